This is an optimization exercise on Yosys and OpenROAD, whose aim is small area, a short achievable clock period and few clock cycles, not a production implementation. RTL that was checked went through simulation tests only; none was proved equivalent to the original. Runs are listed by start time; runs that overlapped did not see each other's results, and the first one shown may already differ from the original design. The series may have gaps, and a smaller design here may also do less where the tests do not look. Only the layout flow was run in runs 2 to 4, 7, 17 and 18; the RTL was not checked for function there. Power figures rest on the tool's default switching activity, not on a simulated workload.

<file path="flow/run.sh">
#!/bin/bash
# synth_recipe.tcl (not shown) runs the flow's synth.tcl, then flattens the netlist and writes it again
# the make line also repeats each setting of config.mk as NAME=value (left out here)
make -C /OpenROAD-flow-scripts/flow DESIGN_CONFIG=/design/flow/config.mk WORK_HOME=/design/flow/orfs CLKGATE_MAP_FILE= SYNTH_SCRIPT=/design/flow/synth_recipe.tcl finish
</file>
<file path="flow/config.mk">
export PLATFORM = sky130hd
export DESIGN_NAME = fifo_icache_fetch_decode
export DESIGN_NICKNAME = fifo_icache_fetch_decode
export VERILOG_FILES = /design/flow/design.v
export SDC_FILE = /design/flow/constraint.sdc
export NUM_CORES = 4
export LEC_CHECK = 0
export CAP_MARGIN = 20
export CORE_MARGIN = 2
export CORE_UTILIZATION = 40
export SLEW_MARGIN = 20
</file>
<file path="flow/design.v">
`default_nettype none
package fifd_pkg;
   localparam int CACHE_ENTRIES = 16;
   localparam int SLOT_W = (CACHE_ENTRIES > 1) ? $clog2(CACHE_ENTRIES) : 1;
   localparam logic OP_LOOKUP = 1'b0;
   localparam logic OP_FILL   = 1'b1;
endpackage
`default_nettype wire
`default_nettype none
module fifd_cell
(
   input  wire logic        clock,
   input  wire logic        reset,
   input  wire logic        wr_en,
   input  wire logic [31:0] wr_addr,
   input  wire logic [31:0] wr_word,
   input  wire logic [31:0] probe_addr,
   output logic             match,
   output logic [31:0]      word
);
   logic [31:0] tag_ff;
   logic [31:0] word_ff;
   logic        valid_ff;
   always_ff @(posedge clock) begin
      if (reset) begin
         valid_ff <= 1'b0;
      end else if (wr_en) begin
         valid_ff <= 1'b1;
      end
      if (wr_en) begin
         tag_ff  <= wr_addr;
         word_ff <= wr_word;
      end
   end
   assign match = valid_ff && (tag_ff == probe_addr);
   assign word  = word_ff;
endmodule
`default_nettype wire
`default_nettype none
module fifd_decode
(
   input  wire logic [31:0] raw,
   output logic [31:0]      instruction,
   output logic [5:0]       major_op,
   output logic             imm_flag,
   output logic             branch_mode,
   output logic [3:0]       reg_a,
   output logic [3:0]       reg_b,
   output logic [3:0]       reg_c,
   output logic [15:0]      immediate
);
   logic [31:0] ir;
   assign ir          = {raw[7:0], raw[15:8], raw[23:16], raw[31:24]};
   assign instruction = ir;
   assign major_op    = ir[31:26];
   assign imm_flag    = ir[25];
   assign branch_mode = ir[24];
   assign reg_a       = ir[23:20];
   assign reg_b       = ir[19:16];
   assign reg_c       = ir[15:12];
   assign immediate   = {ir[7:0], ir[15:8]};
endmodule
`default_nettype wire
`default_nettype none
module fifo_icache_fetch_decode
(
   input  wire logic        clock,
   input  wire logic        reset,
   input  wire logic        start,
   output logic             busy,
   input  wire logic        req_opcode,
   input  wire logic [31:0] req_fetch_address,
   input  wire logic [31:0] req_memory_word,
   output logic             rsp_valid,
   output logic             rsp_hit,
   output logic [31:0]      rsp_instruction,
   output logic [5:0]       rsp_major_op,
   output logic             rsp_imm_flag,
   output logic             rsp_branch_mode,
   output logic [3:0]       rsp_reg_a,
   output logic [3:0]       rsp_reg_b,
   output logic [3:0]       rsp_reg_c,
   output logic [15:0]      rsp_immediate
);
   localparam int N      = fifd_pkg::CACHE_ENTRIES;
   localparam int SLOT_W = fifd_pkg::SLOT_W;
   logic              s1_valid;
   logic              s1_fill;
   logic [31:0]       s1_addr;
   logic [31:0]       s1_word;
   logic [SLOT_W-1:0] slot_ff;
   logic [N-1:0]      match;
   logic [N-1:0]      first;
   logic [N-1:0]      wr_en;
   logic [N-1:0]      s2_sel;
   logic              s2_valid;
   logic [N-1:0][31:0] words;
   logic [31:0]       read_word;
   logic              out_valid;
   logic              out_hit;
   logic [31:0]       out_word;
   assign busy = 1'b0;
   always_ff @(posedge clock) begin
      if (reset) begin
         s1_valid <= 1'b0;
      end else begin
         s1_valid <= start;
      end
      s1_fill <= (req_opcode == fifd_pkg::OP_FILL);
      s1_addr <= req_fetch_address;
      s1_word <= req_memory_word;
   end
   for (genvar i = 0; i < N; i++) begin : g_cell
      assign wr_en[i] = s1_valid && s1_fill && (slot_ff == SLOT_W'(i));
      fifd_cell u_cell (
         .clock      (clock),
         .reset      (reset),
         .wr_en      (wr_en[i]),
         .wr_addr    (s1_addr),
         .wr_word    (s1_word),
         .probe_addr (s1_addr),
         .match      (match[i]),
         .word       (words[i])
      );
   end
   always_comb begin
      logic seen;
      seen = 1'b0;
      for (int i = 0; i < N; i++) begin
         first[i] = match[i] && !seen;
         seen     = seen || match[i];
      end
   end
   always_ff @(posedge clock) begin
      if (reset) begin
         slot_ff  <= '0;
         s2_valid <= 1'b0;
      end else begin
         if (s1_valid && s1_fill) begin
            slot_ff <= slot_ff + 1'b1;
         end
         s2_valid <= s1_valid;
      end
      s2_sel <= s1_fill ? wr_en : first;
   end
   always_comb begin
      read_word = '0;
      for (int i = 0; i < N; i++) begin
         read_word = read_word | (words[i] & {32{s2_sel[i]}});
      end
   end
   always_ff @(posedge clock) begin
      if (reset) begin
         out_valid <= 1'b0;
      end else begin
         out_valid <= s2_valid;
      end
      out_hit  <= |s2_sel;
      out_word <= read_word;
   end
   assign rsp_valid = out_valid;
   assign rsp_hit   = out_hit;
   fifd_decode u_decode (
      .raw         (out_word),
      .instruction (rsp_instruction),
      .major_op    (rsp_major_op),
      .imm_flag    (rsp_imm_flag),
      .branch_mode (rsp_branch_mode),
      .reg_a       (rsp_reg_a),
      .reg_b       (rsp_reg_b),
      .reg_c       (rsp_reg_c),
      .immediate   (rsp_immediate)
   );
endmodule
`default_nettype wire
</file>
<file path="flow/constraint.sdc">
create_clock -name core_clock -period 5.0 [get_ports {clock}]
set_input_delay 1.0000 -clock core_clock [delete_from_list [all_inputs] [get_ports {clock}]]
set_output_delay 1.0000 -clock core_clock [all_outputs]
set_load 0.01 [all_outputs]
</file>
==> results.json, run 1 <==
{
  "outcome": "timing/DRC/antenna clean",
  "worst_path_largest_cell_delay_ns": 0.83,
  "postCtsSetupBuffers": 0,
  "fin_cells": 4147,
  "worstSetupPathType": "reg -> reg",
  "fillers": 9082,
  "cts_resized": 0,
  "drt-pass1-iter-count": 5,
  "fmax_mhz": 307,
  "cts_hold_buf": 0,
  "nets": 2701,
  "synth_area_um2": 43700,
  "die_w_um": 334,
  "setup.worst_path.end": "s2_sel[11]",
  "setup.worst_path.start": "s1_addr[13]",
  "clock_path_buffers": 3,
  "die_y_um": 334,
  "syn_nets": 2517,
  "synth-seq-cells": 1161,
  "placedCellCount": 3921,
  "power_leakage_uw": 0.0160,
  "synthDistinctLibCells": 48,
  "io_buffers": 137,
  "drive_above_1_share_pct": 12.7,
  "syn_area_per_cell_um2": 17.9,
  "drcViolationCount": 0,
  "crit_path_cell_trace": "buf_4, xor2_1, nor4_1, nand2_2, nor4_2, a2111oi_4, nand4b_2, nor3_1, or2_1",
  "grt_max_degree": 55,
  "core-area_um2": 109000,
  "period_share_pct": 65.1,
  "clock_skew_ns": 0.0750,
  "initial_core_util_pct": 40.2,
  "viasPerCell": 5.53,
  "numClockSinks": 1161,
  "dp_hpwl_mm": 63.2,
  "synth_flop_cell": "edfxtp_1",
  "ys_top_cells_by_area": "edfxtp_1, dfxtp_1, xnor2_1",
  "synth_most_common_cell": "edfxtp_1",
  "detail-route-antenna-nets": 0,
  "start_kind": "register",
  "synth_edf_count": 1024,
  "maxCapViolCount": 0,
  "reg2reg_slack_ns": 1.75,
  "worstPathArrival_ns": 3.87,
  "antenna_cells": 0,
  "antenna_found_initial": 2,
  "layout-area-overhead-vs-synth_pct": 16.2,
  "io_pins": 139,
  "numCtsBuffers": 116,
  "r2r.worst_path.cells": 9,
  "path_max_fanout": 21,
  "powerDensity_nw_per_um2": 403,
  "htreeDepth": 3,
  "syn_inst": 2445,
  "rows": 121,
  "vias": 22900,
  "setup_viol": 0,
  "synth-warning-count": 2,
  "multiInputGateArea_um2": 8920,
  "required_ns": 5.61,
  "wl_per_cell_um": 27.3,
  "report.final.slew_viol_count": 0,
  "grt_pass1_vias": 23100,
  "dieArea_um2": 112000,
  "fin_total_pwr_uw": 20500,
  "regArea_um2": 33600,
  "final.setup.tns_ns": 0,
  "slew_headroom_pct": 20.2,
  "cts_tree": "built",
  "ir_drop_uv": 295,
  "synth_top_area_cell": "edfxtp_1",
  "place.gp.congestion": 0.805,
  "ys_seq_area_share_pct": 76.7,
  "synth-async-reset-ratio_pct": 0,
  "routed_wl_mm": 113,
  "r2r-start": "s1_addr[13]",
  "r2r-end": "s2_sel[11]",
  "drt_iter0_markers": 2594,
  "path_clk_slew_ns": 0.06,
  "hold_class": "reg -> reg",
  "post-route-min-period_ns": 3.25,
  "endpoint_kind": "register",
  "crit_slowest_cell": "dfxtp_2",
  "synth_top_area_share_pct": 70.4,
  "clock-root-buffer": "clkbuf_16",
  "finish.utilization_pct": 46.8,
  "grt_pass1_wl_mm": 164,
  "rsz0062_at_grt": "false",
  "gr-usage-all-layers_pct": 20.2,
  "synth_common_cells": "edfxtp_1, xnor2_1, xor2_1",
  "finalHoldViolations": 0,
  "gr-total-overflow": 0,
  "clkLatencyLatePin_ns": 0.76,
  "worst_pin_slew_ns": 1.20
}
==> routing by layer <==
layer | vias up | share of wire (%) | track usage [%]
li1 | 9833 | - | -
met1 | 11900 | 42 | 27.4
met2 | 980 | 48 | 33.0
met3 | 216 | 7.3 | 3.71
met4 | 2 | 3.2 | 6.54
met5 | - | 0.016 | 0
==> where the power goes <==
| part | switching [µW] | total (µW) | internal, µW |
|---|---|---|---|
| logic | 301 | 550 | 249 |
| registers | 179 | 10800 | 10600 |
| clock network | 3780 | 9140 | 5360 |
==> stage by stage <==
stage               setup WS [ns]  area (µm²)  hold slack [ns]
finish                       1.75       50800            0.456
global route                 1.59       50800            0.465
CTS                          1.65       50700            0.461
detailed placement           1.73       46600            0.452
global placement             1.59       46400            0.434
floorplan                   0.875       43700            0.414
==> worst max-delay path: cells and delay by family (launching register included) <==
family,cells,cell delay (ns)
buffers and inverters,1,0.36
AND/OR/NAND/NOR,6,1.72
XOR/XNOR,1,0.09
AO/OA/AOI/OAI,1,0.12
flip-flops,1,0.83
==> flip-flops by register name (all words and copies together), names as in the netlist <==
signal and cells:
g_cell.u_cell.tag_ff 512, g_cell.u_cell.word_ff 512, out_word 32, s1_addr 32
s1_word 32, g_cell.u_cell.valid_ff 16, s2_sel 16, slot_ff 4
out_hit 1, out_valid 1, s1_fill 1, s1_valid 1
s2_valid 1
==> worst min-delay path by stage <==
stage | cells after the start | from | slack, ns | endpoint
finish | 1 | s2_valid | 0.46 | out_valid
global route | 1 | s2_valid | 0.46 | out_valid
CTS | 1 | s2_valid | 0.46 | out_valid
detailed placement | 1 | s2_valid | 0.45 | out_valid
global placement | 1 | s2_valid | 0.43 | out_valid
floorplan | 1 | s2_valid | 0.41 | out_valid
==> cell type report <==
class / count / area share [%]
flip-flops and latches: 1161 / 66.1
multi-input cells: 1112 / 17.6
clock buffers: 143 / 6.02
repair buffers: 233 / 4.80
well taps: 1414 / 3.48
clock inverters: 79 / 1.99
inverters: 5 / 0.0370
==> cell usage in the layout (no fill, tap or decap), drive strengths merged, types with 2 or more instances in the layout <==
| cell type | netlist | routed |
|---|---|---|
| edfxtp | 1024 | 1024 |
| xnor2 | 278 | 278 |
| xor2 | 234 | 234 |
| clkbuf | 63 | 143 |
| clkdlybuf4s50 | 0 | 137 |
| dfxtp | 137 | 137 |
| a22o | 128 | 128 |
| a221oi | 128 | 128 |
| nand4 | 109 | 109 |
| buf | 104 | 96 |
| nor4 | 69 | 69 |
| nor2 | 57 | 57 |
| clkinv | 0 | 52 |
| nand3 | 19 | 19 |
| bufinv | 0 | 19 |
| nand2 | 18 | 18 |
| nor3 | 18 | 18 |
| inv | 5 | 11 |
| nand2b | 8 | 8 |
| or4 | 6 | 6 |
| o22ai | 6 | 6 |
| o21bai | 6 | 6 |
| ha | 4 | 4 |
| nor2b | 3 | 3 |
| or2 | 3 | 3 |
| or3 | 2 | 2 |
| o2111ai | 2 | 2 |
| clkinvlp | 0 | 2 |
| nand3b | 2 | 2 |
| a2111oi | 2 | 2 |
| nand4b | 2 | 2 |
==> kinds of logic after synthesis <==
kind of cell / after synthesis / synth area share [%]
simple gates: 320 / 4.21
buf+inv: 172 / 3.19
xor+xnor: 512 / 10.3
other cells: 1 / 0.00859
fa+ha+maj: 4 / 0.115
compound gates: 274 / 5.48
flops: 1161 / 76.7
mux: 1 / 0.0229
Testbench counts, summed over its fixed seeds: cycles 12,024.
==> run 2, diff against run 1 <==
--- a/flow/design.v
+++ b/flow/design.v
@@ -92,3 +92,2 @@
    logic [N-1:0]      match;
-   logic [N-1:0]      first;
    logic [N-1:0]      wr_en;
@@ -97,2 +96,3 @@
    logic [N-1:0][31:0] words;
+   logic [N-1:0]      first;
    logic [31:0]       read_word;
@@ -125,10 +125,2 @@
    end
-   always_comb begin
-      logic seen;
-      seen = 1'b0;
-      for (int i = 0; i < N; i++) begin
-         first[i] = match[i] && !seen;
-         seen     = seen || match[i];
-      end
-   end
    always_ff @(posedge clock) begin
@@ -143,3 +135,11 @@
       end
-      s2_sel <= s1_fill ? wr_en : first;
+      s2_sel <= s1_fill ? wr_en : match;
+   end
+   always_comb begin
+      logic seen;
+      seen = 1'b0;
+      for (int i = 0; i < N; i++) begin
+         first[i] = s2_sel[i] && !seen;
+         seen     = seen || s2_sel[i];
+      end
    end
@@ -148,3 +148,3 @@
       for (int i = 0; i < N; i++) begin
-         read_word = read_word | (words[i] & {32{s2_sel[i]}});
+         read_word = read_word | (words[i] & {32{first[i]}});
       end
--- a/flow/config.mk
+++ b/flow/config.mk
@@ -10,2 +10,3 @@
 export CORE_UTILIZATION = 40
+export SETUP_SLACK_MARGIN = 2.6
 export SLEW_MARGIN = 20
==> run 2 against run 1 <==
Compared with the run above:
- sequential share of layout area is 0.76 points lower
- clock skew is 0.054 ns lower
- setup slack better by 0.90 ns
- hold slack worse by 0.010 ns
- synthesized area is 0.51% higher
- die area is 0.50% higher
- final area is 1.4% higher
- maximum frequency is 38% higher
- highest routed layer unchanged
==> results.json, run 2 <==
{
  "ys_top_cells_by_area": "edfxtp_1, xor2_1, dfxtp_1",
  "worst_path_largest_cell_delay_ns": 0.39,
  "outcome": "timing/DRC/antenna clean",
  "setup_viol": 0,
  "rsz0062_at_grt": "true",
  "die_w_um": 335,
  "clock_skew_ns": 0.0207,
  "clock-root-buffer": "clkbuf_16",
  "rows": 121,
  "synth_common_cells": "edfxtp_1, xor2_1, nand2_1",
  "crit_path_cell_trace": "clkdlybuf4s15_1",
  "period_share_pct": 47.0,
  "fillers": 9138,
  "synth-async-reset-ratio_pct": 0,
  "dr_wl_met2_mm": 53.4,
  "numClockSinks": 1161,
  "nets": 3002,
  "report.final.slew_viol_count": 0,
  "synth-warning-count": 2,
  "ys_seq_area_share_pct": 76.3,
  "detail-route-antenna-nets": 0,
  "routed.top_layer": "met5",
  "endpoint_kind": "output port",
  "r2r.worst_path.cells": 5,
  "synth_most_common_cell": "edfxtp_1",
  "layout_common_cells": "edfxtp_1, xor2_1, xnor2_1, nand2_1, o21ai_0",
  "whs_path_depth": 1,
  "path_max_fanout": 2,
  "crit_slowest_cell": "dfxtp_1",
  "drcViolationCount": 0,
  "dr_wl_met3_mm": 6.56,
  "start_kind": "register",
  "final.setup.tns_ns": 0,
  "synth-seq-cells": 1161,
  "initial_core_util_pct": 40.3,
  "core-area_um2": 109000,
  "fmax_mhz": 425,
  "routed_wl_mm": 111,
  "top_regs": "g_cell.u_cell.tag_ff (512), g_cell.u_cell.word_ff (512)",
  "slew_headroom_pct": 24.9,
  "worst_pin_slew_ns": 1.12,
  "drt_iter0_markers": 2179,
  "required_ns": 4.00,
  "powerDensity_nw_per_um2": 385,
  "drt-pass1-iter-count": 5,
  "finalHoldViolations": 0,
  "io_buffers": 137,
  "power_leakage_uw": 0.0168,
  "hold_class": "reg -> reg",
  "gr-total-overflow": 0,
  "clock_path_buffers": 3,
  "cts_tree": "built",
  "final_common_cell": "edfxtp_1",
  "gr-usage-all-layers_pct": 19.1,
  "cts_hold_buf": 0,
  "synth_top_area_share_pct": 70.1,
  "antenna_found_initial": 3,
  "place.gp.congestion": 0.783,
  "layout-area-overhead-vs-synth_pct": 17.3,
  "grt_pass1_wl_mm": 158,
  "syn_area_per_cell_um2": 16.1,
  "maxCapViolCount": 0,
  "wl_per_cell_um": 24.9,
  "vias": 24000,
  "htreeDepth": 3,
  "fin_total_pwr_uw": 19800,
  "syn_inst": 2729,
  "ir_drop_uv": 322,
  "antenna_cells": 0,
  "syn_nets": 2801,
  "path_clk_slew_ns": 0.06,
  "post-route-min-period_ns": 2.35,
  "drive_above_1_share_pct": 13.5,
  "clkLatencyLatePin_ns": 0.70,
  "grt_max_degree": 67,
  "synthDistinctLibCells": 44,
  "viasPerCell": 5.40,
  "dieArea_um2": 112000,
  "numCtsBuffers": 115,
  "worstSetupPathType": "reg -> out",
  "grt_pass1_vias": 23300,
  "cp_top_family": "flip-flops",
  "worstPathArrival_ns": 1.35,
  "synth_edf_count": 1024,
  "reg2reg_slack_ns": 2.66,
  "die_y_um": 335,
  "io_pins": 139,
  "regArea_um2": 33600,
  "synth_flop_cell": "edfxtp_1",
  "synth_top_area_cell": "edfxtp_1",
  "routedLengthMet1_mm": 48.0,
  "multiInputGateArea_um2": 9700,
  "path_depth": 1,
  "dp_hpwl_mm": 59.9,
  "crit_buf_inv": 1,
  "synth_area_um2": 43900
}
## run 2: cell count changes in the layout (fill, tap and decap cells not counted), moves of 25 or more
cell	previous run	this run
o21ai_0	1	122
a221oi_1	128	96
a22oi_1	0	64
xnor2_1	278	164
buf_4	71	96
dfxtp_4	5	31
dlygate4sd2_1	0	48
clkdlybuf4s50_1	137	66
xor2_1	233	346
inv_1	5	39
nand2_1	16	160
a22o_1	128	1
nor2b_1	3	35
a21oi_1	0	33
## run 2: final cells by class
type | count | area share, %
sequential | 1161 | 65.3
multi-input combinational | 1347 | 18.8
clock buffer | 167 | 6.33
timing repair buffer | 264 | 4.89
tap | 1414 | 3.44
clock inverter | 52 | 0.870
inverter | 41 | 0.299
## run 2: final timing paths
check | endpoint | start
worst min-delay path | out_valid | s2_valid
worst max-delay path | rsp_instruction[29] | out_word[5]
worst max register to register | out_word[15] | s2_sel[12]
worst min register to register | out_valid | s2_valid
## run 2: metrics by stage
step	util (%)	hold WS, ns	setup WS [ns]	cells	cell area (µm²)
global placement	43.2	0.430	1.96	4171	47100
finish	47.3	0.446	2.65	4446	51500
detailed placement	43.3	0.444	1.88	4172	47100
CTS	46.9	0.456	2.33	4410	51100
global route	47.3	0.469	2.58	4446	51500
floorplan	-	0.414	2.25	2729	44200
## run 2: where the power goes
part           switching [µW]  leakage (µW)  internal [µW]
registers                 198        0.0104          10600
logic                     351       0.00465            274
clock network            3580       0.00181           4830
## run 2: cells by family (layout without fill, tap and decap cells)
kind of cell	after synthesis	after routing	share of synthesized area, %
flops	1161	1161	76.3
compound gates	342	342	5.22
other cells	1	1	0.00854
xor+xnor	510	510	10.2
fa+ha+maj	4	4	0.114
mux	1	1	0.0228
simple gates	483	489	5.67
buf+inv	227	524	2.49
## run 2: timing repair
item	4_1_cts	5_1_grt
pin swaps	10	2
gates resized for setup	149	23
endpoints found under the setup margin	612	292
setup buffers	15	33
gates cloned	4	2
## run 2: per-layer routing
layer,global-route usage (%),vias up
met5,0,-
met2,31.7,873
met4,5.08,4
li1,-,10600
met1,26.6,12400
met3,2.56,182
==> run 3, diff against run 2 <==
--- a/flow/config.mk
+++ b/flow/config.mk
@@ -10,3 +10,2 @@
 export CORE_UTILIZATION = 40
-export SETUP_SLACK_MARGIN = 2.6
 export SLEW_MARGIN = 20
==> run 3 against run 2 <==
Compared with the run above:
- routed wire length shrank 4.4%
- clock-buffer cell count shrank 1
- final area shrank 1.2%
- via count shrank 2.4%
- sequential power is essentially flat
- register-to-register slack lost 0.90 ns
==> results.json, run 3 <==
{
  "report.final.slew_viol_count": 0,
  "ir_drop_uv": 321,
  "numClockSinks": 1161,
  "finalHoldViolations": 0,
  "initial_core_util_pct": 40.3,
  "path_clk_slew_ns": 0.06,
  "hold_class": "reg -> reg",
  "synth-async-reset-ratio_pct": 0,
  "cts_resized": 0,
  "clock_skew_ns": 0.0261,
  "rsz0062_at_grt": "false",
  "start_kind": "register",
  "power_leakage_uw": 0.0164,
  "synth_top_area_share_pct": 70.1,
  "gr-total-overflow": 0,
  "io_buffers": 137,
  "post-route-min-period_ns": 3.24,
  "r2r-end": "out_word[3]",
  "top_regs": "g_cell.u_cell.tag_ff (512), g_cell.u_cell.word_ff (512)",
  "setup_viol": 0,
  "grt_pass1_wl_mm": 155,
  "maxCapViolCount": 0,
  "numCtsBuffers": 117,
  "die_y_um": 335,
  "worst_pin_slew_ns": 1.15,
  "period_share_pct": 64.8,
  "synth-warning-count": 2,
  "r2r-start": "s2_sel[6]",
  "reg2reg_slack_ns": 1.76,
  "routed_wl_mm": 106,
  "synth_common_cells": "edfxtp_1, xor2_1, nand2_1",
  "syn_nets": 2801,
  "synth_most_common_cell": "edfxtp_1",
  "synth_top_area_cell": "edfxtp_1",
  "endpoint_kind": "register",
  "wl_per_cell_um": 24.0,
  "required_ns": 5.64,
  "fmax_mhz": 308,
  "clock_path_buffers": 3,
  "fin_total_pwr_uw": 20000,
  "cts_hold_buf": 0,
  "die_w_um": 335,
  "gr-usage-all-layers_pct": 18.8,
  "whs_path_depth": 1,
  "grt_max_degree": 67,
  "slew_headroom_pct": 23.2,
  "antenna_found_initial": 2,
  "vias": 23500,
  "path_max_fanout": 34,
  "worstSetupPathType": "reg -> reg",
  "ys_seq_area_share_pct": 76.3,
  "layout_common_cells": "edfxtp_1, xor2_1, nand2_1, xnor2_1, clkdlybuf4s50_1",
  "place.gp.congestion": 0.781,
  "powerDensity_nw_per_um2": 394,
  "r2r.worst_path.cells": 7,
  "worstPathArrival_ns": 3.88,
  "grt_pass1_vias": 23600,
  "hp-start": "s2_valid",
  "final_common_cell": "edfxtp_1",
  "core-area_um2": 109000,
  "rows": 121,
  "syn_area_per_cell_um2": 16.1,
  "cts_tree": "built",
  "htreeDepth": 3,
  "whs_endpoint": "out_valid",
  "drt-pass1-iter-count": 5,
  "synth_area_um2": 43900,
  "drive_above_1_share_pct": 11.0,
  "postCtsSetupBuffers": 0,
  "syn_inst": 2729,
  "nets": 2957,
  "layout-area-overhead-vs-synth_pct": 15.9,
  "clkLatencyLatePin_ns": 0.71,
  "drcViolationCount": 0,
  "dieArea_um2": 112000,
  "synth_edf_count": 1024,
  "antenna_cells": 0,
  "outcome": "timing/DRC/antenna clean",
  "ys_top_cells_by_area": "edfxtp_1, xor2_1, dfxtp_1",
  "io_pins": 139,
  "viasPerCell": 5.33,
  "synthDistinctLibCells": 44,
  "dp_hpwl_mm": 62.9,
  "fillers": 9128,
  "drt_iter0_markers": 2055,
  "clock-root-buffer": "clkbuf_16",
  "synth_flop_cell": "edfxtp_1",
  "synth-seq-cells": 1161,
  "detail-route-antenna-nets": 0,
  "final.setup.tns_ns": 0
}
==> run 3: final cells by class <==
class,instances,area (µm²),area share (%)
Clock inverter,54,576,1.13
Timing Repair Buffer,223,2090,4.10
Tap cell,1414,1770,3.48
Clock buffer,166,3250,6.40
Multi-Input combinational cell,1341,9490,18.7
Sequential cell,1161,33500,65.9
Inverter,41,154,0.303
==> run 3: critical path: stages (launching register included) <==
cell     delay [ns]
dfxtp_2        0.63
or4_1          0.69
nor2_2         0.11
buf_4          0.35
and4b_1        0.76
buf_4          0.39
nand2_1        0.09
nand4_1        0.10
==> run 3: worst max path at each step <==
| stage | startpoint | end | slack (ns) | cells after the start |
|---|---|---|---|---|
| 2_1_floorplan | s1_fill | g_cell[11].u_cell.tag_ff[0] | 0.89 | 4 |
| 3_3_place_gp | s2_sel[6] | out_word[3] | 1.80 | 7 |
| 3_5_place_dp | s2_sel[6] | out_word[3] | 1.76 | 7 |
| 4_1_cts | s2_sel[6] | out_word[3] | 1.74 | 7 |
| 5_1_grt | s2_sel[6] | out_word[3] | 1.59 | 7 |
| 6_report | s2_sel[6] | out_word[3] | 1.76 | 7 |
==> run 3: power breakdown <==
group	leakage [µW]	switching [µW]	internal (µW)
registers	0.0103	191	10600
clock network	0.00188	3620	5000
logic	0.00413	332	265
total	0.0164	4140	15900
==> run 3: cells by family after synthesis <==
logic type / count (synthesis) / synth area share [%]
buffers and inverters: 227 / 2.49
AOI/OAI and AO/OA: 342 / 5.22
DFF: 1161 / 76.3
and+or+nand+nor: 483 / 5.67
adders and majority gates: 4 / 0.114
xor gates and xnor gates: 510 / 10.2
muxes: 1 / 0.0228
other: 1 / 0.00854
==> run 3: metrics by stage <==
stage | instance area, µm² | utilization [%] | hold WS [ns] | worst slack (ns) | instances
floorplan | 43900 | - | 0.414 | 0.886 | 2729
global placement | 47000 | 43.2 | 0.426 | 1.80 | 4178
detailed placement | 47000 | 43.2 | 0.427 | 1.76 | 4178
CTS | 50800 | 46.7 | 0.442 | 1.74 | 4398
global route | 50900 | 46.7 | 0.459 | 1.59 | 4400
finish | 50900 | 46.7 | 0.444 | 1.76 | 4400
==> run 3: layer usage <==
metal / vias to the layer above / share of wire (%) / wire length [µm] / track usage [%]
met1: 11900 / 42 / 44800 / 25.3
met4: 2 / 2.8 / 2940 / 5.83
met3: 181 / 6.3 / 6720 / 3.00
met5: - / 0.010 / 11 / 0
li1: 10500 / - / - / -
met2: 833 / 48 / 51300 / 31.3
==> run 4, diff against run 3 <==
--- a/flow/config.mk
+++ b/flow/config.mk
@@ -10,2 +10,3 @@
 export CORE_UTILIZATION = 40
+export SETUP_SLACK_MARGIN = 3.0
 export SLEW_MARGIN = 20
==> run 4 against run 3 <==
Compared with the run above:
- register-to-register slack improved by 1.1 ns
- final cell count rose by 4.4%
- sequential power barely moved
- hold slack got worse by 0.00054 ns
- routed wire length rose by 16%
- largest power group unchanged
==> results.json, run 4 <==
{
  "outcome": "timing/DRC/antenna clean",
  "synth-async-reset-ratio_pct": 0,
  "multiInputGateArea_um2": 10300,
  "fillers": 8822,
  "io_buffers": 137,
  "place_ws_ns": 1.80,
  "drcViolationCount": 0,
  "maxCapViolCount": 0,
  "synth_top_area_cell": "edfxtp_1",
  "final.setup.tns_ns": 0,
  "start_kind": "register",
  "synth-warning-count": 2,
  "p_seq_share_pct": 52.7,
  "io_pins": 139,
  "wl_per_cell_um": 26.6,
  "path_max_fanout": 3,
  "syn_inst": 2729,
  "synthDistinctLibCells": 44,
  "rows": 121,
  "reg2reg_slack_ns": 2.81,
  "dieArea_um2": 112000,
  "clock_path_buffers": 3,
  "place.gp.congestion": 0.784,
  "finish.utilization_pct": 50.0,
  "finalHoldViolations": 0,
  "detail-route-antenna-nets": 0,
  "power_frac_clock_pct": 43.0,
  "clock-root-buffer": "clkbuf_16",
  "synth_area_um2": 43900,
  "clock_skew_ns": 0.0329,
  "nets": 3147,
  "hold_class": "reg -> reg",
  "syn_nets": 2801,
  "regArea_um2": 33700,
  "die_y_um": 335,
  "final_common_cell": "edfxtp_1",
  "whs_path_depth": 1,
  "r2r.worst_path.cells": 10,
  "swShare_pct": 21.0,
  "drt-pass1-iter-count": 7,
  "intPower_uw": 16100,
  "top_regs": "g_cell.u_cell.tag_ff (512), g_cell.u_cell.word_ff (512)",
  "synth_most_common_cell": "edfxtp_1",
  "gr-total-overflow": 0,
  "post-route-min-period_ns": 2.27,
  "clkLatencyLatePin_ns": 0.71,
  "hold_ws_ns": 0.443,
  "path_clk_slew_ns": 0.06,
  "setup_ws_ns": 2.73,
  "core-area_um2": 109000,
  "setup.worst_path.start": "out_word[22]",
  "drive_above_1_share_pct": 23.6,
  "worstPathArrival_ns": 1.27,
  "grt_pass1_wl_mm": 175,
  "pwr-share-comb_pct": 4.3,
  "initial_core_util_pct": 40.3,
  "vias": 25200,
  "power_leakage_uw": 0.0182,
  "worst_pin_slew_ns": 0.926,
  "period_share_pct": 45.5,
  "setup_viol": 0,
  "p_sw_uw": 4270,
  "viasPerCell": 5.49,
  "synth_common_cells": "edfxtp_1, xor2_1, nand2_1",
  "synth-seq-cells": 1161,
  "endpoint_kind": "output port",
  "synth_flop_cell": "edfxtp_1",
  "r2r-start": "s2_sel[6]",
  "htreeDepth": 3,
  "ys_top_cells_by_area": "edfxtp_1, xor2_1, dfxtp_1",
  "syn_area_per_cell_um2": 16.1,
  "numCtsBuffers": 115,
  "report.final.slew_viol_count": 0,
  "rsz0062_at_grt": "true",
  "synth_edf_count": 1024,
  "fmax_mhz": 440,
  "ys_seq_area_share_pct": 76.3,
  "ir_drop_uv": 301,
  "numClockSinks": 1161,
  "required_ns": 4.00,
  "r2r-end": "out_word[10]",
  "dp_hpwl_mm": 62.6,
  "slew_headroom_pct": 38.2,
  "layout-area-overhead-vs-synth_pct": 24.1,
  "worstSetupPathType": "reg -> out",
  "drt_iter0_markers": 2643,
  "die_w_um": 335,
  "antenna_found_initial": 5,
  "grt_pass1_vias": 24700,
  "setup.worst_path.end": "rsp_reg_c[2]",
  "grt_max_degree": 67,
  "cts_tree": "built",
  "layout_common_cells": "edfxtp_1, xor2_1, xnor2_1, buf_4, clkbuf_16",
  "powerDensity_nw_per_um2": 374,
  "gr-usage-all-layers_pct": 21.5,
  "routed_wl_mm": 122,
  "synth_top_area_share_pct": 70.1
}
-- run 4: kinds of logic (layout without fill, tap and decap cells) --
kind of cell / Yosys count / count (layout) / share of synthesized area (%)
buf+inv: 227 / 665 / 2.49
mux: 1 / 1 / 0.0228
flops: 1161 / 1161 / 76.3
simple gates: 483 / 493 / 5.67
xor+xnor: 510 / 510 / 10.2
compound gates: 342 / 342 / 5.22
other cells: 1 / 2 / 0.00854
fa+ha+maj: 4 / 4 / 0.114
-- run 4: worst min-delay path by stage --
stage                     startpoint         to
after floorplan             s2_valid  out_valid
after global placement      s2_valid  out_valid
after detailed placement    s2_valid  out_valid
after CTS                   s2_valid  out_valid
after global routing        s2_valid  out_valid
final                       s2_valid  out_valid
-- run 4: final cells by class --
class                           instances  area share, %
Sequential cell                      1161           61.9
Clock buffer                          153           5.83
Antenna cell                            1        0.00459
Timing Repair Buffer                  405           8.46
Clock inverter                         66           1.27
Tap cell                             1414           3.25
Inverter                               41          0.289
Multi-Input combinational cell       1351           19.0
-- run 4: power by group through the flow --
stage	sequential, µW	clock [µW]	combinational [µW]
2_1_floorplan	10900	0	359
3_3_place_gp	11000	0	593
3_5_place_dp	11000	0	601
4_1_cts	10700	8880	836
5_1_grt	10700	9270	924
6_report	10700	8750	878
-- run 4: worst max-delay path, cell delays in order, from the launching register on --
cell and delay (ns):
dfxtp_4 0.36, buf_6 0.11, buf_6 0.11
-- run 4: metal layers --
metal / vias to the layer above / global-route usage, % / share of wire (%) / wire length, µm
met4: 2 / 6.34 / 2.7 / 3290
met2: 1085 / 35.0 / 48 / 58500
met3: 207 / 3.00 / 7.0 / 8560
li1: 10900 / - / - / -
met1: 13000 / 30.1 / 42 / 51800
met5: - / 0 / 0.011 / 13
-- run 4: repair_timing --
action | CTS | global route
pin swaps | 76 | 58
endpoints found under the setup margin | 1108 | 399
hold buffers | 0 | 0
gates resized for setup | 605 | 111
setup buffers | 142 | 23
gates cloned | 21 | 2
endpoints found under the hold margin | 0 | 0
-- run 4: metrics by stage --
step,total power (µW),cells,instance area (µm²)
3_3_place_gp,11600,4184,47100
4_1_cts,20400,4566,53700
3_5_place_dp,11600,4184,47100
5_1_grt,20900,4592,54500
2_1_floorplan,11300,2729,44200
6_report,20300,4592,54500
==> run 5, diff against run 4 <==
--- a/flow/design.v
+++ b/flow/design.v
@@ -86,6 +86,3 @@
    localparam int SLOT_W = fifd_pkg::SLOT_W;
-   logic              s1_valid;
-   logic              s1_fill;
-   logic [31:0]       s1_addr;
-   logic [31:0]       s1_word;
+   logic              fill_accept;
    logic [SLOT_W-1:0] slot_ff;
@@ -93,4 +90,4 @@
    logic [N-1:0]      wr_en;
-   logic [N-1:0]      s2_sel;
-   logic              s2_valid;
+   logic [N-1:0]      s1_sel;
+   logic              s1_valid;
    logic [N-1:0][31:0] words;
@@ -101,15 +98,6 @@
    logic [31:0]       out_word;
-   assign busy = 1'b0;
-   always_ff @(posedge clock) begin
-      if (reset) begin
-         s1_valid <= 1'b0;
-      end else begin
-         s1_valid <= start;
-      end
-      s1_fill <= (req_opcode == fifd_pkg::OP_FILL);
-      s1_addr <= req_fetch_address;
-      s1_word <= req_memory_word;
-   end
+   assign busy        = 1'b0;
+   assign fill_accept = start && (req_opcode == fifd_pkg::OP_FILL);
    for (genvar i = 0; i < N; i++) begin : g_cell
-      assign wr_en[i] = s1_valid && s1_fill && (slot_ff == SLOT_W'(i));
+      assign wr_en[i] = fill_accept && (slot_ff == SLOT_W'(i));
       fifd_cell u_cell (
@@ -118,5 +106,5 @@
          .wr_en      (wr_en[i]),
-         .wr_addr    (s1_addr),
-         .wr_word    (s1_word),
-         .probe_addr (s1_addr),
+         .wr_addr    (req_fetch_address),
+         .wr_word    (req_memory_word),
+         .probe_addr (req_fetch_address),
          .match      (match[i]),
@@ -128,10 +116,10 @@
          slot_ff  <= '0;
-         s2_valid <= 1'b0;
+         s1_valid <= 1'b0;
       end else begin
-         if (s1_valid && s1_fill) begin
+         if (fill_accept) begin
             slot_ff <= slot_ff + 1'b1;
          end
-         s2_valid <= s1_valid;
+         s1_valid <= start;
       end
-      s2_sel <= s1_fill ? wr_en : match;
+      s1_sel <= (req_opcode == fifd_pkg::OP_FILL) ? wr_en : match;
    end
@@ -141,4 +129,4 @@
       for (int i = 0; i < N; i++) begin
-         first[i] = s2_sel[i] && !seen;
-         seen     = seen || s2_sel[i];
+         first[i] = s1_sel[i] && !seen;
+         seen     = seen || s1_sel[i];
       end
@@ -155,5 +143,5 @@
       end else begin
-         out_valid <= s2_valid;
+         out_valid <= s1_valid;
       end
-      out_hit  <= |s2_sel;
+      out_hit  <= |s1_sel;
       out_word <= read_word;
--- a/flow/config.mk
+++ b/flow/config.mk
@@ -10,3 +10,6 @@
 export CORE_UTILIZATION = 40
-export SETUP_SLACK_MARGIN = 3.0
+export CTS_BUF_LIST = sky130_fd_sc_hd__clkbuf_8
+export CTS_CLUSTER_DIAMETER = 40
+export CTS_CLUSTER_SIZE = 16
+export SETUP_SLACK_MARGIN = 2.7
 export SLEW_MARGIN = 20
==> run 5 against run 4 <==
Compared with the run above:
- clock-buffer cell count shrank 17
- critical path type unchanged
- hold slack lost 0.0094 ns
- first-iteration DRC count shrank 17%
- clock power shrank 16%
- critical path depth shrank 1
- register-to-register slack lost 0.08 ns
- non-clock buffer count shrank 169
==> results.json, run 5 <==
{
  "setup_viol": 0,
  "layout_common_cells": "edfxtp_1, xor2_1, xnor2_1, clkbuf_8, a22oi_1",
  "powerDensity_nw_per_um2": 373,
  "ys_seq_area_share_pct": 75.8,
  "path_max_fanout": 2,
  "maxCapViolCount": 0,
  "synth_most_common_cell": "edfxtp_1",
  "io_buffers": 137,
  "worstSetupPathType": "reg -> out",
  "syn_area_per_cell_um2": 16.7,
  "synth-warning-count": 2,
  "worst_path_largest_cell_delay_ns": 0.39,
  "grt_max_degree": 67,
  "synth-async-reset-ratio_pct": 0,
  "antenna_found_initial": 2,
  "numClockSinks": 1095,
  "initial_core_util_pct": 40.3,
  "dp_hpwl_mm": 57.2,
  "layout-area-overhead-vs-synth_pct": 16.3,
  "routed_wl_mm": 106,
  "crit_path_cell_trace": "buf_6",
  "wl_per_cell_um": 25.0,
  "synth_top_area_cell": "edfxtp_1",
  "clock_skew_ns": 0.0541,
  "r2r-end": "out_word[23]",
  "synth-seq-cells": 1095,
  "hold_ws_ns": 0.434,
  "synthDistinctLibCells": 46,
  "cts_hold_buf": 0,
  "crit_slowest_cell": "dfxtp_4",
  "grt_pass1_wl_mm": 156,
  "placedCellCount": 3965,
  "drt_iter0_markers": 2204,
  "synth_edf_count": 1024,
  "worst_pin_slew_ns": 1.13,
  "report.final.slew_viol_count": 0,
  "htreeDepth": 4,
  "post-route-min-period_ns": 2.36,
  "outcome": "timing/DRC/antenna clean",
  "drive_above_1_share_pct": 18.1,
  "io_pins": 139,
  "fmax_mhz": 424,
  "top_regs": "g_cell.u_cell.tag_ff (512), g_cell.u_cell.word_ff (512), out_word (32)",
  "synth_common_cells": "edfxtp_1, xor2_1, xnor2_1",
  "rsz0062_at_grt": "true",
  "cp_top_family": "flip-flops",
  "endpoint_kind": "output port",
  "drcViolationCount": 0,
  "clock_path_buffers": 3,
  "gr-total-overflow": 0,
  "period_share_pct": 47.2,
  "synth_flop_cell": "edfxtp_1",
  "grt_pass1_vias": 23500,
  "cts_tree": "built",
  "start_kind": "register",
  "r2r.worst_path.cells": 5,
  "setup.worst_path.start": "out_word[0]",
  "ys_top_cells_by_area": "edfxtp_1, xor2_1, xnor2_1",
  "required_ns": 4.00,
  "synth_area_um2": 42500,
  "crit_buf_inv": 1,
  "core-area_um2": 105000,
  "clkLatencyLatePin_ns": 0.85,
  "die_w_um": 330,
  "synth_top_area_share_pct": 72.4,
  "clock-root-buffer": "clkbuf_8",
  "syn_nets": 2608,
  "nets": 2801,
  "numCtsBuffers": 133,
  "gr-usage-all-layers_pct": 19.6,
  "hp-start": "s1_valid",
  "die_y_um": 330,
  "fin_cells": 4232,
  "power_leakage_uw": 0.0160,
  "vias": 23000,
  "slew_headroom_pct": 24.2,
  "place.gp.congestion": 0.769,
  "r2r-start": "s1_sel[4]",
  "path_depth": 1,
  "final.setup.tns_ns": 0,
  "viasPerCell": 5.43,
  "setup.worst_path.end": "rsp_instruction[24]",
  "rows": 119,
  "final_common_cell": "edfxtp_1",
  "worstPathArrival_ns": 1.36,
  "hold_class": "reg -> reg",
  "reg2reg_slack_ns": 2.73,
  "drt-pass1-iter-count": 6,
  "dieArea_um2": 109000,
  "ir_drop_uv": 295,
  "path_clk_slew_ns": 0.08,
  "syn_inst": 2536,
  "detail-route-antenna-nets": 0,
  "finalHoldViolations": 0
}
-- run 5: cell types whose count changed in the layout (fill, tap and decap cells not counted), sizes merged, moves of 29 or more --
cell           before  now
a221o               0   30
a222oi              1   61
clkdlybuf4s50      66   35
o21ai             127   67
a221oi             96    4
dfxtp             137   71
buf               334  187
a22oi              64   94
nand2             165   70
nand2b              2   34
o211a               0   29
a22o                1   33
nand4              97   57
a21oi              33    1
-- run 5: logic make-up (layout without fill, tap and decap cells) --
family                   Yosys count  in the layout  share of synthesized area (%)
buffers and inverters            191            487                           2.15
multiplexers                       1              1                         0.0236
other                              1              3                        0.00883
flip-flops                      1095           1095                           75.8
AO/OA/AOI/OAI                    340            340                           6.43
XOR/XNOR                         512            512                           10.6
AND/OR/NAND/NOR                  392            399                           4.93
adder cells (fa/ha/maj)            4              4                          0.118
-- run 5: metrics by stage --
step	setup WS [ns]	total power (µW)	instance area [µm²]	util, %
final	2.64	18400	49400	46.9
after global routing	2.57	19000	49400	46.9
after CTS	2.56	18600	49200	46.7
after detailed placement	1.47	11200	45600	43.3
after global placement	1.52	11200	45600	43.3
after floorplan	1.57	10800	42800	-
-- run 5: worst min-delay path by stage --
stage                     depth (start not counted)        end  slack [ns]
after floorplan                                   1    out_hit        0.41
after global placement                            1  out_valid        0.43
after detailed placement                          1  out_valid        0.42
after CTS                                         1  out_valid        0.44
after global routing                              1  out_valid        0.45
final                                             1  out_valid        0.43
-- run 5: cell type report --
cell class,instances,area (µm²)
sequential,1095,32300
fill,8867,55900
timing repair buffer,236,2410
clock inverter,109,1300
inverter,6,22.5
multi-input combinational,1257,9740
tap,1391,1740
antenna,2,5.00
clock buffer,136,1870
-- run 5: what timing repair did --
action / in CTS / in global routing
cloned: 9 / 0
endpoints found under the hold margin: 0 / 0
gates resized for setup: 418 / 43
endpoints found under the setup margin: 638 / 332
setup buffers: 8 / 3
pin swaps: 8 / 4
-- run 5: routing by layer --
layer / wire length (µm) / vias to the layer above / track usage [%]
li1: - / 10100 / -
met1: 45700 / 11900 / 26.3
met2: 51700 / 796 / 32.6
met3: 6290 / 162 / 3.25
met4: 2190 / 2 / 6.12
met5: 13 / - / 0
-- run 5: power by group --
part	total [µW]	switching, µW	internal, µW	leakage, µW
combinational	924	572	352	0.00452
clock	7370	3590	3780	0.00164
sequential	10100	46.6	10100	0.00983
total	18400	4210	14200	0.0160
Testbench counts for the RTL of run 5, summed over its fixed seeds: cycles 12,016.
==> run 6, diff against run 5 <==
--- a/flow/config.mk
+++ b/flow/config.mk
@@ -10,5 +10,2 @@
 export CORE_UTILIZATION = 40
-export CTS_BUF_LIST = sky130_fd_sc_hd__clkbuf_8
-export CTS_CLUSTER_DIAMETER = 40
-export CTS_CLUSTER_SIZE = 16
 export SETUP_SLACK_MARGIN = 2.7
==> run 6 against run 5 <==
Compared with the run above:
- non-clock buffer count increased by 4
- first-iteration DRC count increased by 6.3%
- final area increased by 0.93%
- die area unchanged
- global-route usage about the same
- largest power group unchanged
- routed wire length increased by 0.81%
- sequential power about the same
- highest routed layer unchanged
==> results.json, run 6 <==
{
  "required_ns": 5.33,
  "slew_headroom_pct": 30.5,
  "core-area_um2": 105000,
  "grt_pass1_vias": 23300,
  "place_ws_ns": 1.47,
  "synth-async-reset-ratio_pct": 0,
  "post-route-min-period_ns": 2.29,
  "worstSetupPathType": "in -> reg",
  "drt-pass1-iter-count": 8,
  "grt_pass1_wl_mm": 156,
  "synth_compound_area_share_pct": 6.43,
  "synth_flop_cell": "edfxtp_1",
  "synth_common_cells": "edfxtp_1, xor2_1, xnor2_1",
  "routed_wl_mm": 107,
  "worstPathArrival_ns": 2.62,
  "gr-total-overflow": 0,
  "synth_top_area_cell": "edfxtp_1",
  "met1_usage_pct": 26.4,
  "drive_above_1_share_pct": 16.0,
  "detail-route-antenna-nets": 0,
  "multiInputGateArea_um2": 9750,
  "initial_core_util_pct": 40.3,
  "regArea_um2": 32200,
  "synth-seq-cells": 1095,
  "grt_max_degree": 67,
  "synth_mux_area_share_pct": 0.0236,
  "drcViolationCount": 0,
  "syn_nets": 2608,
  "endpoint_kind": "register",
  "io_buffers": 137,
  "antenna_found_initial": 4,
  "syn_area_per_cell_um2": 16.7,
  "layout_common_cells": "edfxtp_1, xor2_1, xnor2_1, clkbuf_16, a22oi_1",
  "rows": 119,
  "final_area_um2": 49800,
  "maxCapViolCount": 0,
  "fillers": 8776,
  "layout-area-overhead-vs-synth_pct": 17.4,
  "synthDistinctLibCells": 46,
  "report.final.slew_viol_count": 0,
  "path_clk_slew_ns": 0.06,
  "synth_area_um2": 42500,
  "clock_skew_ns": 0.0248,
  "path_max_fanout": 66,
  "synth_xor_xnor_area_share_pct": 10.6,
  "drt_iter0_markers": 2342,
  "synth_comb_area_leader": "XOR/XNOR gates",
  "rsz0062_at_grt": "true",
  "synth-warning-count": 2,
  "dpl-instance-area_um2": 45600,
  "r2r.worst_path.cells": 5,
  "vias": 23000,
  "htreeDepth": 3,
  "synth_edf_count": 1024,
  "final.setup.tns_ns": 0,
  "antenna_cells": 0,
  "final_common_cell": "edfxtp_1",
  "start_kind": "input pin",
  "powerDensity_nw_per_um2": 392,
  "synth_top_area_share_pct": 72.4,
  "gr-usage-all-layers_pct": 19.6,
  "numCtsBuffers": 110,
  "cts_tree": "built",
  "synth_most_common_cell": "edfxtp_1",
  "power_leakage_uw": 0.0161,
  "cts_hold_buf": 0,
  "finish.utilization_pct": 47.3,
  "numClockSinks": 1095,
  "viasPerCell": 5.48,
  "fmax_mhz": 437,
  "hold_class": "reg -> reg",
  "grt.busiest_layer": "met2",
  "whs_path_depth": 1,
  "worst_pin_slew_ns": 1.04,
  "grtUsageMet2_pct": 32.4,
  "dp_hpwl_mm": 57.2,
  "place.gp.congestion": 0.769,
  "synth-adder-area-share_pct": 0.118,
  "period_share_pct": 45.8,
  "setup_ws_ns": 2.71,
  "outcome": "timing/DRC/antenna clean",
  "wl_per_cell_um": 25.4,
  "dieArea_um2": 109000,
  "clock-root-buffer": "clkbuf_16",
  "syn_inst": 2536,
  "setup_viol": 0,
  "met3_usage_pct": 3.25,
  "die_y_um": 330,
  "finalHoldViolations": 0,
  "top_regs": "g_cell.u_cell.tag_ff (512), g_cell.u_cell.word_ff (512), out_word (32)",
  "clock_path_buffers": 3,
  "die_w_um": 330,
  "ir_drop_uv": 294,
  "clkLatencyLatePin_ns": 0.70,
  "synthSimpleGateAreaFrac_pct": 4.93,
  "hold_ws_ns": 0.435,
  "io_pins": 139,
  "ys_seq_area_share_pct": 75.8,
  "ys_top_cells_by_area": "edfxtp_1, xor2_1, xnor2_1",
  "nets": 2782
}
run 6: changes by cell type in the layout (fill, tap and decap cells not counted), sizes merged:
cell | before | now
buf | 187 | 160
bufinv | 20 | 14
inv | 49 | 8
clkbuf | 150 | 170
clkdlybuf4s15 | 0 | 26
diode | 2 | 0
clkinvlp | 8 | 3
bufbuf | 0 | 1
run 6: cell type report:
type,instances,share of cell area (%)
inverters,6,0.0452
clock inverters,57,1.38
well taps,1391,3.49
repair buffers,240,4.62
clock buffers,152,6.21
multi-input cells,1257,19.6
flip-flops and latches,1095,64.7
run 6: critical path, stage by stage:
cell and delay, ns:
clkdlybuf4s50_1 0.51, buf_12 0.12, and2_4 0.21, buf_12 0.14
nand2_8 0.07, nor2_4 0.13, buf_16 0.34
run 6: timing repair:
action,CTS,global route
setup endpoints to repair,1159,371
hold endpoints to repair,0,0
gates resized for setup,310,43
setup buffers,11,3
gates cloned,9,1
pin swaps,8,3
run 6: cells by family after synthesis:
kind of cell	Yosys count
other	1
adder cells (fa/ha/maj)	4
multiplexers	1
flip-flops	1095
buffers and inverters	191
AND/OR/NAND/NOR	392
AO/OA/AOI/OAI	340
XOR/XNOR	512
run 6: layer usage:
layer | share of wire, % | vias to the layer above
li1 | - | 10100
met1 | 42 | 11900
met2 | 48 | 860
met3 | 6.7 | 178
met4 | 2.8 | 4
met5 | 0.032 | -
run 6: path summary, 6_finish.rpt:
| kind | from | end | slack, ns |
|---|---|---|---|
| setup / recovery | req_opcode | g_cell[8].u_cell.tag_ff[23] | 2.71 |
| hold / removal | s1_valid | out_valid | 0.44 |
| hold reg to reg | s1_valid | out_valid | 0.44 |
| setup reg to reg | s1_sel[11] | out_word[20] | 2.72 |
run 6: power by group:
group	internal, µW	total [µW]	switching, µW
clock	5050	8500	3450
combinational	320	895	574
sequential	10100	10100	36.9
run 6: through the flow:
stage / power (µW) / cells
4_1_cts: 19700 / 4194
3_3_place_gp: 11200 / 3965
2_1_floorplan: 10800 / 2536
6_report: 19500 / 4198
3_5_place_dp: 11200 / 3965
5_1_grt: 20100 / 4198
==> run 7, diff against run 6 <==
--- a/flow/design.v
+++ b/flow/design.v
@@ -17,3 +17,3 @@
    input  wire logic [31:0] probe_addr,
-   output logic             match,
+   output logic [1:0]       match,
    output logic [31:0]      word
@@ -34,4 +34,5 @@
    end
-   assign match = valid_ff && (tag_ff == probe_addr);
-   assign word  = word_ff;
+   assign match[0] = valid_ff && (tag_ff[15:0] == probe_addr[15:0]);
+   assign match[1] = (tag_ff[31:16] == probe_addr[31:16]);
+   assign word     = word_ff;
 endmodule
@@ -88,5 +89,6 @@
    logic [SLOT_W-1:0] slot_ff;
-   logic [N-1:0]      match;
+   logic [N-1:0][1:0] match;
    logic [N-1:0]      wr_en;
-   logic [N-1:0]      s1_sel;
+   logic [N-1:0][1:0] s1_sel;
+   logic [N-1:0]      sel;
    logic              s1_valid;
@@ -123,3 +125,8 @@
       end
-      s1_sel <= (req_opcode == fifd_pkg::OP_FILL) ? wr_en : match;
+      for (int i = 0; i < N; i++) begin
+         s1_sel[i] <= (req_opcode == fifd_pkg::OP_FILL) ? {2{wr_en[i]}} : match[i];
+      end
+   end
+   for (genvar i = 0; i < N; i++) begin : g_sel
+      assign sel[i] = s1_sel[i][0] && s1_sel[i][1];
    end
@@ -129,4 +136,4 @@
       for (int i = 0; i < N; i++) begin
-         first[i] = s1_sel[i] && !seen;
-         seen     = seen || s1_sel[i];
+         first[i] = sel[i] && !seen;
+         seen     = seen || sel[i];
       end
@@ -145,3 +152,3 @@
       end
-      out_hit  <= |s1_sel;
+      out_hit  <= |sel;
       out_word <= read_word;
--- a/flow/config.mk
+++ b/flow/config.mk
@@ -9,4 +9,4 @@
 export CORE_MARGIN = 2
-export CORE_UTILIZATION = 40
-export SETUP_SLACK_MARGIN = 2.7
+export CORE_UTILIZATION = 65
+export SETUP_SLACK_MARGIN = 2.8
 export SLEW_MARGIN = 20
==> run 7 against run 6 <==
Compared with the run above:
- maximum frequency is 3.3% higher
- utilization is 28 points higher
- still clean on timing, DRC and antenna
- routed wire length is 0.30% lower
- final cell count is 7.7% lower
- critical path type is now reg -> reg
- hold slack better by 0.015 ns
- highest routed layer unchanged
- register-to-register slack better by 0.07 ns
- critical path depth stayed put
- final area is 0.15% lower
==> results.json, run 7 <==
{
  "synth_most_common_cell": "edfxtp_1",
  "path_max_fanout": 32,
  "core-area_um2": 66100,
  "reg2reg_slack_ns": 2.79,
  "ys_top_cells_by_area": "edfxtp_1, xor2_1, dfxtp_1",
  "cts_hold_buf": 0,
  "dpl-instance-area_um2": 45700,
  "outcome": "timing/DRC/antenna clean",
  "layout-area-overhead-vs-synth_pct": 14.0,
  "final_common_cell": "edfxtp_1",
  "final.setup.tns_ns": 0,
  "post-route-min-period_ns": 2.21,
  "worst_pin_slew_ns": 0.934,
  "nets": 2991,
  "endpoint_kind": "register",
  "antenna_found_initial": 1,
  "grt_max_degree": 66,
  "fin_total_pwr_uw": 18600,
  "start_kind": "register",
  "final_area_um2": 49800,
  "io_buffers": 137,
  "slew_headroom_pct": 37.7,
  "synth-seq-cells": 1111,
  "dieArea_um2": 69200,
  "die_y_um": 263,
  "hold_class": "reg -> reg",
  "required_ns": 5.57,
  "vias": 24400,
  "path_clk_slew_ns": 0.06,
  "numCtsBuffers": 106,
  "finalHoldViolations": 0,
  "top_regs": "g_cell.u_cell.tag_ff (512), g_cell.u_cell.word_ff (512)",
  "place.gp.congestion": 0.828,
  "drcViolationCount": 0,
  "synth-async-reset-ratio_pct": 0,
  "syn_area_per_cell_um2": 15.9,
  "viasPerCell": 6.31,
  "dp_hpwl_mm": 56.0,
  "clock_path_buffers": 3,
  "antenna_cells": 0,
  "grt_pass1_wl_mm": 157,
  "detail-route-antenna-nets": 0,
  "synth-warning-count": 2,
  "synth_area_um2": 43600,
  "synthDistinctLibCells": 50,
  "drive_above_1_share_pct": 15.5,
  "ys_seq_area_share_pct": 74.5,
  "clkLatencyLatePin_ns": 0.66,
  "drt_iter0_markers": 2800,
  "dr_wl_met2_mm": 52.3,
  "ir_drop_uv": 330,
  "dr_wl_met3_mm": 8.03,
  "wl_per_cell_um": 27.5,
  "initial_core_util_pct": 66.0,
  "grt_pass1_vias": 24500,
  "worstSetupPathType": "reg -> reg",
  "io_pins": 139,
  "syn_inst": 2742,
  "routed.top_layer": "met5",
  "synth_flop_cell": "edfxtp_1",
  "synth_common_cells": "edfxtp_1, xor2_1, nand2_1",
  "drt-pass1-iter-count": 5,
  "worstPathArrival_ns": 2.79,
  "layout_common_cells": "edfxtp_1, xor2_1, nand2_1, clkbuf_16, nor4_1",
  "synth_edf_count": 1024,
  "numClockSinks": 1111,
  "die_w_um": 263,
  "gr-total-overflow": 0,
  "routedLengthMet1_mm": 42.4,
  "gr-usage-all-layers_pct": 30.8,
  "hold_ws_ns": 0.451,
  "report.final.slew_viol_count": 0,
  "clock-root-buffer": "clkbuf_16",
  "maxCapViolCount": 0,
  "htreeDepth": 3,
  "setup_viol": 0,
  "cts_tree": "built",
  "routed_wl_mm": 106,
  "powerDensity_nw_per_um2": 375,
  "synth_top_area_cell": "edfxtp_1",
  "rows": 94,
  "synth_top_area_share_pct": 70.5,
  "power_leakage_uw": 0.0170,
  "period_share_pct": 44.3,
  "clock_skew_ns": 0.0182,
  "syn_nets": 2814,
  "rsz0062_at_grt": "false",
  "fmax_mhz": 452
}
run 7: worst max-delay path: stages, from the launching register on:
cell and delay [ns]:
dfxtp_1 0.34, a222oi_1 0.36, buf_4 0.19, nor2b_2 0.13, buf_4 0.52, a221o_1 0.31
a22oi_1 0.11, nand4_1 0.17
run 7: where the power goes:
group	internal [µW]	switching [µW]
clock network	4460	3320
registers	10200	21.1
logic	211	444
total	14900	3780
run 7: final cells by class:
cell class	count	area, µm²
Sequential cell	1111	32500
Fill cell	3966	16300
Multi-Input combinational cell	1414	10100
Clock buffer	162	3090
Timing Repair Buffer	259	2440
Tap cell	864	1080
Clock inverter	38	314
Inverter	18	128
Timing Repair inverter	9	67.6
run 7: timing repair:
item / CTS / global route
pin swaps: 9 / 5
gates resized for setup: 392 / 27
gates cloned: 15 / 1
setup buffers: 39 / 4
endpoints found under the setup margin: 1125 / 312
run 7: kinds of logic (layout without fill, tap and decap cells):
logic type                 count (synthesis)  after routing  synth area share [%]
muxes                                      1              1                0.0229
other                                      1              1               0.00860
DFF                                     1111           1111                  74.5
adders and majority gates                  4              4                 0.115
buffers and inverters                    217            486                  2.72
and+or+nand+nor                          535            535                  6.50
xor gates and xnor gates                 515            515                  10.3
AOI/OAI and AO/OA                        358            358                  5.83
run 7: worst paths after layout:
check	cells after the start	from	to
setup / recovery	7	s1_sel[14]	out_word[11]
hold / removal	1	s1_valid	out_valid
setup reg to reg	7	s1_sel[14]	out_word[11]
hold reg to reg	1	s1_valid	out_valid
run 7: per-layer routing:
| layer | global-route usage, % | vias up |
|---|---|---|
| li1 | - | 10700 |
| met1 | 42.5 | 12300 |
| met2 | 50.8 | 1159 |
| met3 | 4.39 | 236 |
| met4 | 11.3 | 2 |
| met5 | 0 | - |
run 7: metrics by stage:
stage	instances	util [%]	setup slack (ns)
after floorplan	2742	-	2.18
after global placement	3615	69.1	1.22
after detailed placement	3616	69.2	1.17
after CTS	3870	75.1	2.80
after global routing	3875	75.3	2.79
final	3875	75.3	2.79
==> run 8, diff against run 7 <==
--- a/flow/design.v
+++ b/flow/design.v
@@ -17,3 +17,3 @@
    input  wire logic [31:0] probe_addr,
-   output logic [1:0]       match,
+   output logic             match,
    output logic [31:0]      word
@@ -34,5 +34,4 @@
    end
-   assign match[0] = valid_ff && (tag_ff[15:0] == probe_addr[15:0]);
-   assign match[1] = (tag_ff[31:16] == probe_addr[31:16]);
-   assign word     = word_ff;
+   assign match = valid_ff && (tag_ff == probe_addr);
+   assign word  = word_ff;
 endmodule
@@ -89,6 +88,5 @@
    logic [SLOT_W-1:0] slot_ff;
-   logic [N-1:0][1:0] match;
+   logic [N-1:0]      match;
    logic [N-1:0]      wr_en;
-   logic [N-1:0][1:0] s1_sel;
-   logic [N-1:0]      sel;
+   logic [N-1:0]      s1_sel;
    logic              s1_valid;
@@ -125,8 +123,3 @@
       end
-      for (int i = 0; i < N; i++) begin
-         s1_sel[i] <= (req_opcode == fifd_pkg::OP_FILL) ? {2{wr_en[i]}} : match[i];
-      end
-   end
-   for (genvar i = 0; i < N; i++) begin : g_sel
-      assign sel[i] = s1_sel[i][0] && s1_sel[i][1];
+      s1_sel <= (req_opcode == fifd_pkg::OP_FILL) ? wr_en : match;
    end
@@ -136,4 +129,4 @@
       for (int i = 0; i < N; i++) begin
-         first[i] = sel[i] && !seen;
-         seen     = seen || sel[i];
+         first[i] = s1_sel[i] && !seen;
+         seen     = seen || s1_sel[i];
       end
@@ -152,3 +145,3 @@
       end
-      out_hit  <= |sel;
+      out_hit  <= |s1_sel;
       out_word <= read_word;
--- a/flow/config.mk
+++ b/flow/config.mk
@@ -7,2 +7,3 @@
 export LEC_CHECK = 0
+export ABC_AREA = 1
 export CAP_MARGIN = 20
==> run 8 against run 7 <==
Compared with the run above:
- largest cell class unchanged
- final cell count up 27%
- hold slack got worse by 0.034 ns
- clock-buffer cell count shrank 8
- highest routed layer is now met4
- setup slack lost 0.049 ns
- routed wire length is 22% higher
- maximum frequency is 2.2% lower
- still clean on timing, DRC and antenna
- critical endpoint is now g_cell[15].u_cell.tag_ff[14]
- non-clock buffer count grew 71
- synthesized area rose by 2.7%
==> results.json, run 8 <==
{
  "gr-usage-all-layers_pct": 36.2,
  "finalHoldViolations": 0,
  "endpoint_kind": "register",
  "wl_per_cell_um": 26.4,
  "fmax_mhz": 442,
  "hold_ws_ns": 0.417,
  "synth_area_um2": 44800,
  "synth_common_cells": "edfxtp_1, nand2_1, nor2_1",
  "layout_common_cells": "edfxtp_1, nand2_1, nor2_1, inv_1, nand3_1",
  "synth_compound_area_share_pct": 2.90,
  "io_buffers": 137,
  "detail-route-antenna-nets": 0,
  "synth-warning-count": 2,
  "reg2reg_slack_ns": 2.80,
  "drive_above_1_share_pct": 15.1,
  "syn_nets": 3761,
  "rsz0062_at_grt": "true",
  "antenna_cells": 0,
  "io_pins": 139,
  "drt-pass1-iter-count": 6,
  "setup.worst_path.end": "g_cell[15].u_cell.tag_ff[14]",
  "clock_skew_ns": 0.0195,
  "synth_top_area_cell": "edfxtp_1",
  "die_y_um": 267,
  "synth-adder-area-share_pct": 0.112,
  "ir_drop_uv": 392,
  "drt_iter0_markers": 3639,
  "worst_pin_slew_ns": 0.682,
  "rows": 96,
  "maxCapViolCount": 0,
  "powerDensity_nw_per_um2": 365,
  "antenna_found_initial": 3,
  "final_common_cell": "edfxtp_1",
  "gr-total-overflow": 0,
  "viasPerCell": 6.15,
  "path_max_fanout": 65,
  "post-route-min-period_ns": 2.26,
  "synth_comb_area_leader": "simple AND/OR/NAND/NOR gates",
  "synth_edf_count": 1024,
  "grt_pass1_vias": 29500,
  "dieArea_um2": 71000,
  "r2r.worst_path.cells": 12,
  "grt_pass1_wl_mm": 185,
  "syn_inst": 3689,
  "layout-area-overhead-vs-synth_pct": 16.6,
  "clock-root-buffer": "clkbuf_16",
  "synthDistinctLibCells": 41,
  "synth-seq-cells": 1095,
  "worstPathArrival_ns": 2.56,
  "r2r-start": "s1_sel[1]",
  "die_w_um": 267,
  "vias": 30300,
  "r2r-end": "out_word[12]",
  "clkLatencyLatePin_ns": 0.67,
  "htreeDepth": 3,
  "core-area_um2": 68500,
  "numClockSinks": 1095,
  "ys_top_cells_by_area": "edfxtp_1, nand2_1, nor2_1",
  "dp_hpwl_mm": 72.2,
  "worstSetupPathType": "in -> reg",
  "period_share_pct": 45.3,
  "syn_area_per_cell_um2": 12.1,
  "setup_viol": 0,
  "slew_headroom_pct": 54.2,
  "final.setup.tns_ns": 0,
  "report.final.slew_viol_count": 0,
  "grt_max_degree": 67,
  "drcViolationCount": 0,
  "initial_core_util_pct": 65.4,
  "setup.worst_path.start": "start",
  "outcome": "timing/DRC/antenna clean",
  "fin_total_pwr_uw": 19100,
  "required_ns": 5.30,
  "synth_xor_xnor_area_share_pct": 3.89,
  "hold_class": "reg -> reg",
  "clock_path_buffers": 3,
  "top_regs": "g_cell.u_cell.tag_ff (512), g_cell.u_cell.word_ff (512), out_word (32)",
  "routed_wl_mm": 130,
  "cts_tree": "built",
  "synth_flop_cell": "edfxtp_1",
  "finish.utilization_pct": 76.3,
  "nets": 4025,
  "ys_seq_area_share_pct": 71.8,
  "synthSimpleGateAreaFrac_pct": 16.4,
  "synth_most_common_cell": "edfxtp_1",
  "synth_top_area_share_pct": 68.6,
  "power_leakage_uw": 0.0193,
  "synth-async-reset-ratio_pct": 0,
  "numCtsBuffers": 107,
  "path_clk_slew_ns": 0.06,
  "start_kind": "input pin",
  "synth_mux_area_share_pct": 0,
  "place.gp.congestion": 0.960
}
run 8: cell count changes in the layout (fill, tap and decap cells not counted), moves of 132 or more:
cell	before	now
nand2_1	139	641
nor2_1	36	464
xor2_1	497	119
inv_1	2	285
nand3_1	54	194
nand4_1	51	183
run 8: routing by layer:
layer / track usage, % / routed length [µm] / up-vias / share of wire, %
met3: 4.57 / 12300 / 367 / 9.5
met2: 59.4 / 62700 / 1807 / 48
met4: 21.8 / 8400 / 0 / 6.5
li1: - / - / 13300 / -
met5: 0 / 0 / - / 0
met1: 46.6 / 46500 / 14800 / 36
run 8: cell type report:
class | count | area [µm²]
timing repair inverter | 9 | 65.1
sequential | 1095 | 32200
multi-input combinational | 2090 | 10900
fill | 4347 | 16200
clock buffer | 154 | 3020
inverter | 320 | 1290
tap | 882 | 1100
timing repair buffer | 330 | 3250
clock inverter | 39 | 390
run 8: stage by stage:
step | setup slack [ns] | cells | cell area, µm²
after floorplan | 2.33 | 3689 | 45000
after global placement | 0.925 | 4617 | 47300
after detailed placement | 0.948 | 4617 | 47300
after CTS | 2.60 | 4889 | 51700
after global routing | 2.71 | 4919 | 52200
final | 2.74 | 4919 | 52200
run 8: timing repair:
action,in CTS,in global routing
pin swaps,14,8
hold buffers,0,0
cloned,14,6
setup buffers,65,24
setup endpoints to repair,1159,453
resized for setup,431,90
endpoints found under the hold margin,0,0
run 8: worst min-delay path by stage:
stage                        start         to  depth (start not counted)
after CTS                 s1_valid  out_valid                          2
after global routing      s1_valid  out_valid                          2
after detailed placement  s1_valid  out_valid                          2
after global placement    s1_valid  out_valid                          2
final                     s1_valid  out_valid                          2
after floorplan           s1_valid  out_valid                          2
run 8: cell families (layout without fill, tap and decap cells):
family,count (synthesis),after routing
XOR/XNOR,199,199
buffers and inverters,509,852
other,1,1
flip-flops,1095,1095
adder cells (fa/ha/maj),4,4
AO/OA/AOI/OAI,210,210
AND/OR/NAND/NOR,1671,1676
run 8: worst max-delay path: stages:
cell and delay, ns:
clkdlybuf4s50_1 0.58, nand2_8 0.10, inv_12 0.12, nand2_4 0.08
nor2_4 0.12, clkbuf_16 0.29
run 8: power breakdown:
group          switching, µW  total (µW)  internal (µW)
clock network           3340        7870           4540
registers               28.2       10100          10100
logic                    729        1060            336
Testbench counts for the RTL of run 8, summed over its fixed seeds: cycles 12,016.
==> run 9, diff against run 8 <==
--- a/flow/config.mk
+++ b/flow/config.mk
@@ -7,3 +7,2 @@
 export LEC_CHECK = 0
-export ABC_AREA = 1
 export CAP_MARGIN = 20
@@ -11,2 +10,3 @@
 export CORE_UTILIZATION = 65
+export CTS_BUF_LIST = sky130_fd_sc_hd__clkbuf_8 sky130_fd_sc_hd__clkbuf_16
 export SETUP_SLACK_MARGIN = 2.8
==> run 9 against run 8 <==
Compared with the run above:
- still clean on timing, DRC and antenna
- sequential share of layout area grew 3.7 points
- hold slack gained 0.015 ns
- via count shrank 22%
- sequential cell count is the same
- first-iteration DRC count shrank 19%
- synthesized area shrank 5.2%
- combinational power shrank 11%
==> results.json, run 9 <==
{
  "setup_viol": 0,
  "synthDistinctLibCells": 46,
  "die_w_um": 260,
  "finalHoldViolations": 0,
  "power_frac_clock_pct": 41.3,
  "drt_iter0_markers": 2930,
  "antenna_found_initial": 3,
  "synth_most_common_cell": "edfxtp_1",
  "syn_area_per_cell_um2": 16.7,
  "report.final.slew_viol_count": 0,
  "start_kind": "register",
  "grt_pass1_vias": 23400,
  "gr-total-overflow": 0,
  "top_regs": "g_cell.u_cell.tag_ff (512), g_cell.u_cell.word_ff (512), out_word (32)",
  "synth_common_cells": "edfxtp_1, xor2_1, xnor2_1",
  "vias": 23700,
  "crit_buf_inv": 1,
  "clkLatencyLatePin_ns": 0.66,
  "synth_area_um2": 42500,
  "synth-seq-cells": 1095,
  "worst_pin_slew_ns": 1.17,
  "hold_ws_ns": 0.431,
  "path_max_fanout": 10,
  "dp_hpwl_mm": 57.2,
  "power_leakage_uw": 0.0165,
  "hold_class": "reg -> reg",
  "final_common_cell": "edfxtp_1",
  "gr-usage-all-layers_pct": 31.8,
  "syn_nets": 2608,
  "wl_per_cell_um": 29.3,
  "detail-route-antenna-nets": 0,
  "cts_hold_buf": 0,
  "nets": 2816,
  "worst_path_largest_cell_delay_ns": 0.60,
  "synth_top_area_share_pct": 72.4,
  "io_pins": 139,
  "maxCapViolCount": 0,
  "synth_edf_count": 1024,
  "die_y_um": 260,
  "dpl-instance-area_um2": 44900,
  "clock-root-buffer": "clkbuf_16",
  "drt-pass1-iter-count": 6,
  "initial_core_util_pct": 65.9,
  "layout_common_cells": "edfxtp_1, xor2_1, xnor2_1, clkbuf_16, a22oi_1",
  "path_clk_slew_ns": 0.06,
  "worstPathArrival_ns": 2.73,
  "cp_top_family": "simple AND/OR/NAND/NOR gates",
  "place.gp.congestion": 0.801,
  "rows": 93,
  "numClockSinks": 1095,
  "cts_tree": "built",
  "period_share_pct": 43.7,
  "drive_above_1_share_pct": 16.7,
  "endpoint_kind": "register",
  "synth_flop_cell": "edfxtp_1",
  "final_area_um2": 49400,
  "final.setup.tns_ns": 0,
  "pwr-share-comb_pct": 5.0,
  "powerDensity_nw_per_um2": 382,
  "crit_path_cell_trace": "or4_4, or4b_4, buf_12, or3_1",
  "syn_inst": 2536,
  "slew_headroom_pct": 21.7,
  "fillers": 3739,
  "clock_skew_ns": 0.0290,
  "grt_max_degree": 67,
  "io_buffers": 137,
  "worstSetupPathType": "reg -> reg",
  "multiInputGateArea_um2": 9780,
  "rsz0062_at_grt": "true",
  "regArea_um2": 32200,
  "layout-area-overhead-vs-synth_pct": 16.3,
  "viasPerCell": 6.42,
  "outcome": "timing/DRC/antenna clean",
  "htreeDepth": 3,
  "ys_top_cells_by_area": "edfxtp_1, xor2_1, xnor2_1",
  "intPower_uw": 14900,
  "grt_pass1_wl_mm": 154,
  "routed_wl_mm": 108,
  "synth-async-reset-ratio_pct": 0,
  "p_sw_uw": 3930,
  "ir_drop_uv": 395,
  "ys_seq_area_share_pct": 75.8,
  "post-route-min-period_ns": 2.18,
  "core-area_um2": 64500,
  "clock_path_buffers": 3,
  "synth-warning-count": 2,
  "crit_slowest_cell": "or4_4",
  "fmax_mhz": 458,
  "synth_top_area_cell": "edfxtp_1",
  "required_ns": 5.55,
  "dieArea_um2": 67400,
  "numCtsBuffers": 104,
  "swShare_pct": 20.8,
  "p_seq_share_pct": 53.7,
  "drcViolationCount": 0
}
run 9: cell count changes in the layout (fill, tap and decap cells not counted), moves of 94 or more:
cell     change
xor2_1     +206
nand4_1    -126
xnor2_1    +107
nand2_1    -575
nor2_1     -394
a22oi_1     +94
inv_1      -243
nand3_1    -189
run 9: worst paths after layout:
path                            startpoint   endpoint  slack [ns]  cells after the start
worst max-delay path             s1_sel[6]    out_hit        2.82                      4
worst min register to register    s1_valid  out_valid        0.43                      1
worst min-delay path              s1_valid  out_valid        0.43                      1
worst max register to register   s1_sel[6]    out_hit        2.82                      4
run 9: metal layers:
metal	share of wire [%]	wire length (µm)	global-route usage (%)
met4	3.1	3310	11.3
met5	0.011	12	0
met2	50	54000	53.2
met3	8.5	9160	5.55
met1	39	41700	42.5
run 9: cells by family after synthesis:
logic type,count (synthesis),synth area share (%)
buffers and inverters,191,2.15
adder cells (fa/ha/maj),4,0.118
XOR/XNOR,512,10.6
multiplexers,1,0.0236
flip-flops,1095,75.8
AND/OR/NAND/NOR,392,4.93
AO/OA/AOI/OAI,340,6.43
other,1,0.00883
run 9: cell type report:
class | instances | area share, %
diodes | 1 | 0.00507
clock buffers | 124 | 5.94
clock inverters | 74 | 1.00
inverters | 6 | 0.0456
multi-input cells | 1256 | 19.8
flip-flops and latches | 1095 | 65.3
well taps | 855 | 2.17
repair buffers | 281 | 5.75
run 9: what timing repair did:
| action | 4_1_cts | 5_1_grt |
|---|---|---|
| endpoints found under the hold margin | 0 | 0 |
| setup buffers | 30 | 10 |
| setup endpoints to repair | 851 | 586 |
| gates cloned | 11 | 9 |
| pin swaps | 16 | 13 |
| gates resized for setup | 383 | 59 |
run 9: power groups by stage:
stage                     logic (µW)  clock network, µW  registers [µW]
final                            945               7790           10100
after global routing             997               8190           10100
after CTS                        922               7840           10100
after detailed placement         911                  0           10300
after global placement           891                  0           10300
after floorplan                  465                  0           10300
run 9: through the flow:
stage	instances	power (µW)	setup slack, ns	utilization, %
2_1_floorplan	2536	10800	1.57	-
3_3_place_gp	3433	11200	1.59	69.7
3_5_place_dp	3433	11200	1.66	69.7
4_1_cts	3672	18900	2.76	75.9
5_1_grt	3691	19300	2.73	76.6
6_report	3692	18900	2.82	76.6
run 9: worst register-to-register path, cell delays in order, from the launching register on:
cell and delay (ns):
dfxtp_4 0.39, or4_4 0.61, or4b_4 0.61, buf_12 0.18, or3_1 0.31
==> run 10, diff against run 9 <==
--- a/flow/config.mk
+++ b/flow/config.mk
@@ -9,4 +9,3 @@
 export CORE_MARGIN = 2
-export CORE_UTILIZATION = 65
-export CTS_BUF_LIST = sky130_fd_sc_hd__clkbuf_8 sky130_fd_sc_hd__clkbuf_16
+export CORE_UTILIZATION = 80
 export SETUP_SLACK_MARGIN = 2.8
==> run 10 against run 9 <==
Compared with the run above:
- highest routed layer unchanged
- synthesized area did not move
- die area decreased by 18%
- largest cell class unchanged
- final cell count down 4.8%
- sequential share of layout area is 0.32 points higher
- clock skew grew 0.022 ns
- hold slack gained 0.064 ns
- routed wire length increased by 31%
- largest power group unchanged
- final area decreased by 0.43%
- sequential cell count did not move
- now fails the layout checks on slew limit
- synthesized cell count stayed put
- power grew 2.4%
- register-to-register slack lost 1.4 ns
- critical path type unchanged
==> results.json, run 10 <==
{
  "cp_common_cell": "buf_12",
  "synth-seq-cells": 1095,
  "layout-area-overhead-vs-synth_pct": 15.8,
  "top_regs": "g_cell.u_cell.tag_ff (512), g_cell.u_cell.word_ff (512), out_word (32)",
  "worst_path_largest_cell_delay_ns": 1.72,
  "grt_pass1_wl_mm": 176,
  "synth_edf_count": 1024,
  "synth_flop_cell": "edfxtp_1",
  "initial_core_util_pct": 80.8,
  "syn_nets": 2608,
  "synth-async-reset-ratio_pct": 0,
  "place.gp.congestion": 0.823,
  "period_share_pct": 70.8,
  "crit_buf_inv": 3,
  "synth_top_area_share_pct": 72.4,
  "endpoint_kind": "register",
  "clock-root-buffer": "clkbuf_16",
  "failed_checks": "slew limit",
  "report.final.slew_viol_count": 5,
  "hold_class": "reg -> reg",
  "io_pins": 139,
  "start_kind": "register",
  "vias": 27600,
  "syn_inst": 2536,
  "worstSetupPathType": "reg -> reg",
  "syn_area_per_cell_um2": 16.7,
  "post-route-min-period_ns": 3.54,
  "layout_common_cells": "edfxtp_1, xor2_1, xnor2_1, clkbuf_16, a22oi_1",
  "viasPerCell": 7.85,
  "dieArea_um2": 54900,
  "clkLatencyLatePin_ns": 0.73,
  "final.setup.tns_ns": 0,
  "power_frac_clock_pct": 41.6,
  "crit_slowest_cell": "a222oi_1",
  "cts_hold_buf": 0,
  "synth_common_cells": "edfxtp_1, xor2_1, xnor2_1",
  "setup_ws_ns": 1.46,
  "swShare_pct": 23.1,
  "drt_iter0_markers": 6100,
  "synth-warning-count": 2,
  "clock_skew_ns": 0.0506,
  "drive_above_1_share_pct": 17.8,
  "worstPathArrival_ns": 4.11,
  "cp_top_family": "compound AO/OA/AOI/OAI gates",
  "ys_seq_area_share_pct": 75.8,
  "setup.worst_path.start": "s1_sel[0]",
  "synth_most_common_cell": "edfxtp_1",
  "gr-total-overflow": 0,
  "detail-route-antenna-nets": 0,
  "grt_max_degree": 67,
  "gr-usage-all-layers_pct": 45.9,
  "fmax_mhz": 283,
  "outcome": "complete, but fails checks",
  "synth_area_um2": 42500,
  "synthDistinctLibCells": 46,
  "nets": 2808,
  "p_sw_uw": 4460,
  "antenna_found_initial": 22,
  "finalHoldViolations": 0,
  "wl_per_cell_um": 40.3,
  "die_y_um": 234,
  "ys_top_cells_by_area": "edfxtp_1, xor2_1, xnor2_1",
  "hp-start": "g_cell[6].u_cell.valid_ff",
  "rows": 84,
  "p_seq_share_pct": 52.5,
  "crit_path_cell_trace": "buf_12, buf_12, buf_12, nand2b_1, a222oi_1, o211a_1, nand2_1",
  "dp_hpwl_mm": 59.9,
  "numClockSinks": 1095,
  "synth_top_area_cell": "edfxtp_1",
  "grt_pass1_vias": 26300,
  "required_ns": 5.57,
  "path_clk_slew_ns": 0.07,
  "pwr-share-comb_pct": 5.9,
  "maxCapViolCount": 1,
  "cts_tree": "built",
  "drt-pass1-iter-count": 11,
  "slew_headroom_pct": -48.3,
  "core-area_um2": 52600,
  "final_common_cell": "edfxtp_1",
  "routed_wl_mm": 142,
  "io_buffers": 137,
  "place_ws_ns": 1.92,
  "ir_drop_uv": 500,
  "intPower_uw": 14800,
  "htreeDepth": 3,
  "path_max_fanout": 12,
  "rsz0062_at_grt": "true",
  "die_w_um": 234,
  "clock_path_buffers": 3,
  "power_leakage_uw": 0.0163,
  "drcViolationCount": 0,
  "powerDensity_nw_per_um2": 393,
  "worst_pin_slew_ns": 2.22,
  "setup_viol": 0,
  "r2r-start": "s1_sel[0]",
  "numCtsBuffers": 101
}
run 10: cell types whose count changed in the layout (fill, tap and decap cells not counted), sizes merged, moves of 4 or more:
| cell | before | now |
|---|---|---|
| diode | 1 | 6 |
| inv | 44 | 9 |
| clkinv | 29 | 47 |
| clkinvlp | 0 | 4 |
| buf | 237 | 231 |
| clkbuf | 132 | 138 |
run 10: path summary, 6_finish.rpt:
kind / to / slack, ns / depth (start not counted)
worst max register to register: out_word[15] / 1.46 / 7
worst max-delay path: out_word[15] / 1.46 / 7
worst min register to register: g_cell[6].u_cell.valid_ff / 0.50 / 2
worst min-delay path: g_cell[6].u_cell.valid_ff / 0.50 / 2
run 10: power groups by stage:
stage | Sequential (µW) | Combinational (µW) | Clock (µW)
finish | 10100 | 1140 | 8030
global placement | 10300 | 898 | 0
detailed placement | 10300 | 931 | 0
CTS | 10100 | 976 | 7750
floorplan | 10300 | 465 | 0
global route | 10100 | 1140 | 8260
run 10: cell type report:
cell class / instances / area (µm²)
sequential: 1095 / 32200
multi-input combinational: 1254 / 9910
fill: 1321 / 3400
timing repair buffer: 278 / 2780
clock buffer: 126 / 2770
tap: 688 / 861
clock inverter: 63 / 552
inverter: 6 / 22.5
antenna: 6 / 15.0
run 10: per-stage QoR:
step | hold slack [ns] | cells | power, µW | area (µm²) | util, %
2_1_floorplan | 0.406 | 2536 | 10800 | 42800 | -
3_3_place_gp | 0.417 | 3262 | 11200 | 44700 | 85.1
3_5_place_dp | 0.455 | 3262 | 11300 | 44700 | 85.1
4_1_cts | 0.467 | 3473 | 18800 | 48300 | 91.9
5_1_grt | 0.517 | 3510 | 19500 | 49100 | 93.5
6_report | 0.495 | 3516 | 19300 | 49200 | 93.5
run 10: logic make-up (layout without fill, tap and decap cells):
logic type / count (synthesis) / count (layout) / synth area share (%)
DFF: 1095 / 1095 / 75.8
and+or+nand+nor: 392 / 396 / 4.93
adders and majority gates: 4 / 4 / 0.118
AOI/OAI and AO/OA: 340 / 340 / 6.43
xor gates and xnor gates: 512 / 512 / 10.6
muxes: 1 / 1 / 0.0236
other: 1 / 7 / 0.00883
buffers and inverters: 191 / 473 / 2.15
run 10: worst reg2reg max path, cell delays in order, from the launching register on:
cell,delay [ns]
dfxtp_4,0.48
buf_12,0.16
buf_12,0.10
buf_12,0.15
nand2b_1,0.10
a222oi_1,1.72
o211a_1,0.62
nand2_1,0.10
run 10: metal layers:
layer,share of wire [%],GRT usage (%)
met1,28,54.8
met2,45,72.3
met3,17,12.0
met4,10,35.5
met5,0.17,0
run 10: what timing repair did:
item / in CTS / in global routing
hold endpoints to repair: 0 / 0
pin swaps: 25 / 25
setup buffers: 15 / 24
gates cloned: 7 / 11
endpoints found under the setup margin: 475 / 646
resized for setup: 392 / 96
==> run 11, diff against run 10 <==
--- a/flow/config.mk
+++ b/flow/config.mk
@@ -7,6 +7,6 @@
 export LEC_CHECK = 0
-export CAP_MARGIN = 20
+export CAP_MARGIN = 0
 export CORE_MARGIN = 2
-export CORE_UTILIZATION = 80
+export CORE_UTILIZATION = 65
 export SETUP_SLACK_MARGIN = 2.8
-export SLEW_MARGIN = 20
+export SLEW_MARGIN = 0
==> run 11 against run 10 <==
Compared with the run above:
- the run now finishes clean
- maximum frequency is 61% higher
- largest cell class unchanged
- critical endpoint is now g_cell[2].u_cell.word_ff[21]
- critical path type is now in -> reg
- setup slack improved by 1.3 ns
- via count is 15% lower
- sequential cell count unchanged
- power shrank 1.9%
- final cell count grew 4.9%
==> results.json, run 11 <==
{
  "htreeDepth": 3,
  "die_y_um": 260,
  "crit_buf_inv": 4,
  "hold_class": "reg -> reg",
  "layout_common_cells": "edfxtp_1, xor2_1, xnor2_1, clkbuf_16, a22oi_1",
  "final_common_cell": "edfxtp_1",
  "gr-usage-all-layers_pct": 31.8,
  "drcViolationCount": 0,
  "drive_above_1_share_pct": 16.6,
  "drt-pass1-iter-count": 7,
  "power_leakage_uw": 0.0164,
  "synth_top_area_cell": "edfxtp_1",
  "synth_common_cells": "edfxtp_1, xor2_1, xnor2_1",
  "required_ns": 5.33,
  "post-route-min-period_ns": 2.20,
  "io_buffers": 137,
  "cp_common_cell": "buf_12",
  "rsz0062_at_grt": "true",
  "powerDensity_nw_per_um2": 384,
  "clock_skew_ns": 0.0286,
  "fin_cells": 3687,
  "synth_top_area_share_pct": 72.4,
  "numCtsBuffers": 104,
  "routed_wl_mm": 108,
  "synth_most_common_cell": "edfxtp_1",
  "final.setup.tns_ns": 0,
  "clock_path_buffers": 3,
  "vias": 23500,
  "worst_path_largest_cell_delay_ns": 0.48,
  "cts_tree": "built",
  "synth-warning-count": 2,
  "drt_iter0_markers": 2927,
  "clkLatencyLatePin_ns": 0.66,
  "synth_area_um2": 42500,
  "path_max_fanout": 15,
  "antenna_found_initial": 2,
  "initial_core_util_pct": 65.9,
  "io_pins": 139,
  "cp_top_family": "buffers and inverters",
  "numClockSinks": 1095,
  "wl_per_cell_um": 29.2,
  "ys_seq_area_share_pct": 75.8,
  "fmax_mhz": 455,
  "viasPerCell": 6.38,
  "endpoint_kind": "register",
  "worst_pin_slew_ns": 1.16,
  "maxCapViolCount": 0,
  "report.final.slew_viol_count": 0,
  "setup_ws_ns": 2.80,
  "grt_pass1_vias": 23400,
  "place_ws_ns": 1.59,
  "crit_path_cell_trace": "clkdlybuf4s50_1, and2_4, buf_12, nand2_8, nor3_4, buf_12, buf_6",
  "synth-async-reset-ratio_pct": 0,
  "nets": 2812,
  "crit_slowest_cell": "clkdlybuf4s50_1",
  "ir_drop_uv": 391,
  "grt_pass1_wl_mm": 154,
  "path_clk_slew_ns": 0.06,
  "start_kind": "input pin",
  "worstPathArrival_ns": 2.53,
  "synth-seq-cells": 1095,
  "rows": 93,
  "clock-root-buffer": "clkbuf_16",
  "core-area_um2": 64500,
  "ys_top_cells_by_area": "edfxtp_1, xor2_1, xnor2_1",
  "worstSetupPathType": "in -> reg",
  "finalHoldViolations": 0,
  "dieArea_um2": 67400,
  "detail-route-antenna-nets": 0,
  "synthDistinctLibCells": 46,
  "grt_max_degree": 67,
  "period_share_pct": 43.9,
  "placedCellCount": 3433,
  "setup_viol": 0,
  "gr-total-overflow": 0,
  "antenna_cells": 0,
  "synth_flop_cell": "edfxtp_1",
  "syn_inst": 2536,
  "top_regs": "g_cell.u_cell.tag_ff (512), g_cell.u_cell.word_ff (512), out_word (32)",
  "outcome": "timing/DRC/antenna clean",
  "slew_headroom_pct": 22.2,
  "place.gp.congestion": 0.801,
  "layout-area-overhead-vs-synth_pct": 16.1,
  "die_w_um": 260,
  "synth_edf_count": 1024,
  "syn_nets": 2608,
  "syn_area_per_cell_um2": 16.7,
  "cts_hold_buf": 0,
  "dp_hpwl_mm": 57.2
}
==> run 11: cell counts after synthesis <==
Identical to the previous run, type by type.
==> run 11: layout make-up <==
cell class,count,area (µm²)
fill,3759,15200
multi-input combinational,1255,9760
sequential,1095,32200
clock inverter,38,360
inverter,6,22.5
clock buffer,160,3070
tap,855,1070
timing repair buffer,278,2780
==> run 11: logic make-up after synthesis <==
kind of cell    after synthesis  synth area share, %
mux                           1               0.0236
buf+inv                     191                 2.15
compound gates              340                 6.43
fa+ha+maj                     4                0.118
flops                      1095                 75.8
simple gates                392                 4.93
other cells                   1              0.00883
xor+xnor                    512                 10.6
==> run 11: power breakdown <==
group	switching (µW)	internal, µW	total [µW]
sequential	33.3	10100	10100
combinational	604	337	941
clock	3290	4580	7870
==> run 11: repair_timing <==
action                                 in CTS  in global routing
gates cloned                               11                  7
gates resized for setup                   383                 53
endpoints found under the hold margin       0                  0
setup endpoints to repair                 851                578
setup buffers                              32                  6
pin swaps                                  17                 10
==> run 11: worst paths after layout <==
path | end | depth (start not counted) | slack, ns | from
hold / removal | out_valid | 1 | 0.43 | s1_valid
hold reg to reg | out_valid | 1 | 0.43 | s1_valid
setup / recovery | g_cell[2].u_cell.word_ff[21] | 7 | 2.80 | req_opcode
setup reg to reg | out_hit | 4 | 2.82 | s1_sel[9]
==> run 11: per-stage QoR <==
stage,cell area (µm²),power [µW],util [%],hold slack (ns)
final,49300,18900,76.5,0.433
after global routing,49300,19400,76.5,0.459
after CTS,48900,19000,75.9,0.432
after detailed placement,44900,11200,69.7,0.431
after global placement,44900,11200,69.7,0.419
after floorplan,42800,10800,-,0.406
==> run 11: per-layer routing <==
| metal | track usage [%] | up-vias | wire [µm] |
|---|---|---|---|
| li1 | - | 10100 | - |
| met3 | 5.51 | 181 | 9340 |
| met5 | 0 | - | 12 |
| met4 | 10.8 | 2 | 3120 |
| met2 | 53.5 | 1186 | 53700 |
| met1 | 42.6 | 12000 | 41600 |
==> run 11: worst register-to-register path, stage by stage, from the launching register on <==
cell     delay (ns)
dfxtp_4        0.47
or4_4          0.54
or4b_4         0.55
buf_12         0.18
or3_1          0.31
==> run 12, diff against run 11 <==
--- a/flow/config.mk
+++ b/flow/config.mk
@@ -7,3 +7,3 @@
 export LEC_CHECK = 0
-export CAP_MARGIN = 0
+export CAP_MARGIN = 20
 export CORE_MARGIN = 2
@@ -11,2 +11,2 @@
 export SETUP_SLACK_MARGIN = 2.8
-export SLEW_MARGIN = 0
+export SLEW_MARGIN = 20
==> run 12 against run 11 <==
Compared with the run above:
- setup slack gained 0.015 ns
- clock skew grew 0.0040 ns
- die area unchanged
- clock-buffer cell count unchanged
- first-iteration DRC count increased by 2.2%
- hold slack hardly changed
- global-route usage about the same
- final area is 0.15% higher
- via count is 0.59% higher
- combinational power is essentially flat
- routed wire length increased by 0.57%
==> results.json, run 12 <==
{
  "outcome": "timing/DRC/antenna clean",
  "grt_max_degree": 67,
  "start_kind": "input pin",
  "power_leakage_uw": 0.0164,
  "path_clk_slew_ns": 0.06,
  "hp-start": "s1_valid",
  "top_regs": "g_cell.u_cell.tag_ff (512), g_cell.u_cell.word_ff (512), out_word (32)",
  "routed_wl_mm": 108,
  "io_pins": 139,
  "clock_skew_ns": 0.0326,
  "drcViolationCount": 0,
  "crit_path_cell_trace": "clkdlybuf4s50_1, and2_4, buf_12, nand2_8, nor2_4, clkbuf_16",
  "fmax_mhz": 458,
  "drt-pass1-iter-count": 7,
  "worstPathArrival_ns": 2.52,
  "dp_hpwl_mm": 57.2,
  "vias": 23600,
  "nets": 2816,
  "viasPerCell": 6.41,
  "setup_ws_ns": 2.82,
  "ir_drop_uv": 393,
  "report.final.slew_viol_count": 0,
  "synth_most_common_cell": "edfxtp_1",
  "hold_class": "reg -> reg",
  "io_buffers": 137,
  "grt_pass1_vias": 23400,
  "crit_buf_inv": 3,
  "core-area_um2": 64500,
  "synthDistinctLibCells": 46,
  "cp_top_family": "buffers and inverters",
  "final.setup.tns_ns": 0,
  "gr-usage-all-layers_pct": 31.8,
  "synth_edf_count": 1024,
  "drive_above_1_share_pct": 16.7,
  "gr-total-overflow": 0,
  "hold_ws_ns": 0.432,
  "place.gp.congestion": 0.801,
  "path_max_fanout": 28,
  "cts_tree": "built",
  "die_w_um": 260,
  "synth_flop_cell": "edfxtp_1",
  "layout-area-overhead-vs-synth_pct": 16.3,
  "ys_seq_area_share_pct": 75.8,
  "cts_hold_buf": 0,
  "antenna_cells": 0,
  "worstSetupPathType": "in -> reg",
  "initial_core_util_pct": 65.9,
  "numClockSinks": 1095,
  "synth-warning-count": 2,
  "synth_top_area_share_pct": 72.4,
  "dieArea_um2": 67400,
  "syn_nets": 2608,
  "final_common_cell": "edfxtp_1",
  "r2r-start": "s1_sel[6]",
  "synth_common_cells": "edfxtp_1, xor2_1, xnor2_1",
  "maxCapViolCount": 0,
  "syn_inst": 2536,
  "crit_slowest_cell": "clkdlybuf4s50_1",
  "ys_top_cells_by_area": "edfxtp_1, xor2_1, xnor2_1",
  "die_y_um": 260,
  "reg2reg_slack_ns": 2.82,
  "finalHoldViolations": 0,
  "powerDensity_nw_per_um2": 383,
  "synth-async-reset-ratio_pct": 0,
  "place_ws_ns": 1.66,
  "rsz0062_at_grt": "true",
  "syn_area_per_cell_um2": 16.7,
  "clock-root-buffer": "clkbuf_16",
  "slew_headroom_pct": 20.9,
  "rows": 93,
  "drt_iter0_markers": 2991,
  "synth-seq-cells": 1095,
  "antenna_found_initial": 3,
  "synth_area_um2": 42500,
  "worst_path_largest_cell_delay_ns": 0.48,
  "clock_path_buffers": 3,
  "worst_pin_slew_ns": 1.18,
  "layout_common_cells": "edfxtp_1, xor2_1, xnor2_1, clkbuf_16, a22oi_1",
  "endpoint_kind": "register",
  "clkLatencyLatePin_ns": 0.66,
  "required_ns": 5.34,
  "synth_top_area_cell": "edfxtp_1",
  "htreeDepth": 3,
  "wl_per_cell_um": 29.4,
  "post-route-min-period_ns": 2.18,
  "period_share_pct": 43.6,
  "setup_viol": 0,
  "numCtsBuffers": 104,
  "detail-route-antenna-nets": 0,
  "fin_total_pwr_uw": 18900,
  "setup.worst_path.start": "req_opcode",
  "grt_pass1_wl_mm": 154
}
run 12: changes by cell type in the layout (fill, tap and decap cells not counted), sizes merged:
cell / before / now
buf: 235 / 237
clkbuf: 167 / 168
or4b: 2 / 3
run 12: what timing repair did:
action,CTS,global route
endpoints found under the setup margin,851,586
cloned,11,9
setup buffers,30,10
resized for setup,383,59
pin swaps,16,13
run 12: metrics by stage:
stage                     utilization (%)  area [µm²]  instances
after detailed placement             69.7       44900       3433
after floorplan                         -       42800       2536
after CTS                            75.9       48900       3672
after global routing                 76.6       49400       3691
final                                76.6       49400       3691
after global placement               69.7       44900       3433
run 12: layer usage:
layer / routed length (µm) / global-route usage, % / vias up
li1: - / - / 10100
met1: 41700 / 42.5 / 12100
met2: 54100 / 53.2 / 1266
met3: 9370 / 5.55 / 181
met4: 3220 / 11.3 / 2
met5: 12 / 0 / -
run 12: final cells by class:
class	instances	area, µm²
fillers	3742	15100
multi-input cells	1256	9780
inverters	6	22.5
repair buffers	281	2840
flip-flops and latches	1095	32200
well taps	855	1070
clock buffers	160	3070
clock inverters	38	360
run 12: worst paths after layout:
| kind | end | depth (start not counted) |
|---|---|---|
| worst max-delay path | g_cell[13].u_cell.tag_ff[12] | 6 |
| worst min-delay path | out_valid | 1 |
| worst max register to register | out_hit | 4 |
| worst min register to register | out_valid | 1 |
run 12: cell families after synthesis:
family          Yosys count  share of synthesized area (%)
flops                  1095                           75.8
xor+xnor                512                           10.6
simple gates            392                           4.93
compound gates          340                           6.43
buf+inv                 191                           2.15
fa+ha+maj                 4                          0.118
other cells               1                        0.00883
mux                       1                         0.0236
run 12: report_power, final:
part / internal [µW] / switching [µW] / total [µW]
combinational: 339 / 605 / 944
clock: 4580 / 3280 / 7860
sequential: 10100 / 33.3 / 10100
==> run 13, diff against run 12 <==
--- a/flow/config.mk
+++ b/flow/config.mk
@@ -10,3 +10,3 @@
 export CORE_UTILIZATION = 65
-export SETUP_SLACK_MARGIN = 2.8
+export SETUP_SLACK_MARGIN = 3.0
 export SLEW_MARGIN = 20
==> run 13 against run 12 <==
Compared with the run above:
- still clean on timing, DRC and antenna
- synthesized area is the same
- clock skew rose by 0.0029 ns
- sequential share of layout area shrank 1.7 points
- largest cell class unchanged
- largest power group unchanged
==> results.json, run 13 <==
{
  "maxCapViolCount": 0,
  "ir_drop_uv": 395,
  "worst_pin_slew_ns": 1.19,
  "report.final.slew_viol_count": 0,
  "dieArea_um2": 67400,
  "synth_edf_count": 1024,
  "layout-area-overhead-vs-synth_pct": 19.6,
  "initial_core_util_pct": 65.9,
  "synth_flop_cell": "edfxtp_1",
  "dp_hpwl_mm": 57.2,
  "period_share_pct": 48.0,
  "synth-seq-cells": 1095,
  "path_max_fanout": 6,
  "top_regs": "g_cell.u_cell.tag_ff (512), g_cell.u_cell.word_ff (512), out_word (32)",
  "synth-warning-count": 2,
  "rows": 93,
  "hold_class": "reg -> reg",
  "routed_wl_mm": 112,
  "grtUsageMet2_pct": 55.9,
  "syn_area_per_cell_um2": 16.7,
  "clkLatencyLatePin_ns": 0.67,
  "drive_above_1_share_pct": 19.2,
  "met1_usage_pct": 44.1,
  "post-route-min-period_ns": 2.40,
  "cts_tree": "built",
  "wl_per_cell_um": 30.2,
  "final_area_um2": 50800,
  "outcome": "timing/DRC/antenna clean",
  "synth-async-reset-ratio_pct": 0,
  "start_kind": "register",
  "endpoint_kind": "register",
  "synth_top_area_share_pct": 72.4,
  "worstPathArrival_ns": 2.94,
  "required_ns": 5.54,
  "synth_most_common_cell": "edfxtp_1",
  "vias": 24100,
  "cts_hold_buf": 0,
  "numCtsBuffers": 104,
  "gr-usage-all-layers_pct": 33.2,
  "antenna_cells": 0,
  "reg2reg_slack_ns": 2.60,
  "detail-route-antenna-nets": 0,
  "grt_max_degree": 67,
  "syn_nets": 2608,
  "gr-total-overflow": 0,
  "powerDensity_nw_per_um2": 377,
  "antenna_found_initial": 3,
  "synth_area_um2": 42500,
  "finish.utilization_pct": 78.7,
  "fillers": 3540,
  "place.gp.congestion": 0.801,
  "power_leakage_uw": 0.0169,
  "synthDistinctLibCells": 46,
  "grt_pass1_wl_mm": 160,
  "grt.busiest_layer": "met2",
  "multiInputGateArea_um2": 9960,
  "ys_seq_area_share_pct": 75.8,
  "clock-root-buffer": "clkbuf_16",
  "ys_top_cells_by_area": "edfxtp_1, xor2_1, xnor2_1",
  "dpl-instance-area_um2": 44900,
  "synth_top_area_cell": "edfxtp_1",
  "io_pins": 139,
  "synth_common_cells": "edfxtp_1, xor2_1, xnor2_1",
  "final.setup.tns_ns": 0,
  "layout_common_cells": "edfxtp_1, xor2_1, xnor2_1, buf_6, clkbuf_16",
  "clock_path_buffers": 3,
  "clock_skew_ns": 0.0355,
  "path_clk_slew_ns": 0.07,
  "syn_inst": 2536,
  "die_y_um": 260,
  "viasPerCell": 6.45,
  "slew_headroom_pct": 20.3,
  "nets": 2854,
  "fmax_mhz": 417,
  "drt-pass1-iter-count": 7,
  "rsz0062_at_grt": "true",
  "drcViolationCount": 0,
  "die_w_um": 260,
  "core-area_um2": 64500,
  "place_ws_ns": 1.66,
  "grt_pass1_vias": 23900,
  "worstSetupPathType": "reg -> reg",
  "numClockSinks": 1095,
  "htreeDepth": 3,
  "drt_iter0_markers": 3024,
  "io_buffers": 137,
  "finalHoldViolations": 0,
  "final_common_cell": "edfxtp_1",
  "met3_usage_pct": 5.41,
  "regArea_um2": 32300,
  "setup_viol": 0,
  "setup_ws_ns": 2.60
}
-- run 13: layout make-up --
type                       instances  share of cell area [%]
tap                              855                    2.11
sequential                      1095                    63.6
inverter                           6                  0.0444
timing repair buffer             319                    7.89
clock buffer                     160                    6.05
multi-input combinational       1256                    19.6
clock inverter                    38                   0.710
-- run 13: final timing paths --
path	endpoint	cells past startpoint	start
setup / recovery	out_word[11]	8	s1_sel[1]
hold / removal	out_valid	1	s1_valid
setup reg to reg	out_word[11]	8	s1_sel[1]
hold reg to reg	out_valid	1	s1_valid
-- run 13: worst max-delay path, cell delays in order (launching register included) --
cell	delay, ns
dfxtp_4	0.41
buf_6	0.12
buf_12	0.10
nor2b_4	0.04
buf_12	0.13
a221o_1	0.32
a222oi_1	0.86
o211a_1	0.26
nand2_1	0.05
-- run 13: through the flow --
stage / hold WS (ns) / cells / total power (µW)
2_1_floorplan: 0.406 / 2536 / 10800
3_3_place_gp: 0.419 / 3433 / 11200
3_5_place_dp: 0.431 / 3433 / 11200
4_1_cts: 0.432 / 3711 / 19100
5_1_grt: 0.457 / 3729 / 19500
6_report: 0.428 / 3729 / 19100
-- run 13: cells by family after synthesis --
group | count (synthesis) | share of synthesized area (%)
other | 1 | 0.00883
AND/OR/NAND/NOR | 392 | 4.93
buffers and inverters | 191 | 2.15
XOR/XNOR | 512 | 10.6
multiplexers | 1 | 0.0236
AO/OA/AOI/OAI | 340 | 6.43
flip-flops | 1095 | 75.8
adder cells (fa/ha/maj) | 4 | 0.118
-- run 13: routing by layer --
metal / up-vias / wire length, µm
met5: - / 12
met4: 2 / 4320
met3: 261 / 9490
met2: 1277 / 55900
met1: 12300 / 42800
li1: 10200 / -
-- run 13: what timing repair did --
item / CTS / global route
cloned: 21 / 3
pin swaps: 43 / 42
setup endpoints to repair: 1112 / 116
resized for setup: 576 / 74
setup buffers: 59 / 15
-- run 13: power by group --
group | switching (µW) | internal (µW) | leakage (µW)
registers | 44.7 | 10100 | 0.00983
logic | 646 | 457 | 0.00536
clock network | 3300 | 4580 | 0.00169
total | 3990 | 15100 | 0.0169
==> run 14, diff against run 13 <==
--- a/flow/config.mk
+++ b/flow/config.mk
@@ -9,4 +9,4 @@
 export CORE_MARGIN = 2
-export CORE_UTILIZATION = 65
-export SETUP_SLACK_MARGIN = 3.0
+export CORE_UTILIZATION = 70
+export SETUP_SLACK_MARGIN = 2.8
 export SLEW_MARGIN = 20
==> run 14 against run 13 <==
Compared with the run above:
- still clean
- largest power group unchanged
- global-route usage up 0.78 points
- final cell count down 3.4%
- combinational power decreased by 14%
==> results.json, run 14 <==
{
  "layout_common_cells": "edfxtp_1, xor2_1, xnor2_1, clkbuf_16, buf_4",
  "drt-pass1-iter-count": 8,
  "power_leakage_uw": 0.0162,
  "dpl-instance-area_um2": 44800,
  "ys_seq_area_share_pct": 75.8,
  "synth_top_area_cell": "edfxtp_1",
  "drt_iter0_markers": 3161,
  "synth-seq-cells": 1095,
  "antenna_found_initial": 1,
  "htreeDepth": 3,
  "detail-route-antenna-nets": 0,
  "report.final.slew_viol_count": 0,
  "gr-usage-all-layers_pct": 34.0,
  "endpoint_kind": "register",
  "synth_most_common_cell": "edfxtp_1",
  "worstSetupPathType": "reg -> reg",
  "finalHoldViolations": 0,
  "fmax_mhz": 438,
  "gr-total-overflow": 0,
  "worstPathArrival_ns": 2.87,
  "synth_edf_count": 1024,
  "syn_area_per_cell_um2": 16.7,
  "core-area_um2": 60100,
  "drive_above_1_share_pct": 16.6,
  "numCtsBuffers": 105,
  "synth_area_um2": 42500,
  "io_buffers": 137,
  "synth-warning-count": 2,
  "viasPerCell": 6.63,
  "synth_common_cells": "edfxtp_1, xor2_1, xnor2_1",
  "wl_per_cell_um": 29.4,
  "initial_core_util_pct": 70.6,
  "path_max_fanout": 18,
  "rows": 90,
  "syn_nets": 2608,
  "grt_pass1_wl_mm": 154,
  "post-route-min-period_ns": 2.28,
  "clock_skew_ns": 0.0222,
  "rsz0062_at_grt": "true",
  "die_y_um": 250,
  "cts_tree": "built",
  "drcViolationCount": 0,
  "final_area_um2": 48800,
  "dieArea_um2": 62600,
  "cts_hold_buf": 0,
  "setup_viol": 0,
  "clock_path_buffers": 3,
  "synth-async-reset-ratio_pct": 0,
  "io_pins": 139,
  "synthDistinctLibCells": 46,
  "antenna_cells": 0,
  "fillers": 3049,
  "die_w_um": 250,
  "grt_max_degree": 67,
  "clkLatencyLatePin_ns": 0.67,
  "worst_pin_slew_ns": 1.08,
  "period_share_pct": 45.6,
  "slew_headroom_pct": 27.8,
  "routed_wl_mm": 106,
  "syn_inst": 2536,
  "ys_top_cells_by_area": "edfxtp_1, xor2_1, xnor2_1",
  "vias": 23900,
  "place.gp.congestion": 0.815,
  "layout-area-overhead-vs-synth_pct": 14.9,
  "start_kind": "register",
  "nets": 2800,
  "outcome": "timing/DRC/antenna clean",
  "final.setup.tns_ns": 0,
  "dp_hpwl_mm": 56.6,
  "synth_flop_cell": "edfxtp_1",
  "numClockSinks": 1095,
  "powerDensity_nw_per_um2": 385,
  "ir_drop_uv": 397,
  "clock-root-buffer": "clkbuf_16",
  "synth_top_area_share_pct": 72.4,
  "required_ns": 5.59,
  "top_regs": "g_cell.u_cell.tag_ff (512), g_cell.u_cell.word_ff (512), out_word (32)",
  "final_common_cell": "edfxtp_1",
  "grt_pass1_vias": 23500,
  "path_clk_slew_ns": 0.06,
  "maxCapViolCount": 0,
  "hold_class": "reg -> reg"
}
run 14: cell counts after synthesis:
No cell type changed its count.
run 14: path summary, 6_finish.rpt:
check,start,to,slack [ns],depth (start not counted)
min,s1_valid,out_valid,0.46,1
max,s1_sel[11],out_word[16],2.72,5
min reg2reg,s1_valid,out_valid,0.46,1
max reg2reg,s1_sel[11],out_word[16],2.72,5
run 14: kinds of logic after synthesis:
group,Yosys count,synth area share [%]
AO/OA/AOI/OAI,340,6.43
multiplexers,1,0.0236
flip-flops,1095,75.8
buffers and inverters,191,2.15
AND/OR/NAND/NOR,392,4.93
adder cells (fa/ha/maj),4,0.118
other,1,0.00883
XOR/XNOR,512,10.6
run 14: final cells by class:
cell class	instances	area [µm²]	area share, %
Tap cell	782	978	2.01
Clock inverter	48	405	0.831
Clock buffer	152	2970	6.09
Multi-Input combinational cell	1254	9760	20.0
Timing Repair Buffer	266	2440	5.01
Inverter	6	22.5	0.0462
Sequential cell	1095	32200	66.0
run 14: stage by stage:
stage,setup slack (ns),util (%),power (µW),hold WS [ns],instances
after global routing,2.72,81.2,19300,0.486,3603
after global placement,1.61,74.6,11200,0.422,3366
final,2.72,81.2,18800,0.460,3603
after detailed placement,1.57,74.6,11200,0.448,3366
after CTS,2.72,80.8,18800,0.463,3597
after floorplan,1.57,-,10800,0.406,2536
run 14: per-layer routing:
| layer | wire, µm | vias to the layer above | track usage [%] |
|---|---|---|---|
| met1 | 39900 | 12100 | 47.0 |
| met2 | 51400 | 1466 | 55.5 |
| met4 | 4120 | 0 | 12.8 |
| li1 | - | 10100 | - |
| met5 | 0 | - | 0 |
| met3 | 10600 | 227 | 5.56 |
run 14: timing repair:
action | CTS | global route
cloned | 7 | 2
pin swaps | 13 | 8
resized for setup | 385 | 36
endpoints found under the setup margin | 1102 | 474
setup buffers | 24 | 4
run 14: critical path, cell delays in order, from the launching register on:
cell	delay, ns
dfxtp_2	0.38
or4_4	0.58
or4b_4	0.66
buf_12	0.21
o211a_1	0.27
nand2_1	0.10
run 14: power by group:
group	total [µW]	internal (µW)	switching, µW
combinational	950	332	618
clock	7720	4400	3320
sequential	10100	10100	29.3
==> run 15, diff against run 14 <==
--- a/flow/config.mk
+++ b/flow/config.mk
@@ -9,3 +9,5 @@
 export CORE_MARGIN = 2
-export CORE_UTILIZATION = 70
+export CORE_UTILIZATION = 65
+export CTS_CLUSTER_DIAMETER = 60
+export CTS_CLUSTER_SIZE = 24
 export SETUP_SLACK_MARGIN = 2.8
==> run 15 against run 14 <==
Compared with the run above:
- still clean
- final area is 1.2% lower
- non-clock buffer count is 45 higher
- setup slack better by 0.033 ns
- synthesized cell count stayed put
- critical path depth is 3 higher
- largest cell class unchanged
- highest routed layer is now met5
==> results.json, run 15 <==
{
  "outcome": "timing/DRC/antenna clean",
  "p_sw_uw": 3550,
  "dp_hpwl_mm": 57.2,
  "power_leakage_uw": 0.0158,
  "slew_headroom_pct": 37.1,
  "layout_common_cells": "edfxtp_1, xor2_1, xnor2_1, buf_4, a22oi_1",
  "post-route-min-period_ns": 2.25,
  "io_buffers": 137,
  "syn_area_per_cell_um2": 16.7,
  "gr-usage-all-layers_pct": 31.2,
  "die_y_um": 260,
  "grt_max_degree": 67,
  "synth_area_um2": 42500,
  "maxCapViolCount": 0,
  "pwr-share-comb_pct": 5.9,
  "numClockSinks": 1095,
  "worstSetupPathType": "in -> reg",
  "nets": 2800,
  "fmax_mhz": 444,
  "gr-total-overflow": 0,
  "path_clk_slew_ns": 0.09,
  "intPower_uw": 13000,
  "synth_top_area_cell": "edfxtp_1",
  "grt_pass1_wl_mm": 152,
  "synth-warning-count": 2,
  "routed_wl_mm": 109,
  "synth_common_cells": "edfxtp_1, xor2_1, xnor2_1",
  "dieArea_um2": 67400,
  "hold_ws_ns": 0.434,
  "core-area_um2": 64500,
  "drive_above_1_share_pct": 16.3,
  "synthDistinctLibCells": 46,
  "grt_pass1_vias": 22800,
  "clock-root-buffer": "clkbuf_16",
  "synth-seq-cells": 1095,
  "synth_edf_count": 1024,
  "start_kind": "input pin",
  "multiInputGateArea_um2": 9790,
  "antenna_found_initial": 2,
  "finalHoldViolations": 0,
  "setup_viol": 0,
  "clock_skew_ns": 0.0245,
  "hold_class": "reg -> reg",
  "whs_path_depth": 1,
  "endpoint_kind": "register",
  "synth_top_area_share_pct": 72.4,
  "fillers": 3890,
  "ir_drop_uv": 366,
  "power_frac_clock_pct": 33.0,
  "io_pins": 139,
  "drt_iter0_markers": 2875,
  "clkLatencyLatePin_ns": 0.66,
  "clock_path_buffers": 3,
  "syn_inst": 2536,
  "syn_nets": 2608,
  "synth-async-reset-ratio_pct": 0,
  "worst_pin_slew_ns": 0.939,
  "cts_tree": "built",
  "fin_cells": 3631,
  "vias": 23400,
  "detail-route-antenna-nets": 0,
  "layout-area-overhead-vs-synth_pct": 13.6,
  "initial_core_util_pct": 65.9,
  "worstPathArrival_ns": 2.60,
  "required_ns": 5.35,
  "wl_per_cell_um": 29.9,
  "period_share_pct": 45.0,
  "place.gp.congestion": 0.801,
  "report.final.slew_viol_count": 0,
  "powerDensity_nw_per_um2": 343,
  "rsz0062_at_grt": "true",
  "synth_flop_cell": "edfxtp_1",
  "r2r.worst_path.cells": 4,
  "setup_ws_ns": 2.75,
  "path_max_fanout": 15,
  "die_w_um": 260,
  "regArea_um2": 32200,
  "viasPerCell": 6.44,
  "top_regs": "g_cell.u_cell.tag_ff (512), g_cell.u_cell.word_ff (512), out_word (32)",
  "place_ws_ns": 1.66,
  "ys_top_cells_by_area": "edfxtp_1, xor2_1, xnor2_1",
  "ys_seq_area_share_pct": 75.8,
  "placedCellCount": 3433,
  "drt-pass1-iter-count": 8,
  "p_seq_share_pct": 61.1,
  "final_common_cell": "edfxtp_1",
  "numCtsBuffers": 57,
  "rows": 93,
  "final.setup.tns_ns": 0,
  "htreeDepth": 2,
  "synth_most_common_cell": "edfxtp_1",
  "swShare_pct": 21.5,
  "drcViolationCount": 0
}
[run 15: kinds of logic (layout without fill, tap and decap cells)]
logic type	count (synthesis)	count (layout)	share of synthesized area, %
AO/OA/AOI/OAI	340	340	6.43
multiplexers	1	1	0.0236
buffers and inverters	191	423	2.15
AND/OR/NAND/NOR	392	399	4.93
other	1	2	0.00883
XOR/XNOR	512	512	10.6
adder cells (fa/ha/maj)	4	4	0.118
flip-flops	1095	1095	75.8
[run 15: per-stage QoR]
stage                     total power (µW)  util [%]  cell area (µm²)
after floorplan                      10800         -            42800
after global placement               11200      69.7            44900
after detailed placement             11200      69.7            44900
after CTS                            16500      73.7            47500
after global routing                 16900      74.8            48200
final                                16500      74.8            48200
[run 15: final cells by class]
class | count | share of cell area, %
Clock buffer | 82 | 3.32
Multi-Input combinational cell | 1257 | 20.3
Tap cell | 855 | 2.22
Clock inverter | 24 | 0.677
Inverter | 6 | 0.0467
Antenna cell | 1 | 0.00519
Sequential cell | 1095 | 66.9
Timing Repair Buffer | 311 | 6.56
[run 15: path summary, 6_finish.rpt]
path | startpoint | end | slack (ns)
setup reg to reg | s1_sel[1] | out_hit | 2.78
hold / removal | s1_valid | out_valid | 0.43
setup / recovery | start | g_cell[3].u_cell.word_ff[8] | 2.75
hold reg to reg | s1_valid | out_valid | 0.43
[run 15: power by group through the flow]
stage / combinational, µW / clock, µW / sequential, µW
floorplan: 465 / 0 / 10300
global placement: 891 / 0 / 10300
detailed placement: 911 / 0 / 10300
CTS: 938 / 5500 / 10100
global route: 1020 / 5800 / 10100
finish: 969 / 5460 / 10100
[run 15: worst max-delay path, stage by stage]
cell,delay [ns]
clkdlybuf4s50_1,0.48
and2_4,0.20
buf_12,0.12
buf_12,0.10
nand2_8,0.08
nor3_4,0.23
buf_6,0.19
buf_12,0.17
[run 15: routing by layer]
layer / global-route usage, % / part of all wire [%]
met1: 42.9 / 39
met2: 52.8 / 50
met3: 4.37 / 8.0
met4: 9.20 / 3.2
met5: 0 / 0.010
[run 15: timing repair]
action                     4_1_cts  5_1_grt
hold buffers                     0        0
setup buffers                   41       22
pin swaps                       15       17
setup endpoints to repair      850      625
gates cloned                    11       17
resized for setup              401       68
==> run 16, diff against run 15 <==
--- a/flow/config.mk
+++ b/flow/config.mk
@@ -9,5 +9,4 @@
 export CORE_MARGIN = 2
-export CORE_UTILIZATION = 65
-export CTS_CLUSTER_DIAMETER = 60
-export CTS_CLUSTER_SIZE = 24
+export CORE_UTILIZATION = 55
+export PLACE_DENSITY = 0.75
 export SETUP_SLACK_MARGIN = 2.8
==> run 16 against run 15 <==
Compared with the run above:
- final cell count increased by 5.9%
- via count increased by 2.1%
- clock power increased by 47%
- combinational power up 4%
- global-route usage fell by 4.5 points
- routed wire length shrank 0.61%
- largest cell class unchanged
- largest power group unchanged
==> results.json, run 16 <==
{
  "fmax_mhz": 416,
  "synth_top_area_cell": "edfxtp_1",
  "outcome": "timing/DRC/antenna clean",
  "drt-pass1-iter-count": 7,
  "worstSetupPathType": "reg -> reg",
  "initial_core_util_pct": 55.7,
  "synth_most_common_cell": "edfxtp_1",
  "crit_buf_inv": 3,
  "start_kind": "register",
  "synth_flop_cell": "edfxtp_1",
  "htreeDepth": 3,
  "clock-root-buffer": "clkbuf_16",
  "final_common_cell": "edfxtp_1",
  "syn_nets": 2608,
  "grt_pass1_vias": 23500,
  "grt_max_degree": 67,
  "final_area_um2": 49600,
  "dp_hpwl_mm": 59.1,
  "endpoint_kind": "register",
  "grt_pass1_wl_mm": 154,
  "wl_per_cell_um": 28.1,
  "slew_headroom_pct": 33.0,
  "synth-seq-cells": 1095,
  "cts_hold_buf": 0,
  "path_depth": 7,
  "layout-area-overhead-vs-synth_pct": 16.9,
  "ys_seq_area_share_pct": 75.8,
  "r2r-end": "out_word[19]",
  "clock_skew_ns": 0.0531,
  "post-route-min-period_ns": 2.40,
  "antenna_found_initial": 0,
  "cts_tree": "built",
  "synth-async-reset-ratio_pct": 0,
  "required_ns": 5.59,
  "place.gp.congestion": 0.870,
  "crit_path_cell_trace": "buf_12, buf_12, buf_12, a221o_1, a222oi_1, o211a_1, nand2_1",
  "fin_total_pwr_uw": 19200,
  "core-area_um2": 76200,
  "detail-route-antenna-nets": 0,
  "hold_class": "reg -> reg",
  "top_regs": "g_cell.u_cell.tag_ff (512), g_cell.u_cell.word_ff (512), out_word (32)",
  "path_clk_slew_ns": 0.06,
  "drt_iter0_markers": 3123,
  "r2r.worst_path.cells": 7,
  "ir_drop_uv": 344,
  "die_y_um": 282,
  "finalHoldViolations": 0,
  "vias": 23900,
  "worstPathArrival_ns": 2.99,
  "numCtsBuffers": 106,
  "reg2reg_slack_ns": 2.60,
  "numClockSinks": 1095,
  "syn_area_per_cell_um2": 16.7,
  "r2r-start": "s1_sel[1]",
  "setup.worst_path.start": "s1_sel[1]",
  "layout_common_cells": "edfxtp_1, xor2_1, xnor2_1, clkbuf_16, a22oi_1",
  "gr-usage-all-layers_pct": 26.8,
  "cp_common_cell": "buf_12",
  "synth-warning-count": 2,
  "rows": 101,
  "worst_path_largest_cell_delay_ns": 0.86,
  "gr-total-overflow": 0,
  "setup.worst_path.end": "out_word[19]",
  "dieArea_um2": 79400,
  "synth_common_cells": "edfxtp_1, xor2_1, xnor2_1",
  "cp_top_family": "compound AO/OA/AOI/OAI gates",
  "worst_pin_slew_ns": 1.01,
  "period_share_pct": 48.1,
  "synth_area_um2": 42500,
  "synth_top_area_share_pct": 72.4,
  "setup_ws_ns": 2.60,
  "power_leakage_uw": 0.0163,
  "ys_top_cells_by_area": "edfxtp_1, xor2_1, xnor2_1",
  "final.setup.tns_ns": 0,
  "crit_slowest_cell": "a222oi_1",
  "die_w_um": 282,
  "dpl-instance-area_um2": 45100,
  "io_buffers": 137,
  "hold_ws_ns": 0.437,
  "maxCapViolCount": 0,
  "path_max_fanout": 6,
  "clkLatencyLatePin_ns": 0.71,
  "drcViolationCount": 0,
  "synth_edf_count": 1024,
  "syn_inst": 2536,
  "place_ws_ns": 1.58,
  "io_pins": 139,
  "viasPerCell": 6.21,
  "rsz0062_at_grt": "true",
  "routed_wl_mm": 108,
  "powerDensity_nw_per_um2": 386,
  "nets": 2794,
  "antenna_cells": 0,
  "setup_viol": 0,
  "synthDistinctLibCells": 46,
  "clock_path_buffers": 3,
  "drive_above_1_share_pct": 17.1,
  "report.final.slew_viol_count": 0
}
-- run 16: timing repair --
item                                    CTS  global route
gates resized for setup                 411            48
endpoints found under the hold margin     0             0
setup endpoints to repair              1153           191
gates cloned                             14             4
setup buffers                            25             1
pin swaps                                34            26
-- run 16: through the flow --
| stage | std cells | utilization [%] |
|---|---|---|
| 6_report | 3844 | 65.1 |
| 3_3_place_gp | 3600 | 59.2 |
| 3_5_place_dp | 3600 | 59.2 |
| 4_1_cts | 3839 | 64.8 |
| 5_1_grt | 3844 | 65.1 |
| 2_1_floorplan | 2536 | - |
-- run 16: worst min-delay path by stage --
stage / start / end / slack [ns] / cells past startpoint
floorplan: s1_sel[15] / out_hit / 0.41 / 1
global placement: s1_valid / out_valid / 0.42 / 1
detailed placement: s1_valid / out_valid / 0.42 / 1
CTS: s1_valid / out_valid / 0.44 / 1
global route: s1_valid / out_valid / 0.46 / 1
finish: s1_valid / out_valid / 0.44 / 1
-- run 16: area by class of cell --
class                      count  area [µm²]
clock buffer                 152        2970
clock inverter                48         594
fill                        4974       26600
inverter                       6        22.5
multi-input combinational   1256        9860
sequential                  1095       32200
tap                         1030        1290
timing repair buffer         257        2670
-- run 16: worst reg2reg max path, cell delays in order, from the launching register on --
cell	delay, ns
dfxtp_4	0.35
buf_12	0.14
buf_12	0.15
buf_12	0.14
a221o_1	0.32
a222oi_1	0.86
o211a_1	0.30
nand2_1	0.05
-- run 16: kinds of logic after synthesis --
kind of cell | Yosys count | share of synthesized area [%]
flip-flops | 1095 | 75.8
buffers and inverters | 191 | 2.15
multiplexers | 1 | 0.0236
AO/OA/AOI/OAI | 340 | 6.43
adder cells (fa/ha/maj) | 4 | 0.118
XOR/XNOR | 512 | 10.6
AND/OR/NAND/NOR | 392 | 4.93
other | 1 | 0.00883
-- run 16: per-layer routing --
metal  up-vias  track usage, %  routed length [µm]
li1      10100               -                   -
met1     12100            37.3               42300
met2      1431            42.8               51400
met3       228            4.78               10800
met4         0            9.34                3410
met5         -               0                   0
-- run 16: where the power goes --
| part | leakage (µW) | switching, µW | internal, µW |
|---|---|---|---|
| logic | 0.00471 | 653 | 359 |
| registers | 0.00982 | 31.5 | 10100 |
| clock network | 0.00173 | 3450 | 4580 |
==> run 17, diff against run 16 <==
--- a/flow/design.v
+++ b/flow/design.v
@@ -85,5 +85,4 @@
    localparam int N      = fifd_pkg::CACHE_ENTRIES;
-   localparam int SLOT_W = fifd_pkg::SLOT_W;
    logic              fill_accept;
-   logic [SLOT_W-1:0] slot_ff;
+   logic [N-1:0]      slot_ff;      
    logic [N-1:0]      match;
@@ -101,3 +100,3 @@
    for (genvar i = 0; i < N; i++) begin : g_cell
-      assign wr_en[i] = fill_accept && (slot_ff == SLOT_W'(i));
+      assign wr_en[i] = fill_accept && slot_ff[i];
       fifd_cell u_cell (
@@ -115,3 +114,3 @@
       if (reset) begin
-         slot_ff  <= '0;
+         slot_ff  <= N'(1);
          s1_valid <= 1'b0;
@@ -119,3 +118,3 @@
          if (fill_accept) begin
-            slot_ff <= slot_ff + 1'b1;
+            slot_ff <= {slot_ff[N-2:0], slot_ff[N-1]};
          end
--- a/flow/config.mk
+++ b/flow/config.mk
@@ -9,4 +9,5 @@
 export CORE_MARGIN = 2
-export CORE_UTILIZATION = 55
-export PLACE_DENSITY = 0.75
+export CORE_UTILIZATION = 65
+export CTS_CLUSTER_DIAMETER = 60
+export CTS_CLUSTER_SIZE = 24
 export SETUP_SLACK_MARGIN = 2.8
==> run 17 against run 16 <==
Compared with the run above:
- critical path depth up 3
- non-clock buffer count up 12
- critical endpoint is now out_word[11]
- maximum frequency up 3.0%
- critical path type unchanged
- clock-buffer cell count down 72
- sequential share of layout area up 2.0 points
- die area down 14%
- highest routed layer is now met5
- still clean
- combinational power down 12%
- clock power down 31%
- first-iteration DRC count down 2.1%
==> results.json, run 17 <==
{
  "post-route-min-period_ns": 2.33,
  "synthDistinctLibCells": 40,
  "gr-usage-all-layers_pct": 31.7,
  "dp_hpwl_mm": 57.9,
  "maxCapViolCount": 0,
  "endpoint_kind": "register",
  "setup_viol": 0,
  "synth-warning-count": 2,
  "synth-async-reset-ratio_pct": 0,
  "outcome": "timing/DRC/antenna clean",
  "swShare_pct": 21.6,
  "antenna_found_initial": 1,
  "rows": 94,
  "vias": 23900,
  "syn_nets": 2715,
  "finalHoldViolations": 0,
  "layout_common_cells": "edfxtp_1, xnor2_1, xor2_1, nand2_1, buf_4",
  "setup.worst_path.start": "s1_sel[1]",
  "clock-root-buffer": "clkbuf_16",
  "drcViolationCount": 0,
  "fmax_mhz": 429,
  "r2r-start": "s1_sel[1]",
  "cts_tree": "built",
  "grt_pass1_wl_mm": 155,
  "period_share_pct": 46.7,
  "report.final.slew_viol_count": 0,
  "detail-route-antenna-nets": 0,
  "final.setup.tns_ns": 0,
  "drt_iter0_markers": 3058,
  "dieArea_um2": 68200,
  "initial_core_util_pct": 65.5,
  "top_regs": "g_cell.u_cell.tag_ff (512), g_cell.u_cell.word_ff (512), out_word (32)",
  "clock_skew_ns": 0.0324,
  "powerDensity_nw_per_um2": 342,
  "gr-total-overflow": 0,
  "required_ns": 5.59,
  "drive_above_1_share_pct": 16.2,
  "p_seq_share_pct": 61.1,
  "drt-pass1-iter-count": 6,
  "viasPerCell": 6.43,
  "ir_drop_uv": 285,
  "place_ws_ns": 1.65,
  "synth_area_um2": 43000,
  "path_max_fanout": 7,
  "place.gp.congestion": 0.770,
  "rsz0062_at_grt": "true",
  "hold_class": "reg -> reg",
  "syn_area_per_cell_um2": 16.2,
  "final_area_um2": 48600,
  "ys_seq_area_share_pct": 75.4,
  "power_frac_clock_pct": 33.5,
  "routed_wl_mm": 109,
  "clock_path_buffers": 3,
  "synth_most_common_cell": "edfxtp_1",
  "dpl-instance-area_um2": 45300,
  "worstPathArrival_ns": 2.92,
  "wl_per_cell_um": 29.3,
  "slew_headroom_pct": 31.5,
  "intPower_uw": 13000,
  "die_y_um": 261,
  "grt_pass1_vias": 23400,
  "die_w_um": 261,
  "p_sw_uw": 3600,
  "worst_pin_slew_ns": 1.03,
  "synth_top_area_cell": "edfxtp_1",
  "grt_max_degree": 66,
  "finish.utilization_pct": 74.0,
  "synth_top_area_share_pct": 71.6,
  "start_kind": "register",
  "power_leakage_uw": 0.0154,
  "layout-area-overhead-vs-synth_pct": 13.0,
  "synth_flop_cell": "edfxtp_1",
  "syn_inst": 2647,
  "io_pins": 139,
  "cts_hold_buf": 0,
  "ys_top_cells_by_area": "edfxtp_1, xnor2_1, dfxtp_1",
  "numClockSinks": 1107,
  "synth_common_cells": "edfxtp_1, xnor2_1, nand2_1",
  "numCtsBuffers": 60,
  "setup_ws_ns": 2.67,
  "synth_edf_count": 1024,
  "final_common_cell": "edfxtp_1",
  "io_buffers": 137,
  "synth-seq-cells": 1107,
  "clkLatencyLatePin_ns": 0.68,
  "path_clk_slew_ns": 0.09,
  "hp-start": "s1_valid",
  "worstSetupPathType": "reg -> reg",
  "htreeDepth": 2,
  "core-area_um2": 65600,
  "nets": 2873,
  "pwr-share-comb_pct": 5.3,
  "antenna_cells": 0
}
==> run 17: cell types whose count changed in the layout (fill, tap and decap cells not counted), moves of 32 or more <==
cell / previous run / this run
a21oi_1: 1 / 48
o221ai_1: 0 / 32
nand2_1: 52 / 149
nand3b_1: 0 / 32
nor2_1: 69 / 35
clkbuf_16: 107 / 64
nor4_1: 83 / 45
nand4_1: 57 / 92
xor2_1: 325 / 150
nand2b_1: 34 / 2
buf_4: 75 / 109
xnor2_1: 187 / 360
==> run 17: cell families (layout without fill, tap and decap cells) <==
logic type / Yosys count / count (layout) / synth area share (%)
other: 1 / 1 / 0.00873
buffers and inverters: 218 / 421 / 2.31
flip-flops: 1107 / 1107 / 75.4
AO/OA/AOI/OAI: 388 / 388 / 6.70
XOR/XNOR: 510 / 510 / 10.4
AND/OR/NAND/NOR: 423 / 428 / 5.15
==> run 17: area by class of cell <==
type / count / area (µm²)
Sequential cell: 1107 / 32500
Fill cell: 3955 / 17100
Multi-Input combinational cell: 1327 / 9960
Timing Repair Buffer: 269 / 2550
Clock buffer: 80 / 1650
Tap cell: 864 / 1080
Clock inverter: 32 / 355
Inverter: 20 / 260
Timing Repair inverter: 20 / 225
==> run 17: final timing paths <==
path	cells after the start	to	slack (ns)
hold reg to reg	1	out_valid	0.45
hold / removal	1	out_valid	0.45
setup reg to reg	10	out_word[11]	2.67
setup / recovery	10	out_word[11]	2.67
==> run 17: critical path, stage by stage (launching register included) <==
cell and delay, ns:
dfxtp_4 0.37, buf_12 0.12, or4_4 0.43, buf_6 0.14, nor3b_4 0.25, buf_12 0.15
nand4_4 0.11, buf_12 0.19, buf_16 0.15, o211ai_1 0.18, a21o_1 0.16
==> run 17: metal layers <==
metal | share of wire, % | track usage, %
met1 | 39 | 43.9
met2 | 49 | 52.3
met3 | 8.0 | 4.26
met4 | 3.6 | 11.4
met5 | 0.012 | 0
==> run 17: what timing repair did <==
item                                    4_1_cts  5_1_grt
endpoints found under the setup margin     1149      546
resized for setup                           428       48
hold endpoints to repair                      0        0
pin swaps                                    34       22
setup buffers                                38        8
cloned                                       25        8
==> run 17: power groups by stage <==
| stage | clock, µW | sequential (µW) | combinational (µW) |
|---|---|---|---|
| 4_1_cts | 5650 | 10200 | 852 |
| 5_1_grt | 5940 | 10200 | 929 |
| 3_5_place_dp | 0 | 10400 | 796 |
| 3_3_place_gp | 0 | 10400 | 778 |
| 2_1_floorplan | 0 | 10400 | 409 |
| 6_report | 5580 | 10200 | 885 |
==> run 17: metrics by stage <==
stage	cells	hold WS [ns]	power [µW]
final	3719	0.447	16600
after floorplan	2647	0.406	10800
after global routing	3719	0.472	17000
after global placement	3528	0.437	11200
after CTS	3703	0.452	16700
after detailed placement	3528	0.427	11200
==> run 18, diff against run 17 <==
--- a/flow/config.mk
+++ b/flow/config.mk
@@ -10,4 +10,2 @@
 export CORE_UTILIZATION = 65
-export CTS_CLUSTER_DIAMETER = 60
-export CTS_CLUSTER_SIZE = 24
 export SETUP_SLACK_MARGIN = 2.8
==> run 18 against run 17 <==
Compared with the run above:
- critical path type unchanged
- die area stayed put
- clock power grew 45%
- clock skew shrank 0.0072 ns
==> results.json, run 18 <==
{
  "clock_skew_ns": 0.0252,
  "crit_buf_inv": 3,
  "io_pins": 139,
  "place.gp.congestion": 0.770,
  "final_common_cell": "edfxtp_1",
  "r2r-start": "s1_sel[3]",
  "r2r.worst_path.cells": 8,
  "outcome": "timing/DRC/antenna clean",
  "maxCapViolCount": 0,
  "p_seq_share_pct": 53.2,
  "synth_most_common_cell": "edfxtp_1",
  "slew_headroom_pct": 35.2,
  "initial_core_util_pct": 65.5,
  "crit_slowest_cell": "or4_4",
  "multiInputGateArea_um2": 9900,
  "wl_per_cell_um": 29.9,
  "clock_path_buffers": 3,
  "top_regs": "g_cell.u_cell.tag_ff (512), g_cell.u_cell.word_ff (512), out_word (32)",
  "nets": 2923,
  "layout-area-overhead-vs-synth_pct": 16.7,
  "drcViolationCount": 0,
  "hp-start": "s1_valid",
  "grt_pass1_wl_mm": 159,
  "dp_hpwl_mm": 57.9,
  "met1_usage_pct": 44.8,
  "synth-seq-cells": 1107,
  "reg2reg_slack_ns": 2.66,
  "layout_common_cells": "edfxtp_1, xnor2_1, xor2_1, nand2_1, clkbuf_16",
  "regArea_um2": 32500,
  "synth_area_um2": 43000,
  "numCtsBuffers": 106,
  "rows": 94,
  "grt_pass1_vias": 24100,
  "antenna_found_initial": 0,
  "routed_wl_mm": 114,
  "finalHoldViolations": 0,
  "setup_viol": 0,
  "fin_total_pwr_uw": 19100,
  "period_share_pct": 46.9,
  "report.final.slew_viol_count": 0,
  "synth_top_area_cell": "edfxtp_1",
  "synthDistinctLibCells": 40,
  "swShare_pct": 20.7,
  "syn_nets": 2715,
  "met3_usage_pct": 4.63,
  "whs_endpoint": "out_valid",
  "whs_path_depth": 1,
  "endpoint_kind": "register",
  "fmax_mhz": 427,
  "hold_ws_ns": 0.443,
  "clkLatencyLatePin_ns": 0.67,
  "syn_inst": 2647,
  "vias": 24700,
  "powerDensity_nw_per_um2": 382,
  "hold_class": "reg -> reg",
  "cp_common_cell": "buf_12",
  "synth_top_area_share_pct": 71.6,
  "cts_hold_buf": 0,
  "io_buffers": 137,
  "power_leakage_uw": 0.0162,
  "synth-warning-count": 2,
  "die_w_um": 261,
  "start_kind": "register",
  "path_depth": 8,
  "synth_common_cells": "edfxtp_1, xnor2_1, nand2_1",
  "crit_path_cell_trace": "or4_4, nor3b_4, buf_12, nand4_4, buf_12, buf_16, o211ai_1, a21o_1",
  "worstPathArrival_ns": 2.93,
  "numClockSinks": 1107,
  "required_ns": 5.59,
  "ys_top_cells_by_area": "edfxtp_1, xnor2_1, dfxtp_1",
  "power_frac_clock_pct": 42.2,
  "final.setup.tns_ns": 0,
  "drive_above_1_share_pct": 17.2,
  "dieArea_um2": 68200,
  "ir_drop_uv": 330,
  "gr-total-overflow": 0,
  "grtUsageMet2_pct": 53.6,
  "rsz0062_at_grt": "true",
  "post-route-min-period_ns": 2.34,
  "pwr-share-comb_pct": 4.5,
  "antenna_cells": 0,
  "detail-route-antenna-nets": 0,
  "synth-async-reset-ratio_pct": 0,
  "worstSetupPathType": "reg -> reg",
  "viasPerCell": 6.49,
  "worst_pin_slew_ns": 0.971,
  "ys_seq_area_share_pct": 75.4,
  "place_ws_ns": 1.65,
  "cts_tree": "built",
  "setup_ws_ns": 2.66,
  "cp_top_family": "simple AND/OR/NAND/NOR gates",
  "fillers": 3747,
  "intPower_uw": 15200,
  "synth_flop_cell": "edfxtp_1",
  "clock-root-buffer": "clkbuf_16",
  "grt.busiest_layer": "met2",
  "p_sw_uw": 3970,
  "htreeDepth": 3,
  "drt_iter0_markers": 3261,
  "gr-usage-all-layers_pct": 32.6,
  "core-area_um2": 65600,
  "synth_edf_count": 1024,
  "drt-pass1-iter-count": 6,
  "worst_path_largest_cell_delay_ns": 0.57,
  "path_clk_slew_ns": 0.06,
  "syn_area_per_cell_um2": 16.2,
  "path_max_fanout": 7,
  "r2r-end": "out_word[20]",
  "die_y_um": 261,
  "grt_max_degree": 66
}
==> run 18: cell types whose count changed in the layout (fill, tap and decap cells not counted), moves of 8 or more <==
cell       delta
dfxtp_2      -20
a221oi_1      +8
dfxtp_1      +21
inv_6         -9
clkinv_2     +23
clkbuf_16    +54
clkinv_1     +12
buf_4        -11
==> run 18: layout make-up <==
cell class              count  share of cell area [%]
clock buffers             143                    5.98
well taps                 864                    2.16
flip-flops and latches   1107                    64.7
multi-input cells        1326                    19.7
clock inverters            54                    1.03
inverters                  20                   0.479
repair buffers            269                    5.21
repair inverters           25                   0.659
==> run 18: worst max-delay path by stage <==
stage / from / slack, ns / endpoint
floorplan: req_opcode / 2.03 / g_cell[10].u_cell.tag_ff[0]
global placement: start / 1.69 / g_cell[12].u_cell.word_ff[19]
detailed placement: req_fetch_address[11] / 1.65 / s1_sel[9]
CTS: s1_sel[1] / 2.62 / out_word[5]
global route: s1_sel[1] / 2.64 / out_word[7]
finish: s1_sel[3] / 2.66 / out_word[20]
==> run 18: per-layer routing <==
| metal | routed length (µm) | share of wire, % |
|---|---|---|
| met1 | 43200 | 38 |
| met2 | 55600 | 49 |
| met3 | 10600 | 9.3 |
| met4 | 4400 | 3.9 |
| met5 | 0 | 0 |
==> run 18: power by group through the flow <==
stage,combinational (µW),sequential (µW),clock (µW)
after CTS,841,10200,8110
final,869,10200,8080
after global routing,909,10200,8490
after floorplan,409,10400,0
after detailed placement,796,10400,0
after global placement,778,10400,0
==> run 18: cells by family after synthesis <==
| group | after synthesis | share of synthesized area (%) |
|---|---|---|
| buffers and inverters | 218 | 2.31 |
| AOI/OAI and AO/OA | 388 | 6.70 |
| other | 1 | 0.00873 |
| DFF | 1107 | 75.4 |
| xor gates and xnor gates | 510 | 10.4 |
| and+or+nand+nor | 423 | 5.15 |
==> run 18: worst reg2reg max path, stage by stage, from the launching register on <==
cell and delay (ns):
dfxtp_1 0.37, or4_4 0.57, nor3b_4 0.27, buf_12 0.15
nand4_4 0.20, buf_12 0.22, buf_16 0.14, o211ai_1 0.21
a21o_1 0.14
==> run 18: metrics by stage <==
| step | area, µm² | std cells | utilization (%) |
|---|---|---|---|
| after global placement | 45300 | 3528 | 69.0 |
| final | 50100 | 3808 | 76.4 |
| after global routing | 50100 | 3808 | 76.4 |
| after floorplan | 43300 | 2647 | - |
| after detailed placement | 45300 | 3528 | 69.0 |
| after CTS | 49600 | 3782 | 75.5 |
==> run 18: timing repair <==
| item | in CTS | in global routing |
|---|---|---|
| setup buffers | 29 | 11 |
| gates resized for setup | 421 | 51 |
| gates cloned | 28 | 15 |
| setup endpoints to repair | 1156 | 494 |
| endpoints found under the hold margin | 0 | 0 |
| pin swaps | 16 | 21 |
==> run 19, diff against run 18 <==
--- a/flow/design.v
+++ b/flow/design.v
@@ -85,4 +85,5 @@
    localparam int N      = fifd_pkg::CACHE_ENTRIES;
+   localparam int SLOT_W = fifd_pkg::SLOT_W;
    logic              fill_accept;
-   logic [N-1:0]      slot_ff;      
+   logic [SLOT_W-1:0] slot_ff;
    logic [N-1:0]      match;
@@ -100,3 +101,3 @@
    for (genvar i = 0; i < N; i++) begin : g_cell
-      assign wr_en[i] = fill_accept && slot_ff[i];
+      assign wr_en[i] = fill_accept && (slot_ff == SLOT_W'(i));
       fifd_cell u_cell (
@@ -114,3 +115,3 @@
       if (reset) begin
-         slot_ff  <= N'(1);
+         slot_ff  <= '0;
          s1_valid <= 1'b0;
@@ -118,3 +119,3 @@
          if (fill_accept) begin
-            slot_ff <= {slot_ff[N-2:0], slot_ff[N-1]};
+            slot_ff <= slot_ff + 1'b1;
          end
--- a/flow/config.mk
+++ b/flow/config.mk
@@ -10,3 +10,5 @@
 export CORE_UTILIZATION = 65
-export SETUP_SLACK_MARGIN = 2.8
+export CTS_CLUSTER_DIAMETER = 60
+export CTS_CLUSTER_SIZE = 24
+export SETUP_SLACK_MARGIN = 2.9
 export SLEW_MARGIN = 20
==> run 19 against run 18 <==
Compared with the run above:
- critical endpoint is now out_hit
- via count fell by 5.4%
- non-clock buffer count is 28 higher
- still clean
- first-iteration DRC count down 14%
- sequential cell count shrank 12
==> results.json, run 19 <==
{
  "outcome": "timing/DRC/antenna clean",
  "dieArea_um2": 67400,
  "die_w_um": 260,
  "whs_path_depth": 1,
  "syn_inst": 2536,
  "hp-start": "s1_valid",
  "drt_iter0_markers": 2792,
  "report.final.slew_viol_count": 0,
  "synthSimpleGateAreaFrac_pct": 4.93,
  "path_clk_slew_ns": 0.10,
  "fmax_mhz": 442,
  "synth_mux_area_share_pct": 0.0236,
  "clock-root-buffer": "clkbuf_16",
  "hold_class": "reg -> reg",
  "top_regs": "g_cell.u_cell.tag_ff (512), g_cell.u_cell.word_ff (512), out_word (32)",
  "crit_path_cell_trace": "or4_4, or4b_4, buf_12, or3_1",
  "grt_pass1_vias": 23100,
  "numCtsBuffers": 57,
  "synth-adder-area-share_pct": 0.118,
  "wl_per_cell_um": 29.8,
  "clkLatencyLatePin_ns": 0.66,
  "place.gp.congestion": 0.801,
  "required_ns": 5.54,
  "io_buffers": 137,
  "die_y_um": 260,
  "r2r-start": "s1_sel[2]",
  "worst_path_largest_cell_delay_ns": 0.65,
  "io_pins": 139,
  "final_common_cell": "edfxtp_1",
  "regArea_um2": 32300,
  "synthDistinctLibCells": 46,
  "synth_comb_area_leader": "XOR/XNOR gates",
  "nets": 2786,
  "clock_path_buffers": 3,
  "r2r.worst_path.cells": 4,
  "synth-async-reset-ratio_pct": 0,
  "drt-pass1-iter-count": 8,
  "synth_area_um2": 42500,
  "ys_top_cells_by_area": "edfxtp_1, xor2_1, xnor2_1",
  "synth_common_cells": "edfxtp_1, xor2_1, xnor2_1",
  "drive_above_1_share_pct": 16.8,
  "antenna_cells": 0,
  "core-area_um2": 64500,
  "dp_hpwl_mm": 57.2,
  "cts_hold_buf": 0,
  "cts_tree": "built",
  "endpoint_kind": "register",
  "syn_nets": 2608,
  "post-route-min-period_ns": 2.26,
  "synth_compound_area_share_pct": 6.43,
  "final.setup.tns_ns": 0,
  "worstSetupPathType": "reg -> reg",
  "period_share_pct": 45.3,
  "maxCapViolCount": 0,
  "setup_viol": 0,
  "slew_headroom_pct": 32.8,
  "htreeDepth": 2,
  "gr-total-overflow": 0,
  "viasPerCell": 6.47,
  "layout_common_cells": "edfxtp_1, xor2_1, xnor2_1, buf_6, buf_4",
  "synth-seq-cells": 1095,
  "crit_slowest_cell": "or4b_4",
  "rows": 93,
  "ir_drop_uv": 360,
  "path_max_fanout": 7,
  "numClockSinks": 1095,
  "clock_skew_ns": 0.0232,
  "antenna_found_initial": 1,
  "routed_wl_mm": 108,
  "start_kind": "register",
  "synth_xor_xnor_area_share_pct": 10.6,
  "synth-warning-count": 2,
  "power_leakage_uw": 0.0159,
  "grt_max_degree": 67,
  "fillers": 3784,
  "syn_area_per_cell_um2": 16.7,
  "finalHoldViolations": 0,
  "reg2reg_slack_ns": 2.74,
  "synth_most_common_cell": "edfxtp_1",
  "synth_top_area_cell": "edfxtp_1",
  "r2r-end": "out_hit",
  "ys_seq_area_share_pct": 75.8,
  "gr-usage-all-layers_pct": 32.3,
  "rsz0062_at_grt": "true",
  "whs_endpoint": "out_valid",
  "worstPathArrival_ns": 2.80,
  "multiInputGateArea_um2": 9930,
  "synth_edf_count": 1024,
  "synth_flop_cell": "edfxtp_1",
  "finish.utilization_pct": 75.6,
  "grt_pass1_wl_mm": 156,
  "initial_core_util_pct": 65.9,
  "synth_top_area_share_pct": 72.4,
  "vias": 23400,
  "worst_pin_slew_ns": 1.00,
  "detail-route-antenna-nets": 0,
  "powerDensity_nw_per_um2": 341,
  "drcViolationCount": 0,
  "layout-area-overhead-vs-synth_pct": 14.8
}
==> run 19: changes by cell type after synthesis, moves of 38 or more <==
cell     delta
nor2_1     +47
a21oi_1    -47
xor2_1    +175
nor4_1     +38
xnor2_1   -173
nand2_1    -96
==> run 19: cell families (layout without fill, tap and decap cells) <==
family | count (synthesis) | after routing
flops | 1095 | 1095
mux | 1 | 1
other cells | 1 | 1
simple gates | 392 | 399
fa+ha+maj | 4 | 4
xor+xnor | 512 | 512
buf+inv | 191 | 409
compound gates | 340 | 340
==> run 19: worst max-delay path by stage <==
| stage | cells after the start | slack (ns) | from | end |
|---|---|---|---|---|
| finish | 4 | 2.74 | s1_sel[2] | out_hit |
| global route | 8 | 2.73 | s1_sel[2] | out_word[18] |
| CTS | 2 | 2.73 | out_word[21] | rsp_reg_c[1] |
| detailed placement | 7 | 1.66 | req_fetch_address[1] | s1_sel[13] |
| global placement | 7 | 1.59 | req_fetch_address[26] | s1_sel[13] |
| floorplan | 4 | 1.57 | req_opcode | g_cell[3].u_cell.tag_ff[0] |
==> run 19: report_power, final <==
part / total (µW) / internal [µW] / switching [µW] / leakage [µW]
sequential: 10100 / 10100 / 44.5 / 0.00983
clock: 5450 / 2560 / 2890 / 0.000918
combinational: 1030 / 418 / 615 / 0.00514
total: 16600 / 13000 / 3550 / 0.0159
==> run 19: per-layer routing <==
metal	wire, µm	share of wire, %	vias to the layer above	track usage [%]
li1	-	-	10000	-
met1	41400	38	12000	44.0
met2	53400	50	1158	54.3
met3	8700	8.1	197	4.57
met4	4140	3.8	0	10.9
met5	0	0	-	0
==> run 19: critical path, delay by kind of cell, from the launching register on <==
family | cells | cell delay (ns)
and+or+nand+nor | 3 | 1.56
DFF | 1 | 0.37
buffers and inverters | 1 | 0.20
==> run 19: what timing repair did <==
| item | CTS | global route |
|---|---|---|
| setup buffers | 50 | 5 |
| endpoints found under the hold margin | 0 | 0 |
| pin swaps | 41 | 20 |
| gates resized for setup | 514 | 64 |
| endpoints found under the setup margin | 1085 | 123 |
| cloned | 21 | 1 |
==> run 19: metrics by stage <==
| stage | cells | area, µm² | hold slack [ns] | setup WS (ns) | total power (µW) |
|---|---|---|---|---|---|
| CTS | 3610 | 48400 | 0.446 | 2.73 | 16600 |
| floorplan | 2536 | 42800 | 0.406 | 1.57 | 10800 |
| finish | 3616 | 48700 | 0.438 | 2.74 | 16600 |
| detailed placement | 3433 | 44900 | 0.431 | 1.66 | 11200 |
| global placement | 3433 | 44900 | 0.419 | 1.59 | 11200 |
| global route | 3616 | 48700 | 0.466 | 2.73 | 17000 |
==> run 19: area by class of cell <==
cell class	instances	area share, %
Clock buffer	82	3.29
Timing Repair Buffer	297	7.26
Tap cell	855	2.19
Clock inverter	24	0.670
Sequential cell	1095	66.2
Multi-Input combinational cell	1257	20.4
Inverter	6	0.0462
Testbench counts for the RTL of run 19, summed over its fixed seeds: cycles 12,016.
==> run 20, diff against run 19 <==
--- a/flow/config.mk
+++ b/flow/config.mk
@@ -10,5 +10,5 @@
 export CORE_UTILIZATION = 65
-export CTS_CLUSTER_DIAMETER = 60
-export CTS_CLUSTER_SIZE = 24
-export SETUP_SLACK_MARGIN = 2.9
+export CTS_CLUSTER_DIAMETER = 80
+export CTS_CLUSTER_SIZE = 32
+export SETUP_SLACK_MARGIN = 2.8
 export SLEW_MARGIN = 20
==> run 20 against run 19 <==
Compared with the run above:
- still clean
- synthesized cell count unchanged
- combinational power down 5%
- die area unchanged
- sequential share of layout area up 1.6 points
- routed wire length down 1.7%
- clock power down 17%
- largest power group unchanged
==> results.json, run 20 <==
{
  "outcome": "timing/DRC/antenna clean",
  "period_share_pct": 44.8,
  "path_clk_slew_ns": 0.11,
  "dpl-instance-area_um2": 44900,
  "io_buffers": 137,
  "finalHoldViolations": 0,
  "viasPerCell": 6.43,
  "clock_skew_ns": 0.0450,
  "clkLatencyLatePin_ns": 0.64,
  "required_ns": 4.00,
  "drive_above_1_share_pct": 15.0,
  "numClockSinks": 1095,
  "gr-usage-all-layers_pct": 30.9,
  "pwr-share-comb_pct": 6.3,
  "fin_cells": 3587,
  "syn_inst": 2536,
  "die_y_um": 260,
  "start_kind": "register",
  "final.setup.tns_ns": 0,
  "synth-seq-cells": 1095,
  "vias": 23100,
  "top_regs": "g_cell.u_cell.tag_ff (512), g_cell.u_cell.word_ff (512), out_word (32)",
  "fmax_mhz": 447,
  "worst_pin_slew_ns": 1.14,
  "p_seq_share_pct": 64.9,
  "rows": 93,
  "synthDistinctLibCells": 46,
  "dieArea_um2": 67400,
  "drt_iter0_markers": 2630,
  "gr-total-overflow": 0,
  "crit_buf_inv": 2,
  "die_w_um": 260,
  "worstPathArrival_ns": 1.24,
  "slew_headroom_pct": 23.8,
  "synth_edf_count": 1024,
  "htreeDepth": 2,
  "synth_top_area_cell": "edfxtp_1",
  "cp_common_cell": "buf_6",
  "antenna_cells": 0,
  "grt_max_degree": 67,
  "synth_common_cells": "edfxtp_1, xor2_1, xnor2_1",
  "place.gp.congestion": 0.801,
  "hold_class": "reg -> reg",
  "worst_path_largest_cell_delay_ns": 0.38,
  "core-area_um2": 64500,
  "cts_hold_buf": 0,
  "synth_top_area_share_pct": 72.4,
  "power_leakage_uw": 0.0155,
  "maxCapViolCount": 0,
  "crit_path_cell_trace": "buf_6, buf_6",
  "intPower_uw": 12300,
  "ir_drop_uv": 413,
  "p_sw_uw": 3320,
  "synth-async-reset-ratio_pct": 0,
  "worstSetupPathType": "reg -> out",
  "clock-root-buffer": "clkbuf_16",
  "detail-route-antenna-nets": 0,
  "grt_pass1_vias": 22500,
  "nets": 2772,
  "dp_hpwl_mm": 57.2,
  "ys_top_cells_by_area": "edfxtp_1, xor2_1, xnor2_1",
  "synth-warning-count": 2,
  "final_area_um2": 47600,
  "syn_area_per_cell_um2": 16.7,
  "post-route-min-period_ns": 2.24,
  "swShare_pct": 21.3,
  "setup_viol": 0,
  "power_frac_clock_pct": 28.9,
  "antenna_found_initial": 1,
  "synth_most_common_cell": "edfxtp_1",
  "rsz0062_at_grt": "true",
  "layout_common_cells": "edfxtp_1, xor2_1, xnor2_1, a22oi_1, buf_4",
  "report.final.slew_viol_count": 0,
  "crit_slowest_cell": "dfxtp_4",
  "placedCellCount": 3433,
  "initial_core_util_pct": 65.9,
  "wl_per_cell_um": 29.5,
  "routed_wl_mm": 106,
  "cts_tree": "built",
  "io_pins": 139,
  "final_common_cell": "edfxtp_1",
  "synth_flop_cell": "edfxtp_1",
  "path_max_fanout": 2,
  "synth_area_um2": 42500,
  "endpoint_kind": "output port",
  "syn_nets": 2608,
  "drcViolationCount": 0,
  "cp_top_family": "flip-flops",
  "clock_path_buffers": 3,
  "numCtsBuffers": 42,
  "powerDensity_nw_per_um2": 328,
  "layout-area-overhead-vs-synth_pct": 12.0,
  "grt_pass1_wl_mm": 150,
  "ys_seq_area_share_pct": 75.8,
  "fillers": 3983,
  "drt-pass1-iter-count": 7,
  "reg2reg_slack_ns": 2.78
}
==> run 20: cell counts after synthesis <==
Identical to the previous run, type by type.
==> run 20: cell families after synthesis <==
kind of cell	synth area share, %
buffers and inverters	2.15
AO/OA/AOI/OAI	6.43
AND/OR/NAND/NOR	4.93
flip-flops	75.8
multiplexers	0.0236
other	0.00883
XOR/XNOR	10.6
adder cells (fa/ha/maj)	0.118
==> run 20: worst register-to-register path, stage by stage (launching register included) <==
cell	delay, ns
dfxtp_4	0.52
or4_4	0.26
buf_4	0.13
nor2_4	0.05
buf_12	0.16
a222oi_1	0.67
o211a_1	0.27
nand2_1	0.07
==> run 20: worst paths after layout <==
check          startpoint               end  cells past startpoint
max          out_word[23]  rsp_immediate[7]                      2
min              s1_valid         out_valid                      1
max reg2reg     s1_sel[0]      out_word[18]                      7
min reg2reg      s1_valid         out_valid                      1
==> run 20: metal layers <==
metal / GRT usage [%] / up-vias / wire, µm
li1: - / 9979 / -
met2: 53.3 / 1046 / 52700
met4: 8.65 / 0 / 3190
met3: 3.51 / 157 / 7890
met1: 42.4 / 11900 / 42100
met5: 0 / - / 0
==> run 20: timing repair <==
| action | 4_1_cts | 5_1_grt |
|---|---|---|
| resized for setup | 401 | 61 |
| pin swaps | 16 | 12 |
| setup buffers | 35 | 22 |
| gates cloned | 11 | 10 |
| setup endpoints to repair | 861 | 481 |
==> run 20: final cells by class <==
cell class | count | area (µm²) | share of cell area, %
sequential | 1095 | 32200 | 67.8
tap | 855 | 1070 | 2.25
inverter | 6 | 22.5 | 0.0473
clock inverter | 11 | 164 | 0.345
timing repair buffer | 299 | 3100 | 6.51
multi-input combinational | 1256 | 9780 | 20.6
clock buffer | 65 | 1190 | 2.50
==> run 20: power by group through the flow <==
stage                     sequential [µW]  combinational [µW]  clock (µW)
after detailed placement            10300                 911           0
final                               10100                 974        4500
after global routing                10100                1030        4820
after CTS                           10100                 929        4540
after floorplan                     10300                 465           0
after global placement              10300                 891           0
==> run 20: metrics by stage <==
stage | power, µW | utilization, % | worst slack [ns] | hold slack, ns
global route | 16000 | 73.8 | 2.74 | 0.456
finish | 15600 | 73.8 | 2.76 | 0.413
detailed placement | 11200 | 69.7 | 1.66 | 0.431
CTS | 15600 | 72.7 | 2.71 | 0.439
floorplan | 10800 | - | 1.57 | 0.406
global placement | 11200 | 69.7 | 1.59 | 0.419
==> run 21, diff against run 20 <==
--- a/flow/config.mk
+++ b/flow/config.mk
@@ -10,5 +10,5 @@
 export CORE_UTILIZATION = 65
-export CTS_CLUSTER_DIAMETER = 80
+export CTS_CLUSTER_DIAMETER = 60
 export CTS_CLUSTER_SIZE = 32
-export SETUP_SLACK_MARGIN = 2.8
+export SETUP_SLACK_MARGIN = 2.85
 export SLEW_MARGIN = 20
==> run 21 against run 20 <==
Compared with the run above:
- maximum frequency is 0.55% lower
- non-clock buffer count fell by 1
- sequential share of layout area down 0.97 points
- final area rose by 1.5%
- hold slack gained 0.012 ns
- via count rose by 0.71%
- critical endpoint unchanged
- final cell count rose by 0.45%
==> results.json, run 21 <==
{
  "power_leakage_uw": 0.0158,
  "endpoint_kind": "output port",
  "htreeDepth": 2,
  "worstSetupPathType": "reg -> out",
  "numCtsBuffers": 51,
  "met3_usage_pct": 4.66,
  "clock_path_buffers": 3,
  "grt_pass1_wl_mm": 155,
  "path_max_fanout": 3,
  "clkLatencyLatePin_ns": 0.65,
  "setup_viol": 0,
  "synth_edf_count": 1024,
  "vias": 23200,
  "io_buffers": 137,
  "syn_area_per_cell_um2": 16.7,
  "synth_area_um2": 42500,
  "drive_above_1_share_pct": 16.3,
  "core-area_um2": 64500,
  "hold_class": "reg -> reg",
  "die_w_um": 260,
  "finalHoldViolations": 0,
  "slew_headroom_pct": 23.0,
  "worst_pin_slew_ns": 1.15,
  "wl_per_cell_um": 29.8,
  "report.final.slew_viol_count": 0,
  "io_pins": 139,
  "ir_drop_uv": 391,
  "clock-root-buffer": "clkbuf_16",
  "dieArea_um2": 67400,
  "synth_top_area_share_pct": 72.4,
  "worstPathArrival_ns": 1.25,
  "synth_most_common_cell": "edfxtp_1",
  "synth_common_cells": "edfxtp_1, xor2_1, xnor2_1",
  "grt_max_degree": 67,
  "top_regs": "g_cell.u_cell.tag_ff (512), g_cell.u_cell.word_ff (512), out_word (32)",
  "fin_total_pwr_uw": 16300,
  "routed_wl_mm": 107,
  "met1_usage_pct": 43.3,
  "viasPerCell": 6.44,
  "ys_top_cells_by_area": "edfxtp_1, xor2_1, xnor2_1",
  "clock_skew_ns": 0.0369,
  "grt_pass1_vias": 22900,
  "outcome": "timing/DRC/antenna clean",
  "synth-seq-cells": 1095,
  "final_common_cell": "edfxtp_1",
  "powerDensity_nw_per_um2": 338,
  "hold_ws_ns": 0.426,
  "drt-pass1-iter-count": 6,
  "synth_flop_cell": "edfxtp_1",
  "final.setup.tns_ns": 0,
  "detail-route-antenna-nets": 0,
  "path_clk_slew_ns": 0.10,
  "grtUsageMet2_pct": 54.6,
  "post-route-min-period_ns": 2.25,
  "antenna_found_initial": 2,
  "drt_iter0_markers": 2777,
  "syn_nets": 2608,
  "layout-area-overhead-vs-synth_pct": 13.7,
  "fmax_mhz": 444,
  "die_y_um": 260,
  "cts_tree": "built",
  "rows": 93,
  "place_ws_ns": 1.66,
  "fillers": 3841,
  "synth-warning-count": 2,
  "setup_ws_ns": 2.75,
  "cts_hold_buf": 0,
  "initial_core_util_pct": 65.9,
  "dp_hpwl_mm": 57.2,
  "ys_seq_area_share_pct": 75.8,
  "numClockSinks": 1095,
  "required_ns": 4.00,
  "gr-usage-all-layers_pct": 32.1,
  "grt.busiest_layer": "met2",
  "synth_top_area_cell": "edfxtp_1",
  "antenna_cells": 0,
  "period_share_pct": 45.0,
  "syn_inst": 2536,
  "drcViolationCount": 0,
  "synthDistinctLibCells": 46,
  "start_kind": "register",
  "layout_common_cells": "edfxtp_1, xor2_1, xnor2_1, a22oi_1, buf_4",
  "place.gp.congestion": 0.801,
  "synth-async-reset-ratio_pct": 0,
  "nets": 2780,
  "maxCapViolCount": 0,
  "rsz0062_at_grt": "true",
  "gr-total-overflow": 0
}
==> run 21: cell counts after synthesis <==
No cell type changed its count.
==> run 21: worst paths after layout <==
check                             startpoint          endpoint  slack, ns  cells after the start
worst max-delay path            out_word[23]  rsp_immediate[7]       2.75                      2
worst min-delay path                s1_valid         out_valid       0.43                      1
worst max register to register    s1_sel[11]      out_word[18]       2.76                      6
worst min register to register      s1_valid         out_valid       0.43                      1
==> run 21: worst max-delay path, cell delays in order, from the launching register on <==
cell	delay (ns)
dfxtp_4	0.39
buf_6	0.12
buf_6	0.11
==> run 21: kinds of logic (layout without fill, tap and decap cells) <==
kind of cell	after synthesis	count (layout)	synth area share, %
flops	1095	1095	75.8
xor+xnor	512	512	10.6
simple gates	392	398	4.93
compound gates	340	340	6.43
buf+inv	191	397	2.15
fa+ha+maj	4	4	0.118
other cells	1	1	0.00883
mux	1	1	0.0236
==> run 21: what timing repair did <==
item / 4_1_cts / 5_1_grt
gates resized for setup: 461 / 57
endpoints found under the setup margin: 1018 / 154
setup buffers: 50 / 8
pin swaps: 38 / 21
cloned: 18 / 1
==> run 21: area by class of cell <==
class | count | area, µm² | share of cell area [%]
Sequential cell | 1095 | 32300 | 66.8
Multi-Input combinational cell | 1256 | 9810 | 20.3
Timing Repair Buffer | 298 | 3320 | 6.87
Clock buffer | 54 | 1290 | 2.67
Tap cell | 855 | 1070 | 2.22
Clock inverter | 39 | 508 | 1.05
Inverter | 6 | 22.5 | 0.0466
==> run 21: per-stage QoR <==
stage | utilization, % | instances | instance area, µm²
finish | 74.9 | 3603 | 48300
detailed placement | 69.7 | 3433 | 44900
global placement | 69.7 | 3433 | 44900
floorplan | - | 2536 | 42800
CTS | 74.3 | 3594 | 47900
global route | 74.9 | 3603 | 48300
==> run 21: layer usage <==
layer  up-vias  wire length [µm]
met5         -                12
met2      1093             53700
met4         2              3580
met1     11900             41700
met3       194              8440
li1      10000                 -
==> run 21: report_power, final <==
| group | internal, µW | switching (µW) |
|---|---|---|
| logic | 391 | 617 |
| registers | 10100 | 39.7 |
| clock network | 2160 | 3050 |

==> separate check: timing with driven ports <==
Ports are ideal in the flow. The routed layouts listed here were re-timed in OpenROAD.
Step 1 (the two cells are an assumption about what drives the block):
set clk [get_ports {clock}]
set_driving_cell -lib_cell sky130_fd_sc_hd__clkbuf_16 $clk
set_driving_cell -lib_cell sky130_fd_sc_hd__buf_2 [delete_from_list [all_inputs] $clk]
Step 2 times the ports against the registers' clock, not the clock port: input delays grow and output delays shrink by t, the midpoint of the rising clock arrivals with the driver on.
Slacks: ideal ports / drivers / drivers and shift; pairs: ideal ports / drivers.
run | shift t [ns] | slack for setup (ns) | hold WS [ns] | worst setup path at the end | slew at the worst register clock pin (ns)
run 1 | 0.786 | 1.745 / 1.745 / 1.745 | 0.456 / 0.456 / 0.456 | register to register | 0.07 / 0.07
run 2 | 0.752 | 2.649 / 2.582 / 2.662 | 0.446 / 0.446 / 0.446 | register to register | 0.06 / 0.06
run 3 | 0.768 | 1.758 / 1.758 / 1.758 | 0.444 / 0.444 / 0.444 | register to register | 0.07 / 0.07
run 4 | 0.764 | 2.725 / 2.655 / 2.814 | 0.443 / 0.443 / 0.443 | register to register | 0.07 / 0.07
run 5 | 0.895 | 2.639 / 2.573 / 1.863 | 0.434 / 0.434 / 0.434 | input to register | 0.10 / 0.10
run 6 | 0.752 | 2.712 / 2.676 / 2.003 | 0.435 / 0.435 / 0.435 | input to register | 0.07 / 0.07
run 7 | 0.718 | 2.785 / 2.781 / 2.135 | 0.451 / 0.451 / 0.451 | input to register | 0.07 / 0.07
run 8 | 0.727 | 2.736 / 2.778 / 2.051 | 0.417 / 0.417 / 0.417 | input to register | 0.07 / 0.07
run 9 | 0.720 | 2.816 / 2.756 / 2.114 | 0.431 / 0.431 / 0.431 | input to register | 0.07 / 0.07
run 10 | 0.762 | 1.461 / 1.461 / 1.461 | 0.495 / 0.495 / 0.495 | register to register | 0.10 / 0.10
run 11 | 0.716 | 2.804 / 2.762 / 2.103 | 0.433 / 0.433 / 0.433 | input to register | 0.07 / 0.07
run 12 | 0.716 | 2.818 / 2.755 / 2.117 | 0.432 / 0.432 / 0.432 | input to register | 0.07 / 0.07
run 13 | 0.718 | 2.602 / 2.602 / 2.332 | 0.428 / 0.428 / 0.428 | input to register | 0.07 / 0.07
run 14 | 0.726 | 2.718 / 2.718 / 2.097 | 0.460 / 0.460 / 0.460 | input to register | 0.07 / 0.07
run 15 | 0.714 | 2.750 / 2.689 / 2.048 | 0.434 / 0.434 / 0.434 | input to register | 0.10 / 0.10
run 16 | 0.751 | 2.597 / 2.597 / 2.127 | 0.437 / 0.437 / 0.437 | input to register | 0.07 / 0.07
run 17 | 0.734 | 2.666 / 2.666 / 2.111 | 0.447 / 0.447 / 0.447 | input to register | 0.10 / 0.10
run 18 | 0.726 | 2.657 / 2.657 / 2.144 | 0.443 / 0.443 / 0.443 | input to register | 0.07 / 0.07
run 19 | 0.712 | 2.737 / 2.700 / 2.228 | 0.438 / 0.438 / 0.438 | input to register | 0.10 / 0.10
run 20 | 0.683 | 2.762 / 2.697 / 2.100 | 0.413 / 0.413 / 0.413 | input to register | 0.12 / 0.12
run 21 | 0.704 | 2.749 / 2.681 / 2.214 | 0.426 / 0.426 / 0.426 | input to register | 0.12 / 0.12
The setup slack of run 5, which loses most, moves by -0.066 ns with the drivers and by -0.776 ns with both steps.
